What follows belongs to an exercise in optimizing a design on an open flow for small area, a short achievable clock period and few clock cycles per item; a production flow would make more cautious choices. Where RTL was checked, it was by simulation tests only, not by an equivalence proof against the original. Order is by start time. A run may have started before the one above it ended, and the first run may already hold edits. Some runs may be left out. An edit can pass the tests and still lose a function that they never use. Only the layout flow was run in run 2; the RTL was not checked for function there.

===== design/flow/config.mk =====
export PLATFORM = sky130hd
export DESIGN_NAME = fft_fp
export DESIGN_NICKNAME = fft_fp
export VERILOG_FILES = /design/flow/design.v
export SDC_FILE = /design/flow/constraint.sdc
export NUM_CORES = 4
export LEC_CHECK = 0
export CAP_MARGIN = 20
export CORE_MARGIN = 2
export CORE_UTILIZATION = 40
export SLEW_MARGIN = 20

===== design/flow/constraint.sdc =====
create_clock -name core_clock -period 20.0 [get_ports {clk}]
set_input_delay 4.0000 -clock core_clock [delete_from_list [all_inputs] [get_ports {clk}]]
set_output_delay 4.0000 -clock core_clock [all_outputs]
set_load 0.01 [all_outputs]

===== design/flow/design.v =====
module fft_fp_butterfly #(
  parameter int unsigned CPLX_W = 18,
  parameter int unsigned TW_W   = 16
) (
  input  logic [2*CPLX_W-1:0]    a_i,
  input  logic [2*CPLX_W-1:0]    b_i,
  input  logic signed [TW_W-1:0] tw_re_i,
  input  logic signed [TW_W-1:0] tw_im_i,
  input  logic                   inverse_i,
  output logic [2*CPLX_W-1:0]    a_o,
  output logic [2*CPLX_W-1:0]    b_o
);
  localparam int unsigned PW = CPLX_W + TW_W + 1;
  localparam int unsigned SW = CPLX_W + 4;
  localparam logic signed [PW-1:0] P_RND = PW'(1) << (TW_W - 3);
  localparam logic signed [SW-1:0] S_ONE = SW'(1);
  localparam logic signed [SW-1:0] S_MAX = SW'((1 << (CPLX_W - 1)) - 1);
  localparam logic signed [SW-1:0] S_MIN = -S_MAX - S_ONE;
  function automatic logic signed [CPLX_W-1:0] fit(input logic signed [SW-1:0] v);
    fit = CPLX_W'(v);
  endfunction
  function automatic logic signed [SW-1:0] scale(input logic signed [SW-1:0] v, input logic inv);
    scale = inv ? ((v + S_ONE) >>> 1) : v;
  endfunction
  logic signed [CPLX_W-1:0] a_re, a_im, b_re, b_im;
  logic signed [PW-1:0] br_x, bi_x, wr_x, wi_x, tr_p, ti_p;
  logic signed [SW-1:0] tr, ti, ar_x, ai_x;
  always_comb begin
    a_re = a_i[2*CPLX_W-1:CPLX_W];
    a_im = a_i[CPLX_W-1:0];
    b_re = b_i[2*CPLX_W-1:CPLX_W];
    b_im = b_i[CPLX_W-1:0];
    br_x = PW'(b_re);
    bi_x = PW'(b_im);
    wr_x = PW'(tw_re_i);
    wi_x = PW'(tw_im_i);
    tr_p = br_x * wr_x - bi_x * wi_x + P_RND;
    ti_p = br_x * wi_x + bi_x * wr_x + P_RND;
    tr   = SW'(tr_p >>> (TW_W - 2));
    ti   = SW'(ti_p >>> (TW_W - 2));
    ar_x = SW'(a_re);
    ai_x = SW'(a_im);
    a_o  = {fit(scale(ar_x + tr, inverse_i)), fit(scale(ai_x + ti, inverse_i))};
    b_o  = {fit(scale(ar_x - tr, inverse_i)), fit(scale(ai_x - ti, inverse_i))};
  end
endmodule
module fft_fp #(
  parameter int unsigned LOG2_NS = 4,
  parameter int unsigned NS      = 16,
  parameter int unsigned DATA_W  = 18,
  parameter int unsigned FRAC_W  = 12,
  parameter int unsigned TW_W    = 16
) (
  input  logic                     clk,
  input  logic                     rst_n,
  input  logic                     start,
  input  logic                     inverse,
  input  logic                     in_valid,
  output logic                     in_ready,
  input  logic signed [DATA_W-1:0] in_re,
  input  logic signed [DATA_W-1:0] in_im,
  output logic                     out_valid,
  input  logic                     out_ready,
  output logic signed [DATA_W-1:0] out_re,
  output logic signed [DATA_W-1:0] out_im,
  output logic                     out_last,
  output logic                     busy
);
  if (NS != (1 << LOG2_NS)) begin : g_ns_chk
    $error("fft_fp: NS must equal 2**LOG2_NS");
  end
  if (LOG2_NS < 2 || LOG2_NS > 4) begin : g_log_chk
    $error("fft_fp: LOG2_NS must be in 2..4");
  end
  if (TW_W != 16 || FRAC_W >= DATA_W) begin : g_w_chk
    $error("fft_fp: TW_W must be 16 and DATA_W must exceed FRAC_W");
  end
  localparam logic [1:0] IDLE    = 2'd0;
  localparam logic [1:0] LOAD    = 2'd1;
  localparam logic [1:0] COMPUTE = 2'd2;
  localparam logic [1:0] UNLOAD  = 2'd3;
  localparam int unsigned CW    = 2 * DATA_W;
  localparam int unsigned HALF  = NS / 2;
  localparam int unsigned STG_W = (LOG2_NS > 1) ? $clog2(LOG2_NS) : 1;
  localparam logic [LOG2_NS-1:0] IDX_LAST = LOG2_NS'(NS - 1);
  localparam logic [LOG2_NS-2:0] BF_LAST  = (LOG2_NS - 1)'(HALF - 1);
  localparam logic [STG_W-1:0]   STG_LAST = STG_W'(LOG2_NS - 1);
  function automatic logic [LOG2_NS-1:0] bitrev(input logic [LOG2_NS-1:0] k);
    for (int i = 0; i < LOG2_NS; i++) begin
      bitrev[LOG2_NS - 1 - i] = k[i];
    end
  endfunction
  function automatic logic [2*TW_W-1:0] twiddle(input int k);
    case ((k * (16 / NS)) % 8)
      0:       twiddle = {16'sd16384,  16'sd0};
      1:       twiddle = {16'sd15137, -16'sd6270};
      2:       twiddle = {16'sd11585, -16'sd11585};
      3:       twiddle = {16'sd6270,  -16'sd15137};
      4:       twiddle = {16'sd0,     -16'sd16384};
      5:       twiddle = {-16'sd6270, -16'sd15137};
      6:       twiddle = {-16'sd11585, -16'sd11585};
      default: twiddle = {-16'sd15137, -16'sd6270};
    endcase
  endfunction
  logic [1:0]          state_q, state_d;
  logic                inv_q, inv_d;
  logic [LOG2_NS-1:0]  cnt_q, cnt_d;
  logic [LOG2_NS-2:0]  bfly_q, bfly_d;
  logic [STG_W-1:0]    stage_q, stage_d;
  logic [CW-1:0]       mem_q [NS];
  logic signed [TW_W-1:0] tw_re_tab [HALF];
  logic signed [TW_W-1:0] tw_im_tab [HALF];
  for (genvar k = 0; k < HALF; k++) begin : g_tw
    localparam logic [2*TW_W-1:0] W = twiddle(k);
    assign tw_re_tab[k] = W[2*TW_W-1:TW_W];
    assign tw_im_tab[k] = W[TW_W-1:0];
  end
  logic [LOG2_NS-1:0]     span, pos_mask, bfly_x, a_addr, b_addr, wr_addr;
  logic [LOG2_NS-2:0]     tw_idx;
  logic signed [TW_W-1:0] tw_re, tw_im;
  logic [CW-1:0]          bf_a, bf_b;
  always_comb begin
    span     = LOG2_NS'(1) << stage_q;
    pos_mask = span - LOG2_NS'(1);
    bfly_x   = LOG2_NS'(bfly_q);
    a_addr   = ((bfly_x & ~pos_mask) << 1) | (bfly_x & pos_mask);
    b_addr   = a_addr | span;
    tw_idx   = (LOG2_NS - 1)'((bfly_x & pos_mask) << (STG_LAST - stage_q));
    tw_re    = tw_re_tab[tw_idx];
    tw_im    = inv_q ? -tw_im_tab[tw_idx] : tw_im_tab[tw_idx];
    wr_addr  = bitrev(cnt_q);
  end
  fft_fp_butterfly #(
    .CPLX_W (DATA_W),
    .TW_W   (TW_W)
  ) u_bfly (
    .a_i       (mem_q[a_addr]),
    .b_i       (mem_q[b_addr]),
    .tw_re_i   (tw_re),
    .tw_im_i   (tw_im),
    .inverse_i (inv_q),
    .a_o       (bf_a),
    .b_o       (bf_b)
  );
  always_comb begin
    state_d = state_q;
    inv_d   = inv_q;
    cnt_d   = cnt_q;
    bfly_d  = bfly_q;
    stage_d = stage_q;
    case (state_q)
      IDLE: begin
        if (start) begin
          inv_d   = inverse;
          cnt_d   = '0;
          state_d = LOAD;
        end
      end
      LOAD: begin
        if (in_valid) begin
          if (cnt_q == IDX_LAST) begin
            cnt_d   = '0;
            bfly_d  = '0;
            stage_d = '0;
            state_d = COMPUTE;
          end else begin
            cnt_d = cnt_q + 1'b1;
          end
        end
      end
      COMPUTE: begin
        if (bfly_q == BF_LAST) begin
          bfly_d = '0;
          if (stage_q == STG_LAST) begin
            cnt_d   = '0;
            state_d = UNLOAD;
          end else begin
            stage_d = stage_q + 1'b1;
          end
        end else begin
          bfly_d = bfly_q + 1'b1;
        end
      end
      default: begin
        if (out_ready) begin
          cnt_d = cnt_q + 1'b1;
          if (cnt_q == IDX_LAST) state_d = IDLE;
        end
      end
    endcase
  end
  always_ff @(posedge clk or negedge rst_n) begin
    if (!rst_n) begin
      state_q <= IDLE;
      inv_q   <= 1'b0;
      cnt_q   <= '0;
      bfly_q  <= '0;
      stage_q <= '0;
    end else begin
      state_q <= state_d;
      inv_q   <= inv_d;
      cnt_q   <= cnt_d;
      bfly_q  <= bfly_d;
      stage_q <= stage_d;
    end
  end
  always_ff @(posedge clk) begin
    if (state_q == LOAD && in_valid) begin
      mem_q[wr_addr] <= {in_re, in_im};
    end else if (state_q == COMPUTE) begin
      mem_q[a_addr] <= bf_a;
      mem_q[b_addr] <= bf_b;
    end
  end
  always_comb begin
    busy      = (state_q != IDLE);
    in_ready  = (state_q == LOAD);
    out_valid = (state_q == UNLOAD);
    out_last  = out_valid && (cnt_q == IDX_LAST);
    out_re    = out_valid ? $signed(mem_q[cnt_q][CW-1:DATA_W]) : '0;
    out_im    = out_valid ? $signed(mem_q[cnt_q][DATA_W-1:0]) : '0;
  end
endmodule

===== design/flow/run.sh =====
#!/bin/bash
# synth_recipe.tcl (not shown) runs the flow's synth.tcl, then flattens the netlist and writes it again
# the make line also repeats each setting of config.mk as NAME=value (left out here)
make -C /OpenROAD-flow-scripts/flow DESIGN_CONFIG=/design/flow/config.mk WORK_HOME=/design/flow/orfs CLKGATE_MAP_FILE= SYNTH_SCRIPT=/design/flow/synth_recipe.tcl finish

==> summary.txt, run 1 <==
Routing
  • Residual DRC: 0
  • Vias/cell: 6.01
  • Number of detailed-route iterations in the first pass: 6
  • DR WL met2: 146 mm
  • Metal1 wirelength: 118 mm
  • Top routing layer in use: met5
  • Routed wl met3: 39.6 mm
  • Starting DRT DRC Count: 8883
  • Antenna-violating nets left: 0
  • Via count: 68800
  • Routed wire length: 331 mm
  • Wire length per cell: 28.9 µm

Die
  • # IOs: 82
  • Die Ht: 466 µm
  • Area of the die: 217000 µm²
  • Row cnt: 169
  • Die Width: 466 µm
  • Starting Density: 40.2%
  • Core area: 212000 µm²

Clocking
  • Post-CTS Setup Bufs: 0
  • Hold-fix buffers, CTS: 0
  • Resize count post-CTS: 0
  • TritonCTS Buffers: 61
  • CTS tree: built
  • CTS Buffer Depth: 3
  • Clock root buffer: clkbuf_16
  • Sink Count: 588
  • Worst skew pair latency: 0.67 ns
  • Deepest level of the CTS H-tree: 2
  • Reg clk slew, reported paths: 0.08 ns

STA
  • Tcrit/Tclk final: 86.5%
  • Fmax achieved: 57.8 MHz
  • Slew Viols, Final: 0
  • Setup violators final: 0
  • Period minus WS final: 17.30 ns
  • Worst-Margin Slew: 1.33 ns
  • RSZ-0062 raised after global routing: no
  • Slew Limit Headroom: 11.1%
  • Layout Skew: 0.0239 ns
  • Fin. Hold Viols: 0
  • Setup TNS Final: 0 ns

Yosys
  • Syn Nets: 10400
  • Dominant cells by area after synthesis: fa_1 (29%), edfxtp_1 (20%), mux4_2 (8.5%)
  • Synth cell types: 101
  • Yosys warning count: 6
  • Avg Inst Size Synth: 9.75 µm²
  • #FFs+latches synth: 588
  • Mapped Area: 85300 µm²
  • Post-synthesis sequential area ratio: 20.6%
  • Post-synth EDFFs: 576
  • FFs w/ async S/R, synth: 2.04%
  • Count leader, synth: inv_1
  • Main synth FF type: edfxtp_1
  • Area share of the largest cell type after synthesis: 29.0%
  • Largest area contributor in the netlist: fa_1
  • Post-synth top cells: inv_1 (1575), fa_1 (1236), nand2_1 (1116), nor2_1 (672), edfxtp_1 (576)
  • Syn Inst Count: 8741

Worst hold path
  • HP Start: state_q[1]$_DFFE_PN0P_
  • Hold depth: 1
  • Hold-critical path endpoint: state_q[1]$_DFFE_PN0P_
  • Hold Path Class: reg2reg

Critical path
  • Top delay family on crit path: adder cells
  • CP Data Required Time: 20.36 ns
  • Critical Path Start: stage_q[1]$_DFFE_PN0P_
  • Worst path max stage delay: 0.83 ns
  • Worst endpoint data arrival time: 17.65 ns
  • Max FO, Critical Path: 36
  • Worst setup SP type: flop
  • Most used cell, CP: fa_1
  • Reg-to-reg endpoint: mem_q[13][34]$_DFFE_PP_
  • Setup crit end kind: flop
  • Reg2Reg Setup Slack: 2.70 ns
  • Reg2Reg Depth: 52
  • Slowest cell on the critical path: ha_1
  • RR Startpoint: stage_q[1]$_DFFE_PN0P_
  • WP depth: 52
  • Buf/Inv on CP: 12
  • Crit path kind: reg2reg

GRT
  • Largest net degree at the start of global routing: 115
  • Initial antenna violation count: 18
  • Grt ovf: 0
  • Global-route wire length before repair: 480 mm
  • Vias in the first global route: 69900
  • Total GRT Usage: 30.4%

Placed design
  • HPWL after DPL: 238 mm
  • Final RePlAce weighted congestion: 0.946
  • Count of input and output buffers: 81

Layout
  • Proportion of layout cells with a drive suffix above 1: 10.4%
  • Synthesis-to-finish area growth: 8.29%
  • Fin util: 43.5%
  • # nets final: 10200

Status
  • Status: no timing/DRC/antenna violations

Flow run
  • Max Cap Viol: 0
[kinds of logic (layout without fill, tap and decap cells)]
family / after synthesis / in the layout / synth area share [%]
compound gates: 1223 / 1223 / 9.35
xor+xnor: 173 / 173 / 1.84
fa+ha+maj: 1634 / 1634 / 34.9
buf+inv: 2150 / 2025 / 9.56
flops: 588 / 588 / 20.6
mux: 600 / 600 / 11.8
other cells: 0 / 7 / 0
simple gates: 2373 / 2373 / 12.0
[sequential cells by signal, summed over array words and instances (netlist names)]
register and flops:
stage_q 2, inv_q 1, bfly_q 3, cnt_q 4
mem_q 576, state_q 2
[per-layer routing]
layer / vias up / GRT usage [%]
li1: 28400 / -
met1: 34600 / 38.0
met2: 4658 / 46.4
met3: 1114 / 7.67
met4: 12 / 20.5
met5: - / 0
[how the worst max path moves through the flow]
stage | endpoint | slack, ns
finish | mem_q[13][34]$_DFFE_PP_ | 2.70
global route | mem_q[7][34]$_DFFE_PP_ | 1.95
CTS | mem_q[13][34]$_DFFE_PP_ | 3.11
detailed placement | mem_q[12][34]$_DFFE_PP_ | 3.17
global placement | mem_q[0][14]$_DFFE_PP_ | 3.17
floorplan | mem_q[1][34]$_DFFE_PP_ | 6.73
[per-stage QoR]
stage	instance area (µm²)	hold WS, ns	cells	setup slack [ns]
2_1_floorplan	85300	0.545	8741	6.73
3_3_place_gp	90100	0.578	11300	3.17
3_5_place_dp	90100	0.604	11300	3.17
4_1_cts	92300	0.623	11400	3.11
5_1_grt	92300	0.664	11400	1.95
6_report	92300	0.636	11400	2.70
[layout make-up]
| type | count | area [µm²] |
|---|---|---|
| tap | 2821 | 3530 |
| multi-input combinational | 6003 | 60300 |
| antenna | 7 | 17.5 |
| clock inverter | 41 | 561 |
| sequential | 588 | 17600 |
| fill | 20100 | 120000 |
| timing repair buffer | 339 | 2800 |
| inverter | 1578 | 5920 |
| clock buffer | 67 | 1550 |
[worst register-to-register path, delay by kind of cell, from the launching register on]
family | cells | cell delay [ns]
AND/OR/NAND/NOR | 13 | 3.62
buffers and inverters | 12 | 3.00
XOR/XNOR | 2 | 0.53
flip-flops | 1 | 0.36
adder cells (fa/ha/maj) | 11 | 5.40
AO/OA/AOI/OAI | 14 | 4.07
[layout by cell type (no fill, tap or decap), types with 15 or more instances in the layout]
cell type / count
o22ai_1: 23
clkbuf_16: 61
o2111a_1: 15
edfxtp_1: 576
o21ai_4: 16
a21o_1: 58
and2_1: 143
buf_4: 253
o221ai_1: 102
nor2_1: 647
nand4_1: 26
nor2_2: 21
or2_2: 22
a21oi_1: 383
o2111ai_1: 16
mux4_2: 322
o31ai_1: 17
mux2_2: 15
nand2b_1: 57
nand2_1: 1106
ha_1: 396
nor2b_1: 35
xnor2_1: 129
xor2_1: 40
a211oi_1: 61
a31oi_1: 41
o21ai_0: 242
clkdlybuf4s50_1: 81
fa_1: 1236
o221a_2: 30
o21bai_1: 18
and3_1: 21
mux2i_1: 263
inv_1: 1574
nand3_1: 174
nor3_1: 30
Testbench counts, summed over its fixed seeds: cycles 4,160, transforms 64.
Power of run 1 is not shown: default switching activity piles up to over one toggle a cycle in this logic, so the estimate is an artifact.
==> inputs of run 2 (changes only) <==
==> design/flow/design.v (replaced) <==
module fft_fp_half (
  input  logic signed [17:0] a_i,
  input  logic        [18:0] t_i,
  input  logic               sub_i,
  input  logic               inv_i,
  output logic        [17:0] y_o
);
  logic [18:0] v;
  always_comb begin
    v   = {a_i[17], a_i} + (sub_i ? (~t_i) : t_i) + {18'd0, sub_i} + {18'd0, inv_i};
    y_o = inv_i ? v[18:1] : v[17:0];
  end
endmodule
module fft_fp_butterfly (
  input  logic [35:0] a_i,
  input  logic [18:0] tr_i,
  input  logic [18:0] ti_i,
  input  logic        nr_i,
  input  logic        ni_i,
  input  logic        inv_i,
  output logic [35:0] a_o,
  output logic [35:0] b_o
);
  fft_fp_half u_ar (.a_i(a_i[35:18]), .t_i(tr_i), .sub_i(nr_i),  .inv_i(inv_i), .y_o(a_o[35:18]));
  fft_fp_half u_ai (.a_i(a_i[17:0]),  .t_i(ti_i), .sub_i(ni_i),  .inv_i(inv_i), .y_o(a_o[17:0]));
  fft_fp_half u_br (.a_i(a_i[35:18]), .t_i(tr_i), .sub_i(!nr_i), .inv_i(inv_i), .y_o(b_o[35:18]));
  fft_fp_half u_bi (.a_i(a_i[17:0]),  .t_i(ti_i), .sub_i(!ni_i), .inv_i(inv_i), .y_o(b_o[17:0]));
endmodule
module fft_fp_c2 (
  input  logic [35:0] b_i,
  input  logic        k6_i,
  input  logic        inv_i,
  output logic [18:0] tr_o,
  output logic [18:0] ti_o,
  output logic        nr_o,
  output logic        ni_o
);
  logic signed [32:0] br, bi, s, d, ps, pd;
  logic               ns, nd, sw;
  always_comb begin
    br = 33'($signed(b_i[35:18]));
    bi = 33'($signed(b_i[17:0]));
    s  = br + bi;
    d  = br - bi;
    ns = k6_i;
    nd = !inv_i;
    sw = k6_i ^ inv_i;
    ps = (s <<< 14) - (s <<< 12) - (s <<< 10) + (s <<< 8) + (s <<< 6) + s
         + (ns ? 33'sd8191 : 33'sd8192);
    pd = (d <<< 14) - (d <<< 12) - (d <<< 10) + (d <<< 8) + (d <<< 6) + d
         + (nd ? 33'sd8191 : 33'sd8192);
    tr_o = sw ? pd[32:14] : ps[32:14];
    ti_o = sw ? ps[32:14] : pd[32:14];
    nr_o = sw ? nd : ns;
    ni_o = sw ? ns : nd;
  end
endmodule
module fft_fp_c13 (
  input  logic [35:0] b_i,
  input  logic [1:0]  k_i,      
  input  logic        inv_i,
  output logic [18:0] tr_o,
  output logic [18:0] ti_o,
  output logic        nr_o,
  output logic        ni_o
);
  logic signed [32:0] br, bi, c1r, c3r, c1i, c3i, pr, qi, qr, pi, zr, zi;
  logic               sw, hi, sr, si;
  always_comb begin
    br  = 33'($signed(b_i[35:18]));
    bi  = 33'($signed(b_i[17:0]));
    c1r = (br <<< 14) - (br <<< 10) - (br <<< 8) + (br <<< 5) + br;
    c3r = (br <<< 13) - (br <<< 11) + (br <<< 7) - (br <<< 1);
    c1i = (bi <<< 14) - (bi <<< 10) - (bi <<< 8) + (bi <<< 5) + bi;
    c3i = (bi <<< 13) - (bi <<< 11) + (bi <<< 7) - (bi <<< 1);
    sw  = k_i[0] ^ k_i[1];            
    hi  = k_i[1];                     
    pr  = sw ? c3r : c1r;
    qr  = sw ? c1r : c3r;
    pi  = sw ? c3i : c1i;
    qi  = sw ? c1i : c3i;
    sr  = inv_i ^ hi;
    si  = !(inv_i ^ hi);
    nr_o = hi;
    ni_o = !inv_i;
    zr  = pr + (sr ? -qi : qi) + (nr_o ? 33'sd8191 : 33'sd8192);
    zi  = qr + (si ? -pi : pi) + (ni_o ? 33'sd8191 : 33'sd8192);
    tr_o = zr[32:14];
    ti_o = zi[32:14];
  end
endmodule
module fft_fp #(
  parameter int unsigned LOG2_NS = 4,
  parameter int unsigned NS      = 16,
  parameter int unsigned DATA_W  = 18,
  parameter int unsigned FRAC_W  = 12,
  parameter int unsigned TW_W    = 16
) (
  input  logic                     clk,
  input  logic                     rst_n,
  input  logic                     start,
  input  logic                     inverse,
  input  logic                     in_valid,
  output logic                     in_ready,
  input  logic signed [DATA_W-1:0] in_re,
  input  logic signed [DATA_W-1:0] in_im,
  output logic                     out_valid,
  input  logic                     out_ready,
  output logic signed [DATA_W-1:0] out_re,
  output logic signed [DATA_W-1:0] out_im,
  output logic                     out_last,
  output logic                     busy
);
  if (NS != 16 || LOG2_NS != 4 || DATA_W != 18 || TW_W != 16) begin : g_chk
    $error("fft_fp: only the 16-point, 18-bit, 16-bit-twiddle configuration is supported");
  end
  logic        run_q, inv_q, ov_q;
  logic [5:0]  tau_q;
  logic [35:0] sr_q [16];
  logic [35:0] oq_q;
  logic in_ph, out_free, adv, p1_en, s2e_en, s2o_en, s3_en, loop_m;
  always_comb begin
    in_ph    = (tau_q < 6'd16);
    out_free = !ov_q || out_ready;
    adv      = run_q && (in_ph ? in_valid : out_free);
    loop_m   = (tau_q >= 6'd17);
    p1_en    = (tau_q >= 6'd13) && (tau_q <= 6'd16);
    s2e_en   = (tau_q >= 6'd17) && (tau_q <= 6'd20);
    s2o_en   = (tau_q >= 6'd18) && (tau_q <= 6'd21);
    s3_en    = (tau_q >= 6'd19) && (tau_q <= 6'd34);
  end
  logic [35:0] s0a, s0b, s0c, s0d, m1_e0, m1_e1, m1_e2, m1_e3;
  fft_fp_butterfly u_p1a (
    .a_i(sr_q[12]), .tr_i({sr_q[4][35], sr_q[4][35:18]}), .ti_i({sr_q[4][17], sr_q[4][17:0]}),
    .nr_i(1'b0), .ni_i(1'b0), .inv_i(inv_q), .a_o(s0a), .b_o(s0b));
  fft_fp_butterfly u_p1b (
    .a_i(sr_q[8]), .tr_i({sr_q[0][35], sr_q[0][35:18]}), .ti_i({sr_q[0][17], sr_q[0][17:0]}),
    .nr_i(1'b0), .ni_i(1'b0), .inv_i(inv_q), .a_o(s0c), .b_o(s0d));
  fft_fp_butterfly u_p1c (
    .a_i(s0a), .tr_i({s0c[35], s0c[35:18]}), .ti_i({s0c[17], s0c[17:0]}),
    .nr_i(1'b0), .ni_i(1'b0), .inv_i(inv_q), .a_o(m1_e0), .b_o(m1_e2));
  fft_fp_butterfly u_p1d (
    .a_i(s0b), .tr_i({s0d[17], s0d[17:0]}), .ti_i({s0d[35], s0d[35:18]}),
    .nr_i(inv_q), .ni_i(!inv_q), .inv_i(inv_q), .a_o(m1_e1), .b_o(m1_e3));
  logic [1:0]  e_ev, e_od;
  logic [35:0] c2_b;
  logic        c2_k6;
  logic [18:0] c2_tr, c2_ti;
  logic        c2_nr, c2_ni;
  always_comb begin
    e_ev  = 2'(tau_q - 6'd17);
    e_od  = 2'(tau_q - 6'd18);
    c2_b  = tau_q[0] ? sr_q[5] : sr_q[2];
    c2_k6 = tau_q[0] ? e_od[1] : e_ev[1];
  end
  fft_fp_c2 u_c2a (.b_i(c2_b), .k6_i(c2_k6), .inv_i(inv_q),
                   .tr_o(c2_tr), .ti_o(c2_ti), .nr_o(c2_nr), .ni_o(c2_ni));
  logic [18:0] ev_tr, ev_ti, od_tr, od_ti;
  logic        ev_nr, ev_ni, od_nr, od_ni;
  always_comb begin
    if (e_ev[0]) begin
      {ev_tr, ev_ti, ev_nr, ev_ni} = {c2_tr, c2_ti, c2_nr, c2_ni};
    end else if (e_ev[1]) begin
      {ev_tr, ev_ti, ev_nr, ev_ni} = {sr_q[2][17], sr_q[2][17:0], sr_q[2][35], sr_q[2][35:18],
                                      inv_q, !inv_q};
    end else begin
      {ev_tr, ev_ti, ev_nr, ev_ni} = {sr_q[2][35], sr_q[2][35:18], sr_q[2][17], sr_q[2][17:0],
                                      1'b0, 1'b0};
    end
    if (e_od[0]) begin
      {od_tr, od_ti, od_nr, od_ni} = {c2_tr, c2_ti, c2_nr, c2_ni};
    end else if (e_od[1]) begin
      {od_tr, od_ti, od_nr, od_ni} = {sr_q[5][17], sr_q[5][17:0], sr_q[5][35], sr_q[5][35:18],
                                      inv_q, !inv_q};
    end else begin
      {od_tr, od_ti, od_nr, od_ni} = {sr_q[5][35], sr_q[5][35:18], sr_q[5][17], sr_q[5][17:0],
                                      1'b0, 1'b0};
    end
  end
  logic [35:0] ev_a, ev_b, od_a, od_b;
  fft_fp_butterfly u_s2e (.a_i(sr_q[4]), .tr_i(ev_tr), .ti_i(ev_ti), .nr_i(ev_nr), .ni_i(ev_ni),
                          .inv_i(inv_q), .a_o(ev_a), .b_o(ev_b));
  fft_fp_butterfly u_s2o (.a_i(sr_q[7]), .tr_i(od_tr), .ti_i(od_ti), .nr_i(od_nr), .ni_i(od_ni),
                          .inv_i(inv_q), .a_o(od_a), .b_o(od_b));
  logic [3:0]  c_idx;
  logic [2:0]  k3;
  logic [35:0] s3_a, s3_b;
  logic [18:0] t2_tr, t2_ti, t13_tr, t13_ti, s3_tr, s3_ti;
  logic        t2_nr, t2_ni, t13_nr, t13_ni, s3_nr, s3_ni;
  always_comb begin
    c_idx = 4'(tau_q - 6'd19);
    k3    = {c_idx[2], c_idx[1:0]};
    s3_a  = c_idx[2] ? sr_q[10] : sr_q[12];
    s3_b  = c_idx[2] ? sr_q[9]  : sr_q[11];
  end
  fft_fp_c2  u_c2b (.b_i(s3_b), .k6_i(k3[2]), .inv_i(inv_q),
                    .tr_o(t2_tr), .ti_o(t2_ti), .nr_o(t2_nr), .ni_o(t2_ni));
  fft_fp_c13 u_c13 (.b_i(s3_b), .k_i(k3[2:1]), .inv_i(inv_q),
                    .tr_o(t13_tr), .ti_o(t13_ti), .nr_o(t13_nr), .ni_o(t13_ni));
  always_comb begin
    if (k3[0]) begin
      {s3_tr, s3_ti, s3_nr, s3_ni} = {t13_tr, t13_ti, t13_nr, t13_ni};
    end else if (k3[1]) begin
      {s3_tr, s3_ti, s3_nr, s3_ni} = {t2_tr, t2_ti, t2_nr, t2_ni};
    end else if (k3[2]) begin
      {s3_tr, s3_ti, s3_nr, s3_ni} = {s3_b[17], s3_b[17:0], s3_b[35], s3_b[35:18],
                                      inv_q, !inv_q};
    end else begin
      {s3_tr, s3_ti, s3_nr, s3_ni} = {s3_b[35], s3_b[35:18], s3_b[17], s3_b[17:0],
                                      1'b0, 1'b0};
    end
  end
  logic [17:0] x_re, x_im;
  fft_fp_half u_s3r (.a_i(s3_a[35:18]), .t_i(s3_tr), .sub_i(s3_nr ^ c_idx[3]), .inv_i(inv_q),
                     .y_o(x_re));
  fft_fp_half u_s3i (.a_i(s3_a[17:0]),  .t_i(s3_ti), .sub_i(s3_ni ^ c_idx[3]), .inv_i(inv_q),
                     .y_o(x_im));
  always_ff @(posedge clk) begin
    if (adv) begin
      if (!loop_m) begin
        sr_q[0] <= in_ph ? {in_re, in_im} : sr_q[15];
        for (int k = 1; k < 16; k++) sr_q[k] <= sr_q[k-1];
        if (p1_en) begin
          sr_q[1]  <= m1_e0;
          sr_q[5]  <= m1_e3;
          sr_q[9]  <= m1_e2;
          sr_q[13] <= m1_e1;
        end
      end else begin
        for (int k = 0; k < 16; k++) sr_q[k] <= sr_q[(k+12)%16];
        if (s2e_en) begin
          sr_q[8] <= ev_a;
          sr_q[6] <= ev_b;
        end
        if (s2o_en) begin
          sr_q[11] <= od_a;
          sr_q[9]  <= od_b;
        end
      end
    end
  end
  always_ff @(posedge clk) begin
    if (adv && s3_en) oq_q <= {x_re, x_im};
  end
  always_ff @(posedge clk or negedge rst_n) begin
    if (!rst_n) begin
      run_q <= 1'b0;
      inv_q <= 1'b0;
      ov_q  <= 1'b0;
      tau_q <= '0;
    end else begin
      if (!run_q) begin
        if (start) begin
          run_q <= 1'b1;
          inv_q <= inverse;
          tau_q <= '0;
        end
      end else begin
        if (adv) tau_q <= tau_q + 6'd1;
        if (adv && s3_en) begin
          ov_q <= 1'b1;
        end else if (out_ready) begin
          ov_q <= 1'b0;
          if (ov_q && tau_q == 6'd35) run_q <= 1'b0;
        end
      end
    end
  end
  always_comb begin
    busy      = run_q;
    in_ready  = run_q && in_ph;
    out_valid = ov_q;
    out_last  = ov_q && (tau_q == 6'd35);
    out_re    = oq_q[35:18];
    out_im    = oq_q[17:0];
  end
endmodule
==> run 2 against run 1 <==
Net effect:
- final cell count up 30%
- maximum frequency is 13% higher
- die area rose by 13%
- synthesized cell count is 34% higher
- critical path depth decreased by 7
- core utilization shrank 0.44 points
- via count rose by 27%
- routed wire length rose by 22%
- cell area increased by 12%
- global-route usage up 1.7 points
- register-to-register slack better by 2.0 ns
- clock skew increased by 0.014 ns
==> summary.txt, run 2 <==
Yosys
  • #FFs+latches synth: 621
  • Post-synth top cells: nand2_1 (1824), ha_1 (1412), inv_1 (1226), a21oi_1 (900), o21ai_0 (812)
  • Count leader, synth: nand2_1
  • Avg Inst Size Synth: 8.22 µm²
  • Area share of the largest cell type after synthesis: 19.0%
  • Syn Nets: 13700
  • FFs w/ async S/R, synth: 1.45%
  • Dominant cells by area after synthesis: edfxtp_1 (19%), ha_1 (18%), fa_1 (10%)
  • Largest area contributor in the netlist: edfxtp_1
  • Post-synthesis sequential area ratio: 19.3%
  • Main synth FF type: edfxtp_1
  • Post-synth EDFFs: 612
  • Yosys warning count: 6
  • Synth cell types: 108
  • Syn Inst Count: 11700
  • Mapped Area: 96600 µm²

Placed design
  • HPWL after DPL: 329 mm
  • Post-Place Worst Slack: 5.11 ns
  • Placed cells: 14700
  • Count of input and output buffers: 81
  • Final RePlAce weighted congestion: 1.05

Clocking
  • Resize count post-CTS: 0
  • Worst skew pair latency: 0.72 ns
  • Hold-fix buffers, CTS: 0
  • Clock root buffer: clkbuf_16
  • CTS tree: built
  • Post-CTS Setup Bufs: 0
  • Deepest level of the CTS H-tree: 3
  • Reg clk slew, reported paths: 0.06 ns
  • CTS Buffer Depth: 3
  • Sink Count: 621
  • TritonCTS Buffers: 79

Flow run
  • Max Cap Viol: 0

Critical path
  • Buf/Inv on CP: 3
  • Reg2Reg Depth: 45
  • WP depth: 45
  • Worst endpoint data arrival time: 15.75 ns
  • Max FO, Critical Path: 83
  • Crit path kind: reg2reg
  • Slowest cell on the critical path: dfrtp_4
  • Worst path max stage delay: 1.01 ns
  • Top delay family on crit path: compound AO/OA/AOI/OAI gates
  • Setup crit end kind: flop
  • Most used cell, CP: ha_1
  • Worst setup SP type: flop
  • CP Data Required Time: 20.43 ns

Routing
  • Number of detailed-route iterations in the first pass: 6
  • Starting DRT DRC Count: 9565
  • Vias/cell: 5.90
  • Residual DRC: 0
  • Antenna-violating nets left: 0
  • Routed wire length: 404 mm
  • Wire length per cell: 27.2 µm
  • Via count: 87600

STA
  • Slew Viols, Final: 0
  • Fin worst setup slack: 4.68 ns
  • Fin. Hold Viols: 0
  • Hold slack: 0.531 ns
  • Tcrit/Tclk final: 76.6%
  • Period minus WS final: 15.32 ns
  • RSZ-0062 raised after global routing: no
  • Worst-Margin Slew: 1.23 ns
  • Layout Skew: 0.0384 ns
  • Slew Limit Headroom: 15.7%
  • Setup violators final: 0
  • Setup TNS Final: 0 ns
  • Fmax achieved: 65.3 MHz

GRT
  • Global-route wire length before repair: 579 mm
  • Vias in the first global route: 83500
  • Total GRT Usage: 32.1%
  • Largest net degree at the start of global routing: 222
  • Grt ovf: 0
  • Initial antenna violation count: 21

Die
  • Area of the die: 245000 µm²
  • # IOs: 82
  • Row cnt: 180
  • Die Width: 495 µm
  • Core area: 240000 µm²
  • Starting Density: 40.2%
  • Die Ht: 495 µm

Layout
  • Register area: 18600 µm²
  • Multi-input gate area: 71700 µm²
  • Most common cell after layout, fill and taps aside: nand2_1
  • Filler cell count: 24000
  • Most frequent cells in the layout: nand2_1 (1824), ha_1 (1410), inv_1 (1223)
  • Reg with most FFs: sr_q
  • # nets final: 13500
  • Proportion of layout cells with a drive suffix above 1: 4.06%
  • Regs by FF count: sr_q (576), oq_q (36), tau_q (6)
  • Number of flip-flops in the largest register: 576
  • Synthesis-to-finish area growth: 7.25%
  • Final std cells w/o fill: 14800

Worst hold path
  • Hold Path Class: reg2reg
  • Hold depth: 2

Status
  • Status: no timing/DRC/antenna violations
-- run 2: cell types whose count changed in the layout (fill, tap and decap cells not counted), moves of 108 or more --
cell,delta
xor2_1,+179
mux4_2,-322
buf_4,-112
o21ai_0,+568
nand2_1,+718
a21oi_1,+512
xnor2_1,+504
fa_1,-756
nor3_1,+108
mux2i_1,+119
inv_1,-351
a21o_1,+116
ha_1,+1014
-- run 2: worst paths after layout --
kind | startpoint | end | slack, ns
setup / recovery | tau_q[0]$_DFFE_PN0P_ | oq_q[34]$_DFFE_PP_ | 4.68
hold / removal | sr_q[6][10]$_DFFE_PP_ | sr_q[7][10]$_DFFE_PP_ | 0.53
setup reg to reg | tau_q[0]$_DFFE_PN0P_ | oq_q[34]$_DFFE_PP_ | 4.68
hold reg to reg | sr_q[6][10]$_DFFE_PP_ | sr_q[7][10]$_DFFE_PP_ | 0.53
max in group asynchronous | rst_n | inv_q$_DFFE_PN0P_ | 15.91
min in group asynchronous | rst_n | ov_q$_DFFE_PN0P_ | 3.65
-- run 2: routing by layer --
metal,wire length [µm],vias up,global-route usage [%]
li1,-,40200,-
met1,169000,42700,43.1
met2,176000,4004,49.5
met3,34700,737,5.37
met4,23300,14,16.3
met5,96,-,0
-- run 2: metrics by stage --
stage          utilization (%)  area (µm²)
6_report                  43.1      104000
5_1_grt                   43.1      104000
4_1_cts                   43.1      104000
3_5_place_dp              42.0      101000
3_3_place_gp              42.0      101000
2_1_floorplan                -       96600
-- run 2: final cells by class --
| cell class | instances | share of cell area (%) |
|---|---|---|
| Clock inverter | 48 | 0.417 |
| Tap cell | 3185 | 3.85 |
| Antenna cell | 20 | 0.0483 |
| Sequential cell | 621 | 18.0 |
| Multi-Input combinational cell | 9412 | 69.2 |
| Inverter | 1237 | 4.50 |
| Clock buffer | 93 | 2.00 |
| Timing Repair Buffer | 232 | 1.99 |
-- run 2: cells by family after synthesis --
family | Yosys count | synth area share (%)
AO/OA/AOI/OAI | 2834 | 18.1
XOR/XNOR | 859 | 7.84
multiplexers | 463 | 4.91
flip-flops | 621 | 19.3
AND/OR/NAND/NOR | 3363 | 14.9
buffers and inverters | 1714 | 6.71
adder cells (fa/ha/maj) | 1893 | 28.3
-- run 2: worst reg2reg max path: cells and delay by family (launching register included) --
kind / cells / cell delay, ns
adder cells (fa/ha/maj): 8 / 2.99
XOR/XNOR: 8 / 2.13
flip-flops: 1 / 1.01
AO/OA/AOI/OAI: 12 / 4.23
AND/OR/NAND/NOR: 14 / 3.09
buffers and inverters: 3 / 1.57
Power of run 2 is left out for the same reason.
## Run 3: large edit since run 2, in outline
design/flow/design.v: 277 -> 1865 lines; modules unchanged: 2
  fft_fp_tw: new, 1572 lines, shown in part
  fft_fp: edited, 186 -> 265 lines
  removed: fft_fp_c2, fft_fp_c13
==> module fft_fp_tw as of run 3, first 41 of 1572 lines <==
module fft_fp_tw (
  input  logic [35:0] a_i,
  input  logic [35:0] b_i,
  input  logic        swp, c13, c2, a_en, sub, inv3,
  input  logic        sx_r, sy_r, sx_i, sy_i,
  output logic [32:0] s_r,
  output logic [32:0] s_i
);
  wire nt = c13 | c2;
  wire [17:0] ar = a_i[35:18];
  wire [17:0] ai = a_i[17:0];
  wire [17:0] x1 = swp ? b_i[17:0] : b_i[35:18];
  wire [17:0] y1 = swp ? b_i[35:18] : b_i[17:0];
  wire tr_w1 = (1'b1 & (x1[0] ^ (sx_r ^ 1'b0)));
  wire tr_w2 = (1'b1 & (x1[1] ^ (sx_r ^ 1'b0)));
  wire tr_w3 = (1'b1 & (x1[2] ^ (sx_r ^ 1'b0)));
  wire tr_w4 = (1'b1 & (x1[3] ^ (sx_r ^ 1'b0)));
  wire tr_w5 = (1'b1 & (x1[4] ^ (sx_r ^ 1'b0)));
  wire tr_w6 = (1'b1 & (x1[5] ^ (sx_r ^ 1'b0)));
  wire tr_w7 = (1'b1 & (x1[6] ^ (sx_r ^ 1'b0)));
  wire tr_w8 = (1'b1 & (x1[7] ^ (sx_r ^ 1'b0)));
  wire tr_w9 = (1'b1 & (x1[8] ^ (sx_r ^ 1'b0)));
  wire tr_w10 = (1'b1 & (x1[9] ^ (sx_r ^ 1'b0)));
  wire tr_w11 = (1'b1 & (x1[10] ^ (sx_r ^ 1'b0)));
  wire tr_w12 = (1'b1 & (x1[11] ^ (sx_r ^ 1'b0)));
  wire tr_w13 = (1'b1 & (x1[12] ^ (sx_r ^ 1'b0)));
  wire tr_w14 = (1'b1 & (x1[13] ^ (sx_r ^ 1'b0)));
  wire tr_w15 = (1'b1 & (x1[14] ^ (sx_r ^ 1'b0)));
  wire tr_w16 = (1'b1 & (x1[15] ^ (sx_r ^ 1'b0)));
  wire tr_w17 = (1'b1 & (x1[16] ^ (sx_r ^ 1'b0)));
  wire tr_w18 = ~((1'b1 & (x1[17] ^ (sx_r ^ 1'b0))));
  wire tr_w19 = 1'b1 & (sx_r ^ 1'b0);
  wire tr_w20 = (nt & (x1[0] ^ (sx_r ^ 1'b1)));
  wire tr_w21 = (nt & (x1[1] ^ (sx_r ^ 1'b1)));
  wire tr_w22 = (nt & (x1[2] ^ (sx_r ^ 1'b1)));
  wire tr_w23 = (nt & (x1[3] ^ (sx_r ^ 1'b1)));
  wire tr_w24 = (nt & (x1[4] ^ (sx_r ^ 1'b1)));
  wire tr_w25 = (nt & (x1[5] ^ (sx_r ^ 1'b1)));
  wire tr_w26 = (nt & (x1[6] ^ (sx_r ^ 1'b1)));
  wire tr_w27 = (nt & (x1[7] ^ (sx_r ^ 1'b1)));
  wire tr_w28 = (nt & (x1[8] ^ (sx_r ^ 1'b1)));
==> module fft_fp as of run 3 <==
module fft_fp #(
  parameter int unsigned LOG2_NS = 4,
  parameter int unsigned NS      = 16,
  parameter int unsigned DATA_W  = 18,
  parameter int unsigned FRAC_W  = 12,
  parameter int unsigned TW_W    = 16
) (
  input  logic                     clk,
  input  logic                     rst_n,
  input  logic                     start,
  input  logic                     inverse,
  input  logic                     in_valid,
  output logic                     in_ready,
  input  logic signed [DATA_W-1:0] in_re,
  input  logic signed [DATA_W-1:0] in_im,
  output logic                     out_valid,
  input  logic                     out_ready,
  output logic signed [DATA_W-1:0] out_re,
  output logic signed [DATA_W-1:0] out_im,
  output logic                     out_last,
  output logic                     busy
);
  if (NS != 16 || LOG2_NS != 4 || DATA_W != 18 || TW_W != 16) begin : g_chk
    $error("fft_fp: only the 16-point, 18-bit, 16-bit-twiddle configuration is supported");
  end
  logic        run_q, inv_q, ov_q, last_q;
  logic [3:0]  ph_q;      
  logic [4:0]  n_q;       
  logic [4:0]  t_q;       
  logic [1:0]  lp_q;      
  logic [4:0]  c_q;       
  logic [35:0] sr_q [16];
  logic [35:0] oq_q;
  logic [37:0] prod_q;
  logic        rdy_q, ldok_q;
  logic        f_s0w, f_st1, f_loop, f_s2e, f_s2o;
  logic        ev_prd, ev_w4, od_prd, od_w4;
  logic        tw_prd, tw_b14, tw_b1, tw_asel;
  logic        t_swp, t_c13, t_c2, t_sub, t_sxr, t_syr, t_sxi, t_syi;
  logic acc, ld_out;
  always_comb begin
    acc    = rdy_q && in_valid;
    ld_out = ldok_q && (!ov_q || out_ready);
  end
  logic [35:0] s0_a, s0_b;
  fft_fp_butterfly u_s0 (
    .a_i(sr_q[8]), .tr_i({sr_q[0][35], sr_q[0][35:18]}), .ti_i({sr_q[0][17], sr_q[0][17:0]}),
    .nr_i(1'b0), .ni_i(1'b0), .inv_i(inv_q), .a_o(s0_a), .b_o(s0_b));
  logic [35:0] pe_b_ev, pe_b_od, pe_a_od;
  logic [18:0] ev_tr, ev_ti, od_tr, od_ti;
  logic        ev_nr, ev_ni, od_nr, od_ni;
  always_comb begin
    pe_b_ev = f_st1 ? s0_b : sr_q[2];
    pe_b_od = f_st1 ? s0_a : sr_q[5];
    pe_a_od = f_st1 ? sr_q[12] : sr_q[7];
    if (ev_prd) begin
      {ev_tr, ev_ti, ev_nr, ev_ni} = {prod_q[37:19], prod_q[18:0], 1'b0, 1'b0};
    end else if (ev_w4) begin
      {ev_tr, ev_ti, ev_nr, ev_ni} = {pe_b_ev[17], pe_b_ev[17:0], pe_b_ev[35], pe_b_ev[35:18],
                                      inv_q, !inv_q};
    end else begin
      {ev_tr, ev_ti, ev_nr, ev_ni} = {pe_b_ev[35], pe_b_ev[35:18], pe_b_ev[17], pe_b_ev[17:0],
                                      1'b0, 1'b0};
    end
    if (od_prd) begin
      {od_tr, od_ti, od_nr, od_ni} = {prod_q[37:19], prod_q[18:0], 1'b0, 1'b0};
    end else if (od_w4) begin
      {od_tr, od_ti, od_nr, od_ni} = {pe_b_od[17], pe_b_od[17:0], pe_b_od[35], pe_b_od[35:18],
                                      inv_q, !inv_q};
    end else begin
      {od_tr, od_ti, od_nr, od_ni} = {pe_b_od[35], pe_b_od[35:18], pe_b_od[17], pe_b_od[17:0],
                                      1'b0, 1'b0};
    end
  end
  logic [35:0] ev_a, ev_b, od_a, od_b;
  fft_fp_butterfly u_pe (.a_i(sr_q[4]), .tr_i(ev_tr), .ti_i(ev_ti), .nr_i(ev_nr), .ni_i(ev_ni),
                         .inv_i(inv_q), .a_o(ev_a), .b_o(ev_b));
  fft_fp_butterfly u_po (.a_i(pe_a_od), .tr_i(od_tr), .ti_i(od_ti), .nr_i(od_nr), .ni_i(od_ni),
                         .inv_i(inv_q), .a_o(od_a), .b_o(od_b));
  logic [35:0] tw_a, tw_b;
  always_comb begin
    tw_b = tw_b14 ? sr_q[14] : tw_b1 ? sr_q[1] : sr_q[3];
    tw_a = tw_prd ? 36'd0 : tw_asel ? sr_q[2] : sr_q[4];
  end
  logic [32:0] tw_sr, tw_si;
  fft_fp_tw u_tw (
    .a_i(tw_a), .b_i(tw_b), .swp(t_swp), .c13(t_c13), .c2(t_c2), .a_en(!tw_prd),
    .sub(t_sub), .inv3(inv_q && !tw_prd),
    .sx_r(t_sxr), .sy_r(t_syr), .sx_i(t_sxi), .sy_i(t_syi),
    .s_r(tw_sr), .s_i(tw_si));
  logic [35:0] x_res;
  always_comb begin
    x_res = inv_q ? {tw_sr[32:15], tw_si[32:15]} : {tw_sr[31:14], tw_si[31:14]};
  end
  always_ff @(posedge clk) begin
    begin
      if (!f_loop) begin
        sr_q[0] <= acc ? {in_re, in_im} : sr_q[15];
        for (int j = 1; j < 16; j++) sr_q[j] <= sr_q[j-1];
        if (f_s0w) begin
          sr_q[9] <= s0_a;
          sr_q[1] <= s0_b;
        end
        if (f_st1) begin
          sr_q[1]  <= od_a;
          sr_q[9]  <= od_b;
          sr_q[13] <= ev_a;
          sr_q[5]  <= ev_b;
        end
      end else begin
        for (int j = 0; j < 16; j++) sr_q[j] <= sr_q[(j+12)%16];
        if (f_s2e) begin
          sr_q[8] <= ev_a;
          sr_q[6] <= ev_b;
        end
        if (f_s2o) begin
          sr_q[11] <= od_a;
          sr_q[9]  <= od_b;
        end
      end
      prod_q <= {tw_sr[32:14], tw_si[32:14]};
    end
  end
  always_ff @(posedge clk) begin
    if (ld_out) oq_q <= x_res;
  end
  logic        run_d, inv_d, ov_d;
  logic [3:0]  ph_d;
  logic [4:0]  n_d, t_d, c_d;
  logic [1:0]  lp_d;
  always_comb begin
    run_d = run_q;
    inv_d = inv_q;
    ov_d  = ov_q;
    ph_d  = ph_q + 4'd1;
    n_d   = n_q;
    t_d   = t_q;
    c_d   = c_q;
    lp_d  = (t_q == 5'd20) ? 2'd0 : lp_q + 2'd1;
    if (!run_q) begin
      if (start) begin
        run_d = 1'b1;
        inv_d = inverse;
        ph_d  = '0;
        n_d   = '0;
        t_d   = '0;
        c_d   = '0;
      end
    end else begin
      if (acc) n_d = n_q + 5'd1;
      if (acc && n_q == 5'd15) t_d = 5'd16;
      else if (t_q != 5'd0 && t_q != 5'd22) t_d = t_q + 5'd1;
      if (ld_out) begin
        ov_d = 1'b1;
        c_d  = c_q + 5'd1;
      end else if (out_ready) begin
        ov_d = 1'b0;
        if (ov_q && c_q[4]) run_d = 1'b0;
      end
    end
  end
  logic       prd_d;
  logic [2:0] k_d;
  logic [1:0] e_ev_d, e_od_d;
  logic       swp_d, sxr_d, syr_d, sxi_d, syi_d, sub_d;
  always_comb begin
    prd_d  = (t_d >= 5'd17) && (t_d <= 5'd20);
    e_ev_d = 2'(t_d - 5'd17);
    e_od_d = 2'(t_d - 5'd18);
    if (prd_d) begin
      k_d   = {(t_d >= 5'd19), 2'b10};
      sub_d = 1'b0;
    end else begin
      k_d   = {c_d[2], c_d[1:0]};
      sub_d = c_d[3];
    end
    case (k_d)
      3'd0:    {swp_d, sxr_d, syr_d, sxi_d, syi_d} = {1'b0, 1'b0, 1'b0, 1'b0, 1'b0};
      3'd4:    {swp_d, sxr_d, syr_d, sxi_d, syi_d} = {1'b1, inv_d, 1'b0, !inv_d, 1'b0};
      3'd2:    {swp_d, sxr_d, syr_d, sxi_d, syi_d} = {1'b0, 1'b0, inv_d, 1'b0, !inv_d};
      3'd6:    {swp_d, sxr_d, syr_d, sxi_d, syi_d} = {1'b0, 1'b1, inv_d, 1'b1, !inv_d};
      3'd1:    {swp_d, sxr_d, syr_d, sxi_d, syi_d} = {1'b0, 1'b0, inv_d, 1'b0, !inv_d};
      3'd3:    {swp_d, sxr_d, syr_d, sxi_d, syi_d} = {1'b1, inv_d, 1'b0, !inv_d, 1'b0};
      3'd5:    {swp_d, sxr_d, syr_d, sxi_d, syi_d} = {1'b1, inv_d, 1'b1, !inv_d, 1'b1};
      default: {swp_d, sxr_d, syr_d, sxi_d, syi_d} = {1'b0, 1'b1, inv_d, 1'b1, !inv_d};
    endcase
  end
  always_ff @(posedge clk or negedge rst_n) begin
    if (!rst_n) begin
      run_q  <= 1'b0;
      inv_q  <= 1'b0;
      ov_q   <= 1'b0;
      last_q <= 1'b0;
      ph_q   <= '0;
      n_q    <= '0;
      t_q    <= '0;
      lp_q   <= '0;
      c_q    <= '0;
      rdy_q  <= 1'b0;
      ldok_q <= 1'b0;
      f_s0w  <= 1'b0;
      f_st1  <= 1'b0;
      f_loop <= 1'b0;
      f_s2e  <= 1'b0;
      f_s2o  <= 1'b0;
      ev_prd <= 1'b0;
      ev_w4  <= 1'b0;
      od_prd <= 1'b0;
      od_w4  <= 1'b0;
      tw_prd <= 1'b0;
      tw_b14 <= 1'b0;
      tw_b1  <= 1'b0;
      tw_asel <= 1'b0;
      t_swp  <= 1'b0;
      t_c13  <= 1'b0;
      t_c2   <= 1'b0;
      t_sub  <= 1'b0;
      t_sxr  <= 1'b0;
      t_syr  <= 1'b0;
      t_sxi  <= 1'b0;
      t_syi  <= 1'b0;
    end else begin
      run_q  <= run_d;
      inv_q  <= inv_d;
      ov_q   <= ov_d;
      last_q <= ov_d && c_d[4];
      ph_q   <= ph_d;
      n_q    <= n_d;
      t_q    <= t_d;
      lp_q   <= lp_d;
      c_q    <= c_d;
      rdy_q  <= run_d && !n_d[4] && (ph_d == n_d[3:0]);
      ldok_q <= run_d && (t_d >= 5'd21) && !c_d[4] && (lp_d == c_d[1:0]);
      f_s0w  <= acc && (n_q >= 5'd8) && (n_q <= 5'd11);
      f_st1  <= acc && (n_q >= 5'd12);
      f_loop <= (t_d >= 5'd17);
      f_s2e  <= prd_d;
      f_s2o  <= (t_d >= 5'd18) && (t_d <= 5'd21);
      ev_prd <= prd_d && e_ev_d[0];
      ev_w4  <= (acc && (n_q >= 5'd12)) || (prd_d && (e_ev_d == 2'd2));
      od_prd <= (t_d >= 5'd18) && (t_d <= 5'd21) && e_od_d[0];
      od_w4  <= (t_d >= 5'd18) && (t_d <= 5'd21) && (e_od_d == 2'd2);
      tw_prd <= prd_d;
      tw_b14 <= prd_d && t_d[0];
      tw_b1  <= prd_d ? !t_d[0] : c_d[2];
      tw_asel <= c_d[2];
      t_swp  <= swp_d;
      t_c13  <= k_d[0];
      t_c2   <= (k_d[1:0] == 2'b10);
      t_sub  <= sub_d;
      t_sxr  <= sxr_d ^ sub_d;
      t_syr  <= syr_d ^ sub_d;
      t_sxi  <= sxi_d ^ sub_d;
      t_syi  <= syi_d ^ sub_d;
    end
  end
  always_comb begin
    busy      = run_q;
    in_ready  = rdy_q;
    out_valid = ov_q;
    out_last  = last_q;
    out_re    = oq_q[35:18];
    out_im    = oq_q[17:0];
  end
endmodule
==> run 3 against run 2 <==
Net effect:
- still clean
- cell area is 33% lower
- clock-buffer cell count is 10 higher
- routed wire length is 40% lower
- maximum frequency is 52% higher
==> summary.txt, run 3 <==
Yosys
  • Dominant cells by area after synthesis: dfxtp_1 (19%), fa_1 (14%), ha_1 (10%)
  • Syn Nets: 8316
  • XOR/XNOR Fraction of Synth Area: 5.29%
  • Post-synthesis sequential area ratio: 22.8%
  • FFs w/ async S/R, synth: 6.61%
  • Syn Inst Count: 7298
  • Post-synth top cells: inv_1 (835), dfxtp_1 (614), nor2_1 (609), nand2_1 (600), ha_1 (516)
  • Main synth FF type: dfxtp_1
  • Compound-cell area share of the yosys netlist: 16.3%
  • Combinational family with the most area after synthesis: adder cells
  • Count leader, synth: inv_1
  • Mux cell area share after synthesis: 12.8%
  • Post-synth EDFFs: 36
  • Area share of the largest cell type after synthesis: 19.3%
  • Yosys warning count: 4
  • Largest area contributor in the netlist: dfxtp_1
  • Mapped Area: 63800 µm²
  • Synth cell types: 92
  • Synthesized-area fraction occupied by adder cells: 24.5%
  • #FFs+latches synth: 696
  • Simple-gate share of the synthesized area: 11.3%
  • Avg Inst Size Synth: 8.75 µm²

Placed design
  • HPWL after DPL: 193 mm
  • Count of input and output buffers: 81
  • Final RePlAce weighted congestion: 1.02
  • Area after DPL: 66500 µm²
  • Post-Place Worst Slack: 10.22 ns

Routing
  • Residual DRC: 0
  • Antenna-violating nets left: 0
  • Starting DRT DRC Count: 5117
  • Via count: 53500
  • Routed wire length: 242 mm
  • Number of detailed-route iterations in the first pass: 6
  • Vias/cell: 5.75
  • Wire length per cell: 26.0 µm

STA
  • Worst-Margin Slew: 1.22 ns
  • Slew Viols, Final: 0
  • Fmax achieved: 99.5 MHz
  • Period minus WS final: 10.05 ns
  • RSZ-0062 raised after global routing: no
  • Hold slack: 0.440 ns
  • Setup violators final: 0
  • Setup TNS Final: 0 ns
  • Layout Skew: 0.0516 ns
  • Slew Limit Headroom: 18.8%
  • Fin worst setup slack: 9.95 ns
  • Tcrit/Tclk final: 50.2%
  • Fin. Hold Viols: 0

Critical path
  • Reg2Reg Setup Slack: 9.95 ns
  • Reg2Reg Depth: 29
  • Worst path max stage delay: 0.88 ns
  • Worst endpoint data arrival time: 10.52 ns
  • Slowest cell on the critical path: a21oi_1
  • RR Startpoint: tw_b1$_DFF_PN0_
  • Worst setup SP type: flop
  • Max FO, Critical Path: 36
  • CP Data Required Time: 20.48 ns
  • Crit path kind: reg2reg
  • Reg-to-reg endpoint: oq_q[16]$_DFFE_PP_
  • Setup crit end kind: flop
  • Most used cell, CP: fa_1

Layout
  • Multi-input gate area: 44800 µm²
  • Regs by FF count: sr_q (576), prod_q (38), oq_q (36)
  • Most frequent cells in the layout: inv_1 (834), dfxtp_1 (614), nor2_1 (608)
  • # nets final: 8189
  • Reg with most FFs: sr_q
  • Filler cell count: 15600
  • Proportion of layout cells with a drive suffix above 1: 9.58%
  • Synthesis-to-finish area growth: 8.50%
  • Most common cell after layout, fill and taps aside: inv_1
  • Final instance area: 69300 µm²
  • Register area: 14600 µm²
  • Number of flip-flops in the largest register: 576

GRT
  • Largest net degree at the start of global routing: 225
  • Total GRT Usage: 29.3%
  • Initial antenna violation count: 4
  • Global-route wire length before repair: 354 mm
  • Vias in the first global route: 52300
  • Grt ovf: 0

Worst hold path
  • Hold-critical path endpoint: sr_q[1][6]$_DFF_P_
  • HP Start: sr_q[13][6]$_DFF_P_
  • Hold Path Class: reg2reg
  • Hold depth: 2

Die
  • Core area: 158000 µm²
  • Area of the die: 163000 µm²
  • Die Ht: 404 µm
  • Starting Density: 40.3%
  • Die Width: 404 µm
  • # IOs: 82
  • Row cnt: 146

Clocking
  • Clock root buffer: clkbuf_16
  • Resize count post-CTS: 0
  • Hold-fix buffers, CTS: 0
  • Reg clk slew, reported paths: 0.06 ns
  • Post-CTS Setup Bufs: 0
  • TritonCTS Buffers: 79
  • CTS Buffer Depth: 3
  • Sink Count: 696
  • Deepest level of the CTS H-tree: 3
  • CTS tree: built
  • Worst skew pair latency: 0.73 ns

Status
  • Status: no timing/DRC/antenna violations

Flow run
  • Max Cap Viol: 0
## run 3: changes by cell type after synthesis, moves of 143 or more
cell / before / now
nand2_1: 1824 / 600
ha_1: 1412 / 516
dfxtp_1: 0 / 614
edfxtp_1: 612 / 36
o21ai_0: 812 / 375
a21oi_1: 900 / 470
inv_1: 1226 / 835
xnor2_1: 636 / 251
mux2_2: 78 / 410
nor2_1: 752 / 609
## run 3: cell type report
cell class / count / share of cell area (%)
tap: 2072 / 3.74
clock inverter: 41 / 0.836
inverter: 843 / 4.59
clock buffer: 103 / 3.16
sequential: 696 / 21.0
multi-input combinational: 5405 / 64.7
antenna: 6 / 0.0217
timing repair buffer: 146 / 1.92
## run 3: through the flow
step / instances / utilization, %
3_3_place_gp: 9161 / 42.0
5_1_grt: 9308 / 43.7
2_1_floorplan: 7298 / -
3_5_place_dp: 9161 / 42.0
6_report: 9312 / 43.7
4_1_cts: 9305 / 43.7
## run 3: per-layer routing
layer	wire length [µm]	track usage, %	share of wire [%]	vias up
met5	8	0	0.0033	-
met2	103000	44.3	43	2216
li1	-	-	-	24600
met4	13500	13.9	5.6	2
met3	18400	5.00	7.6	381
met1	107000	40.4	44	26300
## run 3: kinds of logic (layout without fill, tap and decap cells)
logic type / count (synthesis) / in the layout
fa+ha+maj: 976 / 976
other cells: 0 / 6
xor+xnor: 376 / 376
compound gates: 1636 / 1636
flops: 696 / 696
mux: 763 / 763
buf+inv: 1197 / 1133
simple gates: 1654 / 1654
## run 3: worst max-delay path by stage
| stage | startpoint | to | slack, ns |
|---|---|---|---|
| floorplan | tw_b1$_DFF_PN0_ | oq_q[16]$_DFFE_PP_ | 12.33 |
| global placement | tw_b1$_DFF_PN0_ | oq_q[16]$_DFFE_PP_ | 10.25 |
| detailed placement | tw_b1$_DFF_PN0_ | oq_q[16]$_DFFE_PP_ | 10.22 |
| CTS | tw_b1$_DFF_PN0_ | oq_q[16]$_DFFE_PP_ | 10.18 |
| global route | tw_b1$_DFF_PN0_ | oq_q[16]$_DFFE_PP_ | 9.48 |
| finish | tw_b1$_DFF_PN0_ | oq_q[16]$_DFFE_PP_ | 9.95 |
## run 3: worst max-delay path, delay by kind of cell, from the launching register on
| kind | cells | cell delay [ns] |
|---|---|---|
| compound gates | 10 | 3.12 |
| xor+xnor | 1 | 0.50 |
| fa+ha+maj | 7 | 3.09 |
| buf+inv | 5 | 1.08 |
| flops | 1 | 0.34 |
| mux | 3 | 1.10 |
| simple gates | 3 | 0.49 |
Testbench counts for the RTL of run 3, summed over its fixed seeds: cycles 2,496, transforms 64.
Power of run 3 is left out for the same reason.
==> inputs of run 4 (changes only) <==
--- a/design/flow/design.v
+++ b/design/flow/design.v
@@ -1636,5 +1636,6 @@
   logic        f_s0w, f_st1, f_loop, f_s2e, f_s2o;
   logic        ev_prd, ev_w4, od_prd, od_w4;
-  logic        tw_prd, tw_b14, tw_b1, tw_asel;
+  logic        tw_prd, tw_asel;
+  logic [35:0] b_q;       
   logic        t_swp, t_c13, t_c2, t_sub, t_sxr, t_syr, t_sxi, t_syi;
   logic acc, ld_out;
@@ -1678,12 +1679,11 @@
   fft_fp_butterfly u_po (.a_i(pe_a_od), .tr_i(od_tr), .ti_i(od_ti), .nr_i(od_nr), .ni_i(od_ni),
                          .inv_i(inv_q), .a_o(od_a), .b_o(od_b));
-  logic [35:0] tw_a, tw_b;
+  logic [35:0] tw_a;
   always_comb begin
-    tw_b = tw_b14 ? sr_q[14] : tw_b1 ? sr_q[1] : sr_q[3];
     tw_a = tw_prd ? 36'd0 : tw_asel ? sr_q[2] : sr_q[4];
   end
   logic [32:0] tw_sr, tw_si;
   fft_fp_tw u_tw (
-    .a_i(tw_a), .b_i(tw_b), .swp(t_swp), .c13(t_c13), .c2(t_c2), .a_en(!tw_prd),
+    .a_i(tw_a), .b_i(b_q), .swp(1'b0), .c13(t_c13), .c2(t_c2), .a_en(!tw_prd),
     .sub(t_sub), .inv3(inv_q && !tw_prd),
     .sx_r(t_sxr), .sy_r(t_syr), .sx_i(t_sxi), .sy_i(t_syi),
@@ -1724,4 +1724,5 @@
   always_ff @(posedge clk) begin
     if (ld_out) oq_q <= x_res;
+    b_q <= b_d;
   end
   logic        run_d, inv_d, ov_d;
@@ -1760,9 +1761,12 @@
     end
   end
-  logic       prd_d;
+  logic [4:0] c_n;
+  logic       prd_d, ldok_d, rdy_d;
+  logic [35:0] b_d;
   logic [2:0] k_d;
   logic [1:0] e_ev_d, e_od_d;
   logic       swp_d, sxr_d, syr_d, sxi_d, syi_d, sub_d;
   always_comb begin
+    c_n    = ldok_q ? c_q + 5'd1 : c_q;
     prd_d  = (t_d >= 5'd17) && (t_d <= 5'd20);
     e_ev_d = 2'(t_d - 5'd17);
@@ -1772,6 +1776,6 @@
       sub_d = 1'b0;
     end else begin
-      k_d   = {c_d[2], c_d[1:0]};
-      sub_d = c_d[3];
+      k_d   = {c_n[2], c_n[1:0]};
+      sub_d = c_n[3];
     end
     case (k_d)
@@ -1785,4 +1789,13 @@
       default: {swp_d, sxr_d, syr_d, sxi_d, syi_d} = {1'b0, 1'b1, inv_d, 1'b1, !inv_d};
     endcase
+    if (prd_d) b_d = (t_d == 5'd19) ? sr_q[10] : sr_q[13];
+    else       b_d = c_n[2] ? sr_q[13] : sr_q[15];
+    if (swp_d) b_d = {b_d[17:0], b_d[35:18]};
+    if (!run_q) rdy_d = start;
+    else if (acc) rdy_d = (n_q != 5'd15);
+    else rdy_d = !n_q[4] && (4'(ph_q + 4'd1) == n_q[3:0]);
+    if (!run_q || t_d < 5'd21) ldok_d = 1'b0;
+    else if (ld_out) ldok_d = !(c_q == 5'd15);
+    else ldok_d = !c_q[4] && (2'(lp_d) == c_q[1:0]);
   end
   always_ff @(posedge clk or negedge rst_n) begin
@@ -1809,6 +1822,4 @@
       od_w4  <= 1'b0;
       tw_prd <= 1'b0;
-      tw_b14 <= 1'b0;
-      tw_b1  <= 1'b0;
       tw_asel <= 1'b0;
       t_swp  <= 1'b0;
@@ -1830,6 +1841,6 @@
       lp_q   <= lp_d;
       c_q    <= c_d;
-      rdy_q  <= run_d && !n_d[4] && (ph_d == n_d[3:0]);
-      ldok_q <= run_d && (t_d >= 5'd21) && !c_d[4] && (lp_d == c_d[1:0]);
+      rdy_q  <= rdy_d;
+      ldok_q <= ldok_d;
       f_s0w  <= acc && (n_q >= 5'd8) && (n_q <= 5'd11);
       f_st1  <= acc && (n_q >= 5'd12);
@@ -1842,7 +1853,5 @@
       od_w4  <= (t_d >= 5'd18) && (t_d <= 5'd21) && (e_od_d == 2'd2);
       tw_prd <= prd_d;
-      tw_b14 <= prd_d && t_d[0];
-      tw_b1  <= prd_d ? !t_d[0] : c_d[2];
-      tw_asel <= c_d[2];
+      tw_asel <= c_n[2];
       t_swp  <= swp_d;
       t_c13  <= k_d[0];
==> run 4 against run 3 <==
Net effect:
- critical path type unchanged
- maximum frequency increased by 16%
- via count shrank 0.35%
- core utilization rose by 0.067 points
- cell area up 1.4%
- largest cell class unchanged
- routed wire length decreased by 3.2%
- clock skew up 0.013 ns
- flip-flop and latch count up 34
- setup slack gained 1.4 ns
- non-clock buffer count increased by 22
- die area increased by 1.1%
- clock-buffer cell count up 21
- critical path depth down 9
==> summary.txt, run 4 <==
Layout
  • Register area: 15200 µm²
  • Filler cell count: 16000
  • Most frequent cells in the layout: inv_1 (838), nor2_1 (679), dfxtp_1 (650)
  • Synthesis-to-finish area growth: 8.85%
  • Reg with most FFs: sr_q
  • Proportion of layout cells with a drive suffix above 1: 9.88%
  • # nets final: 8289
  • Regs by FF count: sr_q (576), prod_q (38)
  • Number of flip-flops in the largest register: 576
  • Most common cell after layout, fill and taps aside: inv_1
  • Multi-input gate area: 44800 µm²

Critical path
  • Reg2Reg Setup Slack: 11.37 ns
  • Reg-to-reg endpoint: oq_q[17]$_DFFE_PP_
  • Reg2Reg Depth: 20
  • Worst setup SP type: flop
  • Crit path kind: reg2reg
  • Max FO, Critical Path: 79
  • RR Startpoint: t_c13$_DFF_PN0_
  • Setup crit end kind: flop
  • CP Data Required Time: 20.44 ns
  • Worst endpoint data arrival time: 9.07 ns

Die
  • Starting Density: 40.2%
  • Core area: 160000 µm²
  • # IOs: 82
  • Area of the die: 165000 µm²
  • Row cnt: 147
  • Die Ht: 406 µm
  • Die Width: 406 µm

Yosys
  • FFs w/ async S/R, synth: 6.03%
  • Post-synth top cells: inv_1 (840), nor2_1 (680), dfxtp_1 (650), nand2_1 (607), ha_1 (517)
  • Main synth FF type: dfxtp_1
  • Dominant cells by area after synthesis: dfxtp_1 (20%), fa_1 (14%), ha_1 (10%)
  • Syn Inst Count: 7388
  • Area share of the largest cell type after synthesis: 20.2%
  • Mapped Area: 64500 µm²
  • Synth cell types: 98
  • Syn Nets: 8407
  • #FFs+latches synth: 730
  • Post-synth EDFFs: 36
  • Largest area contributor in the netlist: dfxtp_1
  • Post-synthesis sequential area ratio: 23.5%
  • Yosys warning count: 4
  • Count leader, synth: inv_1
  • Avg Inst Size Synth: 8.74 µm²

Clocking
  • Worst skew pair latency: 0.74 ns
  • CTS tree: built
  • Reg clk slew, reported paths: 0.07 ns
  • TritonCTS Buffers: 83
  • Sink Count: 730
  • CTS Buffer Depth: 3
  • Resize count post-CTS: 0
  • Hold-fix buffers, CTS: 0
  • Post-CTS Setup Bufs: 0
  • Deepest level of the CTS H-tree: 3
  • Clock root buffer: clkbuf_16

Routing
  • Via count: 53300
  • Starting DRT DRC Count: 4785
  • Antenna-violating nets left: 0
  • Residual DRC: 0
  • Vias/cell: 5.62
  • Number of detailed-route iterations in the first pass: 6
  • Wire length per cell: 24.6 µm
  • Routed wire length: 234 mm

GRT
  • Global-route wire length before repair: 346 mm
  • Total GRT Usage: 28.2%
  • Grt ovf: 0
  • Vias in the first global route: 53100
  • Initial antenna violation count: 9
  • Largest net degree at the start of global routing: 99

STA
  • Setup violators final: 0
  • Slew Viols, Final: 0
  • Layout Skew: 0.0648 ns
  • Setup TNS Final: 0 ns
  • Fmax achieved: 116 MHz
  • Fin. Hold Viols: 0
  • Tcrit/Tclk final: 43.1%
  • RSZ-0062 raised after global routing: no
  • Period minus WS final: 8.63 ns
  • Slew Limit Headroom: 18.5%
  • Worst-Margin Slew: 1.21 ns

Placed design
  • Count of input and output buffers: 81
  • Final RePlAce weighted congestion: 1.02
  • HPWL after DPL: 187 mm

Worst hold path
  • HP Start: sr_q[14][14]$_DFF_P_
  • Hold Path Class: reg2reg
  • Hold-critical path endpoint: sr_q[2][14]$_DFF_P_
  • Hold depth: 1

Flow run
  • Max Cap Viol: 0

Status
  • Status: no timing/DRC/antenna violations
run 4: layout make-up:
cell class	instances	share of cell area [%]
Multi-Input combinational cell	5444	63.8
Sequential cell	730	21.7
Inverter	843	4.53
Tap cell	2160	3.85
Clock buffer	124	3.51
Timing Repair Buffer	168	2.11
Clock inverter	28	0.472
Antenna cell	2	0.00712
run 4: cell families (layout without fill, tap and decap cells):
| kind of cell | count (synthesis) | count (layout) | synth area share, % |
|---|---|---|---|
| compound gates | 1703 | 1703 | 16.8 |
| xor+xnor | 407 | 407 | 5.66 |
| fa+ha+maj | 977 | 977 | 24.3 |
| buf+inv | 1214 | 1163 | 7.08 |
| flops | 730 | 730 | 23.5 |
| mux | 692 | 692 | 11.5 |
| other cells | 0 | 2 | 0 |
| simple gates | 1665 | 1665 | 11.0 |
run 4: critical path: stages, from the launching register on:
cell,delay [ns]
dfrtp_4,0.71
buf_4,0.49
nor2_2,0.94
nor2_1,0.18
fa_1,0.58
inv_1,0.06
fa_1,0.45
fa_1,0.53
inv_1,0.06
fa_1,0.51
fa_1,0.51
ha_1,0.40
and3_1,0.18
nand3_1,0.10
nor4b_1,0.55
o311ai_1,0.30
a211oi_1,0.58
o21ai_1,0.17
a22oi_1,0.42
a21oi_1,0.23
o311a_1,0.37
run 4: worst max-delay path by stage:
stage / startpoint / end / cells past startpoint
finish: t_c13$_DFF_PN0_ / oq_q[17]$_DFFE_PP_ / 20
global route: t_c13$_DFF_PN0_ / oq_q[16]$_DFFE_PP_ / 24
CTS: t_c13$_DFF_PN0_ / oq_q[17]$_DFFE_PP_ / 20
detailed placement: t_c13$_DFF_PN0_ / oq_q[17]$_DFFE_PP_ / 20
global placement: in_valid / b_q[26]$_DFF_P_ / 13
floorplan: inv_q$_DFF_PN0_ / oq_q[17]$_DFFE_PP_ / 22
run 4: metal layers:
metal	track usage [%]	part of all wire (%)	wire, µm
met1	36.7	42	99100
met2	45.0	45	105000
met3	5.85	7.7	18000
met4	12.6	5.0	11800
met5	0	0.032	75
run 4: per-stage QoR:
stage | area [µm²] | utilization (%) | worst slack (ns) | hold WS [ns] | std cells
6_report | 70200 | 43.8 | 11.37 | 0.459 | 9499
3_5_place_dp | 67400 | 42.0 | 11.45 | 0.446 | 9345
5_1_grt | 70200 | 43.8 | 10.89 | 0.478 | 9498
2_1_floorplan | 64500 | - | 12.46 | 0.424 | 7388
3_3_place_gp | 67400 | 42.0 | 11.03 | 0.438 | 9344
4_1_cts | 70200 | 43.8 | 11.41 | 0.453 | 9497
Testbench counts for the RTL of run 4, summed over its fixed seeds: cycles 2,496, transforms 64.
Power of run 4 is left out for the same reason.
==> inputs of run 5 (changes only) <==
--- a/design/flow/design.v
+++ b/design/flow/design.v
@@ -1652,7 +1652,7 @@
   logic        ev_nr, ev_ni, od_nr, od_ni;
   always_comb begin
-    pe_b_ev = f_st1 ? s0_b : sr_q[2];
-    pe_b_od = f_st1 ? s0_a : sr_q[5];
-    pe_a_od = f_st1 ? sr_q[12] : sr_q[7];
+    pe_b_ev = f_st1 ? sr_q[1] : sr_q[3];
+    pe_b_od = f_st1 ? sr_q[9] : sr_q[6];
+    pe_a_od = f_st1 ? sr_q[13] : sr_q[8];
     if (ev_prd) begin
       {ev_tr, ev_ti, ev_nr, ev_ni} = {prod_q[37:19], prod_q[18:0], 1'b0, 1'b0};
@@ -1675,5 +1675,5 @@
   end
   logic [35:0] ev_a, ev_b, od_a, od_b;
-  fft_fp_butterfly u_pe (.a_i(sr_q[4]), .tr_i(ev_tr), .ti_i(ev_ti), .nr_i(ev_nr), .ni_i(ev_ni),
+  fft_fp_butterfly u_pe (.a_i(sr_q[5]), .tr_i(ev_tr), .ti_i(ev_ti), .nr_i(ev_nr), .ni_i(ev_ni),
                          .inv_i(inv_q), .a_o(ev_a), .b_o(ev_b));
   fft_fp_butterfly u_po (.a_i(pe_a_od), .tr_i(od_tr), .ti_i(od_ti), .nr_i(od_nr), .ni_i(od_ni),
@@ -1681,5 +1681,5 @@
   logic [35:0] tw_a;
   always_comb begin
-    tw_a = tw_prd ? 36'd0 : tw_asel ? sr_q[2] : sr_q[4];
+    tw_a = tw_prd ? 36'd0 : tw_asel ? sr_q[3] : sr_q[5];
   end
   logic [32:0] tw_sr, tw_si;
@@ -1703,18 +1703,18 @@
         end
         if (f_st1) begin
-          sr_q[1]  <= od_a;
-          sr_q[9]  <= od_b;
-          sr_q[13] <= ev_a;
-          sr_q[5]  <= ev_b;
+          sr_q[2]  <= od_a;
+          sr_q[10] <= od_b;
+          sr_q[14] <= ev_a;
+          sr_q[6]  <= ev_b;
         end
       end else begin
         for (int j = 0; j < 16; j++) sr_q[j] <= sr_q[(j+12)%16];
         if (f_s2e) begin
-          sr_q[8] <= ev_a;
-          sr_q[6] <= ev_b;
+          sr_q[9] <= ev_a;
+          sr_q[7] <= ev_b;
         end
         if (f_s2o) begin
-          sr_q[11] <= od_a;
-          sr_q[9]  <= od_b;
+          sr_q[12] <= od_a;
+          sr_q[10] <= od_b;
         end
       end
@@ -1738,5 +1738,5 @@
     t_d   = t_q;
     c_d   = c_q;
-    lp_d  = (t_q == 5'd20) ? 2'd0 : lp_q + 2'd1;
+    lp_d  = (t_q == 5'd21) ? 2'd0 : lp_q + 2'd1;
     if (!run_q) begin
       if (start) begin
@@ -1751,5 +1751,5 @@
       if (acc) n_d = n_q + 5'd1;
       if (acc && n_q == 5'd15) t_d = 5'd16;
-      else if (t_q != 5'd0 && t_q != 5'd22) t_d = t_q + 5'd1;
+      else if (t_q != 5'd0 && t_q != 5'd23) t_d = t_q + 5'd1;
       if (ld_out) begin
         ov_d = 1'b1;
@@ -1766,12 +1766,15 @@
   logic [2:0] k_d;
   logic [1:0] e_ev_d, e_od_d;
+  logic       s2o_d, st1_d;
   logic       swp_d, sxr_d, syr_d, sxi_d, syi_d, sub_d;
   always_comb begin
     c_n    = ldok_q ? c_q + 5'd1 : c_q;
-    prd_d  = (t_d >= 5'd17) && (t_d <= 5'd20);
-    e_ev_d = 2'(t_d - 5'd17);
-    e_od_d = 2'(t_d - 5'd18);
+    prd_d  = (t_d >= 5'd18) && (t_d <= 5'd21);
+    s2o_d  = (t_d >= 5'd19) && (t_d <= 5'd22);
+    st1_d  = f_s0w && (n_q >= 5'd13);
+    e_ev_d = 2'(t_d - 5'd18);
+    e_od_d = 2'(t_d - 5'd19);
     if (prd_d) begin
-      k_d   = {(t_d >= 5'd19), 2'b10};
+      k_d   = {(t_d >= 5'd20), 2'b10};
       sub_d = 1'b0;
     end else begin
@@ -1789,11 +1792,11 @@
       default: {swp_d, sxr_d, syr_d, sxi_d, syi_d} = {1'b0, 1'b1, inv_d, 1'b1, !inv_d};
     endcase
-    if (prd_d) b_d = (t_d == 5'd19) ? sr_q[10] : sr_q[13];
-    else       b_d = c_n[2] ? sr_q[13] : sr_q[15];
+    if (prd_d) b_d = (t_d == 5'd20) ? sr_q[11] : sr_q[14];
+    else       b_d = c_n[2] ? sr_q[14] : sr_q[0];
     if (swp_d) b_d = {b_d[17:0], b_d[35:18]};
     if (!run_q) rdy_d = start;
     else if (acc) rdy_d = (n_q != 5'd15);
     else rdy_d = !n_q[4] && (4'(ph_q + 4'd1) == n_q[3:0]);
-    if (!run_q || t_d < 5'd21) ldok_d = 1'b0;
+    if (!run_q || t_d < 5'd22) ldok_d = 1'b0;
     else if (ld_out) ldok_d = !(c_q == 5'd15);
     else ldok_d = !c_q[4] && (2'(lp_d) == c_q[1:0]);
@@ -1843,13 +1846,13 @@
       rdy_q  <= rdy_d;
       ldok_q <= ldok_d;
-      f_s0w  <= acc && (n_q >= 5'd8) && (n_q <= 5'd11);
-      f_st1  <= acc && (n_q >= 5'd12);
-      f_loop <= (t_d >= 5'd17);
+      f_s0w  <= acc && (n_q >= 5'd8);
+      f_st1  <= st1_d;
+      f_loop <= (t_d >= 5'd18);
       f_s2e  <= prd_d;
-      f_s2o  <= (t_d >= 5'd18) && (t_d <= 5'd21);
+      f_s2o  <= s2o_d;
       ev_prd <= prd_d && e_ev_d[0];
-      ev_w4  <= (acc && (n_q >= 5'd12)) || (prd_d && (e_ev_d == 2'd2));
-      od_prd <= (t_d >= 5'd18) && (t_d <= 5'd21) && e_od_d[0];
-      od_w4  <= (t_d >= 5'd18) && (t_d <= 5'd21) && (e_od_d == 2'd2);
+      ev_w4  <= st1_d || (prd_d && (e_ev_d == 2'd2));
+      od_prd <= s2o_d && e_od_d[0];
+      od_w4  <= s2o_d && (e_od_d == 2'd2);
       tw_prd <= prd_d;
       tw_asel <= c_n[2];
==> run 5 against run 4 <==
Net effect:
- still clean
- area after synthesis fell by 1.5%
- critical path depth rose by 4
- non-clock buffer count fell by 22
- setup slack improved by 0.19 ns
==> summary.txt, run 5 <==
STA
  • Setup TNS Final: 0 ns
  • Tcrit/Tclk final: 42.2%
  • Fin. Hold Viols: 0
  • Setup violators final: 0
  • Period minus WS final: 8.44 ns
  • Slew Limit Headroom: 20.1%
  • RSZ-0062 raised after global routing: no
  • Layout Skew: 0.0330 ns
  • Fmax achieved: 119 MHz
  • Fin worst setup slack: 11.56 ns
  • Worst-Margin Slew: 1.19 ns
  • Slew Viols, Final: 0

Placed design
  • Area after DPL: 66200 µm²
  • HPWL after DPL: 181 mm
  • Final RePlAce weighted congestion: 0.983
  • Count of input and output buffers: 81
  • Post-Place Worst Slack: 11.74 ns
  • Placed cells: 9057

Clocking
  • TritonCTS Buffers: 80
  • Post-CTS Setup Bufs: 0
  • CTS tree: built
  • Resize count post-CTS: 0
  • Reg clk slew, reported paths: 0.07 ns
  • Clock root buffer: clkbuf_16
  • CTS Buffer Depth: 3
  • Worst skew pair latency: 0.71 ns
  • Sink Count: 730
  • Deepest level of the CTS H-tree: 3
  • Hold-fix buffers, CTS: 0

Layout
  • # nets final: 8086
  • Filler cell count: 15600
  • Final instance area: 69000 µm²
  • Most frequent cells in the layout: inv_1 (832), dfxtp_1 (650), nor2_1 (591)
  • Most common cell after layout, fill and taps aside: inv_1
  • Register area: 15200 µm²
  • Reg with most FFs: sr_q
  • Number of flip-flops in the largest register: 576
  • Multi-input gate area: 43900 µm²
  • Proportion of layout cells with a drive suffix above 1: 9.62%
  • Synthesis-to-finish area growth: 8.49%
  • Final std cells w/o fill: 9207
  • Regs by FF count: sr_q (576), prod_q (38)

GRT
  • Total GRT Usage: 28.1%
  • GR Util met1: 40.9%
  • Grt ovf: 0
  • Met3 Use GR: 5.23%
  • Global-route wire length before repair: 342 mm
  • Vias in the first global route: 51400
  • Busiest grt layer: met2
  • Met2 Usage GRT: 41.2%
  • Initial antenna violation count: 9
  • Largest net degree at the start of global routing: 197

Routing
  • Residual DRC: 0
  • Number of detailed-route iterations in the first pass: 6
  • Routed wire length: 232 mm
  • Vias/cell: 5.73
  • Antenna-violating nets left: 0
  • Via count: 52700
  • Wire length per cell: 25.2 µm
  • Starting DRT DRC Count: 5909

Critical path
  • Reg2Reg Depth: 24
  • Worst setup SP type: flop
  • Reg2Reg Setup Slack: 11.56 ns
  • Setup crit end kind: flop
  • Crit path kind: reg2reg
  • Worst endpoint data arrival time: 8.83 ns
  • Worst path max stage delay: 0.76 ns
  • Max FO, Critical Path: 66
  • RR Startpoint: t_c2$_DFF_PN0_
  • CP Data Required Time: 20.40 ns
  • Slowest cell on the critical path: dfrtp_4
  • Reg-to-reg endpoint: oq_q[16]$_DFFE_PP_
  • Most used cell, CP: fa_1
  • Crit path cell chain: inv_2 > buf_4 > nand2_1 > nand2_1 > nand2_1 > a32o_1 > fa_1 > fa_1 > inv_1 > fa_1 > inv_1 > fa_1 > fa_1 > ha_1 > o21ai_0 > nand2b_1 > nor3b_1 > a22oi_1 > nand3_1 > a31oi_1 > o21ai_0 > a21oi_1 > xor2_1 > o21ai_0

Die
  • Row cnt: 146
  • Die Width: 403 µm
  • Area of the die: 162000 µm²
  • Core area: 158000 µm²
  • Starting Density: 40.2%
  • Die Ht: 403 µm
  • # IOs: 82

Yosys
  • Area share of the largest cell type after synthesis: 20.5%
  • #FFs+latches synth: 730
  • Yosys warning count: 4
  • FFs w/ async S/R, synth: 6.03%
  • Largest area contributor in the netlist: dfxtp_1
  • Post-synth EDFFs: 36
  • Avg Inst Size Synth: 8.83 µm²
  • Post-synth top cells: inv_1 (837), dfxtp_1 (650), nor2_1 (594), nand2_1 (561), ha_1 (517)
  • Synth cell types: 98
  • Main synth FF type: dfxtp_1
  • Syn Nets: 8222
  • Dominant cells by area after synthesis: dfxtp_1 (20%), fa_1 (14%), ha_1 (10%)
  • Count leader, synth: inv_1
  • Post-synthesis sequential area ratio: 23.9%
  • Mapped Area: 63600 µm²
  • Syn Inst Count: 7203

Worst hold path
  • Hold depth: 2
  • Hold-critical path endpoint: sr_q[6][4]$_DFF_P_
  • HP Start: sr_q[2][4]$_DFF_P_
  • Hold Path Class: reg2reg

Status
  • Status: no timing/DRC/antenna violations

Flow run
  • Max Cap Viol: 0
==> run 5: cell types whose count changed in the layout (fill, tap and decap cells not counted), sizes merged, moves of 30 or more <==
cell   delta
o22ai    -33
o21ai    +42
nand2    -43
nor2     -84
a21o     +30
mux2i    -35
o22a     +36
a21oi    -30
==> run 5: critical path, delay by kind of cell (launching register included) <==
| family | cells | cell delay, ns |
|---|---|---|
| AO/OA/AOI/OAI | 7 | 2.00 |
| XOR/XNOR | 1 | 0.23 |
| adder cells (fa/ha/maj) | 6 | 2.67 |
| buffers and inverters | 4 | 0.87 |
| flip-flops | 1 | 0.76 |
| AND/OR/NAND/NOR | 6 | 1.51 |
==> run 5: area by class of cell <==
type | instances | share of cell area [%]
multi-input combinational | 5270 | 63.6
sequential | 730 | 22.1
inverter | 839 | 4.58
tap | 2072 | 3.76
clock buffer | 109 | 3.26
timing repair buffer | 146 | 1.93
clock inverter | 39 | 0.776
antenna | 2 | 0.00725
==> run 5: metal layers <==
metal | up-vias | share of wire [%]
li1 | 24200 | -
met1 | 25900 | 45
met2 | 2327 | 42
met3 | 336 | 8.8
met4 | 4 | 4.3
met5 | - | 0.015
==> run 5: kinds of logic (layout without fill, tap and decap cells) <==
family / count (synthesis) / count (layout) / share of synthesized area (%)
AO/OA/AOI/OAI: 1701 / 1701 / 16.9
XOR/XNOR: 415 / 415 / 5.72
adder cells (fa/ha/maj): 977 / 977 / 24.7
buffers and inverters: 1203 / 1133 / 7.18
flip-flops: 730 / 730 / 23.9
multiplexers: 663 / 663 / 11.3
other: 0 / 2 / 0
AND/OR/NAND/NOR: 1514 / 1514 / 10.3
==> run 5: how the worst max path moves through the flow <==
stage	startpoint	endpoint	slack, ns	depth (start not counted)
finish	t_c2$_DFF_PN0_	oq_q[16]$_DFFE_PP_	11.56	24
global route	t_c2$_DFF_PN0_	oq_q[16]$_DFFE_PP_	11.17	24
CTS	t_c2$_DFF_PN0_	oq_q[16]$_DFFE_PP_	11.69	24
detailed placement	t_c2$_DFF_PN0_	oq_q[33]$_DFFE_PP_	11.74	23
global placement	t_c2$_DFF_PN0_	oq_q[33]$_DFFE_PP_	11.76	25
floorplan	out_ready	last_q$_DFF_PN0_	12.12	7
==> run 5: through the flow <==
step           util (%)  hold WS [ns]
6_report           43.6         0.452
5_1_grt            43.6         0.471
4_1_cts            43.6         0.456
3_5_place_dp       41.8         0.439
3_3_place_gp       41.8         0.433
2_1_floorplan         -         0.421
Testbench counts for the RTL of run 5, summed over its fixed seeds: cycles 2,560, transforms 64.
Power of run 5 is left out for the same reason.
## Run 6: large edit since run 5, in outline
design/flow/design.v: 1877 -> 1624 lines; modules unchanged: 2
  fft_fp_tw: edited, 1572 -> 1303 lines, shown in part
  fft_fp: edited, 277 -> 293 lines
==> module fft_fp_tw as of run 6, first 40 of 1303 lines <==
module fft_fp_tw (
  input  logic [35:0] a_i,
  input  logic [18:0] xr_i,
  input  logic [18:0] xi_i,
  input  logic        c13, c2, a_en, sa, sub, inv3,
  input  logic        sx_r, sy_r, sx_i, sy_i,
  output logic [32:0] s_r,
  output logic [32:0] s_i
);
  wire nt = c13 | c2;
  wire [17:0] ar = a_i[35:18];
  wire [17:0] ai = a_i[17:0];
  wire tr_w1 = (1'b1 & (xr_i[0] ^ (sx_r ^ 1'b0)));
  wire tr_w2 = (1'b1 & (xr_i[1] ^ (sx_r ^ 1'b0)));
  wire tr_w3 = (1'b1 & (xr_i[2] ^ (sx_r ^ 1'b0)));
  wire tr_w4 = (1'b1 & (xr_i[3] ^ (sx_r ^ 1'b0)));
  wire tr_w5 = (1'b1 & (xr_i[4] ^ (sx_r ^ 1'b0)));
  wire tr_w6 = (1'b1 & (xr_i[5] ^ (sx_r ^ 1'b0)));
  wire tr_w7 = (1'b1 & (xr_i[6] ^ (sx_r ^ 1'b0)));
  wire tr_w8 = (1'b1 & (xr_i[7] ^ (sx_r ^ 1'b0)));
  wire tr_w9 = (1'b1 & (xr_i[8] ^ (sx_r ^ 1'b0)));
  wire tr_w10 = (1'b1 & (xr_i[9] ^ (sx_r ^ 1'b0)));
  wire tr_w11 = (1'b1 & (xr_i[10] ^ (sx_r ^ 1'b0)));
  wire tr_w12 = (1'b1 & (xr_i[11] ^ (sx_r ^ 1'b0)));
  wire tr_w13 = (1'b1 & (xr_i[12] ^ (sx_r ^ 1'b0)));
  wire tr_w14 = (1'b1 & (xr_i[13] ^ (sx_r ^ 1'b0)));
  wire tr_w15 = (1'b1 & (xr_i[14] ^ (sx_r ^ 1'b0)));
  wire tr_w16 = (1'b1 & (xr_i[15] ^ (sx_r ^ 1'b0)));
  wire tr_w17 = (1'b1 & (xr_i[16] ^ (sx_r ^ 1'b0)));
  wire tr_w18 = (1'b1 & (xr_i[17] ^ (sx_r ^ 1'b0)));
  wire tr_w19 = ~((1'b1 & (xr_i[18] ^ (sx_r ^ 1'b0))));
  wire tr_w20 = 1'b1 & (sx_r ^ 1'b0);
  wire tr_w21 = (nt & (xr_i[0] ^ (sx_r ^ 1'b1)));
  wire tr_w22 = (nt & (xr_i[1] ^ (sx_r ^ 1'b1)));
  wire tr_w23 = (nt & (xr_i[2] ^ (sx_r ^ 1'b1)));
  wire tr_w24 = (nt & (xr_i[3] ^ (sx_r ^ 1'b1)));
  wire tr_w25 = (nt & (xr_i[4] ^ (sx_r ^ 1'b1)));
  wire tr_w26 = (nt & (xr_i[5] ^ (sx_r ^ 1'b1)));
  wire tr_w27 = (nt & (xr_i[6] ^ (sx_r ^ 1'b1)));
  wire tr_w28 = (nt & (xr_i[7] ^ (sx_r ^ 1'b1)));
==> module fft_fp, changes in run 6 <==
@@ -37,5 +37,5 @@
   logic        ev_prd, ev_w4, od_prd, od_w4;
   logic        tw_prd, tw_asel;
-  logic [35:0] b_q;       
+  logic [18:0] xr_q, xi_q;
   logic        t_swp, t_c13, t_c2, t_sub, t_sxr, t_syr, t_sxi, t_syi;
   logic acc, ld_out;
@@ -85,6 +85,6 @@
   logic [32:0] tw_sr, tw_si;
   fft_fp_tw u_tw (
-    .a_i(tw_a), .b_i(b_q), .swp(1'b0), .c13(t_c13), .c2(t_c2), .a_en(!tw_prd),
-    .sub(t_sub), .inv3(inv_q && !tw_prd),
+    .a_i(tw_a), .xr_i(xr_q), .xi_i(xi_q), .c13(t_c13), .c2(t_c2), .a_en(!tw_prd),
+    .sa(1'b0), .sub(t_sub), .inv3(inv_q && !tw_prd),
     .sx_r(t_sxr), .sy_r(t_syr), .sx_i(t_sxi), .sy_i(t_syi),
     .s_r(tw_sr), .s_i(tw_si));
@@ -124,5 +124,6 @@
   always_ff @(posedge clk) begin
     if (ld_out) oq_q <= x_res;
-    b_q <= b_d;
+    xr_q <= xr_d;
+    xi_q <= xi_d;
   end
   logic        run_d, inv_d, ov_d;
@@ -164,17 +165,21 @@
   logic       prd_d, ldok_d, rdy_d;
   logic [35:0] b_d;
+  logic [18:0] bs_d, bd_d, xr_d, xi_d;
+  logic        c2_d, sxi2_d;
   logic [2:0] k_d;
   logic [1:0] e_ev_d, e_od_d;
   logic       s2o_d, st1_d;
   logic       swp_d, sxr_d, syr_d, sxi_d, syi_d, sub_d;
-  always_comb begin
+  logic [4:0] t_n;
+  always_comb begin
+    t_n    = (t_q != 5'd0 && t_q != 5'd23) ? t_q + 5'd1 : t_q;
     c_n    = ldok_q ? c_q + 5'd1 : c_q;
-    prd_d  = (t_d >= 5'd18) && (t_d <= 5'd21);
-    s2o_d  = (t_d >= 5'd19) && (t_d <= 5'd22);
+    prd_d  = (t_n >= 5'd18) && (t_n <= 5'd21);
+    s2o_d  = (t_n >= 5'd19) && (t_n <= 5'd22);
     st1_d  = f_s0w && (n_q >= 5'd13);
-    e_ev_d = 2'(t_d - 5'd18);
-    e_od_d = 2'(t_d - 5'd19);
+    e_ev_d = 2'(t_n - 5'd18);
+    e_od_d = 2'(t_n - 5'd19);
     if (prd_d) begin
-      k_d   = {(t_d >= 5'd20), 2'b10};
+      k_d   = {(t_n >= 5'd20), 2'b10};
       sub_d = 1'b0;
     end else begin
@@ -184,19 +189,30 @@
     case (k_d)
       3'd0:    {swp_d, sxr_d, syr_d, sxi_d, syi_d} = {1'b0, 1'b0, 1'b0, 1'b0, 1'b0};
-      3'd4:    {swp_d, sxr_d, syr_d, sxi_d, syi_d} = {1'b1, inv_d, 1'b0, !inv_d, 1'b0};
-      3'd2:    {swp_d, sxr_d, syr_d, sxi_d, syi_d} = {1'b0, 1'b0, inv_d, 1'b0, !inv_d};
-      3'd6:    {swp_d, sxr_d, syr_d, sxi_d, syi_d} = {1'b0, 1'b1, inv_d, 1'b1, !inv_d};
-      3'd1:    {swp_d, sxr_d, syr_d, sxi_d, syi_d} = {1'b0, 1'b0, inv_d, 1'b0, !inv_d};
-      3'd3:    {swp_d, sxr_d, syr_d, sxi_d, syi_d} = {1'b1, inv_d, 1'b0, !inv_d, 1'b0};
-      3'd5:    {swp_d, sxr_d, syr_d, sxi_d, syi_d} = {1'b1, inv_d, 1'b1, !inv_d, 1'b1};
-      default: {swp_d, sxr_d, syr_d, sxi_d, syi_d} = {1'b0, 1'b1, inv_d, 1'b1, !inv_d};
+      3'd4:    {swp_d, sxr_d, syr_d, sxi_d, syi_d} = {1'b1, inv_q, 1'b0, !inv_q, 1'b0};
+      3'd2:    {swp_d, sxr_d, syr_d, sxi_d, syi_d} = {1'b0, 1'b0, inv_q, 1'b0, !inv_q};
+      3'd6:    {swp_d, sxr_d, syr_d, sxi_d, syi_d} = {1'b0, 1'b1, inv_q, 1'b1, !inv_q};
+      3'd1:    {swp_d, sxr_d, syr_d, sxi_d, syi_d} = {1'b0, 1'b0, inv_q, 1'b0, !inv_q};
+      3'd3:    {swp_d, sxr_d, syr_d, sxi_d, syi_d} = {1'b1, inv_q, 1'b0, !inv_q, 1'b0};
+      3'd5:    {swp_d, sxr_d, syr_d, sxi_d, syi_d} = {1'b1, inv_q, 1'b1, !inv_q, 1'b1};
+      default: {swp_d, sxr_d, syr_d, sxi_d, syi_d} = {1'b0, 1'b1, inv_q, 1'b1, !inv_q};
     endcase
-    if (prd_d) b_d = (t_d == 5'd20) ? sr_q[11] : sr_q[14];
+    if (prd_d) b_d = (t_n == 5'd20) ? sr_q[11] : sr_q[14];
     else       b_d = c_n[2] ? sr_q[14] : sr_q[0];
     if (swp_d) b_d = {b_d[17:0], b_d[35:18]};
+    c2_d  = !prd_d ? (k_d[1:0] == 2'b10) : 1'b1;
+    bs_d  = 19'($signed(b_d[35:18])) + 19'($signed(b_d[17:0]));
+    bd_d  = 19'($signed(b_d[35:18])) - 19'($signed(b_d[17:0]));
+    if (c2_d) begin
+      xr_d = (sxr_d == syr_d) ? bs_d : bd_d;
+      xi_d = (sxi_d == syi_d) ? bs_d : bd_d;
+    end else begin
+      xr_d = 19'($signed(b_d[35:18]));
+      xi_d = 19'($signed(b_d[17:0]));
+    end
+    sxi2_d = (c2_d && (sxi_d != syi_d)) ? !sxi_d : sxi_d;
     if (!run_q) rdy_d = start;
     else if (acc) rdy_d = (n_q != 5'd15);
     else rdy_d = !n_q[4] && (4'(ph_q + 4'd1) == n_q[3:0]);
-    if (!run_q || t_d < 5'd22) ldok_d = 1'b0;
+    if (!run_q || t_n < 5'd22) ldok_d = 1'b0;
     else if (ld_out) ldok_d = !(c_q == 5'd15);
     else ldok_d = !c_q[4] && (2'(lp_d) == c_q[1:0]);
@@ -263,5 +279,5 @@
       t_sxr  <= sxr_d ^ sub_d;
       t_syr  <= syr_d ^ sub_d;
-      t_sxi  <= sxi_d ^ sub_d;
+      t_sxi  <= sxi2_d ^ sub_d;
       t_syi  <= syi_d ^ sub_d;
     end
==> run 6 against run 5 <==
Net effect:
- still clean
- clock skew increased by 0.034 ns
- first-iteration DRC count down 7.7%
- global-route usage is 0.95 points higher
==> summary.txt, run 6 <==
GRT
  • Vias in the first global route: 52700
  • Global-route wire length before repair: 351 mm
  • Total GRT Usage: 29.1%
  • Largest net degree at the start of global routing: 126
  • Grt ovf: 0
  • Initial antenna violation count: 8

Status
  • Status: no timing/DRC/antenna violations

Yosys
  • Synth cell types: 106
  • #FFs+latches synth: 732
  • XOR/XNOR Fraction of Synth Area: 5.91%
  • Synthesized-area fraction occupied by adder cells: 22.5%
  • Mapped Area: 63400 µm²
  • Syn Nets: 8173
  • Count leader, synth: inv_1
  • Post-synth top cells: inv_1 (673), dfxtp_1 (652), nor2_1 (576), ha_1 (561), nand2_1 (555)
  • Area share of the largest cell type after synthesis: 20.6%
  • Simple-gate share of the synthesized area: 11.9%
  • Dominant cells by area after synthesis: dfxtp_1 (21%), fa_1 (11%), ha_1 (11%)
  • Post-synth EDFFs: 36
  • Combinational family with the most area after synthesis: adder cells
  • Syn Inst Count: 7208
  • Compound-cell area share of the yosys netlist: 17.7%
  • Yosys warning count: 4
  • Main synth FF type: dfxtp_1
  • Avg Inst Size Synth: 8.80 µm²
  • Post-synthesis sequential area ratio: 24.0%
  • Mux cell area share after synthesis: 11.6%
  • Largest area contributor in the netlist: dfxtp_1
  • FFs w/ async S/R, synth: 6.01%

Clocking
  • Deepest level of the CTS H-tree: 3
  • Reg clk slew, reported paths: 0.07 ns
  • CTS tree: built
  • Sink Count: 732
  • Worst skew pair latency: 0.76 ns
  • Clock root buffer: clkbuf_16
  • CTS Buffer Depth: 3
  • Resize count post-CTS: 0
  • Post-CTS Setup Bufs: 0
  • Hold-fix buffers, CTS: 0
  • TritonCTS Buffers: 86

Layout
  • Proportion of layout cells with a drive suffix above 1: 10.5%
  • Filler cell count: 15500
  • # nets final: 8074
  • Reg with most FFs: sr_q
  • Synthesis-to-finish area growth: 9.15%
  • Regs by FF count: sr_q (576), prod_q (38), oq_q (36)
  • Most frequent cells in the layout: inv_1 (670), dfxtp_1 (652), nor2_1 (574)
  • Most common cell after layout, fill and taps aside: inv_1
  • Number of flip-flops in the largest register: 576

Critical path
  • Reg-to-reg endpoint: oq_q[17]$_DFFE_PP_
  • RR Startpoint: t_c2$_DFF_PN0_
  • CP Data Required Time: 20.50 ns
  • Reg2Reg Setup Slack: 12.59 ns
  • Worst setup SP type: flop
  • Max FO, Critical Path: 56
  • Crit path kind: reg2reg
  • Worst endpoint data arrival time: 7.91 ns
  • Setup crit end kind: flop
  • Critical Path Start: t_c2$_DFF_PN0_
  • CP Capture Point: oq_q[17]$_DFFE_PP_
  • Reg2Reg Depth: 21

Placed design
  • HPWL after DPL: 187 mm
  • Final RePlAce weighted congestion: 1.01
  • Count of input and output buffers: 81

STA
  • Period minus WS final: 7.41 ns
  • Slew Limit Headroom: 19.0%
  • Fmax achieved: 135 MHz
  • Layout Skew: 0.0669 ns
  • Setup violators final: 0
  • Worst-Margin Slew: 1.20 ns
  • Tcrit/Tclk final: 37.1%
  • Slew Viols, Final: 0
  • RSZ-0062 raised after global routing: no
  • Setup TNS Final: 0 ns
  • Fin. Hold Viols: 0

Worst hold path
  • Hold Path Class: reg2reg

Routing
  • Antenna-violating nets left: 0
  • Starting DRT DRC Count: 5453
  • Via count: 54100
  • Vias/cell: 5.84
  • Number of detailed-route iterations in the first pass: 6
  • Routed wire length: 241 mm
  • Residual DRC: 0
  • Wire length per cell: 26.0 µm

Die
  • Area of the die: 162000 µm²
  • Die Width: 402 µm
  • Die Ht: 402 µm
  • Core area: 158000 µm²
  • Row cnt: 146
  • Starting Density: 40.2%
  • # IOs: 82

Flow run
  • Max Cap Viol: 0
==> run 6: cell count changes in the layout (fill, tap and decap cells not counted), sizes merged, moves of 35 or more <==
cell / before / now
o22a: 41 / 1
buf: 66 / 106
ha: 517 / 561
o311ai: 3 / 38
and2: 18 / 68
inv: 845 / 680
o21a: 86 / 49
mux2i: 240 / 280
fa: 460 / 362
o21ai: 456 / 413
==> run 6: worst min path at each step <==
stage / from / endpoint / slack [ns] / cells after the start
after CTS: sr_q[13][11]$_DFF_P_ / sr_q[1][11]$_DFF_P_ / 0.44 / 2
final: sr_q[13][11]$_DFF_P_ / sr_q[1][11]$_DFF_P_ / 0.45 / 2
after detailed placement: sr_q[14][0]$_DFF_P_ / sr_q[2][0]$_DFF_P_ / 0.44 / 2
after global routing: sr_q[2][4]$_DFF_P_ / sr_q[6][4]$_DFF_P_ / 0.47 / 1
after global placement: sr_q[10][4]$_DFF_P_ / sr_q[14][4]$_DFF_P_ / 0.43 / 1
after floorplan: sr_q[10][34]$_DFF_P_ / sr_q[14][34]$_DFF_P_ / 0.42 / 2
==> run 6: area by class of cell <==
cell class	count	area (µm²)	area share [%]
multi-input cells	5424	44300	63.9
diodes	2	5.00	0.00723
flip-flops and latches	732	15300	22.0
repair buffers	186	1620	2.34
clock buffers	114	2380	3.43
inverters	679	2560	3.70
clock inverters	41	581	0.838
well taps	2072	2590	3.74
==> run 6: worst max-delay path: stages, from the launching register on <==
cell and delay, ns:
dfrtp_1 0.36, buf_4 0.33, nor2_2 0.61, buf_4 0.44, nor2_1 0.12, fa_1 0.55, inv_1 0.06, fa_1 0.43
fa_1 0.57, inv_1 0.06, fa_1 0.50, fa_1 0.49, ha_1 0.37, o21a_1 0.21, a21oi_1 0.18, nand3_1 0.12
o2111ai_1 0.38, a211oi_1 0.20, nor4_1 0.52, o21bai_1 0.26, xor2_1 0.20, o211a_1 0.22
==> run 6: stage by stage <==
step	worst slack, ns	utilization, %	cell area, µm²	instances	hold slack (ns)
after floorplan	12.89	-	63400	7208	0.419
after global placement	12.78	41.9	66300	9093	0.432
after detailed placement	12.64	41.9	66300	9093	0.442
after CTS	12.64	43.8	69200	9248	0.443
after global routing	12.08	43.8	69300	9248	0.472
final	12.59	43.8	69300	9250	0.449
==> run 6: kinds of logic (layout without fill, tap and decap cells) <==
family	after synthesis	in the layout
AO/OA/AOI/OAI	1721	1721
AND/OR/NAND/NOR	1677	1677
buffers and inverters	1052	1020
adder cells (fa/ha/maj)	923	923
flip-flops	732	732
multiplexers	678	678
XOR/XNOR	425	425
other	0	2
==> run 6: metal layers <==
metal  global-route usage (%)  share of wire [%]
met5                        0              0.014
met3                     4.22                7.2
met1                     38.2                 42
met4                     17.6                6.9
met2                     45.2                 44
Testbench counts for the RTL of run 6, summed over its fixed seeds: cycles 2,560, transforms 64.
Power of run 6 is left out for the same reason.
==> inputs of run 7 (changes only) <==
--- a/design/flow/design.v
+++ b/design/flow/design.v
@@ -31,4 +31,6 @@
   input  logic [18:0] xr_i,
   input  logic [18:0] xi_i,
+  input  logic [17:0] yr_i,
+  input  logic [17:0] yi_i,
   input  logic        c13, c2, a_en, sa, sub, inv3,
   input  logic        sx_r, sy_r, sx_i, sy_i,
@@ -39,228 +41,228 @@
   wire [17:0] ar = a_i[35:18];
   wire [17:0] ai = a_i[17:0];
-  wire tr_w1 = (1'b1 & (xr_i[0] ^ (sx_r ^ 1'b0)));
-  wire tr_w2 = (1'b1 & (xr_i[1] ^ (sx_r ^ 1'b0)));
-  wire tr_w3 = (1'b1 & (xr_i[2] ^ (sx_r ^ 1'b0)));
-  wire tr_w4 = (1'b1 & (xr_i[3] ^ (sx_r ^ 1'b0)));
-  wire tr_w5 = (1'b1 & (xr_i[4] ^ (sx_r ^ 1'b0)));
-  wire tr_w6 = (1'b1 & (xr_i[5] ^ (sx_r ^ 1'b0)));
-  wire tr_w7 = (1'b1 & (xr_i[6] ^ (sx_r ^ 1'b0)));
-  wire tr_w8 = (1'b1 & (xr_i[7] ^ (sx_r ^ 1'b0)));
-  wire tr_w9 = (1'b1 & (xr_i[8] ^ (sx_r ^ 1'b0)));
-  wire tr_w10 = (1'b1 & (xr_i[9] ^ (sx_r ^ 1'b0)));
-  wire tr_w11 = (1'b1 & (xr_i[10] ^ (sx_r ^ 1'b0)));
-  wire tr_w12 = (1'b1 & (xr_i[11] ^ (sx_r ^ 1'b0)));
-  wire tr_w13 = (1'b1 & (xr_i[12] ^ (sx_r ^ 1'b0)));
-  wire tr_w14 = (1'b1 & (xr_i[13] ^ (sx_r ^ 1'b0)));
-  wire tr_w15 = (1'b1 & (xr_i[14] ^ (sx_r ^ 1'b0)));
-  wire tr_w16 = (1'b1 & (xr_i[15] ^ (sx_r ^ 1'b0)));
-  wire tr_w17 = (1'b1 & (xr_i[16] ^ (sx_r ^ 1'b0)));
-  wire tr_w18 = (1'b1 & (xr_i[17] ^ (sx_r ^ 1'b0)));
-  wire tr_w19 = ~((1'b1 & (xr_i[18] ^ (sx_r ^ 1'b0))));
-  wire tr_w20 = 1'b1 & (sx_r ^ 1'b0);
-  wire tr_w21 = (nt & (xr_i[0] ^ (sx_r ^ 1'b1)));
-  wire tr_w22 = (nt & (xr_i[1] ^ (sx_r ^ 1'b1)));
-  wire tr_w23 = (nt & (xr_i[2] ^ (sx_r ^ 1'b1)));
-  wire tr_w24 = (nt & (xr_i[3] ^ (sx_r ^ 1'b1)));
-  wire tr_w25 = (nt & (xr_i[4] ^ (sx_r ^ 1'b1)));
-  wire tr_w26 = (nt & (xr_i[5] ^ (sx_r ^ 1'b1)));
-  wire tr_w27 = (nt & (xr_i[6] ^ (sx_r ^ 1'b1)));
-  wire tr_w28 = (nt & (xr_i[7] ^ (sx_r ^ 1'b1)));
-  wire tr_w29 = (nt & (xr_i[8] ^ (sx_r ^ 1'b1)));
-  wire tr_w30 = (nt & (xr_i[9] ^ (sx_r ^ 1'b1)));
-  wire tr_w31 = (nt & (xr_i[10] ^ (sx_r ^ 1'b1)));
-  wire tr_w32 = (nt & (xr_i[11] ^ (sx_r ^ 1'b1)));
-  wire tr_w33 = (nt & (xr_i[12] ^ (sx_r ^ 1'b1)));
-  wire tr_w34 = (nt & (xr_i[13] ^ (sx_r ^ 1'b1)));
-  wire tr_w35 = (nt & (xr_i[14] ^ (sx_r ^ 1'b1)));
-  wire tr_w36 = (nt & (xr_i[15] ^ (sx_r ^ 1'b1)));
-  wire tr_w37 = (nt & (xr_i[16] ^ (sx_r ^ 1'b1)));
-  wire tr_w38 = (nt & (xr_i[17] ^ (sx_r ^ 1'b1)));
-  wire tr_w39 = ~((nt & (xr_i[18] ^ (sx_r ^ 1'b1))));
-  wire tr_w40 = nt & (sx_r ^ 1'b1);
-  wire tr_w41 = (c13 & (xr_i[0] ^ (sx_r ^ 1'b1))) | (c2 & (xr_i[0] ^ (sx_r ^ 1'b0)));
-  wire tr_w42 = (c13 & (xr_i[1] ^ (sx_r ^ 1'b1))) | (c2 & (xr_i[1] ^ (sx_r ^ 1'b0)));
-  wire tr_w43 = (c13 & (xr_i[2] ^ (sx_r ^ 1'b1))) | (c2 & (xr_i[2] ^ (sx_r ^ 1'b0)));
-  wire tr_w44 = (c13 & (xr_i[3] ^ (sx_r ^ 1'b1))) | (c2 & (xr_i[3] ^ (sx_r ^ 1'b0)));
-  wire tr_w45 = (c13 & (xr_i[4] ^ (sx_r ^ 1'b1))) | (c2 & (xr_i[4] ^ (sx_r ^ 1'b0)));
-  wire tr_w46 = (c13 & (xr_i[5] ^ (sx_r ^ 1'b1))) | (c2 & (xr_i[5] ^ (sx_r ^ 1'b0)));
-  wire tr_w47 = (c13 & (xr_i[6] ^ (sx_r ^ 1'b1))) | (c2 & (xr_i[6] ^ (sx_r ^ 1'b0)));
-  wire tr_w48 = (c13 & (xr_i[7] ^ (sx_r ^ 1'b1))) | (c2 & (xr_i[7] ^ (sx_r ^ 1'b0)));
-  wire tr_w49 = (c13 & (xr_i[8] ^ (sx_r ^ 1'b1))) | (c2 & (xr_i[8] ^ (sx_r ^ 1'b0)));
-  wire tr_w50 = (c13 & (xr_i[9] ^ (sx_r ^ 1'b1))) | (c2 & (xr_i[9] ^ (sx_r ^ 1'b0)));
-  wire tr_w51 = (c13 & (xr_i[10] ^ (sx_r ^ 1'b1))) | (c2 & (xr_i[10] ^ (sx_r ^ 1'b0)));
-  wire tr_w52 = (c13 & (xr_i[11] ^ (sx_r ^ 1'b1))) | (c2 & (xr_i[11] ^ (sx_r ^ 1'b0)));
-  wire tr_w53 = (c13 & (xr_i[12] ^ (sx_r ^ 1'b1))) | (c2 & (xr_i[12] ^ (sx_r ^ 1'b0)));
-  wire tr_w54 = (c13 & (xr_i[13] ^ (sx_r ^ 1'b1))) | (c2 & (xr_i[13] ^ (sx_r ^ 1'b0)));
-  wire tr_w55 = (c13 & (xr_i[14] ^ (sx_r ^ 1'b1))) | (c2 & (xr_i[14] ^ (sx_r ^ 1'b0)));
-  wire tr_w56 = (c13 & (xr_i[15] ^ (sx_r ^ 1'b1))) | (c2 & (xr_i[15] ^ (sx_r ^ 1'b0)));
-  wire tr_w57 = (c13 & (xr_i[16] ^ (sx_r ^ 1'b1))) | (c2 & (xr_i[16] ^ (sx_r ^ 1'b0)));
-  wire tr_w58 = (c13 & (xr_i[17] ^ (sx_r ^ 1'b1))) | (c2 & (xr_i[17] ^ (sx_r ^ 1'b0)));
-  wire tr_w59 = ~((c13 & (xr_i[18] ^ (sx_r ^ 1'b1))) | (c2 & (xr_i[18] ^ (sx_r ^ 1'b0))));
-  wire tr_w60 = c13 & (sx_r ^ 1'b1);
-  wire tr_w61 = c2 & (sx_r ^ 1'b0);
-  wire tr_w62 = (c13 & (xr_i[0] ^ (sx_r ^ 1'b0)));
-  wire tr_w63 = (c13 & (xr_i[1] ^ (sx_r ^ 1'b0)));
-  wire tr_w64 = (c13 & (xr_i[2] ^ (sx_r ^ 1'b0)));
-  wire tr_w65 = (c13 & (xr_i[3] ^ (sx_r ^ 1'b0)));
-  wire tr_w66 = (c13 & (xr_i[4] ^ (sx_r ^ 1'b0)));
-  wire tr_w67 = (c13 & (xr_i[5] ^ (sx_r ^ 1'b0)));
-  wire tr_w68 = (c13 & (xr_i[6] ^ (sx_r ^ 1'b0)));
-  wire tr_w69 = (c13 & (xr_i[7] ^ (sx_r ^ 1'b0))) | (c2 & (xr_i[0] ^ (sx_r ^ 1'b1)));
-  wire tr_w70 = (c13 & (xr_i[8] ^ (sx_r ^ 1'b0))) | (c2 & (xr_i[1] ^ (sx_r ^ 1'b1)));
-  wire tr_w71 = (c13 & (xr_i[9] ^ (sx_r ^ 1'b0))) | (c2 & (xr_i[2] ^ (sx_r ^ 1'b1)));
-  wire tr_w72 = (c13 & (xr_i[10] ^ (sx_r ^ 1'b0))) | (c2 & (xr_i[3] ^ (sx_r ^ 1'b1)));
-  wire tr_w73 = (c13 & (xr_i[11] ^ (sx_r ^ 1'b0))) | (c2 & (xr_i[4] ^ (sx_r ^ 1'b1)));
-  wire tr_w74 = (c13 & (xr_i[12] ^ (sx_r ^ 1'b0))) | (c2 & (xr_i[5] ^ (sx_r ^ 1'b1)));
-  wire tr_w75 = (c13 & (xr_i[13] ^ (sx_r ^ 1'b0))) | (c2 & (xr_i[6] ^ (sx_r ^ 1'b1)));
-  wire tr_w76 = (c13 & (xr_i[14] ^ (sx_r ^ 1'b0))) | (c2 & (xr_i[7] ^ (sx_r ^ 1'b1)));
-  wire tr_w77 = (c13 & (xr_i[15] ^ (sx_r ^ 1'b0))) | (c2 & (xr_i[8] ^ (sx_r ^ 1'b1)));
-  wire tr_w78 = (c13 & (xr_i[16] ^ (sx_r ^ 1'b0))) | (c2 & (xr_i[9] ^ (sx_r ^ 1'b1)));
-  wire tr_w79 = (c13 & (xr_i[17] ^ (sx_r ^ 1'b0))) | (c2 & (xr_i[10] ^ (sx_r ^ 1'b1)));
-  wire tr_w80 = (c13 & (xr_i[18] ^ (sx_r ^ 1'b0))) | (c2 & (xr_i[11] ^ (sx_r ^ 1'b1)));
-  wire tr_w81 = (c13 & (xr_i[18] ^ (sx_r ^ 1'b0))) | (c2 & (xr_i[12] ^ (sx_r ^ 1'b1)));
-  wire tr_w82 = (c13 & (xr_i[18] ^ (sx_r ^ 1'b0))) | (c2 & (xr_i[13] ^ (sx_r ^ 1'b1)));
-  wire tr_w83 = (c13 & (xr_i[18] ^ (sx_r ^ 1'b0))) | (c2 & (xr_i[14] ^ (sx_r ^ 1'b1)));
-  wire tr_w84 = (c13 & (xr_i[18] ^ (sx_r ^ 1'b0))) | (c2 & (xr_i[15] ^ (sx_r ^ 1'b1)));
-  wire tr_w85 = (c13 & (xr_i[18] ^ (sx_r ^ 1'b0))) | (c2 & (xr_i[16] ^ (sx_r ^ 1'b1)));
-  wire tr_w86 = (c13 & (xr_i[18] ^ (sx_r ^ 1'b0))) | (c2 & (xr_i[17] ^ (sx_r ^ 1'b1)));
-  wire tr_w87 = ~((c13 & (xr_i[18] ^ (sx_r ^ 1'b0))) | (c2 & (xr_i[18] ^ (sx_r ^ 1'b1))));
-  wire tr_w88 = c13 & (sx_r ^ 1'b0);
-  wire tr_w89 = c2 & (sx_r ^ 1'b1);
-  wire tr_w90 = (nt & (xr_i[0] ^ (sx_r ^ 1'b0)));
-  wire tr_w91 = (nt & (xr_i[1] ^ (sx_r ^ 1'b0)));
-  wire tr_w92 = (nt & (xr_i[2] ^ (sx_r ^ 1'b0)));
-  wire tr_w93 = (nt & (xr_i[3] ^ (sx_r ^ 1'b0)));
-  wire tr_w94 = (nt & (xr_i[4] ^ (sx_r ^ 1'b0)));
-  wire tr_w95 = (nt & (xr_i[5] ^ (sx_r ^ 1'b0)));
-  wire tr_w96 = (nt & (xr_i[6] ^ (sx_r ^ 1'b0)));
-  wire tr_w97 = (nt & (xr_i[7] ^ (sx_r ^ 1'b0)));
-  wire tr_w98 = (nt & (xr_i[8] ^ (sx_r ^ 1'b0)));
-  wire tr_w99 = (nt & (xr_i[9] ^ (sx_r ^ 1'b0)));
-  wire tr_w100 = (nt & (xr_i[10] ^ (sx_r ^ 1'b0)));
-  wire tr_w101 = (nt & (xr_i[11] ^ (sx_r ^ 1'b0)));
-  wire tr_w102 = (nt & (xr_i[12] ^ (sx_r ^ 1'b0)));
-  wire tr_w103 = (nt & (xr_i[13] ^ (sx_r ^ 1'b0)));
-  wire tr_w104 = (nt & (xr_i[14] ^ (sx_r ^ 1'b0)));
-  wire tr_w105 = (nt & (xr_i[15] ^ (sx_r ^ 1'b0)));
-  wire tr_w106 = (nt & (xr_i[16] ^ (sx_r ^ 1'b0)));
-  wire tr_w107 = (nt & (xr_i[17] ^ (sx_r ^ 1'b0)));
-  wire tr_w108 = ~((nt & (xr_i[18] ^ (sx_r ^ 1'b0))));
-  wire tr_w109 = nt & (sx_r ^ 1'b0);
-  wire tr_w110 = (c2 & (xr_i[0] ^ (sx_r ^ 1'b0)));
-  wire tr_w111 = (c2 & (xr_i[1] ^ (sx_r ^ 1'b0)));
-  wire tr_w112 = (c2 & (xr_i[2] ^ (sx_r ^ 1'b0)));
-  wire tr_w113 = (c2 & (xr_i[3] ^ (sx_r ^ 1'b0)));
-  wire tr_w114 = (c2 & (xr_i[4] ^ (sx_r ^ 1'b0)));
-  wire tr_w115 = (c2 & (xr_i[5] ^ (sx_r ^ 1'b0)));
-  wire tr_w116 = (c2 & (xr_i[6] ^ (sx_r ^ 1'b0)));
-  wire tr_w117 = (c2 & (xr_i[7] ^ (sx_r ^ 1'b0)));
-  wire tr_w118 = (c2 & (xr_i[8] ^ (sx_r ^ 1'b0)));
-  wire tr_w119 = (c2 & (xr_i[9] ^ (sx_r ^ 1'b0)));
-  wire tr_w120 = (c2 & (xr_i[10] ^ (sx_r ^ 1'b0)));
-  wire tr_w121 = (c2 & (xr_i[11] ^ (sx_r ^ 1'b0)));
-  wire tr_w122 = (c2 & (xr_i[12] ^ (sx_r ^ 1'b0)));
-  wire tr_w123 = (c2 & (xr_i[13] ^ (sx_r ^ 1'b0)));
-  wire tr_w124 = (c2 & (xr_i[14] ^ (sx_r ^ 1'b0)));
-  wire tr_w125 = (c2 & (xr_i[15] ^ (sx_r ^ 1'b0)));
-  wire tr_w126 = (c2 & (xr_i[16] ^ (sx_r ^ 1'b0)));
-  wire tr_w127 = (c2 & (xr_i[17] ^ (sx_r ^ 1'b0)));
-  wire tr_w128 = ~((c2 & (xr_i[18] ^ (sx_r ^ 1'b0))));
-  wire tr_w129 = c2 & (sx_r ^ 1'b0);
-  wire tr_w130 = (c13 & (xi_i[0] ^ (sy_r ^ 1'b0)));
-  wire tr_w131 = (c13 & (xi_i[1] ^ (sy_r ^ 1'b0)));
-  wire tr_w132 = (c13 & (xi_i[2] ^ (sy_r ^ 1'b0)));
-  wire tr_w133 = (c13 & (xi_i[3] ^ (sy_r ^ 1'b0)));
-  wire tr_w134 = (c13 & (xi_i[4] ^ (sy_r ^ 1'b0)));
-  wire tr_w135 = (c13 & (xi_i[5] ^ (sy_r ^ 1'b0)));
-  wire tr_w136 = (c13 & (xi_i[6] ^ (sy_r ^ 1'b0)));
-  wire tr_w137 = (c13 & (xi_i[7] ^ (sy_r ^ 1'b0)));
-  wire tr_w138 = (c13 & (xi_i[8] ^ (sy_r ^ 1'b0)));
-  wire tr_w139 = (c13 & (xi_i[9] ^ (sy_r ^ 1'b0)));
-  wire tr_w140 = (c13 & (xi_i[10] ^ (sy_r ^ 1'b0)));
-  wire tr_w141 = (c13 & (xi_i[11] ^ (sy_r ^ 1'b0)));
-  wire tr_w142 = (c13 & (xi_i[12] ^ (sy_r ^ 1'b0)));
-  wire tr_w143 = (c13 & (xi_i[13] ^ (sy_r ^ 1'b0)));
-  wire tr_w144 = (c13 & (xi_i[14] ^ (sy_r ^ 1'b0)));
-  wire tr_w145 = (c13 & (xi_i[15] ^ (sy_r ^ 1'b0)));
-  wire tr_w146 = (c13 & (xi_i[16] ^ (sy_r ^ 1'b0)));
-  wire tr_w147 = ~((c13 & (xi_i[17] ^ (sy_r ^ 1'b0))));
-  wire tr_w148 = c13 & (sy_r ^ 1'b0);
-  wire tr_w149 = (c13 & (xi_i[0] ^ (sy_r ^ 1'b1)));
-  wire tr_w150 = (c13 & (xi_i[1] ^ (sy_r ^ 1'b1)));
-  wire tr_w151 = (c13 & (xi_i[2] ^ (sy_r ^ 1'b1)));
-  wire tr_w152 = (c13 & (xi_i[3] ^ (sy_r ^ 1'b1)));
-  wire tr_w153 = (c13 & (xi_i[4] ^ (sy_r ^ 1'b1)));
-  wire tr_w154 = (c13 & (xi_i[5] ^ (sy_r ^ 1'b1)));
-  wire tr_w155 = (c13 & (xi_i[6] ^ (sy_r ^ 1'b1)));
-  wire tr_w156 = (c13 & (xi_i[7] ^ (sy_r ^ 1'b1)));
-  wire tr_w157 = (c13 & (xi_i[8] ^ (sy_r ^ 1'b1)));
-  wire tr_w158 = (c13 & (xi_i[9] ^ (sy_r ^ 1'b1)));
-  wire tr_w159 = (c13 & (xi_i[10] ^ (sy_r ^ 1'b1)));
-  wire tr_w160 = (c13 & (xi_i[11] ^ (sy_r ^ 1'b1)));
-  wire tr_w161 = (c13 & (xi_i[12] ^ (sy_r ^ 1'b1)));
-  wire tr_w162 = (c13 & (xi_i[13] ^ (sy_r ^ 1'b1)));
-  wire tr_w163 = (c13 & (xi_i[14] ^ (sy_r ^ 1'b1)));
-  wire tr_w164 = (c13 & (xi_i[15] ^ (sy_r ^ 1'b1)));
-  wire tr_w165 = (c13 & (xi_i[16] ^ (sy_r ^ 1'b1)));
-  wire tr_w166 = ~((c13 & (xi_i[17] ^ (sy_r ^ 1'b1))));
-  wire tr_w167 = c13 & (sy_r ^ 1'b1);
-  wire tr_w168 = (c13 & (xi_i[0] ^ (sy_r ^ 1'b0)));
-  wire tr_w169 = (c13 & (xi_i[1] ^ (sy_r ^ 1'b0)));
-  wire tr_w170 = (c13 & (xi_i[2] ^ (sy_r ^ 1'b0)));
-  wire tr_w171 = (c13 & (xi_i[3] ^ (sy_r ^ 1'b0)));
-  wire tr_w172 = (c13 & (xi_i[4] ^ (sy_r ^ 1'b0)));
-  wire tr_w173 = (c13 & (xi_i[5] ^ (sy_r ^ 1'b0)));
-  wire tr_w174 = (c13 & (xi_i[6] ^ (sy_r ^ 1'b0)));
-  wire tr_w175 = (c13 & (xi_i[7] ^ (sy_r ^ 1'b0)));
-  wire tr_w176 = (c13 & (xi_i[8] ^ (sy_r ^ 1'b0)));
-  wire tr_w177 = (c13 & (xi_i[9] ^ (sy_r ^ 1'b0)));
-  wire tr_w178 = (c13 & (xi_i[10] ^ (sy_r ^ 1'b0)));
-  wire tr_w179 = (c13 & (xi_i[11] ^ (sy_r ^ 1'b0)));
-  wire tr_w180 = (c13 & (xi_i[12] ^ (sy_r ^ 1'b0)));
-  wire tr_w181 = (c13 & (xi_i[13] ^ (sy_r ^ 1'b0)));
-  wire tr_w182 = (c13 & (xi_i[14] ^ (sy_r ^ 1'b0)));
-  wire tr_w183 = (c13 & (xi_i[15] ^ (sy_r ^ 1'b0)));
-  wire tr_w184 = (c13 & (xi_i[16] ^ (sy_r ^ 1'b0)));
-  wire tr_w185 = ~((c13 & (xi_i[17] ^ (sy_r ^ 1'b0))));
-  wire tr_w186 = c13 & (sy_r ^ 1'b0);
-  wire tr_w187 = (c13 & (xi_i[0] ^ (sy_r ^ 1'b1)));
-  wire tr_w188 = (c13 & (xi_i[1] ^ (sy_r ^ 1'b1)));
-  wire tr_w189 = (c13 & (xi_i[2] ^ (sy_r ^ 1'b1)));
-  wire tr_w190 = (c13 & (xi_i[3] ^ (sy_r ^ 1'b1)));
-  wire tr_w191 = (c13 & (xi_i[4] ^ (sy_r ^ 1'b1)));
-  wire tr_w192 = (c13 & (xi_i[5] ^ (sy_r ^ 1'b1)));
-  wire tr_w193 = (c13 & (xi_i[6] ^ (sy_r ^ 1'b1)));
-  wire tr_w194 = (c13 & (xi_i[7] ^ (sy_r ^ 1'b1)));
-  wire tr_w195 = (c13 & (xi_i[8] ^ (sy_r ^ 1'b1)));
-  wire tr_w196 = (c13 & (xi_i[9] ^ (sy_r ^ 1'b1)));
-  wire tr_w197 = (c13 & (xi_i[10] ^ (sy_r ^ 1'b1)));
-  wire tr_w198 = (c13 & (xi_i[11] ^ (sy_r ^ 1'b1)));
-  wire tr_w199 = (c13 & (xi_i[12] ^ (sy_r ^ 1'b1)));
-  wire tr_w200 = (c13 & (xi_i[13] ^ (sy_r ^ 1'b1)));
-  wire tr_w201 = (c13 & (xi_i[14] ^ (sy_r ^ 1'b1)));
-  wire tr_w202 = (c13 & (xi_i[15] ^ (sy_r ^ 1'b1)));
-  wire tr_w203 = (c13 & (xi_i[16] ^ (sy_r ^ 1'b1)));
-  wire tr_w204 = ~((c13 & (xi_i[17] ^ (sy_r ^ 1'b1))));
-  wire tr_w205 = c13 & (sy_r ^ 1'b1);
-  wire tr_w206 = (a_en & (ar[0] ^ (sa ^ 1'b0)));
-  wire tr_w207 = (a_en & (ar[1] ^ (sa ^ 1'b0)));
-  wire tr_w208 = (a_en & (ar[2] ^ (sa ^ 1'b0)));
-  wire tr_w209 = (a_en & (ar[3] ^ (sa ^ 1'b0)));
-  wire tr_w210 = (a_en & (ar[4] ^ (sa ^ 1'b0)));
-  wire tr_w211 = (a_en & (ar[5] ^ (sa ^ 1'b0)));
-  wire tr_w212 = (a_en & (ar[6] ^ (sa ^ 1'b0)));
-  wire tr_w213 = (a_en & (ar[7] ^ (sa ^ 1'b0)));
-  wire tr_w214 = (a_en & (ar[8] ^ (sa ^ 1'b0)));
-  wire tr_w215 = (a_en & (ar[9] ^ (sa ^ 1'b0)));
-  wire tr_w216 = (a_en & (ar[10] ^ (sa ^ 1'b0)));
-  wire tr_w217 = (a_en & (ar[11] ^ (sa ^ 1'b0)));
-  wire tr_w218 = (a_en & (ar[12] ^ (sa ^ 1'b0)));
-  wire tr_w219 = (a_en & (ar[13] ^ (sa ^ 1'b0)));
-  wire tr_w220 = (a_en & (ar[14] ^ (sa ^ 1'b0)));
-  wire tr_w221 = (a_en & (ar[15] ^ (sa ^ 1'b0)));
-  wire tr_w222 = (a_en & (ar[16] ^ (sa ^ 1'b0)));
-  wire tr_w223 = ~((a_en & (ar[17] ^ (sa ^ 1'b0))));
-  wire tr_w224 = a_en & (sa ^ 1'b0);
+  wire tr_w1 = xr_i[0];
+  wire tr_w2 = xr_i[1];
+  wire tr_w3 = xr_i[2];
+  wire tr_w4 = xr_i[3];
+  wire tr_w5 = xr_i[4];
+  wire tr_w6 = xr_i[5];
+  wire tr_w7 = xr_i[6];
+  wire tr_w8 = xr_i[7];
+  wire tr_w9 = xr_i[8];
+  wire tr_w10 = xr_i[9];
+  wire tr_w11 = xr_i[10];
+  wire tr_w12 = xr_i[11];
+  wire tr_w13 = xr_i[12];
+  wire tr_w14 = xr_i[13];
+  wire tr_w15 = xr_i[14];
+  wire tr_w16 = xr_i[15];
+  wire tr_w17 = xr_i[16];
+  wire tr_w18 = xr_i[17];
+  wire tr_w19 = ~(xr_i[18]);
+  wire tr_w20 = sx_r;
+  wire tr_w21 = (nt & ~xr_i[0]);
+  wire tr_w22 = (nt & ~xr_i[1]);
+  wire tr_w23 = (nt & ~xr_i[2]);
+  wire tr_w24 = (nt & ~xr_i[3]);
+  wire tr_w25 = (nt & ~xr_i[4]);
+  wire tr_w26 = (nt & ~xr_i[5]);
+  wire tr_w27 = (nt & ~xr_i[6]);
+  wire tr_w28 = (nt & ~xr_i[7]);
+  wire tr_w29 = (nt & ~xr_i[8]);
+  wire tr_w30 = (nt & ~xr_i[9]);
+  wire tr_w31 = (nt & ~xr_i[10]);
+  wire tr_w32 = (nt & ~xr_i[11]);
+  wire tr_w33 = (nt & ~xr_i[12]);
+  wire tr_w34 = (nt & ~xr_i[13]);
+  wire tr_w35 = (nt & ~xr_i[14]);
+  wire tr_w36 = (nt & ~xr_i[15]);
+  wire tr_w37 = (nt & ~xr_i[16]);
+  wire tr_w38 = (nt & ~xr_i[17]);
+  wire tr_w39 = ~((nt & ~xr_i[18]));
+  wire tr_w40 = nt & ~sx_r;
+  wire tr_w41 = (c13 & ~xr_i[0]) | (c2 & xr_i[0]);
+  wire tr_w42 = (c13 & ~xr_i[1]) | (c2 & xr_i[1]);
+  wire tr_w43 = (c13 & ~xr_i[2]) | (c2 & xr_i[2]);
+  wire tr_w44 = (c13 & ~xr_i[3]) | (c2 & xr_i[3]);
+  wire tr_w45 = (c13 & ~xr_i[4]) | (c2 & xr_i[4]);
+  wire tr_w46 = (c13 & ~xr_i[5]) | (c2 & xr_i[5]);
+  wire tr_w47 = (c13 & ~xr_i[6]) | (c2 & xr_i[6]);
+  wire tr_w48 = (c13 & ~xr_i[7]) | (c2 & xr_i[7]);
+  wire tr_w49 = (c13 & ~xr_i[8]) | (c2 & xr_i[8]);
+  wire tr_w50 = (c13 & ~xr_i[9]) | (c2 & xr_i[9]);
+  wire tr_w51 = (c13 & ~xr_i[10]) | (c2 & xr_i[10]);
+  wire tr_w52 = (c13 & ~xr_i[11]) | (c2 & xr_i[11]);
+  wire tr_w53 = (c13 & ~xr_i[12]) | (c2 & xr_i[12]);
+  wire tr_w54 = (c13 & ~xr_i[13]) | (c2 & xr_i[13]);
+  wire tr_w55 = (c13 & ~xr_i[14]) | (c2 & xr_i[14]);
+  wire tr_w56 = (c13 & ~xr_i[15]) | (c2 & xr_i[15]);
+  wire tr_w57 = (c13 & ~xr_i[16]) | (c2 & xr_i[16]);
+  wire tr_w58 = (c13 & ~xr_i[17]) | (c2 & xr_i[17]);
+  wire tr_w59 = ~((c13 & ~xr_i[18]) | (c2 & xr_i[18]));
+  wire tr_w60 = c13 & ~sx_r;
+  wire tr_w61 = c2 & sx_r;
+  wire tr_w62 = (c13 & xr_i[0]);
+  wire tr_w63 = (c13 & xr_i[1]);
+  wire tr_w64 = (c13 & xr_i[2]);
+  wire tr_w65 = (c13 & xr_i[3]);
+  wire tr_w66 = (c13 & xr_i[4]);
+  wire tr_w67 = (c13 & xr_i[5]);
+  wire tr_w68 = (c13 & xr_i[6]);
+  wire tr_w69 = (c13 & xr_i[7]) | (c2 & ~xr_i[0]);
+  wire tr_w70 = (c13 & xr_i[8]) | (c2 & ~xr_i[1]);
+  wire tr_w71 = (c13 & xr_i[9]) | (c2 & ~xr_i[2]);
+  wire tr_w72 = (c13 & xr_i[10]) | (c2 & ~xr_i[3]);
+  wire tr_w73 = (c13 & xr_i[11]) | (c2 & ~xr_i[4]);
+  wire tr_w74 = (c13 & xr_i[12]) | (c2 & ~xr_i[5]);
+  wire tr_w75 = (c13 & xr_i[13]) | (c2 & ~xr_i[6]);
+  wire tr_w76 = (c13 & xr_i[14]) | (c2 & ~xr_i[7]);
+  wire tr_w77 = (c13 & xr_i[15]) | (c2 & ~xr_i[8]);
+  wire tr_w78 = (c13 & xr_i[16]) | (c2 & ~xr_i[9]);
+  wire tr_w79 = (c13 & xr_i[17]) | (c2 & ~xr_i[10]);
+  wire tr_w80 = (c13 & xr_i[18]) | (c2 & ~xr_i[11]);
+  wire tr_w81 = (c13 & xr_i[18]) | (c2 & ~xr_i[12]);
+  wire tr_w82 = (c13 & xr_i[18]) | (c2 & ~xr_i[13]);
+  wire tr_w83 = (c13 & xr_i[18]) | (c2 & ~xr_i[14]);
+  wire tr_w84 = (c13 & xr_i[18]) | (c2 & ~xr_i[15]);
+  wire tr_w85 = (c13 & xr_i[18]) | (c2 & ~xr_i[16]);
+  wire tr_w86 = (c13 & xr_i[18]) | (c2 & ~xr_i[17]);
+  wire tr_w87 = ~((c13 & xr_i[18]) | (c2 & ~xr_i[18]));
+  wire tr_w88 = c13 & sx_r;
+  wire tr_w89 = c2 & ~sx_r;
+  wire tr_w90 = (nt & xr_i[0]);
+  wire tr_w91 = (nt & xr_i[1]);
+  wire tr_w92 = (nt & xr_i[2]);
+  wire tr_w93 = (nt & xr_i[3]);
+  wire tr_w94 = (nt & xr_i[4]);
+  wire tr_w95 = (nt & xr_i[5]);
+  wire tr_w96 = (nt & xr_i[6]);
+  wire tr_w97 = (nt & xr_i[7]);
+  wire tr_w98 = (nt & xr_i[8]);
+  wire tr_w99 = (nt & xr_i[9]);
+  wire tr_w100 = (nt & xr_i[10]);
+  wire tr_w101 = (nt & xr_i[11]);
+  wire tr_w102 = (nt & xr_i[12]);
+  wire tr_w103 = (nt & xr_i[13]);
+  wire tr_w104 = (nt & xr_i[14]);
+  wire tr_w105 = (nt & xr_i[15]);
+  wire tr_w106 = (nt & xr_i[16]);
+  wire tr_w107 = (nt & xr_i[17]);
+  wire tr_w108 = ~((nt & xr_i[18]));
+  wire tr_w109 = nt & sx_r;
+  wire tr_w110 = (c2 & xr_i[0]);
+  wire tr_w111 = (c2 & xr_i[1]);
+  wire tr_w112 = (c2 & xr_i[2]);
+  wire tr_w113 = (c2 & xr_i[3]);
+  wire tr_w114 = (c2 & xr_i[4]);
+  wire tr_w115 = (c2 & xr_i[5]);
+  wire tr_w116 = (c2 & xr_i[6]);
+  wire tr_w117 = (c2 & xr_i[7]);
+  wire tr_w118 = (c2 & xr_i[8]);
+  wire tr_w119 = (c2 & xr_i[9]);
+  wire tr_w120 = (c2 & xr_i[10]);
+  wire tr_w121 = (c2 & xr_i[11]);
+  wire tr_w122 = (c2 & xr_i[12]);
+  wire tr_w123 = (c2 & xr_i[13]);
+  wire tr_w124 = (c2 & xr_i[14]);
+  wire tr_w125 = (c2 & xr_i[15]);
+  wire tr_w126 = (c2 & xr_i[16]);
+  wire tr_w127 = (c2 & xr_i[17]);
+  wire tr_w128 = ~((c2 & xr_i[18]));
+  wire tr_w129 = c2 & sx_r;
+  wire tr_w130 = yr_i[0];
+  wire tr_w131 = yr_i[1];
+  wire tr_w132 = yr_i[2];
+  wire tr_w133 = yr_i[3];
+  wire tr_w134 = yr_i[4];
+  wire tr_w135 = yr_i[5];
+  wire tr_w136 = yr_i[6];
+  wire tr_w137 = yr_i[7];
+  wire tr_w138 = yr_i[8];
+  wire tr_w139 = yr_i[9];
+  wire tr_w140 = yr_i[10];
+  wire tr_w141 = yr_i[11];
+  wire tr_w142 = yr_i[12];
+  wire tr_w143 = yr_i[13];
+  wire tr_w144 = yr_i[14];
+  wire tr_w145 = yr_i[15];
+  wire tr_w146 = yr_i[16];
+  wire tr_w147 = ~(yr_i[17]);
+  wire tr_w148 = c13 & sy_r;
+  wire tr_w149 = ~yr_i[0];
+  wire tr_w150 = ~yr_i[1];
+  wire tr_w151 = ~yr_i[2];
+  wire tr_w152 = ~yr_i[3];
+  wire tr_w153 = ~yr_i[4];
+  wire tr_w154 = ~yr_i[5];
+  wire tr_w155 = ~yr_i[6];
+  wire tr_w156 = ~yr_i[7];
+  wire tr_w157 = ~yr_i[8];
+  wire tr_w158 = ~yr_i[9];
+  wire tr_w159 = ~yr_i[10];
+  wire tr_w160 = ~yr_i[11];
+  wire tr_w161 = ~yr_i[12];
+  wire tr_w162 = ~yr_i[13];
+  wire tr_w163 = ~yr_i[14];
+  wire tr_w164 = ~yr_i[15];
+  wire tr_w165 = ~yr_i[16];
+  wire tr_w166 = ~(~yr_i[17]);
+  wire tr_w167 = ~(c13 & sy_r);
+  wire tr_w168 = yr_i[0];
+  wire tr_w169 = yr_i[1];
+  wire tr_w170 = yr_i[2];
+  wire tr_w171 = yr_i[3];
+  wire tr_w172 = yr_i[4];
+  wire tr_w173 = yr_i[5];
+  wire tr_w174 = yr_i[6];
+  wire tr_w175 = yr_i[7];
+  wire tr_w176 = yr_i[8];
+  wire tr_w177 = yr_i[9];
+  wire tr_w178 = yr_i[10];
+  wire tr_w179 = yr_i[11];
+  wire tr_w180 = yr_i[12];
+  wire tr_w181 = yr_i[13];
+  wire tr_w182 = yr_i[14];
+  wire tr_w183 = yr_i[15];
+  wire tr_w184 = yr_i[16];
+  wire tr_w185 = ~(yr_i[17]);
+  wire tr_w186 = c13 & sy_r;
+  wire tr_w187 = ~yr_i[0];
+  wire tr_w188 = ~yr_i[1];
+  wire tr_w189 = ~yr_i[2];
+  wire tr_w190 = ~yr_i[3];
+  wire tr_w191 = ~yr_i[4];
+  wire tr_w192 = ~yr_i[5];
+  wire tr_w193 = ~yr_i[6];
+  wire tr_w194 = ~yr_i[7];
+  wire tr_w195 = ~yr_i[8];
+  wire tr_w196 = ~yr_i[9];
+  wire tr_w197 = ~yr_i[10];
+  wire tr_w198 = ~yr_i[11];
+  wire tr_w199 = ~yr_i[12];
+  wire tr_w200 = ~yr_i[13];
+  wire tr_w201 = ~yr_i[14];
+  wire tr_w202 = ~yr_i[15];
+  wire tr_w203 = ~yr_i[16];
+  wire tr_w204 = ~(~yr_i[17]);
+  wire tr_w205 = ~(c13 & sy_r);
+  wire tr_w206 = (a_en & (ar[0] ^ sa));
+  wire tr_w207 = (a_en & (ar[1] ^ sa));
+  wire tr_w208 = (a_en & (ar[2] ^ sa));
+  wire tr_w209 = (a_en & (ar[3] ^ sa));
+  wire tr_w210 = (a_en & (ar[4] ^ sa));
+  wire tr_w211 = (a_en & (ar[5] ^ sa));
+  wire tr_w212 = (a_en & (ar[6] ^ sa));
+  wire tr_w213 = (a_en & (ar[7] ^ sa));
+  wire tr_w214 = (a_en & (ar[8] ^ sa));
+  wire tr_w215 = (a_en & (ar[9] ^ sa));
+  wire tr_w216 = (a_en & (ar[10] ^ sa));
+  wire tr_w217 = (a_en & (ar[11] ^ sa));
+  wire tr_w218 = (a_en & (ar[12] ^ sa));
+  wire tr_w219 = (a_en & (ar[13] ^ sa));
+  wire tr_w220 = (a_en & (ar[14] ^ sa));
+  wire tr_w221 = (a_en & (ar[15] ^ sa));
+  wire tr_w222 = (a_en & (ar[16] ^ sa));
+  wire tr_w223 = ~(a_en & (ar[17] ^ sa));
+  wire tr_w224 = a_en & sa;
   wire tr_w225 = tr_w22 ^ tr_w44;
   wire tr_w226 = tr_w22 & tr_w44;
@@ -684,228 +686,228 @@
   wire [32:0] r_vb = {tr_w641, tr_w639, tr_w637, tr_w635, tr_w633, tr_w631, tr_w629, tr_w627, tr_w625, tr_w623, tr_w621, tr_w619, tr_w617, tr_w615, tr_w613, tr_w611, tr_w609, tr_w607, tr_w605, tr_w603, tr_w601, tr_w599, tr_w597, tr_w595, tr_w593, tr_w591, tr_w589, tr_w587, tr_w585, tr_w583, tr_w581, tr_w579, tr_w577};
   assign s_r = r_va + r_vb;
-  wire ti_w1 = (1'b1 & (xi_i[0] ^ (sx_i ^ 1'b0)));
-  wire ti_w2 = (1'b1 & (xi_i[1] ^ (sx_i ^ 1'b0)));
-  wire ti_w3 = (1'b1 & (xi_i[2] ^ (sx_i ^ 1'b0)));
-  wire ti_w4 = (1'b1 & (xi_i[3] ^ (sx_i ^ 1'b0)));
-  wire ti_w5 = (1'b1 & (xi_i[4] ^ (sx_i ^ 1'b0)));
-  wire ti_w6 = (1'b1 & (xi_i[5] ^ (sx_i ^ 1'b0)));
-  wire ti_w7 = (1'b1 & (xi_i[6] ^ (sx_i ^ 1'b0)));
-  wire ti_w8 = (1'b1 & (xi_i[7] ^ (sx_i ^ 1'b0)));
-  wire ti_w9 = (1'b1 & (xi_i[8] ^ (sx_i ^ 1'b0)));
-  wire ti_w10 = (1'b1 & (xi_i[9] ^ (sx_i ^ 1'b0)));
-  wire ti_w11 = (1'b1 & (xi_i[10] ^ (sx_i ^ 1'b0)));
-  wire ti_w12 = (1'b1 & (xi_i[11] ^ (sx_i ^ 1'b0)));
-  wire ti_w13 = (1'b1 & (xi_i[12] ^ (sx_i ^ 1'b0)));
-  wire ti_w14 = (1'b1 & (xi_i[13] ^ (sx_i ^ 1'b0)));
-  wire ti_w15 = (1'b1 & (xi_i[14] ^ (sx_i ^ 1'b0)));
-  wire ti_w16 = (1'b1 & (xi_i[15] ^ (sx_i ^ 1'b0)));
-  wire ti_w17 = (1'b1 & (xi_i[16] ^ (sx_i ^ 1'b0)));
-  wire ti_w18 = (1'b1 & (xi_i[17] ^ (sx_i ^ 1'b0)));
-  wire ti_w19 = ~((1'b1 & (xi_i[18] ^ (sx_i ^ 1'b0))));
-  wire ti_w20 = 1'b1 & (sx_i ^ 1'b0);
-  wire ti_w21 = (nt & (xi_i[0] ^ (sx_i ^ 1'b1)));
-  wire ti_w22 = (nt & (xi_i[1] ^ (sx_i ^ 1'b1)));
-  wire ti_w23 = (nt & (xi_i[2] ^ (sx_i ^ 1'b1)));
-  wire ti_w24 = (nt & (xi_i[3] ^ (sx_i ^ 1'b1)));
-  wire ti_w25 = (nt & (xi_i[4] ^ (sx_i ^ 1'b1)));
-  wire ti_w26 = (nt & (xi_i[5] ^ (sx_i ^ 1'b1)));
-  wire ti_w27 = (nt & (xi_i[6] ^ (sx_i ^ 1'b1)));
-  wire ti_w28 = (nt & (xi_i[7] ^ (sx_i ^ 1'b1)));
-  wire ti_w29 = (nt & (xi_i[8] ^ (sx_i ^ 1'b1)));
-  wire ti_w30 = (nt & (xi_i[9] ^ (sx_i ^ 1'b1)));
-  wire ti_w31 = (nt & (xi_i[10] ^ (sx_i ^ 1'b1)));
-  wire ti_w32 = (nt & (xi_i[11] ^ (sx_i ^ 1'b1)));
-  wire ti_w33 = (nt & (xi_i[12] ^ (sx_i ^ 1'b1)));
-  wire ti_w34 = (nt & (xi_i[13] ^ (sx_i ^ 1'b1)));
-  wire ti_w35 = (nt & (xi_i[14] ^ (sx_i ^ 1'b1)));
-  wire ti_w36 = (nt & (xi_i[15] ^ (sx_i ^ 1'b1)));
-  wire ti_w37 = (nt & (xi_i[16] ^ (sx_i ^ 1'b1)));
-  wire ti_w38 = (nt & (xi_i[17] ^ (sx_i ^ 1'b1)));
-  wire ti_w39 = ~((nt & (xi_i[18] ^ (sx_i ^ 1'b1))));
-  wire ti_w40 = nt & (sx_i ^ 1'b1);
-  wire ti_w41 = (c13 & (xi_i[0] ^ (sx_i ^ 1'b1))) | (c2 & (xi_i[0] ^ (sx_i ^ 1'b0)));
-  wire ti_w42 = (c13 & (xi_i[1] ^ (sx_i ^ 1'b1))) | (c2 & (xi_i[1] ^ (sx_i ^ 1'b0)));
-  wire ti_w43 = (c13 & (xi_i[2] ^ (sx_i ^ 1'b1))) | (c2 & (xi_i[2] ^ (sx_i ^ 1'b0)));
-  wire ti_w44 = (c13 & (xi_i[3] ^ (sx_i ^ 1'b1))) | (c2 & (xi_i[3] ^ (sx_i ^ 1'b0)));
-  wire ti_w45 = (c13 & (xi_i[4] ^ (sx_i ^ 1'b1))) | (c2 & (xi_i[4] ^ (sx_i ^ 1'b0)));
-  wire ti_w46 = (c13 & (xi_i[5] ^ (sx_i ^ 1'b1))) | (c2 & (xi_i[5] ^ (sx_i ^ 1'b0)));
-  wire ti_w47 = (c13 & (xi_i[6] ^ (sx_i ^ 1'b1))) | (c2 & (xi_i[6] ^ (sx_i ^ 1'b0)));
-  wire ti_w48 = (c13 & (xi_i[7] ^ (sx_i ^ 1'b1))) | (c2 & (xi_i[7] ^ (sx_i ^ 1'b0)));
-  wire ti_w49 = (c13 & (xi_i[8] ^ (sx_i ^ 1'b1))) | (c2 & (xi_i[8] ^ (sx_i ^ 1'b0)));
-  wire ti_w50 = (c13 & (xi_i[9] ^ (sx_i ^ 1'b1))) | (c2 & (xi_i[9] ^ (sx_i ^ 1'b0)));
-  wire ti_w51 = (c13 & (xi_i[10] ^ (sx_i ^ 1'b1))) | (c2 & (xi_i[10] ^ (sx_i ^ 1'b0)));
-  wire ti_w52 = (c13 & (xi_i[11] ^ (sx_i ^ 1'b1))) | (c2 & (xi_i[11] ^ (sx_i ^ 1'b0)));
-  wire ti_w53 = (c13 & (xi_i[12] ^ (sx_i ^ 1'b1))) | (c2 & (xi_i[12] ^ (sx_i ^ 1'b0)));
-  wire ti_w54 = (c13 & (xi_i[13] ^ (sx_i ^ 1'b1))) | (c2 & (xi_i[13] ^ (sx_i ^ 1'b0)));
-  wire ti_w55 = (c13 & (xi_i[14] ^ (sx_i ^ 1'b1))) | (c2 & (xi_i[14] ^ (sx_i ^ 1'b0)));
-  wire ti_w56 = (c13 & (xi_i[15] ^ (sx_i ^ 1'b1))) | (c2 & (xi_i[15] ^ (sx_i ^ 1'b0)));
-  wire ti_w57 = (c13 & (xi_i[16] ^ (sx_i ^ 1'b1))) | (c2 & (xi_i[16] ^ (sx_i ^ 1'b0)));
-  wire ti_w58 = (c13 & (xi_i[17] ^ (sx_i ^ 1'b1))) | (c2 & (xi_i[17] ^ (sx_i ^ 1'b0)));
-  wire ti_w59 = ~((c13 & (xi_i[18] ^ (sx_i ^ 1'b1))) | (c2 & (xi_i[18] ^ (sx_i ^ 1'b0))));
-  wire ti_w60 = c13 & (sx_i ^ 1'b1);
-  wire ti_w61 = c2 & (sx_i ^ 1'b0);
-  wire ti_w62 = (c13 & (xi_i[0] ^ (sx_i ^ 1'b0)));
-  wire ti_w63 = (c13 & (xi_i[1] ^ (sx_i ^ 1'b0)));
-  wire ti_w64 = (c13 & (xi_i[2] ^ (sx_i ^ 1'b0)));
-  wire ti_w65 = (c13 & (xi_i[3] ^ (sx_i ^ 1'b0)));
-  wire ti_w66 = (c13 & (xi_i[4] ^ (sx_i ^ 1'b0)));
-  wire ti_w67 = (c13 & (xi_i[5] ^ (sx_i ^ 1'b0)));
-  wire ti_w68 = (c13 & (xi_i[6] ^ (sx_i ^ 1'b0)));
-  wire ti_w69 = (c13 & (xi_i[7] ^ (sx_i ^ 1'b0))) | (c2 & (xi_i[0] ^ (sx_i ^ 1'b1)));
-  wire ti_w70 = (c13 & (xi_i[8] ^ (sx_i ^ 1'b0))) | (c2 & (xi_i[1] ^ (sx_i ^ 1'b1)));
-  wire ti_w71 = (c13 & (xi_i[9] ^ (sx_i ^ 1'b0))) | (c2 & (xi_i[2] ^ (sx_i ^ 1'b1)));
-  wire ti_w72 = (c13 & (xi_i[10] ^ (sx_i ^ 1'b0))) | (c2 & (xi_i[3] ^ (sx_i ^ 1'b1)));
-  wire ti_w73 = (c13 & (xi_i[11] ^ (sx_i ^ 1'b0))) | (c2 & (xi_i[4] ^ (sx_i ^ 1'b1)));
-  wire ti_w74 = (c13 & (xi_i[12] ^ (sx_i ^ 1'b0))) | (c2 & (xi_i[5] ^ (sx_i ^ 1'b1)));
-  wire ti_w75 = (c13 & (xi_i[13] ^ (sx_i ^ 1'b0))) | (c2 & (xi_i[6] ^ (sx_i ^ 1'b1)));
-  wire ti_w76 = (c13 & (xi_i[14] ^ (sx_i ^ 1'b0))) | (c2 & (xi_i[7] ^ (sx_i ^ 1'b1)));
-  wire ti_w77 = (c13 & (xi_i[15] ^ (sx_i ^ 1'b0))) | (c2 & (xi_i[8] ^ (sx_i ^ 1'b1)));
-  wire ti_w78 = (c13 & (xi_i[16] ^ (sx_i ^ 1'b0))) | (c2 & (xi_i[9] ^ (sx_i ^ 1'b1)));
-  wire ti_w79 = (c13 & (xi_i[17] ^ (sx_i ^ 1'b0))) | (c2 & (xi_i[10] ^ (sx_i ^ 1'b1)));
-  wire ti_w80 = (c13 & (xi_i[18] ^ (sx_i ^ 1'b0))) | (c2 & (xi_i[11] ^ (sx_i ^ 1'b1)));
-  wire ti_w81 = (c13 & (xi_i[18] ^ (sx_i ^ 1'b0))) | (c2 & (xi_i[12] ^ (sx_i ^ 1'b1)));
-  wire ti_w82 = (c13 & (xi_i[18] ^ (sx_i ^ 1'b0))) | (c2 & (xi_i[13] ^ (sx_i ^ 1'b1)));
-  wire ti_w83 = (c13 & (xi_i[18] ^ (sx_i ^ 1'b0))) | (c2 & (xi_i[14] ^ (sx_i ^ 1'b1)));
-  wire ti_w84 = (c13 & (xi_i[18] ^ (sx_i ^ 1'b0))) | (c2 & (xi_i[15] ^ (sx_i ^ 1'b1)));
-  wire ti_w85 = (c13 & (xi_i[18] ^ (sx_i ^ 1'b0))) | (c2 & (xi_i[16] ^ (sx_i ^ 1'b1)));
-  wire ti_w86 = (c13 & (xi_i[18] ^ (sx_i ^ 1'b0))) | (c2 & (xi_i[17] ^ (sx_i ^ 1'b1)));
-  wire ti_w87 = ~((c13 & (xi_i[18] ^ (sx_i ^ 1'b0))) | (c2 & (xi_i[18] ^ (sx_i ^ 1'b1))));
-  wire ti_w88 = c13 & (sx_i ^ 1'b0);
-  wire ti_w89 = c2 & (sx_i ^ 1'b1);
-  wire ti_w90 = (nt & (xi_i[0] ^ (sx_i ^ 1'b0)));
-  wire ti_w91 = (nt & (xi_i[1] ^ (sx_i ^ 1'b0)));
-  wire ti_w92 = (nt & (xi_i[2] ^ (sx_i ^ 1'b0)));
-  wire ti_w93 = (nt & (xi_i[3] ^ (sx_i ^ 1'b0)));
-  wire ti_w94 = (nt & (xi_i[4] ^ (sx_i ^ 1'b0)));
-  wire ti_w95 = (nt & (xi_i[5] ^ (sx_i ^ 1'b0)));
-  wire ti_w96 = (nt & (xi_i[6] ^ (sx_i ^ 1'b0)));
-  wire ti_w97 = (nt & (xi_i[7] ^ (sx_i ^ 1'b0)));
-  wire ti_w98 = (nt & (xi_i[8] ^ (sx_i ^ 1'b0)));
-  wire ti_w99 = (nt & (xi_i[9] ^ (sx_i ^ 1'b0)));
-  wire ti_w100 = (nt & (xi_i[10] ^ (sx_i ^ 1'b0)));
-  wire ti_w101 = (nt & (xi_i[11] ^ (sx_i ^ 1'b0)));
-  wire ti_w102 = (nt & (xi_i[12] ^ (sx_i ^ 1'b0)));
-  wire ti_w103 = (nt & (xi_i[13] ^ (sx_i ^ 1'b0)));
-  wire ti_w104 = (nt & (xi_i[14] ^ (sx_i ^ 1'b0)));
-  wire ti_w105 = (nt & (xi_i[15] ^ (sx_i ^ 1'b0)));
-  wire ti_w106 = (nt & (xi_i[16] ^ (sx_i ^ 1'b0)));
-  wire ti_w107 = (nt & (xi_i[17] ^ (sx_i ^ 1'b0)));
-  wire ti_w108 = ~((nt & (xi_i[18] ^ (sx_i ^ 1'b0))));
-  wire ti_w109 = nt & (sx_i ^ 1'b0);
-  wire ti_w110 = (c2 & (xi_i[0] ^ (sx_i ^ 1'b0)));
-  wire ti_w111 = (c2 & (xi_i[1] ^ (sx_i ^ 1'b0)));
-  wire ti_w112 = (c2 & (xi_i[2] ^ (sx_i ^ 1'b0)));
-  wire ti_w113 = (c2 & (xi_i[3] ^ (sx_i ^ 1'b0)));
-  wire ti_w114 = (c2 & (xi_i[4] ^ (sx_i ^ 1'b0)));
-  wire ti_w115 = (c2 & (xi_i[5] ^ (sx_i ^ 1'b0)));
-  wire ti_w116 = (c2 & (xi_i[6] ^ (sx_i ^ 1'b0)));
-  wire ti_w117 = (c2 & (xi_i[7] ^ (sx_i ^ 1'b0)));
-  wire ti_w118 = (c2 & (xi_i[8] ^ (sx_i ^ 1'b0)));
-  wire ti_w119 = (c2 & (xi_i[9] ^ (sx_i ^ 1'b0)));
-  wire ti_w120 = (c2 & (xi_i[10] ^ (sx_i ^ 1'b0)));
-  wire ti_w121 = (c2 & (xi_i[11] ^ (sx_i ^ 1'b0)));
-  wire ti_w122 = (c2 & (xi_i[12] ^ (sx_i ^ 1'b0)));
-  wire ti_w123 = (c2 & (xi_i[13] ^ (sx_i ^ 1'b0)));
-  wire ti_w124 = (c2 & (xi_i[14] ^ (sx_i ^ 1'b0)));
-  wire ti_w125 = (c2 & (xi_i[15] ^ (sx_i ^ 1'b0)));
-  wire ti_w126 = (c2 & (xi_i[16] ^ (sx_i ^ 1'b0)));
-  wire ti_w127 = (c2 & (xi_i[17] ^ (sx_i ^ 1'b0)));
-  wire ti_w128 = ~((c2 & (xi_i[18] ^ (sx_i ^ 1'b0))));
-  wire ti_w129 = c2 & (sx_i ^ 1'b0);
-  wire ti_w130 = (c13 & (xr_i[0] ^ (sy_i ^ 1'b0)));
-  wire ti_w131 = (c13 & (xr_i[1] ^ (sy_i ^ 1'b0)));
-  wire ti_w132 = (c13 & (xr_i[2] ^ (sy_i ^ 1'b0)));
-  wire ti_w133 = (c13 & (xr_i[3] ^ (sy_i ^ 1'b0)));
-  wire ti_w134 = (c13 & (xr_i[4] ^ (sy_i ^ 1'b0)));
-  wire ti_w135 = (c13 & (xr_i[5] ^ (sy_i ^ 1'b0)));
-  wire ti_w136 = (c13 & (xr_i[6] ^ (sy_i ^ 1'b0)));
-  wire ti_w137 = (c13 & (xr_i[7] ^ (sy_i ^ 1'b0)));
-  wire ti_w138 = (c13 & (xr_i[8] ^ (sy_i ^ 1'b0)));
-  wire ti_w139 = (c13 & (xr_i[9] ^ (sy_i ^ 1'b0)));
-  wire ti_w140 = (c13 & (xr_i[10] ^ (sy_i ^ 1'b0)));
-  wire ti_w141 = (c13 & (xr_i[11] ^ (sy_i ^ 1'b0)));
-  wire ti_w142 = (c13 & (xr_i[12] ^ (sy_i ^ 1'b0)));
-  wire ti_w143 = (c13 & (xr_i[13] ^ (sy_i ^ 1'b0)));
-  wire ti_w144 = (c13 & (xr_i[14] ^ (sy_i ^ 1'b0)));
-  wire ti_w145 = (c13 & (xr_i[15] ^ (sy_i ^ 1'b0)));
-  wire ti_w146 = (c13 & (xr_i[16] ^ (sy_i ^ 1'b0)));
-  wire ti_w147 = ~((c13 & (xr_i[17] ^ (sy_i ^ 1'b0))));
-  wire ti_w148 = c13 & (sy_i ^ 1'b0);
-  wire ti_w149 = (c13 & (xr_i[0] ^ (sy_i ^ 1'b1)));
-  wire ti_w150 = (c13 & (xr_i[1] ^ (sy_i ^ 1'b1)));
-  wire ti_w151 = (c13 & (xr_i[2] ^ (sy_i ^ 1'b1)));
-  wire ti_w152 = (c13 & (xr_i[3] ^ (sy_i ^ 1'b1)));
-  wire ti_w153 = (c13 & (xr_i[4] ^ (sy_i ^ 1'b1)));
-  wire ti_w154 = (c13 & (xr_i[5] ^ (sy_i ^ 1'b1)));
-  wire ti_w155 = (c13 & (xr_i[6] ^ (sy_i ^ 1'b1)));
-  wire ti_w156 = (c13 & (xr_i[7] ^ (sy_i ^ 1'b1)));
-  wire ti_w157 = (c13 & (xr_i[8] ^ (sy_i ^ 1'b1)));
-  wire ti_w158 = (c13 & (xr_i[9] ^ (sy_i ^ 1'b1)));
-  wire ti_w159 = (c13 & (xr_i[10] ^ (sy_i ^ 1'b1)));
-  wire ti_w160 = (c13 & (xr_i[11] ^ (sy_i ^ 1'b1)));
-  wire ti_w161 = (c13 & (xr_i[12] ^ (sy_i ^ 1'b1)));
-  wire ti_w162 = (c13 & (xr_i[13] ^ (sy_i ^ 1'b1)));
-  wire ti_w163 = (c13 & (xr_i[14] ^ (sy_i ^ 1'b1)));
-  wire ti_w164 = (c13 & (xr_i[15] ^ (sy_i ^ 1'b1)));
-  wire ti_w165 = (c13 & (xr_i[16] ^ (sy_i ^ 1'b1)));
-  wire ti_w166 = ~((c13 & (xr_i[17] ^ (sy_i ^ 1'b1))));
-  wire ti_w167 = c13 & (sy_i ^ 1'b1);
-  wire ti_w168 = (c13 & (xr_i[0] ^ (sy_i ^ 1'b0)));
-  wire ti_w169 = (c13 & (xr_i[1] ^ (sy_i ^ 1'b0)));
-  wire ti_w170 = (c13 & (xr_i[2] ^ (sy_i ^ 1'b0)));
-  wire ti_w171 = (c13 & (xr_i[3] ^ (sy_i ^ 1'b0)));
-  wire ti_w172 = (c13 & (xr_i[4] ^ (sy_i ^ 1'b0)));
-  wire ti_w173 = (c13 & (xr_i[5] ^ (sy_i ^ 1'b0)));
-  wire ti_w174 = (c13 & (xr_i[6] ^ (sy_i ^ 1'b0)));
-  wire ti_w175 = (c13 & (xr_i[7] ^ (sy_i ^ 1'b0)));
-  wire ti_w176 = (c13 & (xr_i[8] ^ (sy_i ^ 1'b0)));
-  wire ti_w177 = (c13 & (xr_i[9] ^ (sy_i ^ 1'b0)));
-  wire ti_w178 = (c13 & (xr_i[10] ^ (sy_i ^ 1'b0)));
-  wire ti_w179 = (c13 & (xr_i[11] ^ (sy_i ^ 1'b0)));
-  wire ti_w180 = (c13 & (xr_i[12] ^ (sy_i ^ 1'b0)));
-  wire ti_w181 = (c13 & (xr_i[13] ^ (sy_i ^ 1'b0)));
-  wire ti_w182 = (c13 & (xr_i[14] ^ (sy_i ^ 1'b0)));
-  wire ti_w183 = (c13 & (xr_i[15] ^ (sy_i ^ 1'b0)));
-  wire ti_w184 = (c13 & (xr_i[16] ^ (sy_i ^ 1'b0)));
-  wire ti_w185 = ~((c13 & (xr_i[17] ^ (sy_i ^ 1'b0))));
-  wire ti_w186 = c13 & (sy_i ^ 1'b0);
-  wire ti_w187 = (c13 & (xr_i[0] ^ (sy_i ^ 1'b1)));
-  wire ti_w188 = (c13 & (xr_i[1] ^ (sy_i ^ 1'b1)));
-  wire ti_w189 = (c13 & (xr_i[2] ^ (sy_i ^ 1'b1)));
-  wire ti_w190 = (c13 & (xr_i[3] ^ (sy_i ^ 1'b1)));
-  wire ti_w191 = (c13 & (xr_i[4] ^ (sy_i ^ 1'b1)));
-  wire ti_w192 = (c13 & (xr_i[5] ^ (sy_i ^ 1'b1)));
-  wire ti_w193 = (c13 & (xr_i[6] ^ (sy_i ^ 1'b1)));
-  wire ti_w194 = (c13 & (xr_i[7] ^ (sy_i ^ 1'b1)));
-  wire ti_w195 = (c13 & (xr_i[8] ^ (sy_i ^ 1'b1)));
-  wire ti_w196 = (c13 & (xr_i[9] ^ (sy_i ^ 1'b1)));
-  wire ti_w197 = (c13 & (xr_i[10] ^ (sy_i ^ 1'b1)));
-  wire ti_w198 = (c13 & (xr_i[11] ^ (sy_i ^ 1'b1)));
-  wire ti_w199 = (c13 & (xr_i[12] ^ (sy_i ^ 1'b1)));
-  wire ti_w200 = (c13 & (xr_i[13] ^ (sy_i ^ 1'b1)));
-  wire ti_w201 = (c13 & (xr_i[14] ^ (sy_i ^ 1'b1)));
-  wire ti_w202 = (c13 & (xr_i[15] ^ (sy_i ^ 1'b1)));
-  wire ti_w203 = (c13 & (xr_i[16] ^ (sy_i ^ 1'b1)));
-  wire ti_w204 = ~((c13 & (xr_i[17] ^ (sy_i ^ 1'b1))));
-  wire ti_w205 = c13 & (sy_i ^ 1'b1);
-  wire ti_w206 = (a_en & (ai[0] ^ (sa ^ 1'b0)));
-  wire ti_w207 = (a_en & (ai[1] ^ (sa ^ 1'b0)));
-  wire ti_w208 = (a_en & (ai[2] ^ (sa ^ 1'b0)));
-  wire ti_w209 = (a_en & (ai[3] ^ (sa ^ 1'b0)));
-  wire ti_w210 = (a_en & (ai[4] ^ (sa ^ 1'b0)));
-  wire ti_w211 = (a_en & (ai[5] ^ (sa ^ 1'b0)));
-  wire ti_w212 = (a_en & (ai[6] ^ (sa ^ 1'b0)));
-  wire ti_w213 = (a_en & (ai[7] ^ (sa ^ 1'b0)));
-  wire ti_w214 = (a_en & (ai[8] ^ (sa ^ 1'b0)));
-  wire ti_w215 = (a_en & (ai[9] ^ (sa ^ 1'b0)));
-  wire ti_w216 = (a_en & (ai[10] ^ (sa ^ 1'b0)));
-  wire ti_w217 = (a_en & (ai[11] ^ (sa ^ 1'b0)));
-  wire ti_w218 = (a_en & (ai[12] ^ (sa ^ 1'b0)));
-  wire ti_w219 = (a_en & (ai[13] ^ (sa ^ 1'b0)));
-  wire ti_w220 = (a_en & (ai[14] ^ (sa ^ 1'b0)));
-  wire ti_w221 = (a_en & (ai[15] ^ (sa ^ 1'b0)));
-  wire ti_w222 = (a_en & (ai[16] ^ (sa ^ 1'b0)));
-  wire ti_w223 = ~((a_en & (ai[17] ^ (sa ^ 1'b0))));
-  wire ti_w224 = a_en & (sa ^ 1'b0);
+  wire ti_w1 = xi_i[0];
+  wire ti_w2 = xi_i[1];
+  wire ti_w3 = xi_i[2];
+  wire ti_w4 = xi_i[3];
+  wire ti_w5 = xi_i[4];
+  wire ti_w6 = xi_i[5];
+  wire ti_w7 = xi_i[6];
+  wire ti_w8 = xi_i[7];
+  wire ti_w9 = xi_i[8];
+  wire ti_w10 = xi_i[9];
+  wire ti_w11 = xi_i[10];
+  wire ti_w12 = xi_i[11];
+  wire ti_w13 = xi_i[12];
+  wire ti_w14 = xi_i[13];
+  wire ti_w15 = xi_i[14];
+  wire ti_w16 = xi_i[15];
+  wire ti_w17 = xi_i[16];
+  wire ti_w18 = xi_i[17];
+  wire ti_w19 = ~(xi_i[18]);
+  wire ti_w20 = sx_i;
+  wire ti_w21 = (nt & ~xi_i[0]);
+  wire ti_w22 = (nt & ~xi_i[1]);
+  wire ti_w23 = (nt & ~xi_i[2]);
+  wire ti_w24 = (nt & ~xi_i[3]);
+  wire ti_w25 = (nt & ~xi_i[4]);
+  wire ti_w26 = (nt & ~xi_i[5]);
+  wire ti_w27 = (nt & ~xi_i[6]);
+  wire ti_w28 = (nt & ~xi_i[7]);
+  wire ti_w29 = (nt & ~xi_i[8]);
+  wire ti_w30 = (nt & ~xi_i[9]);
+  wire ti_w31 = (nt & ~xi_i[10]);
+  wire ti_w32 = (nt & ~xi_i[11]);
+  wire ti_w33 = (nt & ~xi_i[12]);
+  wire ti_w34 = (nt & ~xi_i[13]);
+  wire ti_w35 = (nt & ~xi_i[14]);
+  wire ti_w36 = (nt & ~xi_i[15]);
+  wire ti_w37 = (nt & ~xi_i[16]);
+  wire ti_w38 = (nt & ~xi_i[17]);
+  wire ti_w39 = ~((nt & ~xi_i[18]));
+  wire ti_w40 = nt & ~sx_i;
+  wire ti_w41 = (c13 & ~xi_i[0]) | (c2 & xi_i[0]);
+  wire ti_w42 = (c13 & ~xi_i[1]) | (c2 & xi_i[1]);
+  wire ti_w43 = (c13 & ~xi_i[2]) | (c2 & xi_i[2]);
+  wire ti_w44 = (c13 & ~xi_i[3]) | (c2 & xi_i[3]);
+  wire ti_w45 = (c13 & ~xi_i[4]) | (c2 & xi_i[4]);
+  wire ti_w46 = (c13 & ~xi_i[5]) | (c2 & xi_i[5]);
+  wire ti_w47 = (c13 & ~xi_i[6]) | (c2 & xi_i[6]);
+  wire ti_w48 = (c13 & ~xi_i[7]) | (c2 & xi_i[7]);
+  wire ti_w49 = (c13 & ~xi_i[8]) | (c2 & xi_i[8]);
+  wire ti_w50 = (c13 & ~xi_i[9]) | (c2 & xi_i[9]);
+  wire ti_w51 = (c13 & ~xi_i[10]) | (c2 & xi_i[10]);
+  wire ti_w52 = (c13 & ~xi_i[11]) | (c2 & xi_i[11]);
+  wire ti_w53 = (c13 & ~xi_i[12]) | (c2 & xi_i[12]);
+  wire ti_w54 = (c13 & ~xi_i[13]) | (c2 & xi_i[13]);
+  wire ti_w55 = (c13 & ~xi_i[14]) | (c2 & xi_i[14]);
+  wire ti_w56 = (c13 & ~xi_i[15]) | (c2 & xi_i[15]);
+  wire ti_w57 = (c13 & ~xi_i[16]) | (c2 & xi_i[16]);
+  wire ti_w58 = (c13 & ~xi_i[17]) | (c2 & xi_i[17]);
+  wire ti_w59 = ~((c13 & ~xi_i[18]) | (c2 & xi_i[18]));
+  wire ti_w60 = c13 & ~sx_i;
+  wire ti_w61 = c2 & sx_i;
+  wire ti_w62 = (c13 & xi_i[0]);
+  wire ti_w63 = (c13 & xi_i[1]);
+  wire ti_w64 = (c13 & xi_i[2]);
+  wire ti_w65 = (c13 & xi_i[3]);
+  wire ti_w66 = (c13 & xi_i[4]);
+  wire ti_w67 = (c13 & xi_i[5]);
+  wire ti_w68 = (c13 & xi_i[6]);
+  wire ti_w69 = (c13 & xi_i[7]) | (c2 & ~xi_i[0]);
+  wire ti_w70 = (c13 & xi_i[8]) | (c2 & ~xi_i[1]);
+  wire ti_w71 = (c13 & xi_i[9]) | (c2 & ~xi_i[2]);
+  wire ti_w72 = (c13 & xi_i[10]) | (c2 & ~xi_i[3]);
+  wire ti_w73 = (c13 & xi_i[11]) | (c2 & ~xi_i[4]);
+  wire ti_w74 = (c13 & xi_i[12]) | (c2 & ~xi_i[5]);
+  wire ti_w75 = (c13 & xi_i[13]) | (c2 & ~xi_i[6]);
+  wire ti_w76 = (c13 & xi_i[14]) | (c2 & ~xi_i[7]);
+  wire ti_w77 = (c13 & xi_i[15]) | (c2 & ~xi_i[8]);
+  wire ti_w78 = (c13 & xi_i[16]) | (c2 & ~xi_i[9]);
+  wire ti_w79 = (c13 & xi_i[17]) | (c2 & ~xi_i[10]);
+  wire ti_w80 = (c13 & xi_i[18]) | (c2 & ~xi_i[11]);
+  wire ti_w81 = (c13 & xi_i[18]) | (c2 & ~xi_i[12]);
+  wire ti_w82 = (c13 & xi_i[18]) | (c2 & ~xi_i[13]);
+  wire ti_w83 = (c13 & xi_i[18]) | (c2 & ~xi_i[14]);
+  wire ti_w84 = (c13 & xi_i[18]) | (c2 & ~xi_i[15]);
+  wire ti_w85 = (c13 & xi_i[18]) | (c2 & ~xi_i[16]);
+  wire ti_w86 = (c13 & xi_i[18]) | (c2 & ~xi_i[17]);
+  wire ti_w87 = ~((c13 & xi_i[18]) | (c2 & ~xi_i[18]));
+  wire ti_w88 = c13 & sx_i;
+  wire ti_w89 = c2 & ~sx_i;
+  wire ti_w90 = (nt & xi_i[0]);
+  wire ti_w91 = (nt & xi_i[1]);
+  wire ti_w92 = (nt & xi_i[2]);
+  wire ti_w93 = (nt & xi_i[3]);
+  wire ti_w94 = (nt & xi_i[4]);
+  wire ti_w95 = (nt & xi_i[5]);
+  wire ti_w96 = (nt & xi_i[6]);
+  wire ti_w97 = (nt & xi_i[7]);
+  wire ti_w98 = (nt & xi_i[8]);
+  wire ti_w99 = (nt & xi_i[9]);
+  wire ti_w100 = (nt & xi_i[10]);
+  wire ti_w101 = (nt & xi_i[11]);
+  wire ti_w102 = (nt & xi_i[12]);
+  wire ti_w103 = (nt & xi_i[13]);
+  wire ti_w104 = (nt & xi_i[14]);
+  wire ti_w105 = (nt & xi_i[15]);
+  wire ti_w106 = (nt & xi_i[16]);
+  wire ti_w107 = (nt & xi_i[17]);
+  wire ti_w108 = ~((nt & xi_i[18]));
+  wire ti_w109 = nt & sx_i;
+  wire ti_w110 = (c2 & xi_i[0]);
+  wire ti_w111 = (c2 & xi_i[1]);
+  wire ti_w112 = (c2 & xi_i[2]);
+  wire ti_w113 = (c2 & xi_i[3]);
+  wire ti_w114 = (c2 & xi_i[4]);
+  wire ti_w115 = (c2 & xi_i[5]);
+  wire ti_w116 = (c2 & xi_i[6]);
+  wire ti_w117 = (c2 & xi_i[7]);
+  wire ti_w118 = (c2 & xi_i[8]);
+  wire ti_w119 = (c2 & xi_i[9]);
+  wire ti_w120 = (c2 & xi_i[10]);
+  wire ti_w121 = (c2 & xi_i[11]);
+  wire ti_w122 = (c2 & xi_i[12]);
+  wire ti_w123 = (c2 & xi_i[13]);
+  wire ti_w124 = (c2 & xi_i[14]);
+  wire ti_w125 = (c2 & xi_i[15]);
+  wire ti_w126 = (c2 & xi_i[16]);
+  wire ti_w127 = (c2 & xi_i[17]);
+  wire ti_w128 = ~((c2 & xi_i[18]));
+  wire ti_w129 = c2 & sx_i;
+  wire ti_w130 = yi_i[0];
+  wire ti_w131 = yi_i[1];
+  wire ti_w132 = yi_i[2];
+  wire ti_w133 = yi_i[3];
+  wire ti_w134 = yi_i[4];
+  wire ti_w135 = yi_i[5];
+  wire ti_w136 = yi_i[6];
+  wire ti_w137 = yi_i[7];
+  wire ti_w138 = yi_i[8];
+  wire ti_w139 = yi_i[9];
+  wire ti_w140 = yi_i[10];
+  wire ti_w141 = yi_i[11];
+  wire ti_w142 = yi_i[12];
+  wire ti_w143 = yi_i[13];
+  wire ti_w144 = yi_i[14];
+  wire ti_w145 = yi_i[15];
+  wire ti_w146 = yi_i[16];
+  wire ti_w147 = ~(yi_i[17]);
+  wire ti_w148 = c13 & sy_i;
+  wire ti_w149 = ~yi_i[0];
+  wire ti_w150 = ~yi_i[1];
+  wire ti_w151 = ~yi_i[2];
+  wire ti_w152 = ~yi_i[3];
+  wire ti_w153 = ~yi_i[4];
+  wire ti_w154 = ~yi_i[5];
+  wire ti_w155 = ~yi_i[6];
+  wire ti_w156 = ~yi_i[7];
+  wire ti_w157 = ~yi_i[8];
+  wire ti_w158 = ~yi_i[9];
+  wire ti_w159 = ~yi_i[10];
+  wire ti_w160 = ~yi_i[11];
+  wire ti_w161 = ~yi_i[12];
+  wire ti_w162 = ~yi_i[13];
+  wire ti_w163 = ~yi_i[14];
+  wire ti_w164 = ~yi_i[15];
+  wire ti_w165 = ~yi_i[16];
+  wire ti_w166 = ~(~yi_i[17]);
+  wire ti_w167 = ~(c13 & sy_i);
+  wire ti_w168 = yi_i[0];
+  wire ti_w169 = yi_i[1];
+  wire ti_w170 = yi_i[2];
+  wire ti_w171 = yi_i[3];
+  wire ti_w172 = yi_i[4];
+  wire ti_w173 = yi_i[5];
+  wire ti_w174 = yi_i[6];
+  wire ti_w175 = yi_i[7];
+  wire ti_w176 = yi_i[8];
+  wire ti_w177 = yi_i[9];
+  wire ti_w178 = yi_i[10];
+  wire ti_w179 = yi_i[11];
+  wire ti_w180 = yi_i[12];
+  wire ti_w181 = yi_i[13];
+  wire ti_w182 = yi_i[14];
+  wire ti_w183 = yi_i[15];
+  wire ti_w184 = yi_i[16];
+  wire ti_w185 = ~(yi_i[17]);
+  wire ti_w186 = c13 & sy_i;
+  wire ti_w187 = ~yi_i[0];
+  wire ti_w188 = ~yi_i[1];
+  wire ti_w189 = ~yi_i[2];
+  wire ti_w190 = ~yi_i[3];
+  wire ti_w191 = ~yi_i[4];
+  wire ti_w192 = ~yi_i[5];
+  wire ti_w193 = ~yi_i[6];
+  wire ti_w194 = ~yi_i[7];
+  wire ti_w195 = ~yi_i[8];
+  wire ti_w196 = ~yi_i[9];
+  wire ti_w197 = ~yi_i[10];
+  wire ti_w198 = ~yi_i[11];
+  wire ti_w199 = ~yi_i[12];
+  wire ti_w200 = ~yi_i[13];
+  wire ti_w201 = ~yi_i[14];
+  wire ti_w202 = ~yi_i[15];
+  wire ti_w203 = ~yi_i[16];
+  wire ti_w204 = ~(~yi_i[17]);
+  wire ti_w205 = ~(c13 & sy_i);
+  wire ti_w206 = (a_en & (ai[0] ^ sa));
+  wire ti_w207 = (a_en & (ai[1] ^ sa));
+  wire ti_w208 = (a_en & (ai[2] ^ sa));
+  wire ti_w209 = (a_en & (ai[3] ^ sa));
+  wire ti_w210 = (a_en & (ai[4] ^ sa));
+  wire ti_w211 = (a_en & (ai[5] ^ sa));
+  wire ti_w212 = (a_en & (ai[6] ^ sa));
+  wire ti_w213 = (a_en & (ai[7] ^ sa));
+  wire ti_w214 = (a_en & (ai[8] ^ sa));
+  wire ti_w215 = (a_en & (ai[9] ^ sa));
+  wire ti_w216 = (a_en & (ai[10] ^ sa));
+  wire ti_w217 = (a_en & (ai[11] ^ sa));
+  wire ti_w218 = (a_en & (ai[12] ^ sa));
+  wire ti_w219 = (a_en & (ai[13] ^ sa));
+  wire ti_w220 = (a_en & (ai[14] ^ sa));
+  wire ti_w221 = (a_en & (ai[15] ^ sa));
+  wire ti_w222 = (a_en & (ai[16] ^ sa));
+  wire ti_w223 = ~(a_en & (ai[17] ^ sa));
+  wire ti_w224 = a_en & sa;
   wire ti_w225 = ti_w22 ^ ti_w44;
   wire ti_w226 = ti_w22 & ti_w44;
@@ -1369,4 +1371,5 @@
   logic        tw_prd, tw_asel;
   logic [18:0] xr_q, xi_q;
+  logic [17:0] yr_q, yi_q;
   logic        t_swp, t_c13, t_c2, t_sub, t_sxr, t_syr, t_sxi, t_syi;
   logic acc, ld_out;
@@ -1416,5 +1419,5 @@
   logic [32:0] tw_sr, tw_si;
   fft_fp_tw u_tw (
-    .a_i(tw_a), .xr_i(xr_q), .xi_i(xi_q), .c13(t_c13), .c2(t_c2), .a_en(!tw_prd),
+    .a_i(tw_a), .xr_i(xr_q), .xi_i(xi_q), .yr_i(yr_q), .yi_i(yi_q), .c13(t_c13), .c2(t_c2), .a_en(!tw_prd),
     .sa(1'b0), .sub(t_sub), .inv3(inv_q && !tw_prd),
     .sx_r(t_sxr), .sy_r(t_syr), .sx_i(t_sxi), .sy_i(t_syi),
@@ -1455,6 +1458,8 @@
   always_ff @(posedge clk) begin
     if (ld_out) oq_q <= x_res;
-    xr_q <= xr_d;
-    xi_q <= xi_d;
+    xr_q <= xr_d ^ {19{sxr_d ^ sub_d}};
+    xi_q <= xi_d ^ {19{sxi2_d ^ sub_d}};
+    yr_q <= k_d[0] ? b_d[17:0]  ^ {18{syr_d ^ sub_d}} : 18'd0;
+    yi_q <= k_d[0] ? b_d[35:18] ^ {18{syi_d ^ sub_d}} : 18'd0;
   end
   logic        run_d, inv_d, ov_d;
==> run 7 against run 6 <==
Net effect:
- still clean
- global-route usage down 1.0 points
- area after synthesis shrank 0.49%
- critical path depth up 5
- die area shrank 0.48%
- critical path type unchanged
==> summary.txt, run 7 <==
Yosys
  • Dominant cells by area after synthesis: dfxtp_1 (22%), fa_1 (12%), ha_1 (11%)
  • Post-synth EDFFs: 36
  • FFs w/ async S/R, synth: 5.73%
  • Area share of the largest cell type after synthesis: 21.8%
  • Post-synth top cells: inv_1 (713), dfxtp_1 (688), nor2_1 (589), nand2_1 (581), ha_1 (561)
  • Syn Inst Count: 7170
  • Yosys warning count: 4
  • Mapped Area: 63100 µm²
  • Avg Inst Size Synth: 8.81 µm²
  • #FFs+latches synth: 768
  • Count leader, synth: inv_1
  • Post-synthesis sequential area ratio: 25.3%
  • Synth cell types: 105
  • Syn Nets: 8137
  • Largest area contributor in the netlist: dfxtp_1
  • Main synth FF type: dfxtp_1

STA
  • Period minus WS final: 7.57 ns
  • Tcrit/Tclk final: 37.9%
  • Slew Viols, Final: 0
  • Layout Skew: 0.0672 ns
  • RSZ-0062 raised after global routing: no
  • Fmax achieved: 132 MHz
  • Fin. Hold Viols: 0
  • Slew Limit Headroom: 15.2%
  • Setup violators final: 0
  • Setup TNS Final: 0 ns
  • Worst-Margin Slew: 1.26 ns

Routing
  • Routed wire length: 230 mm
  • Number of detailed-route iterations in the first pass: 6
  • Residual DRC: 0
  • Starting DRT DRC Count: 5469
  • Vias/cell: 5.72
  • Via count: 52600
  • Antenna-violating nets left: 0
  • Wire length per cell: 25.0 µm

Placed design
  • Placed cells: 9023
  • Final RePlAce weighted congestion: 1.03
  • HPWL after DPL: 181 mm
  • Count of input and output buffers: 81

GRT
  • Initial antenna violation count: 13
  • Largest net degree at the start of global routing: 100
  • Vias in the first global route: 51400
  • Grt ovf: 0
  • Global-route wire length before repair: 339 mm
  • Total GRT Usage: 28.1%

Critical path
  • CP Data Required Time: 20.57 ns
  • Crit path kind: reg2reg
  • Slowest cell on the critical path: a22oi_1
  • Buf/Inv on CP: 4
  • Max FO, Critical Path: 20
  • Worst path max stage delay: 0.66 ns
  • WP depth: 26
  • Setup crit end kind: flop
  • Reg2Reg Depth: 26
  • Top delay family on crit path: compound AO/OA/AOI/OAI gates
  • Worst endpoint data arrival time: 8.14 ns
  • Worst setup SP type: flop

Clocking
  • CTS tree: built
  • Resize count post-CTS: 0
  • Reg clk slew, reported paths: 0.07 ns
  • Sink Count: 768
  • Post-CTS Setup Bufs: 0
  • TritonCTS Buffers: 90
  • Deepest level of the CTS H-tree: 3
  • Worst skew pair latency: 0.75 ns
  • CTS Buffer Depth: 3
  • Hold-fix buffers, CTS: 0
  • Clock root buffer: clkbuf_16

Layout
  • Regs by FF count: sr_q (576), prod_q (38), oq_q (36)
  • Multi-input gate area: 43200 µm²
  • Register area: 16000 µm²
  • Final std cells w/o fill: 9194
  • Most frequent cells in the layout: inv_1 (712), dfxtp_1 (688), nor2_1 (586)
  • Filler cell count: 15400
  • Synthesis-to-finish area growth: 9.22%
  • Reg with most FFs: sr_q
  • # nets final: 8024
  • Proportion of layout cells with a drive suffix above 1: 10.2%
  • Most common cell after layout, fill and taps aside: inv_1
  • Number of flip-flops in the largest register: 576

Status
  • Status: no timing/DRC/antenna violations

Die
  • Die Width: 401 µm
  • Core area: 157000 µm²
  • # IOs: 82
  • Row cnt: 145
  • Area of the die: 161000 µm²
  • Starting Density: 40.3%
  • Die Ht: 401 µm

Worst hold path
  • Hold depth: 2
  • Hold Path Class: reg2reg

Flow run
  • Max Cap Viol: 0
## run 7: cell count changes in the layout (fill, tap and decap cells not counted), sizes merged, moves of 21 or more
cell,change
o221ai,-21
inv,+46
buf,-34
nand2,+27
and3,-30
o311ai,-31
nand2b,-46
and2,-36
o21ai,+64
a21oi,+35
o211ai,-21
dfxtp,+36
## run 7: worst min-delay path: cells and delay by family (launching register included)
kind            cells  cell delay, ns
compound gates      1            0.05
flops               1            0.32
simple gates        1            0.05
## run 7: final timing paths
kind / startpoint / end / slack [ns]
max in group asynchronous: rst_n / f_s2o$_DFF_PN0_ / 15.99
max reg2reg: t_q[0]$_DFF_PN0_ / xr_q[18]$_DFF_P_ / 12.43
min in group asynchronous: rst_n / ov_q$_DFF_PN0_ / 3.43
max: t_q[0]$_DFF_PN0_ / xr_q[18]$_DFF_P_ / 12.43
min reg2reg: sr_q[10][7]$_DFF_P_ / sr_q[14][7]$_DFF_P_ / 0.44
min: sr_q[10][7]$_DFF_P_ / sr_q[14][7]$_DFF_P_ / 0.44
## run 7: stage by stage
| step | util (%) | instance area (µm²) | hold slack, ns | setup slack (ns) |
|---|---|---|---|---|
| CTS | 44.0 | 68900 | 0.426 | 12.50 |
| finish | 44.0 | 69000 | 0.436 | 12.43 |
| detailed placement | 42.0 | 65800 | 0.443 | 12.52 |
| global route | 44.0 | 68900 | 0.472 | 12.01 |
| floorplan | - | 63100 | 0.421 | 12.18 |
| global placement | 42.0 | 65800 | 0.434 | 12.58 |
## run 7: final cells by class
type	count	share of cell area (%)
multi-input cells	5321	62.6
flip-flops and latches	768	23.2
inverters	724	3.96
clock buffers	130	3.85
well taps	2058	3.73
repair buffers	152	1.96
clock inverters	35	0.664
diodes	6	0.0218
## run 7: cell families (layout without fill, tap and decap cells)
kind of cell    count (synthesis)  after routing  share of synthesized area [%]
mux                           682            682                           11.7
buf+inv                      1081           1041                           6.50
fa+ha+maj                     925            925                           22.7
other cells                     0              6                              0
simple gates                 1587           1587                           10.9
flops                         768            768                           25.3
xor+xnor                      425            425                           5.93
compound gates               1702           1702                           17.0
## run 7: layer usage
| layer | wire (µm) | part of all wire [%] | global-route usage (%) |
|---|---|---|---|
| met3 | 17000 | 7.4 | 4.66 |
| met5 | 69 | 0.030 | 0 |
| met1 | 99900 | 44 | 38.1 |
| met4 | 12600 | 5.5 | 13.7 |
| met2 | 100000 | 44 | 43.2 |
Testbench counts for the RTL of run 7, summed over its fixed seeds: cycles 2,560, transforms 64.
Power of run 7 is left out for the same reason.
==> inputs of run 8 (changes only) <==
--- a/design/flow/design.v
+++ b/design/flow/design.v
@@ -1358,4 +1358,5 @@
   end
   logic        run_q, inv_q, ov_q, last_q;
+  logic        inv_s0, inv_pe, inv_po, inv_tw, inv_ct;
   logic [3:0]  ph_q;      
   logic [4:0]  n_q;       
@@ -1381,5 +1382,5 @@
   fft_fp_butterfly u_s0 (
     .a_i(sr_q[8]), .tr_i({sr_q[0][35], sr_q[0][35:18]}), .ti_i({sr_q[0][17], sr_q[0][17:0]}),
-    .nr_i(1'b0), .ni_i(1'b0), .inv_i(inv_q), .a_o(s0_a), .b_o(s0_b));
+    .nr_i(1'b0), .ni_i(1'b0), .inv_i(inv_s0), .a_o(s0_a), .b_o(s0_b));
   logic [35:0] pe_b_ev, pe_b_od, pe_a_od;
   logic [18:0] ev_tr, ev_ti, od_tr, od_ti;
@@ -1393,5 +1394,5 @@
     end else if (ev_w4) begin
       {ev_tr, ev_ti, ev_nr, ev_ni} = {pe_b_ev[17], pe_b_ev[17:0], pe_b_ev[35], pe_b_ev[35:18],
-                                      inv_q, !inv_q};
+                                      inv_pe, !inv_pe};
     end else begin
       {ev_tr, ev_ti, ev_nr, ev_ni} = {pe_b_ev[35], pe_b_ev[35:18], pe_b_ev[17], pe_b_ev[17:0],
@@ -1402,5 +1403,5 @@
     end else if (od_w4) begin
       {od_tr, od_ti, od_nr, od_ni} = {pe_b_od[17], pe_b_od[17:0], pe_b_od[35], pe_b_od[35:18],
-                                      inv_q, !inv_q};
+                                      inv_po, !inv_po};
     end else begin
       {od_tr, od_ti, od_nr, od_ni} = {pe_b_od[35], pe_b_od[35:18], pe_b_od[17], pe_b_od[17:0],
@@ -1410,7 +1411,7 @@
   logic [35:0] ev_a, ev_b, od_a, od_b;
   fft_fp_butterfly u_pe (.a_i(sr_q[5]), .tr_i(ev_tr), .ti_i(ev_ti), .nr_i(ev_nr), .ni_i(ev_ni),
-                         .inv_i(inv_q), .a_o(ev_a), .b_o(ev_b));
+                         .inv_i(inv_pe), .a_o(ev_a), .b_o(ev_b));
   fft_fp_butterfly u_po (.a_i(pe_a_od), .tr_i(od_tr), .ti_i(od_ti), .nr_i(od_nr), .ni_i(od_ni),
-                         .inv_i(inv_q), .a_o(od_a), .b_o(od_b));
+                         .inv_i(inv_po), .a_o(od_a), .b_o(od_b));
   logic [35:0] tw_a;
   always_comb begin
@@ -1420,10 +1421,10 @@
   fft_fp_tw u_tw (
     .a_i(tw_a), .xr_i(xr_q), .xi_i(xi_q), .yr_i(yr_q), .yi_i(yi_q), .c13(t_c13), .c2(t_c2), .a_en(!tw_prd),
-    .sa(1'b0), .sub(t_sub), .inv3(inv_q && !tw_prd),
+    .sa(1'b0), .sub(t_sub), .inv3(inv_tw && !tw_prd),
     .sx_r(t_sxr), .sy_r(t_syr), .sx_i(t_sxi), .sy_i(t_syi),
     .s_r(tw_sr), .s_i(tw_si));
   logic [35:0] x_res;
   always_comb begin
-    x_res = inv_q ? {tw_sr[32:15], tw_si[32:15]} : {tw_sr[31:14], tw_si[31:14]};
+    x_res = inv_tw ? {tw_sr[32:15], tw_si[32:15]} : {tw_sr[31:14], tw_si[31:14]};
   end
   always_ff @(posedge clk) begin
@@ -1458,8 +1459,13 @@
   always_ff @(posedge clk) begin
     if (ld_out) oq_q <= x_res;
-    xr_q <= xr_d ^ {19{sxr_d ^ sub_d}};
-    xi_q <= xi_d ^ {19{sxi2_d ^ sub_d}};
-    yr_q <= k_d[0] ? b_d[17:0]  ^ {18{syr_d ^ sub_d}} : 18'd0;
-    yi_q <= k_d[0] ? b_d[35:18] ^ {18{syi_d ^ sub_d}} : 18'd0;
+    xr_q <= xr_d ^ {19{tc[5]}};
+    xi_q <= xi_d ^ {19{tc[3]}};
+    yr_q <= tc[8] ? b_d[17:0]  ^ {18{tc[4]}} : 18'd0;
+    yi_q <= tc[8] ? b_d[35:18] ^ {18{tc[2]}} : 18'd0;
+    inv_s0 <= inv_q;
+    inv_pe <= inv_s0;
+    inv_po <= inv_pe;
+    inv_tw <= inv_po;
+    inv_ct <= inv_tw;
   end
   logic        run_d, inv_d, ov_d;
@@ -1498,17 +1504,28 @@
     end
   end
-  logic [4:0] c_n;
+  function automatic logic [9:0] twdec(input logic [2:0] k, input logic sub, input logic inv);
+    logic swp, sxr, syr, sxi, syi, c2, eqr, eqi;
+    case (k)
+      3'd0:    {swp, sxr, syr, sxi, syi} = {1'b0, 1'b0, 1'b0, 1'b0, 1'b0};
+      3'd4:    {swp, sxr, syr, sxi, syi} = {1'b1, inv, 1'b0, !inv, 1'b0};
+      3'd2:    {swp, sxr, syr, sxi, syi} = {1'b0, 1'b0, inv, 1'b0, !inv};
+      3'd6:    {swp, sxr, syr, sxi, syi} = {1'b0, 1'b1, inv, 1'b1, !inv};
+      3'd1:    {swp, sxr, syr, sxi, syi} = {1'b0, 1'b0, inv, 1'b0, !inv};
+      3'd3:    {swp, sxr, syr, sxi, syi} = {1'b1, inv, 1'b0, !inv, 1'b0};
+      3'd5:    {swp, sxr, syr, sxi, syi} = {1'b1, inv, 1'b1, !inv, 1'b1};
+      default: {swp, sxr, syr, sxi, syi} = {1'b0, 1'b1, inv, 1'b1, !inv};
+    endcase
+    c2  = (k[1:0] == 2'b10);
+    eqr = (sxr == syr);
+    eqi = (sxi == syi);
+    if (c2 && !eqi) sxi = !sxi;
+    twdec = {swp, k[0], c2, sub, sxr ^ sub, syr ^ sub, sxi ^ sub, syi ^ sub, eqr, eqi};
+  endfunction
+  logic [4:0] t_n;
   logic       prd_d, ldok_d, rdy_d;
-  logic [35:0] b_d;
-  logic [18:0] bs_d, bd_d, xr_d, xi_d;
-  logic        c2_d, sxi2_d;
-  logic [2:0] k_d;
   logic [1:0] e_ev_d, e_od_d;
   logic       s2o_d, st1_d;
-  logic       swp_d, sxr_d, syr_d, sxi_d, syi_d, sub_d;
-  logic [4:0] t_n;
   always_comb begin
     t_n    = (t_q != 5'd0 && t_q != 5'd23) ? t_q + 5'd1 : t_q;
-    c_n    = ldok_q ? c_q + 5'd1 : c_q;
     prd_d  = (t_n >= 5'd18) && (t_n <= 5'd21);
     s2o_d  = (t_n >= 5'd19) && (t_n <= 5'd22);
@@ -1516,35 +1533,4 @@
     e_ev_d = 2'(t_n - 5'd18);
     e_od_d = 2'(t_n - 5'd19);
-    if (prd_d) begin
-      k_d   = {(t_n >= 5'd20), 2'b10};
-      sub_d = 1'b0;
-    end else begin
-      k_d   = {c_n[2], c_n[1:0]};
-      sub_d = c_n[3];
-    end
-    case (k_d)
-      3'd0:    {swp_d, sxr_d, syr_d, sxi_d, syi_d} = {1'b0, 1'b0, 1'b0, 1'b0, 1'b0};
-      3'd4:    {swp_d, sxr_d, syr_d, sxi_d, syi_d} = {1'b1, inv_q, 1'b0, !inv_q, 1'b0};
-      3'd2:    {swp_d, sxr_d, syr_d, sxi_d, syi_d} = {1'b0, 1'b0, inv_q, 1'b0, !inv_q};
-      3'd6:    {swp_d, sxr_d, syr_d, sxi_d, syi_d} = {1'b0, 1'b1, inv_q, 1'b1, !inv_q};
-      3'd1:    {swp_d, sxr_d, syr_d, sxi_d, syi_d} = {1'b0, 1'b0, inv_q, 1'b0, !inv_q};
-      3'd3:    {swp_d, sxr_d, syr_d, sxi_d, syi_d} = {1'b1, inv_q, 1'b0, !inv_q, 1'b0};
-      3'd5:    {swp_d, sxr_d, syr_d, sxi_d, syi_d} = {1'b1, inv_q, 1'b1, !inv_q, 1'b1};
-      default: {swp_d, sxr_d, syr_d, sxi_d, syi_d} = {1'b0, 1'b1, inv_q, 1'b1, !inv_q};
-    endcase
-    if (prd_d) b_d = (t_n == 5'd20) ? sr_q[11] : sr_q[14];
-    else       b_d = c_n[2] ? sr_q[14] : sr_q[0];
-    if (swp_d) b_d = {b_d[17:0], b_d[35:18]};
-    c2_d  = !prd_d ? (k_d[1:0] == 2'b10) : 1'b1;
-    bs_d  = 19'($signed(b_d[35:18])) + 19'($signed(b_d[17:0]));
-    bd_d  = 19'($signed(b_d[35:18])) - 19'($signed(b_d[17:0]));
-    if (c2_d) begin
-      xr_d = (sxr_d == syr_d) ? bs_d : bd_d;
-      xi_d = (sxi_d == syi_d) ? bs_d : bd_d;
-    end else begin
-      xr_d = 19'($signed(b_d[35:18]));
-      xi_d = 19'($signed(b_d[17:0]));
-    end
-    sxi2_d = (c2_d && (sxi_d != syi_d)) ? !sxi_d : sxi_d;
     if (!run_q) rdy_d = start;
     else if (acc) rdy_d = (n_q != 5'd15);
@@ -1554,4 +1540,42 @@
     else ldok_d = !c_q[4] && (2'(lp_d) == c_q[1:0]);
   end
+  logic [9:0] dc0_q, dc1_q, pdec_q;
+  logic       bh0_q, bh1_q, pm_q, pb11_q;
+  logic [4:0] t_2;
+  logic [4:0] cp1, cp2;
+  always_comb begin
+    t_2 = (t_q == 5'd0) ? 5'd0 : (t_q >= 5'd22) ? 5'd23 : t_q + 5'd2;
+    cp1 = c_q + 5'd1;
+    cp2 = c_q + 5'd2;
+  end
+  always_ff @(posedge clk) begin
+    dc0_q  <= ld_out ? twdec(cp1[2:0], cp1[3], inv_ct) : twdec(c_q[2:0], c_q[3], inv_ct);
+    dc1_q  <= ld_out ? twdec(cp2[2:0], cp2[3], inv_ct) : twdec(cp1[2:0], cp1[3], inv_ct);
+    bh0_q  <= ld_out ? cp1[2] : c_q[2];
+    bh1_q  <= ld_out ? cp2[2] : cp1[2];
+    pm_q   <= (t_2 >= 5'd18) && (t_2 <= 5'd21);
+    pb11_q <= (t_2 == 5'd20);
+    pdec_q <= twdec({(t_2 >= 5'd20), 2'b10}, 1'b0, inv_ct);
+  end
+  logic [9:0]  tc;
+  logic        bh;
+  logic [35:0] b_d;
+  logic [18:0] bs_d, bd_d, xr_d, xi_d;
+  always_comb begin
+    tc = pm_q ? pdec_q : ldok_q ? dc1_q : dc0_q;
+    bh = ldok_q ? bh1_q : bh0_q;
+    if (pm_q) b_d = pb11_q ? sr_q[11] : sr_q[14];
+    else      b_d = bh ? sr_q[14] : sr_q[0];
+    if (tc[9]) b_d = {b_d[17:0], b_d[35:18]};
+    bs_d  = 19'($signed(b_d[35:18])) + 19'($signed(b_d[17:0]));
+    bd_d  = 19'($signed(b_d[35:18])) - 19'($signed(b_d[17:0]));
+    if (tc[7]) begin
+      xr_d = tc[1] ? bs_d : bd_d;
+      xi_d = tc[0] ? bs_d : bd_d;
+    end else begin
+      xr_d = 19'($signed(b_d[35:18]));
+      xi_d = 19'($signed(b_d[17:0]));
+    end
+  end
   always_ff @(posedge clk or negedge rst_n) begin
     if (!rst_n) begin
@@ -1607,14 +1631,14 @@
       od_prd <= s2o_d && e_od_d[0];
       od_w4  <= s2o_d && (e_od_d == 2'd2);
-      tw_prd <= prd_d;
-      tw_asel <= c_n[2];
-      t_swp  <= swp_d;
-      t_c13  <= k_d[0];
-      t_c2   <= (k_d[1:0] == 2'b10);
-      t_sub  <= sub_d;
-      t_sxr  <= sxr_d ^ sub_d;
-      t_syr  <= syr_d ^ sub_d;
-      t_sxi  <= sxi2_d ^ sub_d;
-      t_syi  <= syi_d ^ sub_d;
+      tw_prd <= pm_q;
+      tw_asel <= bh;
+      t_swp  <= tc[9];
+      t_c13  <= tc[8];
+      t_c2   <= tc[7];
+      t_sub  <= tc[6];
+      t_sxr  <= tc[5];
+      t_syr  <= tc[4];
+      t_sxi  <= tc[3];
+      t_syi  <= tc[2];
     end
   end
==> run 8 against run 7 <==
Net effect:
- register-to-register slack improved by 0.14 ns
- critical endpoint is now oq_q[15]$_DFFE_PP_
- still clean
- final cell count rose by 5.4%
- core utilization fell by 0.27 points
- global-route usage rose by 0.62 points
- synthesized cell count rose by 5.5%
- clock skew fell by 0.0037 ns
- critical path type unchanged
==> summary.txt, run 8 <==
Status
  • Status: no timing/DRC/antenna violations

Routing
  • Via count: 56200
  • Starting DRT DRC Count: 5748
  • Antenna-violating nets left: 0
  • Number of detailed-route iterations in the first pass: 6
  • Routed wire length: 248 mm
  • Residual DRC: 0
  • Vias/cell: 5.80
  • Wire length per cell: 25.6 µm

Yosys
  • Post-synth top cells: inv_1 (756), dfxtp_1 (723), nor2_1 (625), ha_1 (571), nand2_1 (533)
  • Main synth FF type: dfxtp_1
  • Area share of the largest cell type after synthesis: 21.9%
  • Yosys warning count: 4
  • Syn Inst Count: 7562
  • Dominant cells by area after synthesis: dfxtp_1 (22%), fa_1 (11%), ha_1 (11%)
  • Post-synthesis sequential area ratio: 25.2%
  • FFs w/ async S/R, synth: 5.60%
  • Count leader, synth: inv_1
  • Synth cell types: 107
  • Largest area contributor in the netlist: dfxtp_1
  • Avg Inst Size Synth: 8.75 µm²
  • Syn Nets: 8539
  • #FFs+latches synth: 804
  • Mapped Area: 66200 µm²
  • Post-synth EDFFs: 36

Critical path
  • RR Startpoint: t_c13$_DFF_PN0_
  • Slowest cell on the critical path: fa_1
  • Worst path max stage delay: 0.54 ns
  • CP Data Required Time: 20.48 ns
  • Max FO, Critical Path: 50
  • Reg-to-reg endpoint: oq_q[15]$_DFFE_PP_
  • Critical Path Start: t_c13$_DFF_PN0_
  • Worst setup SP type: flop
  • Worst endpoint data arrival time: 7.92 ns
  • Crit path cell chain: buf_4 > clkinv_1 > buf_4 > nand2_1 > buf_4 > nand2_1 > fa_1 > fa_1 > fa_1 > inv_1 > fa_1 > inv_1 > fa_1 > inv_1 > ha_1 > and3_1 > a22oi_1 > a22oi_1 > a21oi_1 > a41oi_1 > o41ai_1 > o21ba_2 > xnor2_1 > mux2_2
  • CP Capture Point: oq_q[15]$_DFFE_PP_
  • Most used cell, CP: fa_1
  • Setup crit end kind: flop
  • Reg2Reg Depth: 24
  • Reg2Reg Setup Slack: 12.56 ns
  • Crit path kind: reg2reg

Layout
  • Register area: 16700 µm²
  • Regs by FF count: sr_q (576), prod_q (38), oq_q (36)
  • Filler cell count: 16200
  • Final std cells w/o fill: 9693
  • Most common cell after layout, fill and taps aside: inv_1
  • Most frequent cells in the layout: inv_1 (752), dfxtp_1 (719), nor2_1 (618)
  • Multi-input gate area: 45200 µm²
  • Synthesis-to-finish area growth: 8.85%
  • Reg with most FFs: sr_q
  • Number of flip-flops in the largest register: 576
  • # nets final: 8397
  • Proportion of layout cells with a drive suffix above 1: 9.81%

STA
  • Setup TNS Final: 0 ns
  • Layout Skew: 0.0636 ns
  • Hold slack: 0.401 ns
  • Worst-Margin Slew: 1.20 ns
  • Setup violators final: 0
  • Slew Viols, Final: 0
  • Tcrit/Tclk final: 37.2%
  • Fin. Hold Viols: 0
  • RSZ-0062 raised after global routing: no
  • Period minus WS final: 7.44 ns
  • Fmax achieved: 134 MHz
  • Slew Limit Headroom: 19.8%

Clocking
  • Hold-fix buffers, CTS: 0
  • Worst skew pair latency: 0.76 ns
  • TritonCTS Buffers: 94
  • CTS Buffer Depth: 3
  • Resize count post-CTS: 0
  • Deepest level of the CTS H-tree: 3
  • Clock root buffer: clkbuf_16
  • Reg clk slew, reported paths: 0.06 ns
  • Sink Count: 804
  • CTS tree: built
  • Post-CTS Setup Bufs: 0

Die
  • # IOs: 82
  • Die Width: 411 µm
  • Area of the die: 169000 µm²
  • Row cnt: 149
  • Core area: 165000 µm²
  • Die Ht: 411 µm
  • Starting Density: 40.2%

GRT
  • Global-route wire length before repair: 362 mm
  • Total GRT Usage: 28.7%
  • Vias in the first global route: 54600
  • Grt ovf: 0
  • Largest net degree at the start of global routing: 184
  • Initial antenna violation count: 13

Placed design
  • Placed cells: 9513
  • HPWL after DPL: 194 mm
  • Final RePlAce weighted congestion: 1.02
  • Count of input and output buffers: 81

Flow run
  • Max Cap Viol: 0

Worst hold path
  • Hold Path Class: reg2reg
==> run 8: area by class of cell <==
type | count | share of cell area, %
multi-input cells | 5607 | 62.7
diodes | 5 | 0.0174
inverters | 762 | 3.98
clock buffers | 135 | 3.79
well taps | 2189 | 3.80
repair buffers | 151 | 1.88
flip-flops and latches | 804 | 23.2
clock inverters | 40 | 0.665
==> run 8: per-layer routing <==
metal	vias up	global-route usage, %	share of wire [%]
met5	-	0	0.0048
met4	2	11.8	4.6
met3	439	5.19	7.9
met2	2249	46.2	46
met1	27600	37.7	42
li1	25900	-	-
==> run 8: worst min path at each step <==
stage	cells after the start	to	startpoint	slack (ns)
floorplan	0	tw_prd$_DFF_PN0_	pm_q$_DFF_P_	0.33
global route	0	inv_s0$_DFF_P_	inv_q$_DFFE_PN0P_	0.43
finish	0	inv_s0$_DFF_P_	inv_q$_DFFE_PN0P_	0.40
CTS	0	inv_s0$_DFF_P_	inv_q$_DFFE_PN0P_	0.41
global placement	0	inv_s0$_DFF_P_	inv_q$_DFFE_PN0P_	0.40
detailed placement	0	inv_s0$_DFF_P_	inv_q$_DFFE_PN0P_	0.39
==> run 8: cell families (layout without fill, tap and decap cells) <==
group                      Yosys count  count (layout)  share of synthesized area, %
buffers and inverters             1151            1088                          6.68
other                                0               5                             0
muxes                              671             671                          10.9
AOI/OAI and AO/OA                 1890            1890                          18.3
DFF                                804             804                          25.2
and+or+nand+nor                   1680            1680                          11.3
adders and majority gates          935             935                          21.8
xor gates and xnor gates           431             431                          5.71
==> run 8: critical path, delay by kind of cell (launching register included) <==
kind | cells | cell delay [ns]
mux | 1 | 0.27
simple gates | 3 | 0.49
fa+ha+maj | 6 | 2.87
buf+inv | 7 | 1.44
compound gates | 6 | 1.66
xor+xnor | 1 | 0.09
flops | 1 | 0.33
==> run 8: metrics by stage <==
stage	area (µm²)	setup slack (ns)	util, %
6_report	72100	12.56	43.8
5_1_grt	72000	12.06	43.8
4_1_cts	72000	12.60	43.8
3_3_place_gp	68800	12.66	41.8
3_5_place_dp	68800	12.62	41.8
2_1_floorplan	66200	13.62	-
Testbench counts for the RTL of run 8, summed over its fixed seeds: cycles 2,560, transforms 64.
Power of run 8 is left out for the same reason.
==> inputs of run 9 (changes only) <==
--- a/design/flow/config.mk
+++ b/design/flow/config.mk
@@ -6,6 +6,6 @@
 export NUM_CORES = 4
 export LEC_CHECK = 0
-export CAP_MARGIN = 20
+export CAP_MARGIN = 80
 export CORE_MARGIN = 2
-export CORE_UTILIZATION = 40
-export SLEW_MARGIN = 20
+export CORE_UTILIZATION = 65
+export SLEW_MARGIN = 80
==> run 9 against run 8 <==
Net effect:
- still clean
- register-to-register slack improved by 0.10 ns
- cell area increased by 10%
- flip-flop and latch count unchanged
- die area decreased by 38%
- clock-buffer cell count decreased by 14
- setup slack improved by 0.10 ns
- synthesized cell count unchanged
- final cell count decreased by 6.0%
- core utilization increased by 35 points
- clock skew decreased by 0.023 ns
- critical path depth decreased by 2
- first-iteration DRC count increased by 25%
- critical path type unchanged
- largest cell class unchanged
==> summary.txt, run 9 <==
Layout
  • # nets final: 8648
  • Reg with most FFs: sr_q
  • Filler cell count: 6838
  • Proportion of layout cells with a drive suffix above 1: 22.5%
  • Most common cell after layout, fill and taps aside: inv_1
  • Number of flip-flops in the largest register: 576
  • Multi-input gate area: 50300 µm²
  • Register area: 16900 µm²
  • Most frequent cells in the layout: inv_1 (737), dfxtp_1 (603), nor2_1 (592)
  • Regs by FF count: sr_q (576), prod_q (38), oq_q (36)
  • Synthesis-to-finish area growth: 20.1%

Routing
  • Routed wl met3: 31.5 mm
  • Top routing layer in use: met5
  • Vias/cell: 6.68
  • Starting DRT DRC Count: 7208
  • Wire length per cell: 27.7 µm
  • DR WL met2: 109 mm
  • Number of detailed-route iterations in the first pass: 8
  • Metal1 wirelength: 90.3 mm
  • Antenna-violating nets left: 0
  • Residual DRC: 0
  • Via count: 60800
  • Routed wire length: 253 mm

STA
  • Fin worst setup slack: 12.67 ns
  • Period minus WS final: 7.33 ns
  • Setup TNS Final: 0 ns
  • Fin. Hold Viols: 0
  • Slew Viols, Final: 0
  • Worst-Margin Slew: 0.334 ns
  • Setup violators final: 0
  • Fmax achieved: 136 MHz
  • Slew Limit Headroom: 77.3%
  • RSZ-0062 raised after global routing: no
  • Layout Skew: 0.0411 ns
  • Tcrit/Tclk final: 36.7%

Clocking
  • Clock root buffer: clkbuf_16
  • Reg clk slew, reported paths: 0.06 ns
  • Deepest level of the CTS H-tree: 3
  • CTS tree: built
  • TritonCTS Buffers: 86
  • Hold-fix buffers, CTS: 0
  • Worst skew pair latency: 0.70 ns
  • Resize count post-CTS: 0
  • Post-CTS Setup Bufs: 0
  • Sink Count: 804
  • CTS Buffer Depth: 3

Critical path
  • Worst path max stage delay: 0.58 ns
  • Most used cell, CP: fa_1
  • Slowest cell on the critical path: clkdlybuf4s50_1
  • Setup crit end kind: flop
  • Top delay family on crit path: adder cells
  • Worst setup SP type: flop
  • Worst endpoint data arrival time: 7.76 ns
  • RR Startpoint: t_c13$_DFF_PN0_
  • CP Data Required Time: 20.43 ns
  • Max FO, Critical Path: 25
  • Buf/Inv on CP: 7
  • Crit path cell chain: buf_8 > buf_16 > a22oi_1 > clkdlybuf4s50_1 > fa_1 > fa_1 > fa_1 > inv_1 > fa_1 > fa_1 > ha_2 > and3_1 > a22oi_1 > clkdlybuf4s25_1 > o31ai_4 > clkbuf_2 > o41ai_4 > clkdlybuf4s50_1 > nand4_1 > a31oi_2 > xnor2_1 > mux2_2
  • Crit path kind: reg2reg
  • Critical Path Start: t_c13$_DFF_PN0_
  • Reg2Reg Setup Slack: 12.67 ns

Placed design
  • Final RePlAce weighted congestion: 1.04
  • HPWL after DPL: 198 mm
  • Post-Place Worst Slack: 12.81 ns
  • Count of input and output buffers: 81

Yosys
  • Synth cell types: 107
  • Mapped Area: 66200 µm²
  • Syn Inst Count: 7562
  • Yosys warning count: 4
  • Main synth FF type: dfxtp_1
  • Count leader, synth: inv_1
  • Syn Nets: 8539
  • Largest area contributor in the netlist: dfxtp_1
  • Avg Inst Size Synth: 8.75 µm²
  • Area share of the largest cell type after synthesis: 21.9%
  • Post-synth EDFFs: 36
  • Dominant cells by area after synthesis: dfxtp_1 (22%), fa_1 (11%), ha_1 (11%)
  • #FFs+latches synth: 804
  • Post-synth top cells: inv_1 (756), dfxtp_1 (723), nor2_1 (625), ha_1 (571), nand2_1 (533)
  • Post-synthesis sequential area ratio: 25.2%
  • FFs w/ async S/R, synth: 5.60%

Worst hold path
  • HP Start: inv_q$_DFFE_PN0P_
  • Hold Path Class: reg2reg

Die
  • # IOs: 82
  • Area of the die: 104000 µm²
  • Row cnt: 117
  • Starting Density: 65.3%
  • Core area: 101000 µm²
  • Die Width: 323 µm
  • Die Ht: 323 µm

GRT
  • Largest net degree at the start of global routing: 53
  • Grt ovf: 0
  • Vias in the first global route: 58800
  • Global-route wire length before repair: 367 mm
  • Initial antenna violation count: 7
  • Total GRT Usage: 47.2%

Flow run
  • Max Cap Viol: 0

Status
  • Status: no timing/DRC/antenna violations
## run 9: cell families (layout without fill, tap and decap cells)
kind of cell | Yosys count | in the layout | synth area share [%]
AO/OA/AOI/OAI | 1890 | 1890 | 18.3
AND/OR/NAND/NOR | 1680 | 1680 | 11.3
buffers and inverters | 1151 | 1327 | 6.68
adder cells (fa/ha/maj) | 935 | 935 | 21.8
flip-flops | 804 | 804 | 25.2
multiplexers | 671 | 671 | 10.9
XOR/XNOR | 431 | 431 | 5.71
other | 0 | 5 | 0
## run 9: worst paths after layout
kind                                      end  cells after the start
hold / removal                 inv_s0$_DFF_P_                      0
setup / recovery           oq_q[17]$_DFFE_PP_                     22
hold reg to reg                inv_s0$_DFF_P_                      0
min in group asynchronous     t_c13$_DFF_PN0_                      2
setup reg to reg           oq_q[17]$_DFFE_PP_                     22
max in group asynchronous   tw_asel$_DFF_PN0_                      5
## run 9: area by class of cell
class	count	area share (%)
Inverter	762	3.69
Timing Repair Buffer	410	6.11
Clock inverter	34	0.387
Multi-Input combinational cell	5607	63.3
Tap cell	1368	2.15
Clock buffer	121	3.12
Sequential cell	804	21.3
Antenna cell	5	0.0157
## run 9: per-layer routing
metal | vias up | track usage [%]
li1 | 26400 | -
met1 | 29200 | 56.5
met2 | 3933 | 71.0
met3 | 1196 | 15.8
met4 | 4 | 34.4
met5 | - | 0
## run 9: per-stage QoR
stage | util [%] | cell area, µm² | hold slack (ns) | std cells
after floorplan | - | 66200 | 0.329 | 7562
after global placement | 66.9 | 67900 | 0.381 | 8697
after detailed placement | 73.9 | 75000 | 0.380 | 8914
after CTS | 76.6 | 77700 | 0.389 | 9069
after global routing | 78.3 | 79500 | 0.399 | 9106
final | 78.3 | 79500 | 0.383 | 9111
Power of run 9 is left out for the same reason.
==> inputs of run 10 (changes only) <==
--- a/design/flow/design.v
+++ b/design/flow/design.v
@@ -35,6 +35,8 @@
   input  logic        c13, c2, a_en, sa, sub, inv3,
   input  logic        sx_r, sy_r, sx_i, sy_i,
-  output logic [32:0] s_r,
-  output logic [32:0] s_i
+  output logic [18:0] ua_r, ub_r,
+  output logic        c_r,
+  output logic [18:0] ua_i, ub_i,
+  output logic        c_i
 );
   wire nt = c13 | c2;
@@ -685,5 +687,8 @@
   wire [32:0] r_va = {tr_w640, tr_w638, tr_w636, tr_w634, tr_w632, tr_w630, tr_w628, tr_w626, tr_w624, tr_w622, tr_w620, tr_w618, tr_w616, tr_w614, tr_w612, tr_w610, tr_w608, tr_w606, tr_w604, tr_w602, tr_w600, tr_w598, tr_w596, tr_w594, tr_w592, tr_w590, tr_w588, tr_w586, tr_w584, tr_w582, tr_w580, tr_w578, sub};
   wire [32:0] r_vb = {tr_w641, tr_w639, tr_w637, tr_w635, tr_w633, tr_w631, tr_w629, tr_w627, tr_w625, tr_w623, tr_w621, tr_w619, tr_w617, tr_w615, tr_w613, tr_w611, tr_w609, tr_w607, tr_w605, tr_w603, tr_w601, tr_w599, tr_w597, tr_w595, tr_w593, tr_w591, tr_w589, tr_w587, tr_w585, tr_w583, tr_w581, tr_w579, tr_w577};
-  assign s_r = r_va + r_vb;
+  wire [14:0] r_lo = {1'b0, r_va[13:0]} + {1'b0, r_vb[13:0]};
+  assign ua_r = r_va[32:14];
+  assign ub_r = r_vb[32:14];
+  assign c_r = r_lo[14];
   wire ti_w1 = xi_i[0];
   wire ti_w2 = xi_i[1];
@@ -1330,5 +1335,8 @@
   wire [32:0] i_va = {ti_w640, ti_w638, ti_w636, ti_w634, ti_w632, ti_w630, ti_w628, ti_w626, ti_w624, ti_w622, ti_w620, ti_w618, ti_w616, ti_w614, ti_w612, ti_w610, ti_w608, ti_w606, ti_w604, ti_w602, ti_w600, ti_w598, ti_w596, ti_w594, ti_w592, ti_w590, ti_w588, ti_w586, ti_w584, ti_w582, ti_w580, ti_w578, sub};
   wire [32:0] i_vb = {ti_w641, ti_w639, ti_w637, ti_w635, ti_w633, ti_w631, ti_w629, ti_w627, ti_w625, ti_w623, ti_w621, ti_w619, ti_w617, ti_w615, ti_w613, ti_w611, ti_w609, ti_w607, ti_w605, ti_w603, ti_w601, ti_w599, ti_w597, ti_w595, ti_w593, ti_w591, ti_w589, ti_w587, ti_w585, ti_w583, ti_w581, ti_w579, ti_w577};
-  assign s_i = i_va + i_vb;
+  wire [14:0] i_lo = {1'b0, i_va[13:0]} + {1'b0, i_vb[13:0]};
+  assign ua_i = i_va[32:14];
+  assign ub_i = i_vb[32:14];
+  assign c_i = i_lo[14];
 endmodule
 module fft_fp #(
@@ -1367,8 +1375,11 @@
   logic [35:0] oq_q;
   logic [37:0] prod_q;
-  logic        rdy_q, ldok_q;
+  logic        rdy_q, ldq_q;
   logic        f_s0w, f_st1, f_loop, f_s2e, f_s2o;
   logic        ev_prd, ev_w4, od_prd, od_w4;
   logic        tw_prd, tw_asel;
+  logic [18:0] ua_r_q, ub_r_q, ua_i_q, ub_i_q;
+  logic        cr_q, ci_q, v1_q, v2_q;
+  logic [3:0]  tg1_q, tg2_q;
   logic [18:0] xr_q, xi_q;
   logic [17:0] yr_q, yi_q;
@@ -1377,5 +1388,5 @@
   always_comb begin
     acc    = rdy_q && in_valid;
-    ld_out = ldok_q && (!ov_q || out_ready);
+    ld_out = v2_q && (tg2_q == c_q[3:0]) && !c_q[4] && (!ov_q || out_ready);
   end
   logic [35:0] s0_a, s0_b;
@@ -1383,11 +1394,12 @@
     .a_i(sr_q[8]), .tr_i({sr_q[0][35], sr_q[0][35:18]}), .ti_i({sr_q[0][17], sr_q[0][17:0]}),
     .nr_i(1'b0), .ni_i(1'b0), .inv_i(inv_s0), .a_o(s0_a), .b_o(s0_b));
-  logic [35:0] pe_b_ev, pe_b_od, pe_a_od;
+  logic [35:0] pe_a_ev, pe_b_ev, pe_b_od, pe_a_od;
   logic [18:0] ev_tr, ev_ti, od_tr, od_ti;
   logic        ev_nr, ev_ni, od_nr, od_ni;
   always_comb begin
-    pe_b_ev = f_st1 ? sr_q[1] : sr_q[3];
-    pe_b_od = f_st1 ? sr_q[9] : sr_q[6];
-    pe_a_od = f_st1 ? sr_q[13] : sr_q[8];
+    pe_a_ev = f_st1 ? sr_q[5] : sr_q[9];
+    pe_b_ev = f_st1 ? sr_q[1] : sr_q[7];
+    pe_b_od = f_st1 ? sr_q[9] : sr_q[10];
+    pe_a_od = f_st1 ? sr_q[13] : sr_q[12];
     if (ev_prd) begin
       {ev_tr, ev_ti, ev_nr, ev_ni} = {prod_q[37:19], prod_q[18:0], 1'b0, 1'b0};
@@ -1410,5 +1422,5 @@
   end
   logic [35:0] ev_a, ev_b, od_a, od_b;
-  fft_fp_butterfly u_pe (.a_i(sr_q[5]), .tr_i(ev_tr), .ti_i(ev_ti), .nr_i(ev_nr), .ni_i(ev_ni),
+  fft_fp_butterfly u_pe (.a_i(pe_a_ev), .tr_i(ev_tr), .ti_i(ev_ti), .nr_i(ev_nr), .ni_i(ev_ni),
                          .inv_i(inv_pe), .a_o(ev_a), .b_o(ev_b));
   fft_fp_butterfly u_po (.a_i(pe_a_od), .tr_i(od_tr), .ti_i(od_ti), .nr_i(od_nr), .ni_i(od_ni),
@@ -1418,13 +1430,17 @@
     tw_a = tw_prd ? 36'd0 : tw_asel ? sr_q[3] : sr_q[5];
   end
-  logic [32:0] tw_sr, tw_si;
+  logic [18:0] tw_uar, tw_ubr, tw_uai, tw_ubi;
+  logic        tw_cr, tw_ci;
   fft_fp_tw u_tw (
     .a_i(tw_a), .xr_i(xr_q), .xi_i(xi_q), .yr_i(yr_q), .yi_i(yi_q), .c13(t_c13), .c2(t_c2), .a_en(!tw_prd),
     .sa(1'b0), .sub(t_sub), .inv3(inv_tw && !tw_prd),
     .sx_r(t_sxr), .sy_r(t_syr), .sx_i(t_sxi), .sy_i(t_syi),
-    .s_r(tw_sr), .s_i(tw_si));
+    .ua_r(tw_uar), .ub_r(tw_ubr), .c_r(tw_cr), .ua_i(tw_uai), .ub_i(tw_ubi), .c_i(tw_ci));
+  logic [18:0] hs_r, hs_i;
   logic [35:0] x_res;
   always_comb begin
-    x_res = inv_tw ? {tw_sr[32:15], tw_si[32:15]} : {tw_sr[31:14], tw_si[31:14]};
+    hs_r  = ua_r_q + ub_r_q + {18'd0, cr_q};
+    hs_i  = ua_i_q + ub_i_q + {18'd0, ci_q};
+    x_res = inv_tw ? {hs_r[18:1], hs_i[18:1]} : {hs_r[17:0], hs_i[17:0]};
   end
   always_ff @(posedge clk) begin
@@ -1446,13 +1462,15 @@
         for (int j = 0; j < 16; j++) sr_q[j] <= sr_q[(j+12)%16];
         if (f_s2e) begin
-          sr_q[9] <= ev_a;
-          sr_q[7] <= ev_b;
+          sr_q[13] <= ev_a;
+          sr_q[11] <= ev_b;
         end
         if (f_s2o) begin
-          sr_q[12] <= od_a;
-          sr_q[10] <= od_b;
+          sr_q[0]  <= od_a;
+          sr_q[14] <= od_b;
         end
       end
-      prod_q <= {tw_sr[32:14], tw_si[32:14]};
+      prod_q <= {hs_r, hs_i};
+      {ua_r_q, ub_r_q, cr_q} <= {tw_uar, tw_ubr, tw_cr};
+      {ua_i_q, ub_i_q, ci_q} <= {tw_uai, tw_ubi, tw_ci};
     end
   end
@@ -1481,5 +1499,5 @@
     t_d   = t_q;
     c_d   = c_q;
-    lp_d  = (t_q == 5'd21) ? 2'd0 : lp_q + 2'd1;
+    lp_d  = (t_q == 5'd20) ? 2'd0 : lp_q + 2'd1;
     if (!run_q) begin
       if (start) begin
@@ -1494,5 +1512,5 @@
       if (acc) n_d = n_q + 5'd1;
       if (acc && n_q == 5'd15) t_d = 5'd16;
-      else if (t_q != 5'd0 && t_q != 5'd23) t_d = t_q + 5'd1;
+      else if (t_q != 5'd0 && t_q != 5'd24) t_d = t_q + 5'd1;
       if (ld_out) begin
         ov_d = 1'b1;
@@ -1523,38 +1541,40 @@
   endfunction
   logic [4:0] t_n;
-  logic       prd_d, ldok_d, rdy_d;
+  logic       s2e_d, s2o_d, st1_d, rdy_d;
   logic [1:0] e_ev_d, e_od_d;
-  logic       s2o_d, st1_d;
   always_comb begin
-    t_n    = (t_q != 5'd0 && t_q != 5'd23) ? t_q + 5'd1 : t_q;
-    prd_d  = (t_n >= 5'd18) && (t_n <= 5'd21);
-    s2o_d  = (t_n >= 5'd19) && (t_n <= 5'd22);
+    t_n    = (t_q != 5'd0 && t_q != 5'd24) ? t_q + 5'd1 : t_q;
+    s2e_d  = (t_n >= 5'd19) && (t_n <= 5'd22);
+    s2o_d  = (t_n >= 5'd20) && (t_n <= 5'd23);
     st1_d  = f_s0w && (n_q >= 5'd13);
-    e_ev_d = 2'(t_n - 5'd18);
-    e_od_d = 2'(t_n - 5'd19);
+    e_ev_d = 2'(t_n - 5'd19);
+    e_od_d = 2'(t_n - 5'd20);
     if (!run_q) rdy_d = start;
     else if (acc) rdy_d = (n_q != 5'd15);
     else rdy_d = !n_q[4] && (4'(ph_q + 4'd1) == n_q[3:0]);
-    if (!run_q || t_n < 5'd22) ldok_d = 1'b0;
-    else if (ld_out) ldok_d = !(c_q == 5'd15);
-    else ldok_d = !c_q[4] && (2'(lp_d) == c_q[1:0]);
   end
   logic [9:0] dc0_q, dc1_q, pdec_q;
-  logic       bh0_q, bh1_q, pm_q, pb11_q;
-  logic [4:0] t_2;
-  logic [4:0] cp1, cp2;
+  logic       bh0_q, bh1_q, iv0_q, iv1_q, pm_q, pb11_q;
+  logic [3:0] ic0_q, ic1_q;
+  logic [4:0] t_1, ci0, ci1;
+  logic [4:0] cq1;
   always_comb begin
-    t_2 = (t_q == 5'd0) ? 5'd0 : (t_q >= 5'd22) ? 5'd23 : t_q + 5'd2;
-    cp1 = c_q + 5'd1;
-    cp2 = c_q + 5'd2;
+    t_1 = (t_q == 5'd0) ? 5'd0 : (t_q >= 5'd23) ? 5'd24 : t_q + 5'd1;
+    cq1 = c_q + 5'd1;
+    ci0 = c_q + {3'd0, 2'(lp_d - c_q[1:0])};
+    ci1 = cq1 + {3'd0, 2'(lp_d - cq1[1:0])};
   end
   always_ff @(posedge clk) begin
-    dc0_q  <= ld_out ? twdec(cp1[2:0], cp1[3], inv_ct) : twdec(c_q[2:0], c_q[3], inv_ct);
-    dc1_q  <= ld_out ? twdec(cp2[2:0], cp2[3], inv_ct) : twdec(cp1[2:0], cp1[3], inv_ct);
-    bh0_q  <= ld_out ? cp1[2] : c_q[2];
-    bh1_q  <= ld_out ? cp2[2] : cp1[2];
-    pm_q   <= (t_2 >= 5'd18) && (t_2 <= 5'd21);
-    pb11_q <= (t_2 == 5'd20);
-    pdec_q <= twdec({(t_2 >= 5'd20), 2'b10}, 1'b0, inv_ct);
+    dc0_q  <= twdec(ci0[2:0], ci0[3], inv_ct);
+    dc1_q  <= twdec(ci1[2:0], ci1[3], inv_ct);
+    bh0_q  <= ci0[2];
+    bh1_q  <= ci1[2];
+    ic0_q  <= ci0[3:0];
+    ic1_q  <= ci1[3:0];
+    iv0_q  <= !ci0[4] && (t_1 >= 5'd21);
+    iv1_q  <= !ci1[4] && (t_1 >= 5'd21);
+    pm_q   <= (t_1 >= 5'd17) && (t_1 <= 5'd20);
+    pb11_q <= (t_1 == 5'd19);
+    pdec_q <= twdec({(t_1 >= 5'd19), 2'b10}, 1'b0, inv_ct);
   end
   logic [9:0]  tc;
@@ -1563,6 +1583,6 @@
   logic [18:0] bs_d, bd_d, xr_d, xi_d;
   always_comb begin
-    tc = pm_q ? pdec_q : ldok_q ? dc1_q : dc0_q;
-    bh = ldok_q ? bh1_q : bh0_q;
+    tc = pm_q ? pdec_q : ldq_q ? dc1_q : dc0_q;
+    bh = ldq_q ? bh1_q : bh0_q;
     if (pm_q) b_d = pb11_q ? sr_q[11] : sr_q[14];
     else      b_d = bh ? sr_q[14] : sr_q[0];
@@ -1590,5 +1610,9 @@
       c_q    <= '0;
       rdy_q  <= 1'b0;
-      ldok_q <= 1'b0;
+      ldq_q  <= 1'b0;
+      v1_q   <= 1'b0;
+      v2_q   <= 1'b0;
+      tg1_q  <= '0;
+      tg2_q  <= '0;
       f_s0w  <= 1'b0;
       f_st1  <= 1'b0;
@@ -1621,12 +1645,16 @@
       c_q    <= c_d;
       rdy_q  <= rdy_d;
-      ldok_q <= ldok_d;
+      ldq_q  <= ld_out;
+      v1_q   <= !pm_q && (ldq_q ? iv1_q : iv0_q);
+      tg1_q  <= ldq_q ? ic1_q : ic0_q;
+      v2_q   <= v1_q;
+      tg2_q  <= tg1_q;
       f_s0w  <= acc && (n_q >= 5'd8);
       f_st1  <= st1_d;
       f_loop <= (t_d >= 5'd18);
-      f_s2e  <= prd_d;
+      f_s2e  <= s2e_d;
       f_s2o  <= s2o_d;
-      ev_prd <= prd_d && e_ev_d[0];
-      ev_w4  <= st1_d || (prd_d && (e_ev_d == 2'd2));
+      ev_prd <= s2e_d && e_ev_d[0];
+      ev_w4  <= st1_d || (s2e_d && (e_ev_d == 2'd2));
       od_prd <= s2o_d && e_od_d[0];
       od_w4  <= s2o_d && (e_od_d == 2'd2);
--- a/design/flow/config.mk
+++ b/design/flow/config.mk
@@ -6,6 +6,6 @@
 export NUM_CORES = 4
 export LEC_CHECK = 0
-export CAP_MARGIN = 80
+export CAP_MARGIN = 20
 export CORE_MARGIN = 2
-export CORE_UTILIZATION = 65
-export SLEW_MARGIN = 80
+export CORE_UTILIZATION = 40
+export SLEW_MARGIN = 20
==> run 10 against run 9 <==
Net effect:
- synthesized cell count decreased by 1.0%
- flip-flop and latch count up 91
- first-iteration DRC count decreased by 24%
- critical endpoint is now sr_q[11][31]$_DFF_P_
- highest routed layer unchanged
==> summary.txt, run 10 <==
Status
  • Status: no timing/DRC/antenna violations

Routing
  • Routed wire length: 250 mm
  • Vias/cell: 5.77
  • Antenna-violating nets left: 0
  • Wire length per cell: 25.9 µm
  • Starting DRT DRC Count: 5513
  • Residual DRC: 0
  • Number of detailed-route iterations in the first pass: 6
  • Via count: 55700

STA
  • Layout Skew: 0.0593 ns
  • Slew Viols, Final: 0
  • Setup violators final: 0
  • Tcrit/Tclk final: 33.8%
  • Fmax achieved: 148 MHz
  • Slew Limit Headroom: 14.8%
  • RSZ-0062 raised after global routing: no
  • Fin. Hold Viols: 0
  • Setup TNS Final: 0 ns
  • Period minus WS final: 6.76 ns
  • Fin worst setup slack: 13.24 ns
  • Worst-Margin Slew: 1.24 ns

Clocking
  • Reg clk slew, reported paths: 0.06 ns
  • Sink Count: 895
  • CTS Buffer Depth: 3
  • Resize count post-CTS: 0
  • Hold-fix buffers, CTS: 0
  • Clock root buffer: clkbuf_16
  • CTS tree: built
  • TritonCTS Buffers: 101
  • Worst skew pair latency: 0.78 ns
  • Post-CTS Setup Bufs: 0
  • Deepest level of the CTS H-tree: 3

Die
  • # IOs: 82
  • Starting Density: 40.4%
  • Area of the die: 172000 µm²
  • Die Width: 415 µm
  • Core area: 167000 µm²
  • Die Ht: 415 µm
  • Row cnt: 150

Critical path
  • Worst endpoint data arrival time: 7.43 ns
  • Max FO, Critical Path: 136
  • CP Data Required Time: 20.67 ns
  • Worst setup SP type: flop
  • Setup crit end kind: flop
  • Crit path kind: reg2reg

Layout
  • Most common cell after layout, fill and taps aside: dfxtp_1
  • Fin util: 44.2%
  • # nets final: 8344
  • Proportion of layout cells with a drive suffix above 1: 11.1%
  • Most frequent cells in the layout: dfxtp_1 (801), inv_1 (742), nor2_1 (584)
  • Filler cell count: 16400
  • Synthesis-to-finish area growth: 9.58%
  • Regs by FF count: sr_q (576), prod_q (38), oq_q (36)
  • Number of flip-flops in the largest register: 576
  • Reg with most FFs: sr_q

GRT
  • Initial antenna violation count: 34
  • Total GRT Usage: 28.4%
  • Largest net degree at the start of global routing: 195
  • Grt ovf: 0
  • Global-route wire length before repair: 363 mm
  • Vias in the first global route: 53800

Flow run
  • Max Cap Viol: 0

Yosys
  • FFs w/ async S/R, synth: 6.03%
  • Post-synthesis sequential area ratio: 27.4%
  • Synth cell types: 93
  • Largest area contributor in the netlist: dfxtp_1
  • Yosys warning count: 4
  • Mapped Area: 67600 µm²
  • Count leader, synth: dfxtp_1
  • Syn Inst Count: 7484
  • Main synth FF type: dfxtp_1
  • Post-synth top cells: dfxtp_1 (805), inv_1 (745), nor2_1 (588), ha_1 (563), nand2_1 (553)
  • Avg Inst Size Synth: 9.03 µm²
  • Post-synth EDFFs: 36
  • Dominant cells by area after synthesis: dfxtp_1 (24%), fa_1 (11%), ha_1 (10%)
  • #FFs+latches synth: 895
  • Syn Nets: 8461
  • Area share of the largest cell type after synthesis: 23.8%

Placed design
  • Final RePlAce weighted congestion: 1.02
  • HPWL after DPL: 198 mm
  • Count of input and output buffers: 81
  • Post-Place Worst Slack: 13.19 ns

Worst hold path
  • Hold Path Class: reg2reg
-- run 10: cell count changes in the layout (fill, tap and decap cells not counted), moves of 48 or more --
cell,before,now
dfxtp_2,110,2
ha_2,48,0
buf_8,52,0
buf_2,62,0
xnor2_2,83,2
mux2i_4,93,16
mux2i_1,150,256
buf_4,25,76
a211oi_2,49,0
a21oi_2,61,2
xnor2_1,250,317
a211oi_1,76,133
dfxtp_1,603,801
-- run 10: worst max-delay path: stages, from the launching register on --
cell	delay, ns
dfrtp_4	0.66
buf_4	0.51
buf_12	0.47
mux2_2	0.44
xnor2_1	0.13
nand2_1	0.08
o21ai_0	0.08
mux2_2	0.31
inv_1	0.08
fa_1	0.42
ha_1	0.25
fa_1	0.47
a21o_1	0.18
a21oi_1	0.30
o21ai_1	0.20
a311o_1	0.46
a31oi_1	0.48
o31ai_1	0.15
a21oi_1	0.34
nand2_1	0.13
a41oi_1	0.24
-- run 10: kinds of logic (layout without fill, tap and decap cells) --
logic type | after synthesis | in the layout | share of synthesized area [%]
AO/OA/AOI/OAI | 1804 | 1804 | 17.1
AND/OR/NAND/NOR | 1574 | 1574 | 10.2
buffers and inverters | 1132 | 1103 | 6.38
adder cells (fa/ha/maj) | 935 | 935 | 21.4
flip-flops | 895 | 895 | 27.4
multiplexers | 717 | 717 | 11.8
XOR/XNOR | 427 | 427 | 5.57
other | 0 | 3 | 0
-- run 10: path summary, 6_finish.rpt --
path | startpoint | end | slack (ns) | cells after the start
worst max-delay path | f_st1$_DFF_PN0_ | sr_q[11][31]$_DFF_P_ | 13.24 | 20
worst min-delay path | tg1_q[3]$_DFF_PN0_ | tg2_q[3]$_DFF_PN0_ | 0.35 | 0
worst max register to register | f_st1$_DFF_PN0_ | sr_q[11][31]$_DFF_P_ | 13.24 | 20
worst min register to register | tg1_q[3]$_DFF_PN0_ | tg2_q[3]$_DFF_PN0_ | 0.35 | 0
max in group asynchronous | rst_n | f_st1$_DFF_PN0_ | 15.90 | 1
min in group asynchronous | rst_n | tg2_q[3]$_DFF_PN0_ | 3.38 | 1
-- run 10: layout make-up --
| class | count | area, µm² | area share, % |
|---|---|---|---|
| antenna | 3 | 7.51 | 0.0101 |
| clock inverter | 53 | 684 | 0.924 |
| tap | 2204 | 2760 | 3.72 |
| multi-input combinational | 5457 | 44800 | 60.5 |
| clock buffer | 138 | 2950 | 3.99 |
| timing repair buffer | 158 | 1410 | 1.91 |
| sequential | 895 | 18600 | 25.1 |
| inverter | 754 | 2840 | 3.84 |
-- run 10: stage by stage --
stage	instance area (µm²)	std cells	hold slack [ns]
2_1_floorplan	67600	7484	0.329
3_5_place_dp	70400	9468	0.336
5_1_grt	74100	9659	0.355
6_report	74100	9662	0.347
3_3_place_gp	70400	9468	0.339
4_1_cts	74000	9659	0.350
-- run 10: layer usage --
layer / GRT usage [%] / share of wire [%] / vias to the layer above / wire (µm)
li1: - / - / 25600 / -
met1: 35.9 / 41 / 27200 / 102000
met2: 44.3 / 44 / 2315 / 110000
met3: 7.34 / 9.1 / 573 / 22900
met4: 15.0 / 6.2 / 16 / 15400
met5: 0 / 0.041 / - / 103
Testbench counts for the RTL of run 10, summed over its fixed seeds: cycles 2,624, transforms 64.
Power of run 10 is left out for the same reason.
==> inputs of run 11 (changes only) <==
==> design/flow/design.v: back to that of run 6 <==
--- a/design/flow/config.mk
+++ b/design/flow/config.mk
@@ -6,6 +6,6 @@
 export NUM_CORES = 4
 export LEC_CHECK = 0
-export CAP_MARGIN = 20
+export CAP_MARGIN = 60
 export CORE_MARGIN = 2
 export CORE_UTILIZATION = 40
-export SLEW_MARGIN = 20
+export SLEW_MARGIN = 60
==> run 11 against run 10 <==
Net effect:
- critical path depth up 4
- synthesized cell count fell by 3.7%
- global-route usage grew 0.64 points
- clock skew shrank 0.011 ns
- still clean on timing, DRC and antenna
- worst hold slack better by 0.11 ns
- die area decreased by 6.1%
- final cell count decreased by 4.0%
- via count fell by 2.6%
- clock-buffer cell count is 29 lower
- core utilization increased by 0.33 points
- register-to-register slack worse by 0.33 ns
- critical path type unchanged
- cell area is 4.9% lower
==> summary.txt, run 11 <==
Critical path
  • Slowest cell on the critical path: fa_1
  • Most used cell, CP: fa_1
  • Worst endpoint data arrival time: 7.69 ns
  • Max FO, Critical Path: 34
  • Crit path cell chain: buf_4 > buf_12 > clkinv_1 > buf_4 > nor2_1 > a21o_1 > fa_1 > inv_1 > fa_1 > fa_1 > inv_1 > fa_1 > fa_1 > ha_1 > a21o_1 > a21o_1 > a21oi_1 > o21ai_1 > a2111oi_0 > buf_4 > a21o_1 > a21oi_1 > a221oi_1 > mux2_2
  • Worst setup SP type: flop
  • Reg2Reg Depth: 24
  • CP Data Required Time: 20.60 ns
  • Worst path max stage delay: 0.54 ns
  • Setup crit end kind: flop
  • Crit path kind: reg2reg

STA
  • Slew Viols, Final: 0
  • Fmax achieved: 141 MHz
  • Layout Skew: 0.0483 ns
  • Setup violators final: 0
  • Slew Limit Headroom: 56.2%
  • Period minus WS final: 7.09 ns
  • RSZ-0062 raised after global routing: no
  • Worst-Margin Slew: 0.639 ns
  • Setup TNS Final: 0 ns
  • Hold slack: 0.455 ns
  • Fin. Hold Viols: 0
  • Tcrit/Tclk final: 35.5%

Placed design
  • Area after DPL: 67300 µm²
  • Final RePlAce weighted congestion: 1.01
  • HPWL after DPL: 188 mm
  • Count of input and output buffers: 81

Layout
  • Most frequent cells in the layout: inv_1 (670), dfxtp_1 (649), nor2_1 (569)
  • Register area: 15300 µm²
  • Reg with most FFs: sr_q
  • Number of flip-flops in the largest register: 576
  • Multi-input gate area: 45000 µm²
  • Most common cell after layout, fill and taps aside: inv_1
  • Regs by FF count: sr_q (576), prod_q (38), oq_q (36)
  • Synthesis-to-finish area growth: 11.0%
  • Proportion of layout cells with a drive suffix above 1: 12.1%
  • # nets final: 8090
  • Filler cell count: 15300
  • Final instance area: 70400 µm²

Clocking
  • Deepest level of the CTS H-tree: 3
  • Worst skew pair latency: 0.75 ns
  • CTS tree: built
  • Sink Count: 732
  • Hold-fix buffers, CTS: 0
  • Reg clk slew, reported paths: 0.06 ns
  • Post-CTS Setup Bufs: 0
  • Clock root buffer: clkbuf_16
  • TritonCTS Buffers: 85
  • Resize count post-CTS: 0
  • CTS Buffer Depth: 3

Yosys
  • Synth cell types: 106
  • Main synth FF type: dfxtp_1
  • Syn Inst Count: 7208
  • Post-synthesis sequential area ratio: 24.0%
  • Area share of the largest cell type after synthesis: 20.6%
  • Mapped Area: 63400 µm²
  • Dominant cells by area after synthesis: dfxtp_1 (21%), fa_1 (11%), ha_1 (11%)
  • Largest area contributor in the netlist: dfxtp_1
  • Syn Nets: 8173
  • FFs w/ async S/R, synth: 6.01%
  • Yosys warning count: 4
  • Count leader, synth: inv_1
  • Post-synth EDFFs: 36
  • Post-synth top cells: inv_1 (673), dfxtp_1 (652), nor2_1 (576), ha_1 (561), nand2_1 (555)
  • Avg Inst Size Synth: 8.80 µm²
  • #FFs+latches synth: 732

Die
  • Starting Density: 40.2%
  • Area of the die: 162000 µm²
  • Die Width: 402 µm
  • # IOs: 82
  • Row cnt: 146
  • Die Ht: 402 µm
  • Core area: 158000 µm²

Routing
  • Antenna-violating nets left: 0
  • Wire length per cell: 25.9 µm
  • Via count: 54200
  • Starting DRT DRC Count: 5339
  • Number of detailed-route iterations in the first pass: 6
  • Vias/cell: 5.85
  • Residual DRC: 0
  • Routed wire length: 240 mm

GRT
  • Total GRT Usage: 29.0%
  • Initial antenna violation count: 9
  • Vias in the first global route: 52600
  • Global-route wire length before repair: 350 mm
  • Largest net degree at the start of global routing: 103
  • Grt ovf: 0

Flow run
  • Max Cap Viol: 0

Worst hold path
  • Hold depth: 1
  • Hold Path Class: reg2reg

Status
  • Status: no timing/DRC/antenna violations
-- run 11: cell count changes after synthesis, sizes merged, moves of 26 or more --
cell / change
o311ai: +29
and2: +43
o211ai: +29
dfxtp: -153
mux2: -37
nand2b: +34
and3: +26
a21oi: -70
inv: -73
-- run 11: path summary, 6_finish.rpt --
| kind | from | endpoint | slack (ns) |
|---|---|---|---|
| worst min register to register | sr_q[2][7]$_DFF_P_ | sr_q[6][7]$_DFF_P_ | 0.45 |
| worst max register to register | t_c2$_DFF_PN0_ | oq_q[34]$_DFFE_PP_ | 12.91 |
| worst max-delay path | t_c2$_DFF_PN0_ | oq_q[34]$_DFFE_PP_ | 12.91 |
| max in group asynchronous | rst_n | t_sub$_DFF_PN0_ | 16.31 |
| min in group asynchronous | rst_n | f_s2o$_DFF_PN0_ | 3.20 |
| worst min-delay path | sr_q[2][7]$_DFF_P_ | sr_q[6][7]$_DFF_P_ | 0.45 |
-- run 11: final cells by class --
type,count,share of cell area (%)
clock buffers,109,3.33
diodes,5,0.0178
inverters,679,3.65
clock inverters,49,0.794
flip-flops and latches,732,21.7
well taps,2072,3.68
multi-input cells,5424,63.8
repair buffers,203,2.99
-- run 11: cells by family after synthesis --
| family | share of synthesized area (%) |
|---|---|
| adders and majority gates | 22.5 |
| muxes | 11.6 |
| DFF | 24.0 |
| buffers and inverters | 6.35 |
| AOI/OAI and AO/OA | 17.7 |
| xor gates and xnor gates | 5.91 |
| and+or+nand+nor | 11.9 |
-- run 11: per-layer routing --
layer	wire length (µm)	track usage (%)	vias up	share of wire (%)
met2	106000	45.4	2297	44
met5	27	0	-	0.011
met3	16500	3.62	583	6.9
met4	16300	17.3	4	6.8
met1	101000	38.3	26500	42
li1	-	-	24900	-
-- run 11: critical path: cells and delay by family, from the launching register on --
family | cells | cell delay (ns)
AO/OA/AOI/OAI | 9 | 2.14
adder cells (fa/ha/maj) | 6 | 2.76
buffers and inverters | 7 | 1.29
flip-flops | 1 | 0.35
AND/OR/NAND/NOR | 1 | 0.15
multiplexers | 1 | 0.26
-- run 11: per-stage QoR --
stage                     util, %  worst slack [ns]  std cells
after floorplan                 -             12.89       7208
after global routing         44.6             12.46       9268
after CTS                    44.4             12.63       9262
after detailed placement     42.6             12.62       9104
after global placement       41.9             12.78       9093
final                        44.6             12.91       9273
Testbench counts for the RTL of run 11, summed over its fixed seeds: cycles 2,560, transforms 64.
Power of run 11 is left out for the same reason.
==> inputs of run 12 (changes only) <==
--- a/design/flow/config.mk
+++ b/design/flow/config.mk
@@ -6,6 +6,6 @@
 export NUM_CORES = 4
 export LEC_CHECK = 0
-export CAP_MARGIN = 60
+export CAP_MARGIN = 50
 export CORE_MARGIN = 2
-export CORE_UTILIZATION = 40
-export SLEW_MARGIN = 60
+export CORE_UTILIZATION = 55
+export SLEW_MARGIN = 50
==> run 12 against run 11 <==
Net effect:
- non-clock buffer count down 12
- cell area down 1.5%
- critical path type unchanged
- area after synthesis unchanged
- via count up 0.74%
- clock skew up 0.014 ns
- clock-buffer cell count up 13
- core utilization up 16 points
- still clean
- setup slack worse by 0.57 ns
==> summary.txt, run 12 <==
Die
  • Core area: 114000 µm²
  • Area of the die: 118000 µm²
  • Starting Density: 55.5%
  • Row cnt: 124
  • Die Width: 344 µm
  • Die Ht: 344 µm
  • # IOs: 82

STA
  • Worst-Margin Slew: 0.923 ns
  • Slew Limit Headroom: 38.1%
  • Period minus WS final: 7.66 ns
  • Fmax achieved: 131 MHz
  • Layout Skew: 0.0620 ns
  • Setup TNS Final: 0 ns
  • Tcrit/Tclk final: 38.3%
  • Setup violators final: 0
  • Slew Viols, Final: 0
  • Fin. Hold Viols: 0
  • RSZ-0062 raised after global routing: no

Clocking
  • Worst skew pair latency: 0.74 ns
  • CTS Buffer Depth: 3
  • Resize count post-CTS: 0
  • Sink Count: 732
  • Clock root buffer: clkbuf_16
  • Post-CTS Setup Bufs: 0
  • TritonCTS Buffers: 87
  • Reg clk slew, reported paths: 0.07 ns
  • Deepest level of the CTS H-tree: 3
  • CTS tree: built
  • Hold-fix buffers, CTS: 0

Critical path
  • Buf/Inv on CP: 4
  • Most used cell, CP: fa_1
  • Max FO, Critical Path: 40
  • Reg2Reg Depth: 20
  • Reg-to-reg endpoint: oq_q[31]$_DFFE_PP_
  • Worst setup SP type: flop
  • Reg2Reg Setup Slack: 12.34 ns
  • WP depth: 20
  • Worst endpoint data arrival time: 8.14 ns
  • Worst path max stage delay: 0.67 ns
  • CP Data Required Time: 20.49 ns
  • Top delay family on crit path: adder cells
  • Setup crit end kind: flop
  • Slowest cell on the critical path: dfrtp_2
  • RR Startpoint: t_c13$_DFF_PN0_
  • Crit path cell chain: inv_2 > buf_4 > o22ai_1 > fa_1 > inv_1 > fa_1 > fa_1 > inv_1 > fa_1 > fa_1 > ha_1 > a21o_1 > a21o_1 > a21oi_1 > o21ai_1 > a2111oi_2 > a21oi_1 > o41ai_2 > xnor2_1 > mux2_2
  • Crit path kind: reg2reg

GRT
  • Total GRT Usage: 39.8%
  • Initial antenna violation count: 6
  • Global-route wire length before repair: 346 mm
  • Grt ovf: 0
  • Vias in the first global route: 52200
  • Largest net degree at the start of global routing: 151

Routing
  • Vias/cell: 6.28
  • Routed wire length: 238 mm
  • Number of detailed-route iterations in the first pass: 8
  • Wire length per cell: 27.3 µm
  • Starting DRT DRC Count: 6094
  • Via count: 54600
  • Residual DRC: 0
  • Antenna-violating nets left: 0

Yosys
  • Mux cell area share after synthesis: 11.6%
  • XOR/XNOR Fraction of Synth Area: 5.91%
  • Syn Inst Count: 7208
  • Synthesized-area fraction occupied by adder cells: 22.5%
  • Count leader, synth: inv_1
  • Compound-cell area share of the yosys netlist: 17.7%
  • Main synth FF type: dfxtp_1
  • Post-synthesis sequential area ratio: 24.0%
  • Post-synth top cells: inv_1 (673), dfxtp_1 (652), nor2_1 (576), ha_1 (561), nand2_1 (555)
  • Yosys warning count: 4
  • Mapped Area: 63400 µm²
  • Post-synth EDFFs: 36
  • Area share of the largest cell type after synthesis: 20.6%
  • Syn Nets: 8173
  • Avg Inst Size Synth: 8.80 µm²
  • FFs w/ async S/R, synth: 6.01%
  • Simple-gate share of the synthesized area: 11.9%
  • #FFs+latches synth: 732
  • Dominant cells by area after synthesis: dfxtp_1 (21%), fa_1 (11%), ha_1 (11%)
  • Largest area contributor in the netlist: dfxtp_1
  • Synth cell types: 106
  • Combinational family with the most area after synthesis: adder cells

Layout
  • Synthesis-to-finish area growth: 9.34%
  • Proportion of layout cells with a drive suffix above 1: 11.5%
  • Most frequent cells in the layout: inv_1 (669), dfxtp_1 (652), nor2_1 (563)
  • Most common cell after layout, fill and taps aside: inv_1
  • Number of flip-flops in the largest register: 576
  • Reg with most FFs: sr_q
  • Final instance area: 69400 µm²
  • # nets final: 8080
  • Regs by FF count: sr_q (576), prod_q (38), oq_q (36)

Worst hold path
  • Hold Path Class: reg2reg
  • HP Start: sr_q[10][19]$_DFF_P_
  • Hold-critical path endpoint: sr_q[14][19]$_DFF_P_
  • Hold depth: 2

Placed design
  • Final RePlAce weighted congestion: 1.03
  • Count of input and output buffers: 81
  • HPWL after DPL: 186 mm
  • Area after DPL: 66100 µm²

Flow run
  • Max Cap Viol: 0

Status
  • Status: no timing/DRC/antenna violations
[run 12: cell types whose count changed in the layout (fill, tap and decap cells not counted), sizes merged, moves of 3 or more]
cell and delta:
buf -7, bufinv +4, clkinv -6, inv -10
clkbuf +8, clkinvlp +3
[run 12: how the worst max path moves through the flow]
stage	start	endpoint	slack [ns]
2_1_floorplan	out_ready	c_q[3]$_DFFE_PN0P_	12.89
3_3_place_gp	t_c2$_DFF_PN0_	oq_q[31]$_DFFE_PP_	11.88
3_5_place_dp	t_c13$_DFF_PN0_	oq_q[31]$_DFFE_PP_	12.52
4_1_cts	t_c13$_DFF_PN0_	oq_q[17]$_DFFE_PP_	12.50
5_1_grt	t_c13$_DFF_PN0_	oq_q[17]$_DFFE_PP_	12.06
6_report	t_c13$_DFF_PN0_	oq_q[31]$_DFFE_PP_	12.34
[run 12: kinds of logic (layout without fill, tap and decap cells)]
kind of cell             after synthesis  in the layout
XOR/XNOR                             425            425
AND/OR/NAND/NOR                     1677           1677
AO/OA/AOI/OAI                       1721           1721
flip-flops                           732            732
buffers and inverters               1052           1032
multiplexers                         678            678
other                                  0              4
adder cells (fa/ha/maj)              923            923
[run 12: cell type report]
| type | instances | area, µm² |
|---|---|---|
| Fill cell | 10200 | 45000 |
| Tap cell | 1512 | 1890 |
| Clock inverter | 40 | 592 |
| Inverter | 679 | 2570 |
| Clock buffer | 122 | 2560 |
| Sequential cell | 732 | 15300 |
| Antenna cell | 4 | 10.0 |
| Timing Repair Buffer | 191 | 1760 |
| Multi-Input combinational cell | 5424 | 44700 |
[run 12: routing by layer]
| layer | up-vias | GRT usage, % | part of all wire [%] | routed length (µm) |
|---|---|---|---|---|
| met2 | 2697 | 57.7 | 41 | 97400 |
| met5 | - | 0 | 0 | 0 |
| met1 | 26600 | 55.9 | 43 | 102000 |
| met3 | 475 | 8.57 | 10 | 24700 |
| li1 | 24900 | - | - | - |
| met4 | 0 | 19.5 | 5.8 | 13800 |
[run 12: worst register-to-register path, delay by kind of cell (launching register included)]
kind,cells,cell delay (ns)
compound gates,8,2.16
flops,1,0.67
fa+ha+maj,6,2.86
xor+xnor,1,0.15
mux,1,0.28
buf+inv,4,1.30
[run 12: per-stage QoR]
stage | std cells | hold WS (ns) | util [%] | worst slack (ns)
after CTS | 8697 | 0.423 | 60.5 | 12.50
after global placement | 8531 | 0.436 | 57.4 | 11.88
final | 8704 | 0.419 | 60.7 | 12.34
after global routing | 8701 | 0.467 | 60.7 | 12.06
after detailed placement | 8535 | 0.439 | 57.8 | 12.52
after floorplan | 7208 | 0.419 | - | 12.89
Power of run 12 is left out for the same reason.
==> inputs of run 13 (changes only) <==
==> design/flow/design.v: back to that of run 10 <==
--- a/design/flow/config.mk
+++ b/design/flow/config.mk
@@ -6,6 +6,6 @@
 export NUM_CORES = 4
 export LEC_CHECK = 0
-export CAP_MARGIN = 50
+export CAP_MARGIN = 60
 export CORE_MARGIN = 2
-export CORE_UTILIZATION = 55
-export SLEW_MARGIN = 50
+export CORE_UTILIZATION = 40
+export SLEW_MARGIN = 60
==> run 13 against run 12 <==
Net effect:
- flip-flop and latch count is 163 higher
- first-iteration DRC count down 11%
- still clean
- via count increased by 1.5%
- critical path depth rose by 2
==> summary.txt, run 13 <==
Routing
  • Starting DRT DRC Count: 5438
  • Number of detailed-route iterations in the first pass: 6
  • Via count: 55400
  • Residual DRC: 0
  • Antenna-violating nets left: 0
  • Vias/cell: 5.73
  • Wire length per cell: 25.9 µm
  • Routed wire length: 251 mm

Critical path
  • CP Data Required Time: 20.70 ns
  • Crit path cell chain: buf_4 > buf_12 > buf_16 > buf_16 > mux2_2 > xnor2_1 > nand2_1 > o21ai_0 > mux2_2 > inv_1 > fa_1 > ha_1 > fa_1 > a21o_1 > a21oi_1 > o21ai_1 > a311o_1 > a31oi_1 > a21oi_1 > a211o_1 > a31o_1 > o2bb2ai_1
  • Worst endpoint data arrival time: 7.55 ns
  • Setup crit end kind: flop
  • Worst setup SP type: flop
  • Slowest cell on the critical path: dfrtp_4
  • Crit path kind: reg2reg
  • Max FO, Critical Path: 81
  • Worst path max stage delay: 0.68 ns

Layout
  • Register area: 18600 µm²
  • Synthesis-to-finish area growth: 11.1%
  • Most common cell after layout, fill and taps aside: dfxtp_1
  • Most frequent cells in the layout: dfxtp_1 (781), inv_1 (737), nor2_1 (582)
  • Multi-input gate area: 45300 µm²
  • # nets final: 8363
  • Number of flip-flops in the largest register: 576
  • Filler cell count: 16200
  • Regs by FF count: sr_q (576), prod_q (38), oq_q (36)
  • Proportion of layout cells with a drive suffix above 1: 12.5%
  • Reg with most FFs: sr_q

Placed design
  • Count of input and output buffers: 81
  • HPWL after DPL: 199 mm
  • Final RePlAce weighted congestion: 1.02

GRT
  • Met2 Usage GRT: 43.8%
  • Busiest grt layer: met2
  • Grt ovf: 0
  • Largest net degree at the start of global routing: 94
  • Met3 Use GR: 6.96%
  • GR Util met1: 36.1%
  • Total GRT Usage: 28.4%
  • Global-route wire length before repair: 364 mm
  • Vias in the first global route: 54100
  • Initial antenna violation count: 29

STA
  • Slew Viols, Final: 0
  • Fin. Hold Viols: 0
  • Tcrit/Tclk final: 34.3%
  • RSZ-0062 raised after global routing: no
  • Period minus WS final: 6.85 ns
  • Layout Skew: 0.0581 ns
  • Setup TNS Final: 0 ns
  • Setup violators final: 0
  • Worst-Margin Slew: 0.702 ns
  • Slew Limit Headroom: 53.2%
  • Fmax achieved: 146 MHz

Yosys
  • #FFs+latches synth: 895
  • Post-synth EDFFs: 36
  • Simple-gate share of the synthesized area: 10.2%
  • Largest area contributor in the netlist: dfxtp_1
  • Syn Nets: 8461
  • FFs w/ async S/R, synth: 6.03%
  • Avg Inst Size Synth: 9.03 µm²
  • Post-synth top cells: dfxtp_1 (805), inv_1 (745), nor2_1 (588), ha_1 (563), nand2_1 (553)
  • Compound-cell area share of the yosys netlist: 17.1%
  • XOR/XNOR Fraction of Synth Area: 5.57%
  • Combinational family with the most area after synthesis: adder cells
  • Mapped Area: 67600 µm²
  • Count leader, synth: dfxtp_1
  • Mux cell area share after synthesis: 11.8%
  • Main synth FF type: dfxtp_1
  • Synthesized-area fraction occupied by adder cells: 21.4%
  • Dominant cells by area after synthesis: dfxtp_1 (24%), fa_1 (11%), ha_1 (10%)
  • Synth cell types: 93
  • Area share of the largest cell type after synthesis: 23.8%
  • Yosys warning count: 4
  • Syn Inst Count: 7484
  • Post-synthesis sequential area ratio: 27.4%

Clocking
  • Sink Count: 895
  • Resize count post-CTS: 0
  • CTS tree: built
  • Post-CTS Setup Bufs: 0
  • Reg clk slew, reported paths: 0.07 ns
  • TritonCTS Buffers: 100
  • Clock root buffer: clkbuf_16
  • Deepest level of the CTS H-tree: 3
  • Hold-fix buffers, CTS: 0
  • CTS Buffer Depth: 3
  • Worst skew pair latency: 0.78 ns

Die
  • Die Width: 415 µm
  • # IOs: 82
  • Die Ht: 415 µm
  • Starting Density: 40.4%
  • Area of the die: 172000 µm²
  • Row cnt: 150
  • Core area: 167000 µm²

Worst hold path
  • Hold Path Class: reg2reg

Flow run
  • Max Cap Viol: 0

Status
  • Status: no timing/DRC/antenna violations
## run 13: cells by family (layout without fill, tap and decap cells)
kind of cell / after synthesis / count (layout)
and+or+nand+nor: 1574 / 1574
AOI/OAI and AO/OA: 1804 / 1804
xor gates and xnor gates: 427 / 427
buffers and inverters: 1132 / 1119
adders and majority gates: 935 / 935
other: 0 / 6
DFF: 895 / 895
muxes: 717 / 717
## run 13: layout make-up
cell class	count	area share, %
Multi-Input combinational cell	5457	60.4
Timing Repair Buffer	178	2.50
Sequential cell	895	24.8
Tap cell	2204	3.67
Clock buffer	132	3.77
Antenna cell	6	0.0200
Clock inverter	55	1.06
Inverter	754	3.79
## run 13: stage by stage
step	setup WS (ns)	instances	utilization [%]	instance area (µm²)	hold slack, ns
after floorplan	13.11	7484	-	67600	0.329
after global placement	13.21	9468	42.0	70400	0.339
after detailed placement	13.34	9484	42.6	71300	0.343
after CTS	13.31	9671	44.7	74900	0.351
after global routing	12.86	9675	44.8	75000	0.363
final	13.15	9681	44.8	75100	0.348
## run 13: layer usage
layer | vias up | wire length [µm]
li1 | 25600 | -
met1 | 27100 | 103000
met2 | 2161 | 110000
met3 | 582 | 21700
met4 | 16 | 16600
met5 | - | 114
## run 13: worst paths after layout
check                                         from  cells past startpoint  slack, ns                   end
worst max-delay path               f_st1$_DFF_PN0_                     22      13.15  sr_q[11][34]$_DFF_P_
worst min-delay path            tg1_q[0]$_DFF_PN0_                      0       0.35    tg2_q[0]$_DFF_PN0_
worst max register to register     f_st1$_DFF_PN0_                     22      13.15  sr_q[11][34]$_DFF_P_
worst min register to register  tg1_q[0]$_DFF_PN0_                      0       0.35    tg2_q[0]$_DFF_PN0_
max in group asynchronous                    rst_n                      2      16.40      od_prd$_DFF_PN0_
min in group asynchronous                    rst_n                      1       3.09    c_q[1]$_DFFE_PN0P_
## run 13: critical path: cells and delay by family, from the launching register on
family | cells | cell delay [ns]
fa+ha+maj | 3 | 1.13
compound gates | 10 | 2.54
buf+inv | 5 | 1.40
flops | 1 | 0.68
xor+xnor | 1 | 0.13
simple gates | 1 | 0.08
mux | 2 | 0.70
Testbench counts for the RTL of run 13, summed over its fixed seeds: cycles 2,624, transforms 64.
Power of run 13 is left out for the same reason.
==> inputs of run 14 (changes only) <==
==> design/flow/design.v: back to that of run 6 <==
--- a/design/flow/config.mk
+++ b/design/flow/config.mk
@@ -6,6 +6,6 @@
 export NUM_CORES = 4
 export LEC_CHECK = 0
-export CAP_MARGIN = 60
+export CAP_MARGIN = 45
 export CORE_MARGIN = 2
 export CORE_UTILIZATION = 40
-export SLEW_MARGIN = 60
+export SLEW_MARGIN = 45
==> run 14 against run 13 <==
Net effect:
- via count decreased by 2.5%
- area after synthesis down 6.1%
- global-route usage rose by 0.63 points
- final cell count down 4.4%
- cell area down 7.2%
- core utilization is 0.77 points lower
- highest routed layer is now met4
- flip-flop and latch count is 163 lower
- routed wire length decreased by 4.4%
- worst hold slack gained 0.095 ns
- critical path depth is 1 lower
- largest cell class unchanged
==> summary.txt, run 14 <==
Clocking
  • CTS tree: built
  • Post-CTS Setup Bufs: 0
  • Clock root buffer: clkbuf_16
  • Resize count post-CTS: 0
  • CTS Buffer Depth: 3
  • Hold-fix buffers, CTS: 0
  • TritonCTS Buffers: 86
  • Reg clk slew, reported paths: 0.06 ns
  • Deepest level of the CTS H-tree: 3
  • Worst skew pair latency: 0.74 ns
  • Sink Count: 732

STA
  • RSZ-0062 raised after global routing: no
  • Setup TNS Final: 0 ns
  • Worst-Margin Slew: 0.849 ns
  • Tcrit/Tclk final: 36.7%
  • Fin worst setup slack: 12.65 ns
  • Slew Limit Headroom: 42.5%
  • Slew Viols, Final: 0
  • Fin. Hold Viols: 0
  • Fmax achieved: 136 MHz
  • Period minus WS final: 7.35 ns
  • Setup violators final: 0
  • Layout Skew: 0.0526 ns

Routing
  • Residual DRC: 0
  • Routed wire length: 240 mm
  • Number of detailed-route iterations in the first pass: 6
  • Via count: 54000
  • Antenna-violating nets left: 0
  • Vias/cell: 5.84
  • Starting DRT DRC Count: 5412
  • Wire length per cell: 25.9 µm

Yosys
  • Mapped Area: 63400 µm²
  • Syn Nets: 8173
  • Main synth FF type: dfxtp_1
  • Count leader, synth: inv_1
  • Avg Inst Size Synth: 8.80 µm²
  • FFs w/ async S/R, synth: 6.01%
  • Area share of the largest cell type after synthesis: 20.6%
  • Synth cell types: 106
  • Yosys warning count: 4
  • Largest area contributor in the netlist: dfxtp_1
  • #FFs+latches synth: 732
  • Post-synthesis sequential area ratio: 24.0%
  • Post-synth EDFFs: 36
  • Post-synth top cells: inv_1 (673), dfxtp_1 (652), nor2_1 (576), ha_1 (561), nand2_1 (555)
  • Dominant cells by area after synthesis: dfxtp_1 (21%), fa_1 (11%), ha_1 (11%)
  • Syn Inst Count: 7208

GRT
  • Vias in the first global route: 52800
  • Busiest grt layer: met2
  • GR Util met1: 38.1%
  • Grt ovf: 0
  • Initial antenna violation count: 9
  • Met3 Use GR: 3.79%
  • Largest net degree at the start of global routing: 126
  • Global-route wire length before repair: 350 mm
  • Met2 Usage GRT: 46.2%
  • Total GRT Usage: 29.0%

Layout
  • Reg with most FFs: sr_q
  • # nets final: 8078
  • Synthesis-to-finish area growth: 9.74%
  • Proportion of layout cells with a drive suffix above 1: 11.2%
  • Final instance area: 69600 µm²
  • Regs by FF count: sr_q (576), prod_q (38), oq_q (36)
  • Most frequent cells in the layout: inv_1 (670), dfxtp_1 (652), nor2_1 (571)
  • Most common cell after layout, fill and taps aside: inv_1
  • Number of flip-flops in the largest register: 576
  • Filler cell count: 15400

Flow run
  • Max Cap Viol: 0

Critical path
  • Slowest cell on the critical path: nor2_2
  • Max FO, Critical Path: 56
  • Worst path max stage delay: 0.61 ns
  • Reg2Reg Depth: 21
  • Setup crit end kind: flop
  • Crit path cell chain: buf_4 > nor2_2 > buf_4 > nor2_1 > fa_1 > inv_1 > fa_1 > fa_1 > inv_1 > fa_1 > fa_1 > ha_1 > o21a_1 > a21oi_1 > nand3_1 > o2111ai_1 > a211oi_1 > nor4_1 > o21bai_1 > xor2_1 > o211a_1
  • Worst setup SP type: flop
  • Most used cell, CP: fa_1
  • Buf/Inv on CP: 4
  • Crit path kind: reg2reg
  • Worst endpoint data arrival time: 7.85 ns
  • WP depth: 21
  • Top delay family on crit path: adder cells
  • CP Data Required Time: 20.50 ns

Placed design
  • HPWL after DPL: 188 mm
  • Count of input and output buffers: 81
  • Area after DPL: 66500 µm²
  • Final RePlAce weighted congestion: 1.01
  • Post-Place Worst Slack: 12.63 ns

Die
  • Die Ht: 402 µm
  • Core area: 158000 µm²
  • Area of the die: 162000 µm²
  • Starting Density: 40.2%
  • Die Width: 402 µm
  • # IOs: 82
  • Row cnt: 146

Worst hold path
  • Hold depth: 2
  • Hold Path Class: reg2reg

Status
  • Status: no timing/DRC/antenna violations
[run 14: cell types whose count changed after synthesis, moves of 27 or more]
cell,change
xnor2_1,-27
inv_1,-72
nand2b_1,+34
o311ai_0,+28
and2_1,+44
o211ai_1,+30
dfxtp_1,-153
mux2_2,-37
a21oi_1,-74
[run 14: per-layer routing]
layer	vias to the layer above	routed length [µm]
met3	540	17300
met1	26300	101000
met2	2304	107000
met4	0	14900
met5	-	0
li1	24900	-
[run 14: path summary, 6_finish.rpt]
check	endpoint	slack, ns	startpoint
setup / recovery	oq_q[17]$_DFFE_PP_	12.65	t_c2$_DFF_PN0_
setup reg to reg	oq_q[17]$_DFFE_PP_	12.65	t_c2$_DFF_PN0_
min in group asynchronous	f_s2o$_DFF_PN0_	3.26	rst_n
hold / removal	sr_q[0][2]$_DFF_P_	0.44	sr_q[12][2]$_DFF_P_
max in group asynchronous	f_st1$_DFF_PN0_	16.23	rst_n
hold reg to reg	sr_q[0][2]$_DFF_P_	0.44	sr_q[12][2]$_DFF_P_
[run 14: layout make-up]
cell class              instances  area (µm²)  area share, %
multi-input cells            5424       44500           63.9
flip-flops and latches        732       15300           21.9
well taps                    2072        2590           3.72
inverters                     679        2560           3.68
clock buffers                 117        2460           3.54
repair buffers                190        1750           2.52
clock inverters                42         504          0.724
diodes                          2        5.00        0.00719
[run 14: worst register-to-register path, cell delays in order, from the launching register on]
cell and delay [ns]:
dfrtp_1 0.35, buf_4 0.33, nor2_2 0.62, buf_4 0.45
nor2_1 0.14, fa_1 0.54, inv_1 0.06, fa_1 0.43
fa_1 0.58, inv_1 0.07, fa_1 0.50, fa_1 0.49
ha_1 0.37, o21a_1 0.20, a21oi_1 0.17, nand3_1 0.11
o2111ai_1 0.36, a211oi_1 0.19, nor4_1 0.50, o21bai_1 0.26
xor2_1 0.20, o211a_1 0.22
[run 14: cell families (layout without fill, tap and decap cells)]
kind of cell               after synthesis  in the layout  synth area share [%]
AOI/OAI and AO/OA                     1721           1721                  17.7
and+or+nand+nor                       1677           1677                  11.9
buffers and inverters                 1052           1028                  6.35
adders and majority gates              923            923                  22.5
DFF                                    732            732                  24.0
muxes                                  678            678                  11.6
xor gates and xnor gates               425            425                  5.91
other                                    0              2                     0
[run 14: per-stage QoR]
stage               utilization [%]  hold slack [ns]  instances
detailed placement             42.1            0.442       9094
finish                         44.1            0.444       9258
global route                   44.1            0.465       9256
global placement               41.9            0.432       9093
CTS                            44.0            0.440       9253
floorplan                         -            0.419       7208
Testbench counts for the RTL of run 14, summed over its fixed seeds: cycles 2,560, transforms 64.
Power of run 14 is left out for the same reason.

-- re-timing with driven ports --
The results above use ideal ports. As a check the final layouts listed here were re-extracted and re-timed, cells and wires unchanged.
Step 1 assumes that a clkbuf_16 drives the clock port and a buf_2 every other input.
Step 2, shift: input delay + t, output delay - t, t = (earliest + latest rising clock arrival at the registers) / 2. This alone moves slack from input paths to output paths.
a / b / c = ideal / step 1 / step 2; a / b = the first two.
| run | t (ns) | slack for setup (ns) | clock arrival spread, ns | worst data-port slew with drivers (ns) | cell pins on the clock port's net |
|---|---|---|---|---|---|
| run 1 | 0.723 | 2.705 / 2.705 / 2.705 | 0.024 / 0.024 | 0.07 | 1 |
| run 2 | 0.786 | 4.683 / 4.683 / 4.683 | 0.038 / 0.038 | 0.12 | 1 |
| run 3 | 0.781 | 9.954 / 9.954 / 9.954 | 0.052 / 0.052 | 0.08 | 1 |
| run 4 | 0.789 | 11.370 / 11.370 / 11.370 | 0.069 / 0.068 | 0.13 | 1 |
| run 5 | 0.774 | 11.564 / 11.564 / 11.564 | 0.033 / 0.033 | 0.05 | 1 |
| run 6 | 0.814 | 12.586 / 12.586 / 12.586 | 0.068 / 0.067 | 0.05 | 1 |
| run 7 | 0.802 | 12.425 / 12.425 / 12.425 | 0.068 / 0.067 | 0.07 | 1 |
| run 8 | 0.807 | 12.564 / 12.564 / 12.564 | 0.065 / 0.064 | 0.12 | 1 |
| run 9 | 0.761 | 12.669 / 12.669 / 12.669 | 0.042 / 0.042 | 0.13 | 1 |
| run 10 | 0.835 | 13.240 / 13.240 / 13.171 | 0.059 / 0.060 | 0.07 | 1 |
| run 11 | 0.807 | 12.909 / 12.909 / 12.909 | 0.049 / 0.048 | 0.05 | 1 |
| run 12 | 0.790 | 12.344 / 12.344 / 12.344 | 0.063 / 0.063 | 0.08 | 1 |
| run 13 | 0.838 | 13.148 / 13.148 / 13.148 | 0.058 / 0.058 | 0.07 | 1 |
| run 14 | 0.801 | 12.650 / 12.650 / 12.650 | 0.053 / 0.053 | 0.05 | 1 |
After both steps every run listed still meets setup and hold. The setup slack of run 10, which loses most, moves by 0.000 ns with the drivers and by -0.069 ns with both steps.
